Background: an optimization exercise with open tools, aiming at small area and a short achievable clock period. Do not read the settings as production practice.
Where RTL was checked, it was by simulation tests only, not by an equivalence proof against the original.
Order is by start time. A run may have started before the one above it ended, and the first run may already hold edits.
Not every run is shown, and edits may drop behaviour that the tests do not exercise.
No functional check of the RTL was part of runs 11 to 13, 20, 21 and 25.
No driver is modelled on the clock port, so clocking that relies on it looks cheaper here than on a real chip.

===== design.v =====
`timescale 1ns/1ps
module apb_cfg_regs (
	input  logic        clk200_i,
	input  logic        gc_rst,
	input  logic        apb_psel_i,
	input  logic        apb_penable_i,
	input  logic        apb_pwrite_i,
	input  logic [7:0]  apb_paddr_i,
	input  logic [31:0] apb_pwdata_i,
	output logic [31:0] apb_prdata_o,
	output logic        apb_pready_o,
	output logic        apb_pslverr_o,
	output logic        cfg_enable,
	output logic        cfg_start,
	output logic [2:0]  cfg_mode,
	output logic [5:0]  cfg_index_bits,
	output logic [5:0]  cfg_stop_bits,
	output logic [13:0] cfg_tdc_shift,
	output logic [31:0] cfg_gate0_lo,
	output logic [31:0] cfg_gate0_hi,
	output logic [31:0] cfg_gate1_lo,
	output logic [31:0] cfg_gate1_hi,
	input  logic [31:0] cnt_total,
	input  logic [31:0] cnt_click0,
	input  logic [31:0] cnt_click1,
	input  logic        cnt_latched
);
	localparam int TDC_W  = 32;
	localparam int TIME_W = 14;
	localparam logic [7:0] REG_CTRL   = 8'h00;
	localparam logic [7:0] REG_FRAME  = 8'h04;
	localparam logic [7:0] REG_SHIFT  = 8'h08;
	localparam logic [7:0] REG_GATE0  = 8'h0C;
	localparam logic [7:0] REG_GATE1  = 8'h10;
	localparam logic [7:0] REG_TOTAL  = 8'h14;
	localparam logic [7:0] REG_CLICK0 = 8'h18;
	localparam logic [7:0] REG_CLICK1 = 8'h1C;
	localparam logic [2:0] MODE_OFF = 3'd0;
	logic [31:0]      gate0_r;
	logic [31:0]      gate1_r;
	logic [TDC_W-1:0] gate0_lo;
	logic [TDC_W-1:0] gate1_lo;
	logic             addr_hit;
	logic             wr_en;
	always_comb begin
		case (apb_paddr_i)
			REG_CTRL, REG_FRAME, REG_SHIFT, REG_GATE0,
			REG_GATE1, REG_TOTAL, REG_CLICK0, REG_CLICK1: addr_hit = 1'b1;
			default: addr_hit = 1'b0;
		endcase
	end
	assign apb_pready_o  = 1'b1;
	assign apb_pslverr_o = apb_psel_i & apb_penable_i & ~addr_hit;
	assign wr_en         = apb_psel_i & apb_penable_i & apb_pwrite_i & addr_hit;
	always_ff @(posedge clk200_i or posedge gc_rst) begin
		if (gc_rst) begin
			cfg_enable     <= 1'b0;
			cfg_start      <= 1'b0;
			cfg_mode       <= MODE_OFF;
			cfg_index_bits <= '0;
			cfg_stop_bits  <= '0;
			cfg_tdc_shift  <= '0;
			gate0_r        <= '0;
			gate1_r        <= '0;
		end else if (wr_en) begin
			case (apb_paddr_i)
				REG_CTRL: begin
					cfg_enable <= apb_pwdata_i[0];
					cfg_start  <= apb_pwdata_i[1];
					cfg_mode   <= apb_pwdata_i[4:2];
				end
				REG_FRAME: begin
					cfg_index_bits <= apb_pwdata_i[5:0];
					cfg_stop_bits  <= apb_pwdata_i[13:8];
				end
				REG_SHIFT: cfg_tdc_shift <= apb_pwdata_i[TIME_W-1:0];
				REG_GATE0: gate0_r <= apb_pwdata_i;
				REG_GATE1: gate1_r <= apb_pwdata_i;
				default: ;
			endcase
		end
	end
	assign gate0_lo     = {8'd0, gate0_r[23:0]};
	assign gate1_lo     = {8'd0, gate1_r[23:0]};
	assign cfg_gate0_lo = gate0_lo;
	assign cfg_gate1_lo = gate1_lo;
	assign cfg_gate0_hi = gate0_lo + {24'd0, gate0_r[31:24]};
	assign cfg_gate1_hi = gate1_lo + {24'd0, gate1_r[31:24]};
	always_comb begin
		case (apb_paddr_i)
			REG_CTRL:   apb_prdata_o = {23'd0, cnt_latched, 3'd0, cfg_mode, cfg_start, cfg_enable};
			REG_FRAME:  apb_prdata_o = {16'd0, 2'd0, cfg_stop_bits, 2'd0, cfg_index_bits};
			REG_SHIFT:  apb_prdata_o = {18'd0, cfg_tdc_shift};
			REG_GATE0:  apb_prdata_o = gate0_r;
			REG_GATE1:  apb_prdata_o = gate1_r;
			REG_TOTAL:  apb_prdata_o = cnt_total;
			REG_CLICK0: apb_prdata_o = cnt_click0;
			REG_CLICK1: apb_prdata_o = cnt_click1;
			default:    apb_prdata_o = '0;
		endcase
	end
endmodule
`timescale 1ns/1ps
module stop_frame_rx (
	input  logic        clk200_i,
	input  logic        gc_rst,
	input  logic        frame_i,
	input  logic        sdi_i,
	input  logic        cfg_enable,
	input  logic [5:0]  cfg_index_bits,
	input  logic [5:0]  cfg_stop_bits,
	output logic        stop_valid_o,
	output logic [31:0] stop_word_o
);
	localparam int TDC_W = 32;
	localparam int STRETCH_CYCLES = 4;
	localparam logic [2:0] IDLE       = 3'd0;
	localparam logic [2:0] WAIT_FRAME = 3'd1;
	localparam logic [2:0] SKIP_INDEX = 3'd2;
	localparam logic [2:0] SHIFT_STOP = 3'd3;
	localparam logic [2:0] HOLD       = 3'd4;
	logic [2:0]       state;
	logic [6:0]       bit_cnt;
	logic             sdi_r;
	logic             sdi_2r;
	logic [TDC_W-1:0] shreg;
	logic [TDC_W-1:0] shreg_next;
	logic             last_bit;
	assign shreg_next = {shreg[TDC_W-2:0], sdi_2r};
	assign last_bit   = (state == SHIFT_STOP) && (bit_cnt == '0);
	always_ff @(posedge clk200_i or posedge gc_rst) begin
		if (gc_rst) begin
			state        <= IDLE;
			bit_cnt      <= '0;
			stop_valid_o <= 1'b0;
		end else begin
			stop_valid_o <= 1'b0;
			case (state)
				IDLE: begin
					if (cfg_enable)
						state <= WAIT_FRAME;
				end
				WAIT_FRAME: begin
					if (!cfg_enable) begin
						state <= IDLE;
					end else if (frame_i) begin
						state   <= SKIP_INDEX;
						bit_cnt <= {1'b0, cfg_index_bits} + 7'd1;
					end
				end
				SKIP_INDEX: begin
					if (bit_cnt == '0) begin
						state   <= SHIFT_STOP;
						bit_cnt <= {1'b0, cfg_stop_bits} - 7'd1;
					end else begin
						bit_cnt <= bit_cnt - 7'd1;
					end
				end
				SHIFT_STOP: begin
					if (bit_cnt == '0) begin
						state        <= HOLD;
						stop_valid_o <= 1'b1;
						bit_cnt      <= 7'(STRETCH_CYCLES - 1);
					end else begin
						bit_cnt <= bit_cnt - 7'd1;
					end
				end
				HOLD: begin
					if (bit_cnt == '0)
						state <= WAIT_FRAME;
					else
						bit_cnt <= bit_cnt - 7'd1;
				end
				default: state <= IDLE;
			endcase
		end
	end
	always_ff @(posedge clk200_i) begin
		sdi_r  <= sdi_i;
		sdi_2r <= sdi_r;
		if (state == WAIT_FRAME)
			shreg <= '0;
		else if (state == SHIFT_STOP)
			shreg <= shreg_next;
		if (last_bit)
			stop_word_o <= shreg_next;
	end
endmodule
`timescale 1ns/1ps
module click_timestamp (
	input  logic        clk200_i,
	input  logic        gc_rst,
	input  logic        pps_i,
	input  logic        cfg_start,
	input  logic [2:0]  cfg_mode,
	input  logic [13:0] cfg_tdc_shift,
	input  logic [31:0] cfg_gate0_lo,
	input  logic [31:0] cfg_gate0_hi,
	input  logic [31:0] cfg_gate1_lo,
	input  logic [31:0] cfg_gate1_hi,
	input  logic        stop_valid_i,
	input  logic [31:0] stop_word_i,
	output logic        click_pulse_o,
	output logic        in_gate0_o,
	output logic        in_gate1_o,
	output logic        gc_running_o,
	output logic        rec_valid_o,
	output logic [1:0]  rec_click_o,
	output logic [47:0] rec_gc_o,
	output logic [31:0] rec_tdc_o
);
	localparam int GC_W   = 48;
	localparam int TDC_W  = 32;
	localparam int TIME_W = 14;
	localparam int GATE_PERIOD  = 625;
	localparam int PHASE_PERIOD = 1250;
	localparam int GC_PER_SLOT = 8;
	localparam int GC_LATENCY  = 12;
	localparam logic [2:0] MODE_NO_GATE = 3'd1;
	localparam logic [2:0] MODE_GATED   = 3'd2;
	localparam logic [1:0] IDLE       = 2'd0;
	localparam logic [1:0] WAIT_START = 2'd1;
	localparam logic [1:0] DETECT_PPS = 2'd2;
	localparam logic [1:0] RUN        = 2'd3;
	logic [1:0]        state;
	logic              pps_r;
	logic [GC_W-1:0]   gc;
	logic [TDC_W-1:0]  t_sum;
	logic [TIME_W-1:0] fine;
	logic [TDC_W-1:0]  gate_mod;
	logic [TDC_W-1:0]  phase_mod;
	logic [TDC_W-1:0]  bucket_q;
	logic [2:0]        slot;
	logic [3:0]        bucket;
	logic [GC_W-1:0]   gc_base;
	logic [GC_W-1:0]   gc_stamp;
	logic              hit_g0;
	logic              hit_g1;
	logic              phase_hi;
	logic              phase_zero;
	logic              stop_run;
	logic              rec_take;
	logic [1:0]        rec_code;
	assign t_sum     = stop_word_i + TDC_W'(cfg_tdc_shift);
	assign fine      = t_sum[TIME_W-1:0];
	assign gate_mod  = TDC_W'(fine) % TDC_W'(GATE_PERIOD);
	assign phase_mod = TDC_W'(fine) % TDC_W'(PHASE_PERIOD);
	assign slot     = t_sum[TIME_W+2:TIME_W] + 3'd1;
	assign bucket_q = TDC_W'(fine) / TDC_W'(PHASE_PERIOD);
	assign bucket   = (bucket_q >= 8) ? 4'd9 : bucket_q[3:0] + 4'd1;
	assign gc_base  = gc - GC_W'(GC_LATENCY);
	assign gc_stamp = {gc_base[GC_W-1:6], 6'd0} + GC_W'(GC_PER_SLOT) * GC_W'(slot)
		+ GC_W'(bucket);
	assign hit_g0     = (gate_mod >= cfg_gate0_lo) && (gate_mod < cfg_gate0_hi);
	assign hit_g1     = (gate_mod >= cfg_gate1_lo) && (gate_mod < cfg_gate1_hi);
	assign phase_hi   = phase_mod >= TDC_W'(PHASE_PERIOD / 2);
	assign phase_zero = phase_mod == '0;
	assign stop_run     = stop_valid_i && (state == RUN);
	assign gc_running_o = state == RUN;
	always_comb begin
		rec_take = 1'b0;
		rec_code = 2'b11;
		case (cfg_mode)
			MODE_NO_GATE: rec_take = 1'b1;
			MODE_GATED: begin
				rec_take = (hit_g0 | hit_g1) & ~phase_zero;
				rec_code = {~hit_g0, phase_hi};
			end
			default: rec_take = 1'b0;
		endcase
	end
	always_ff @(posedge clk200_i or posedge gc_rst) begin
		if (gc_rst) begin
			state         <= IDLE;
			pps_r         <= 1'b0;
			gc            <= '0;
			rec_valid_o   <= 1'b0;
			click_pulse_o <= 1'b0;
			in_gate0_o    <= 1'b0;
			in_gate1_o    <= 1'b0;
		end else begin
			pps_r <= pps_i;
			case (state)
				IDLE: state <= WAIT_START;
				WAIT_START: begin
					if (cfg_start && !pps_i)
						state <= DETECT_PPS;
				end
				DETECT_PPS: begin
					if (!cfg_start) begin
						state <= WAIT_START;
					end else if (pps_i && !pps_r) begin
						state <= RUN;
						gc    <= '0;
					end
				end
				RUN: gc <= gc + 1'b1;
				default: state <= IDLE;
			endcase
			rec_valid_o   <= stop_run & rec_take;
			click_pulse_o <= stop_run;
			in_gate0_o    <= stop_run & hit_g0;
			in_gate1_o    <= stop_run & hit_g1;
		end
	end
	always_ff @(posedge clk200_i) begin
		if (stop_run) begin
			rec_click_o <= rec_code;
			rec_gc_o    <= gc_stamp;
			rec_tdc_o   <= t_sum;
		end
	end
endmodule
`timescale 1ns/1ps
module click_rate_counters #(
	parameter int WINDOW_CYCLES = 1000
) (
	input  logic        clk200_i,
	input  logic        gc_rst,
	input  logic        click_pulse_i,
	input  logic        in_gate0_i,
	input  logic        in_gate1_i,
	input  logic        gc_running_i,
	output logic [31:0] cnt_total,
	output logic [31:0] cnt_click0,
	output logic [31:0] cnt_click1,
	output logic        cnt_latched,
	output logic        count_valid_o
);
	localparam int CNT_W = 32;
	localparam int WIN_W = $clog2(WINDOW_CYCLES);
	logic [WIN_W-1:0] win_cnt;
	logic             win_end;
	logic [CNT_W-1:0] total_cnt;
	logic [CNT_W-1:0] click0_cnt;
	logic [CNT_W-1:0] click1_cnt;
	logic [CNT_W-1:0] total_next;
	logic [CNT_W-1:0] click0_next;
	logic [CNT_W-1:0] click1_next;
	assign win_end = gc_running_i && (win_cnt == WIN_W'(WINDOW_CYCLES - 1));
	assign total_next  = total_cnt + CNT_W'(click_pulse_i);
	assign click0_next = click0_cnt + CNT_W'(click_pulse_i & in_gate0_i);
	assign click1_next = click1_cnt + CNT_W'(click_pulse_i & in_gate1_i);
	always_ff @(posedge clk200_i or posedge gc_rst) begin
		if (gc_rst) begin
			win_cnt       <= '0;
			total_cnt     <= '0;
			click0_cnt    <= '0;
			click1_cnt    <= '0;
			count_valid_o <= 1'b0;
			cnt_total     <= '0;
			cnt_click0    <= '0;
			cnt_click1    <= '0;
			cnt_latched   <= 1'b0;
		end else begin
			count_valid_o <= win_end;
			if (!gc_running_i) begin
				win_cnt    <= '0;
				total_cnt  <= '0;
				click0_cnt <= '0;
				click1_cnt <= '0;
			end else if (win_end) begin
				win_cnt     <= '0;
				total_cnt   <= '0;
				click0_cnt  <= '0;
				click1_cnt  <= '0;
				cnt_total   <= total_next;
				cnt_click0  <= click0_next;
				cnt_click1  <= click1_next;
				cnt_latched <= 1'b1;
			end else begin
				win_cnt    <= win_cnt + 1'b1;
				total_cnt  <= total_next;
				click0_cnt <= click0_next;
				click1_cnt <= click1_next;
			end
		end
	end
endmodule
`timescale 1ns/1ps
module tdc_click_top #(
	parameter int WINDOW_CYCLES = 1000
) (
	input  logic        clk200_i,
	input  logic        gc_rst,
	input  logic        apb_psel_i,
	input  logic        apb_penable_i,
	input  logic        apb_pwrite_i,
	input  logic [7:0]  apb_paddr_i,
	input  logic [31:0] apb_pwdata_i,
	output logic [31:0] apb_prdata_o,
	output logic        apb_pready_o,
	output logic        apb_pslverr_o,
	input  logic        frame_i,
	input  logic        sdi_i,
	input  logic        pps_i,
	output logic        rec_valid_o,
	output logic [1:0]  rec_click_o,
	output logic [47:0] rec_gc_o,
	output logic [31:0] rec_tdc_o,
	output logic        count_valid_o
);
	logic        cfg_enable;
	logic        cfg_start;
	logic [2:0]  cfg_mode;
	logic [5:0]  cfg_index_bits;
	logic [5:0]  cfg_stop_bits;
	logic [13:0] cfg_tdc_shift;
	logic [31:0] cfg_gate0_lo;
	logic [31:0] cfg_gate0_hi;
	logic [31:0] cfg_gate1_lo;
	logic [31:0] cfg_gate1_hi;
	logic [31:0] cnt_total;
	logic [31:0] cnt_click0;
	logic [31:0] cnt_click1;
	logic        cnt_latched;
	logic        stop_valid;
	logic [31:0] stop_word;
	logic        click_pulse;
	logic        in_gate0;
	logic        in_gate1;
	logic        gc_running;
	apb_cfg_regs i_apb_regs (
		.clk200_i       (clk200_i),
		.gc_rst         (gc_rst),
		.apb_psel_i     (apb_psel_i),
		.apb_penable_i  (apb_penable_i),
		.apb_pwrite_i   (apb_pwrite_i),
		.apb_paddr_i    (apb_paddr_i),
		.apb_pwdata_i   (apb_pwdata_i),
		.apb_prdata_o   (apb_prdata_o),
		.apb_pready_o   (apb_pready_o),
		.apb_pslverr_o  (apb_pslverr_o),
		.cfg_enable     (cfg_enable),
		.cfg_start      (cfg_start),
		.cfg_mode       (cfg_mode),
		.cfg_index_bits (cfg_index_bits),
		.cfg_stop_bits  (cfg_stop_bits),
		.cfg_tdc_shift  (cfg_tdc_shift),
		.cfg_gate0_lo   (cfg_gate0_lo),
		.cfg_gate0_hi   (cfg_gate0_hi),
		.cfg_gate1_lo   (cfg_gate1_lo),
		.cfg_gate1_hi   (cfg_gate1_hi),
		.cnt_total      (cnt_total),
		.cnt_click0     (cnt_click0),
		.cnt_click1     (cnt_click1),
		.cnt_latched    (cnt_latched)
	);
	stop_frame_rx i_frame_rx (
		.clk200_i       (clk200_i),
		.gc_rst         (gc_rst),
		.frame_i        (frame_i),
		.sdi_i          (sdi_i),
		.cfg_enable     (cfg_enable),
		.cfg_index_bits (cfg_index_bits),
		.cfg_stop_bits  (cfg_stop_bits),
		.stop_valid_o   (stop_valid),
		.stop_word_o    (stop_word)
	);
	click_timestamp i_timestamp (
		.clk200_i      (clk200_i),
		.gc_rst        (gc_rst),
		.pps_i         (pps_i),
		.cfg_start     (cfg_start),
		.cfg_mode      (cfg_mode),
		.cfg_tdc_shift (cfg_tdc_shift),
		.cfg_gate0_lo  (cfg_gate0_lo),
		.cfg_gate0_hi  (cfg_gate0_hi),
		.cfg_gate1_lo  (cfg_gate1_lo),
		.cfg_gate1_hi  (cfg_gate1_hi),
		.stop_valid_i  (stop_valid),
		.stop_word_i   (stop_word),
		.click_pulse_o (click_pulse),
		.in_gate0_o    (in_gate0),
		.in_gate1_o    (in_gate1),
		.gc_running_o  (gc_running),
		.rec_valid_o   (rec_valid_o),
		.rec_click_o   (rec_click_o),
		.rec_gc_o      (rec_gc_o),
		.rec_tdc_o     (rec_tdc_o)
	);
	click_rate_counters #(
		.WINDOW_CYCLES (WINDOW_CYCLES)
	) i_rate_cnt (
		.clk200_i      (clk200_i),
		.gc_rst        (gc_rst),
		.click_pulse_i (click_pulse),
		.in_gate0_i    (in_gate0),
		.in_gate1_i    (in_gate1),
		.gc_running_i  (gc_running),
		.cnt_total     (cnt_total),
		.cnt_click0    (cnt_click0),
		.cnt_click1    (cnt_click1),
		.cnt_latched   (cnt_latched),
		.count_valid_o (count_valid_o)
	);
endmodule

===== run.sh =====
#!/bin/bash
# synth_recipe.tcl (not shown) runs the flow's synth.tcl, then flattens the netlist and writes it again
# the make line also repeats each setting of config.mk as NAME=value (left out here)
make -C /OpenROAD-flow-scripts/flow DESIGN_CONFIG=/design/flow/config.mk WORK_HOME=/design/flow/orfs CLKGATE_MAP_FILE= SYNTH_SCRIPT=/design/flow/synth_recipe.tcl finish

===== config.mk =====
export PLATFORM = sky130hd
export DESIGN_NAME = tdc_click_top
export DESIGN_NICKNAME = tdc_click_top
export VERILOG_FILES = /design/flow/design.v
export SDC_FILE = /design/flow/constraint.sdc
export NUM_CORES = 4
export LEC_CHECK = 0
export CAP_MARGIN = 20
export CORE_MARGIN = 2
export CORE_UTILIZATION = 40
export SLEW_MARGIN = 20

===== constraint.sdc =====
create_clock -name core_clock -period 10.0 [get_ports {clk200_i}]
set_input_delay 2.0000 -clock core_clock [delete_from_list [all_inputs] [get_ports {clk200_i}]]
set_output_delay 2.0000 -clock core_clock [all_outputs]
set_load 0.01 [all_outputs]

==> results of run 1 <==
-- flip-flops by register name (all words and copies together) (netlist names), 2 cells and up --
register and cells:
i_rate_cnt.cnt_click1 32, i_apb_regs.cfg_tdc_shift 14, i_apb_regs.cfg_index_bits 6, i_apb_regs.cfg_mode 3, i_timestamp.rec_click_o 2, i_frame_rx.bit_cnt 7
i_timestamp.rec_tdc_o 32, i_apb_regs.gate1_r 32, i_rate_cnt.click1_cnt 32, i_rate_cnt.total_cnt 32, i_rate_cnt.win_cnt 10, i_frame_rx.shreg 31
i_frame_rx.stop_word_o 32, i_frame_rx.state 3, i_timestamp.gc 48, i_apb_regs.gate0_r 32, i_timestamp.state 2, i_rate_cnt.cnt_click0 32
i_rate_cnt.click0_cnt 32, i_apb_regs.cfg_stop_bits 6, i_timestamp.rec_gc_o 48, i_rate_cnt.cnt_total 32
-- cell families after synthesis --
kind of cell | share of synthesized area (%)
compound gates | 15.0
fa+ha+maj | 6.49
flops | 43.6
simple gates | 18.6
buf+inv | 3.17
xor+xnor | 8.81
other cells | 0.0124
mux | 4.28
-- metrics by stage --
| stage | instances | utilization, % | instance area (um2) | setup TNS, ns |
|---|---|---|---|---|
| floorplan | 3174 | - | 30300 | 0 |
| global placement | 4274 | 44.8 | 33400 | 0 |
| detailed placement | 4274 | 44.8 | 33400 | -0.0466 |
| CTS | 4382 | 47.5 | 35500 | 0 |
| global route | 4400 | 48.3 | 36100 | -0.0494 |
| finish | 4400 | 48.3 | 36100 | 0 |
-- layout by cell type (no fill, tap or decap), types with 10 or more instances in the layout --
cell type	instances
nor2b_1	32
o211ai_1	20
or2_2	12
clkbuf_1	15
o22ai_1	11
o21ai_1	13
a211oi_1	12
a21o_1	28
nand4_1	66
edfxtp_1	114
a22oi_1	73
nor3_2	12
nor2_1	386
buf_4	109
mux2i_1	14
xnor2_1	166
or3_1	22
o21ai_0	110
nor3_1	62
a31oi_1	25
a21oi_2	10
nand3_1	131
ha_1	145
mux2_2	102
dfxtp_1	33
inv_1	111
clkbuf_16	60
nand2b_1	33
a221oi_1	12
nand2_1	259
nor4_1	20
o21a_1	20
dfrtp_1	365
clkbuf_8	11
a21oi_1	171
xor2_1	129
clkdlybuf4s50_1	164
and2_1	27
and3_1	35
-- how the worst max path moves through the flow --
| stage | from | endpoint | cells after the start |
|---|---|---|---|
| floorplan | i_apb_regs.cfg_tdc_shift[0] | i_timestamp.rec_valid_o | 48 |
| finish | i_apb_regs.cfg_tdc_shift[11] | i_timestamp.rec_click_o[1] | 42 |
| CTS | i_apb_regs.cfg_tdc_shift[0] | i_timestamp.rec_valid_o | 42 |
| global placement | i_apb_regs.cfg_tdc_shift[0] | i_timestamp.rec_valid_o | 43 |
| global route | i_apb_regs.cfg_tdc_shift[1] | i_timestamp.rec_click_o[1] | 50 |
| detailed placement | i_apb_regs.cfg_tdc_shift[0] | i_timestamp.rec_valid_o | 43 |
-- area by class of cell --
class                      count  area [um2]
clock inverter                22         322
timing repair buffer         277        2530
inverter                     119         455
clock buffer                  86        1710
sequential                   512       13200
fill                        7051       38600
multi-input combinational   2415       16600
tap                          969        1210
-- repair_timing --
item                                    4_1_cts  5_1_grt
setup buffers                                 0       18
resized for setup                             2       94
endpoints found under the setup margin        3        9
pin swaps                                     0       32
hold buffers                                  0        0
-- critical path, delay by kind of cell, from the launching register on --
family | cells | cell delay [ns]
adders and majority gates | 3 | 0.95
AOI/OAI and AO/OA | 18 | 3.67
buffers and inverters | 5 | 0.73
and+or+nand+nor | 13 | 2.67
DFF | 1 | 0.48
xor gates and xnor gates | 3 | 0.64
-- metal layers --
metal,track usage (%),vias up
met3,2.39,118
met5,0,-
met4,5.73,0
li1,-,11800
met1,29.9,11800
met2,34.7,621
==> summary.txt, run 1 <==
Run status: timing/DRC/antenna clean
Mapped Nets: 3375
Die H: 279 um
First-pass DRT Iterations: 7
DRT antenna net count: 0
Max-cap viol count: 0
Initial antenna violation count: 0
Post-synth EDFFs: 114
Worst Path Max Fanout: 15
FF-to-FF End: i_timestamp.rec_click_o[1]
Synthesized flop and latch total: 512
Area grow syn2layout: 19.1%
Worst reg2reg path depth: 42
Buffers on Ports: 164
Warnings from Yosys: 4
Core area: 74700 um2
CTS H-tree depth: 2
Share of the synthesized area in the top cell type: 30.1%
Top Metal Used: met4
Top-count cell post-synth: nor2_1
Cell Rows: 100
Primary FF master, synth: dfrtp_1
Die X: 279 um
Fin nets: 3583
Drt total wl: 83700 um
Crit path DAT: 9.76 ns
R2r setup slk: 0.56 ns
Worst setup margin: 0.556 ns
Synth top area cells: dfrtp_1, edfxtp_1, ha_1
Clock sinks: 512
Final setup violating endpoints: 0
Measured slew at the worst slew-check pin: 1.06 ns
WL met2: 39000 um
Yosys top cell by area: dfrtp_1
First-pass GRT wire length: 132000 um
Num CTS Buffers: 57
Min-Delay Path Class: reg -> reg
Max clock buf depth: 3
Synth Instances: 3174
Max Fclk: 106 MHz
Vias per inst: 5.54
GP Congestion: 0.927
CP max-delay cell: or4b_4
Total GRT Usage: 21.3%
Placement Setup Slack: -0.0466 ns
Post-synth cell types: 117
Hold Path End: i_frame_rx.sdi_2r
Initial Util: 40.6%
Vias in the first global route: 23300
WP data required: 10.32 ns
Netlist area before placement: 30300 um2
Setup crit start kind: flop
Sequential fraction of the synthesis area: 43.6%
WS Path Type: reg -> reg
Synth top cells by count: nor2_1, dfrtp_1, nand2_1
Met3 WL: 4040 um
DRT iter0 DRCs: 1793
Remaining DRCs: 0
WL per Instance: 19.0 um
Total grt overflow: 0
Ys async rst share: 71.3%
Skew-Pair Late Insertion Delay: 0.63 ns
Antenna Cells: 0
Wl on met1: 38500 um
Final hold vios: 0
Top-level port count: 166
Clock root buffer: clkbuf_16
Critical Path Sink Type: flop
Fin crit period: 9.44 ns
Largest net degree at the start of global routing: 158
Min-Delay Path Depth: 0
Largest stage delay, worst path: 0.58 ns
Hold Path Origin: i_frame_rx.sdi_r
Post-Syn Area per Cell: 9.55 um2
Post-DP HPWL: 62200 um
Post-route clock period utilization: 94.4%
Clk slew on worst S/H paths: 0.06 ns
Max-slew violation count: 0
Hold slack: 0.343 ns
Worst slew margin: 29.0%
Full die area: 78000 um2
Routed vias: 24400
Clk_skew: 0.0273 ns
CTS tree: built
Worst r2r src: i_apb_regs.cfg_tdc_shift[11]
Share of cells above drive strength 1: 13.5%
Power of run 1 is not shown: the default activity estimate is doubtful for this run.
==> run 2: changes to the inputs <==
==> design.v (replaced) <==
`timescale 1ns/1ps
module apb_cfg_regs #(
	parameter int CNT_W = 32
) (
	input  logic             clk200_i,
	input  logic             gc_rst,
	input  logic             apb_psel_i,
	input  logic             apb_penable_i,
	input  logic             apb_pwrite_i,
	input  logic [7:0]       apb_paddr_i,
	input  logic [31:0]      apb_pwdata_i,
	output logic [31:0]      apb_prdata_o,
	output logic             apb_pready_o,
	output logic             apb_pslverr_o,
	output logic             cfg_enable,
	output logic             cfg_start,
	output logic [2:0]       cfg_mode,
	output logic [5:0]       cfg_index_bits,
	output logic [5:0]       cfg_stop_bits,
	output logic [13:0]      cfg_tdc_shift,
	output logic [31:0]      cfg_gate0,
	output logic [31:0]      cfg_gate1,
	input  logic [CNT_W-1:0] cnt_total,
	input  logic [CNT_W-1:0] cnt_click0,
	input  logic [CNT_W-1:0] cnt_click1,
	input  logic             cnt_latched
);
	localparam int TIME_W = 14;
	localparam logic [7:0] REG_CTRL   = 8'h00;
	localparam logic [7:0] REG_FRAME  = 8'h04;
	localparam logic [7:0] REG_SHIFT  = 8'h08;
	localparam logic [7:0] REG_GATE0  = 8'h0C;
	localparam logic [7:0] REG_GATE1  = 8'h10;
	localparam logic [7:0] REG_TOTAL  = 8'h14;
	localparam logic [7:0] REG_CLICK0 = 8'h18;
	localparam logic [7:0] REG_CLICK1 = 8'h1C;
	localparam logic [2:0] MODE_OFF = 3'd0;
	logic addr_hit;
	logic wr_en;
	assign addr_hit = (apb_paddr_i[7:5] == 3'd0) && (apb_paddr_i[1:0] == 2'd0);
	assign apb_pready_o  = 1'b1;
	assign apb_pslverr_o = apb_psel_i & apb_penable_i & ~addr_hit;
	assign wr_en         = apb_psel_i & apb_penable_i & apb_pwrite_i & addr_hit;
	always_ff @(posedge clk200_i or posedge gc_rst) begin
		if (gc_rst) begin
			cfg_enable     <= 1'b0;
			cfg_start      <= 1'b0;
			cfg_mode       <= MODE_OFF;
			cfg_index_bits <= '0;
			cfg_stop_bits  <= '0;
			cfg_tdc_shift  <= '0;
			cfg_gate0      <= '0;
			cfg_gate1      <= '0;
		end else if (wr_en) begin
			case (apb_paddr_i)
				REG_CTRL: begin
					cfg_enable <= apb_pwdata_i[0];
					cfg_start  <= apb_pwdata_i[1];
					cfg_mode   <= apb_pwdata_i[4:2];
				end
				REG_FRAME: begin
					cfg_index_bits <= apb_pwdata_i[5:0];
					cfg_stop_bits  <= apb_pwdata_i[13:8];
				end
				REG_SHIFT: cfg_tdc_shift <= apb_pwdata_i[TIME_W-1:0];
				REG_GATE0: cfg_gate0 <= apb_pwdata_i;
				REG_GATE1: cfg_gate1 <= apb_pwdata_i;
				default: ;
			endcase
		end
	end
	always_comb begin
		case (apb_paddr_i)
			REG_CTRL:   apb_prdata_o = {23'd0, cnt_latched, 3'd0, cfg_mode, cfg_start, cfg_enable};
			REG_FRAME:  apb_prdata_o = {16'd0, 2'd0, cfg_stop_bits, 2'd0, cfg_index_bits};
			REG_SHIFT:  apb_prdata_o = {18'd0, cfg_tdc_shift};
			REG_GATE0:  apb_prdata_o = cfg_gate0;
			REG_GATE1:  apb_prdata_o = cfg_gate1;
			REG_TOTAL:  apb_prdata_o = 32'(cnt_total);
			REG_CLICK0: apb_prdata_o = 32'(cnt_click0);
			REG_CLICK1: apb_prdata_o = 32'(cnt_click1);
			default:    apb_prdata_o = '0;
		endcase
	end
endmodule
`timescale 1ns/1ps
module stop_frame_rx (
	input  logic        clk200_i,
	input  logic        gc_rst,
	input  logic        frame_i,
	input  logic        sdi_i,
	input  logic        cfg_enable,
	input  logic [5:0]  cfg_index_bits,
	input  logic [5:0]  cfg_stop_bits,
	input  logic [31:0] sum_i,
	output logic        stop_valid_o,
	output logic [31:0] word_o
);
	localparam int TDC_W = 32;
	localparam int STRETCH_CYCLES = 4;
	localparam logic [2:0] IDLE       = 3'd0;
	localparam logic [2:0] WAIT_FRAME = 3'd1;
	localparam logic [2:0] SKIP_INDEX = 3'd2;
	localparam logic [2:0] SHIFT_STOP = 3'd3;
	localparam logic [2:0] HOLD       = 3'd4;
	logic [2:0]       state;
	logic [6:0]       bit_cnt;
	logic             sdi_r;
	logic             sdi_2r;
	logic [TDC_W-1:0] shreg;
	always_ff @(posedge clk200_i or posedge gc_rst) begin
		if (gc_rst) begin
			state        <= IDLE;
			stop_valid_o <= 1'b0;
		end else begin
			stop_valid_o <= 1'b0;
			case (state)
				IDLE: begin
					if (cfg_enable)
						state <= WAIT_FRAME;
				end
				WAIT_FRAME: begin
					if (!cfg_enable)
						state <= IDLE;
					else if (frame_i)
						state <= SKIP_INDEX;
				end
				SKIP_INDEX: begin
					if (bit_cnt == '0)
						state <= SHIFT_STOP;
				end
				SHIFT_STOP: begin
					if (bit_cnt == '0) begin
						state        <= HOLD;
						stop_valid_o <= 1'b1;
					end
				end
				HOLD: begin
					if (bit_cnt == '0)
						state <= WAIT_FRAME;
				end
				default: state <= IDLE;
			endcase
		end
	end
	always_ff @(posedge clk200_i) begin
		if (state == WAIT_FRAME)
			bit_cnt <= {1'b0, cfg_index_bits} + 7'd1;
		else if (state == SKIP_INDEX && bit_cnt == '0)
			bit_cnt <= {1'b0, cfg_stop_bits} - 7'd1;
		else if (state == SHIFT_STOP && bit_cnt == '0)
			bit_cnt <= 7'(STRETCH_CYCLES - 1);
		else
			bit_cnt <= bit_cnt - 7'd1;
	end
	always_ff @(posedge clk200_i) begin
		sdi_r  <= sdi_i;
		sdi_2r <= sdi_r;
		if (state == WAIT_FRAME)
			shreg <= '0;
		else if (state == SHIFT_STOP)
			shreg <= {shreg[TDC_W-2:0], sdi_2r};
		else if (stop_valid_o)
			shreg <= sum_i;
	end
	assign word_o = shreg;
endmodule
`timescale 1ns/1ps
module click_timestamp (
	input  logic        clk200_i,
	input  logic        gc_rst,
	input  logic        pps_i,
	input  logic        cfg_start,
	input  logic [2:0]  cfg_mode,
	input  logic [13:0] cfg_tdc_shift,
	input  logic [31:0] cfg_gate0,
	input  logic [31:0] cfg_gate1,
	input  logic        stop_valid_i,
	input  logic [31:0] word_i,
	output logic [31:0] sum_o,
	output logic        click_pulse_o,
	output logic        in_gate0_o,
	output logic        in_gate1_o,
	output logic        gc_running_o,
	output logic        rec_valid_o,
	output logic [1:0]  rec_click_o,
	output logic [47:0] rec_gc_o,
	output logic [31:0] rec_tdc_o
);
	localparam int GC_W   = 48;
	localparam int TIME_W = 14;
	localparam int GATE_PERIOD = 625;
	localparam int GC_LATENCY = 12;
	localparam logic [GC_W-1:0] GC_INIT = {GC_W{1'b1}} - GC_W'(GC_LATENCY);
	localparam logic [2:0] MODE_NO_GATE = 3'd1;
	localparam logic [2:0] MODE_GATED   = 3'd2;
	localparam logic [1:0] IDLE       = 2'd0;
	localparam logic [1:0] WAIT_START = 2'd1;
	localparam logic [1:0] DETECT_PPS = 2'd2;
	localparam logic [1:0] RUN        = 2'd3;
	logic [1:0]        state;
	logic              pps_r;
	logic [GC_W-1:0]   gcm;
	logic [TIME_W-1:0] fine;
	logic [4:0]        k625;
	logic [9:0]        gate_mod;
	logic [3:0]        bucket;
	logic [3:0]        bucket_r;
	logic              hit_g0;
	logic              hit_g1;
	logic              phase_hi;
	logic              phase_zero;
	logic              stop_run;
	logic              rec_take;
	logic [1:0]        rec_code;
	logic [2:0]        slot_lo;
	logic              stamp_cy;
	assign sum_o = word_i + 32'(cfg_tdc_shift);
	assign fine  = sum_o[TIME_W-1:0];
	assign k625     = 5'(fine / 14'd625);
	assign gate_mod = 10'(fine - 14'(k625) * 14'd625);
	assign phase_hi = k625[0];
	assign bucket   = (k625[4:1] >= 4'd8) ? 4'd9 : k625[4:1] + 4'd1;
	function automatic logic gate_hit(input logic [9:0] t, input logic [31:0] g);
		logic [10:0] d;
		d = {1'b0, t} - {1'b0, g[9:0]};
		gate_hit = (g[23:10] == '0) && !d[10] && (d[9:8] == 2'd0) && (d[7:0] < g[31:24]);
	endfunction
	assign hit_g0     = gate_hit(gate_mod, cfg_gate0);
	assign hit_g1     = gate_hit(gate_mod, cfg_gate1);
	assign phase_zero = (gate_mod == '0) && !phase_hi;
	assign stop_run     = stop_valid_i && (state == RUN);
	assign gc_running_o = state == RUN;
	always_comb begin
		rec_take = 1'b0;
		rec_code = 2'b11;
		case (cfg_mode)
			MODE_NO_GATE: rec_take = 1'b1;
			MODE_GATED: begin
				rec_take = (hit_g0 | hit_g1) & ~phase_zero;
				rec_code = {~hit_g0, phase_hi};
			end
			default: rec_take = 1'b0;
		endcase
	end
	always_ff @(posedge clk200_i or posedge gc_rst) begin
		if (gc_rst) begin
			state         <= IDLE;
			rec_valid_o   <= 1'b0;
			click_pulse_o <= 1'b0;
		end else begin
			case (state)
				IDLE: state <= WAIT_START;
				WAIT_START: begin
					if (cfg_start && !pps_i)
						state <= DETECT_PPS;
				end
				DETECT_PPS: begin
					if (!cfg_start)
						state <= WAIT_START;
					else if (pps_i && !pps_r)
						state <= RUN;
				end
				RUN: ;
				default: state <= IDLE;
			endcase
			rec_valid_o   <= stop_run & rec_take;
			click_pulse_o <= stop_run;
		end
	end
	always_ff @(posedge clk200_i) begin
		pps_r <= pps_i;
		if (state == RUN)
			gcm <= gcm + 1'b1;
		else
			gcm <= GC_INIT;
		in_gate0_o  <= hit_g0;
		in_gate1_o  <= hit_g1;
		rec_click_o <= rec_code;
		bucket_r    <= bucket;
	end
	assign slot_lo   = word_i[TIME_W+2:TIME_W] + 3'd1 + {2'd0, bucket_r[3]};
	assign stamp_cy  = (word_i[TIME_W+2:TIME_W] == 3'd6) & bucket_r[3];
	assign rec_gc_o  = {gcm[GC_W-1:6] + {41'd0, stamp_cy}, slot_lo, bucket_r[2:0]};
	assign rec_tdc_o = word_i;
endmodule
`timescale 1ns/1ps
module click_rate_counters #(
	parameter int WINDOW_CYCLES = 1000,
	parameter int CNT_W = $clog2(WINDOW_CYCLES / 8 + 2)
) (
	input  logic             clk200_i,
	input  logic             gc_rst,
	input  logic             click_pulse_i,
	input  logic             in_gate0_i,
	input  logic             in_gate1_i,
	input  logic             gc_running_i,
	output logic [CNT_W-1:0] cnt_total,
	output logic [CNT_W-1:0] cnt_click0,
	output logic [CNT_W-1:0] cnt_click1,
	output logic             cnt_latched,
	output logic             count_valid_o
);
	localparam int WIN_W = $clog2(WINDOW_CYCLES);
	logic [WIN_W-1:0] win_cnt;
	logic             win_end;
	logic [CNT_W-1:0] total_cnt;
	logic [CNT_W-1:0] click0_cnt;
	logic [CNT_W-1:0] click1_cnt;
	logic [CNT_W-1:0] total_next;
	logic [CNT_W-1:0] click0_next;
	logic [CNT_W-1:0] click1_next;
	assign win_end = gc_running_i && (win_cnt == WIN_W'(WINDOW_CYCLES - 1));
	assign total_next  = total_cnt + CNT_W'(click_pulse_i);
	assign click0_next = click0_cnt + CNT_W'(click_pulse_i & in_gate0_i);
	assign click1_next = click1_cnt + CNT_W'(click_pulse_i & in_gate1_i);
	always_ff @(posedge clk200_i) begin
		if (!gc_running_i || win_end) begin
			win_cnt    <= '0;
			total_cnt  <= '0;
			click0_cnt <= '0;
			click1_cnt <= '0;
		end else begin
			win_cnt    <= win_cnt + 1'b1;
			total_cnt  <= total_next;
			click0_cnt <= click0_next;
			click1_cnt <= click1_next;
		end
	end
	always_ff @(posedge clk200_i or posedge gc_rst) begin
		if (gc_rst) begin
			count_valid_o <= 1'b0;
			cnt_total     <= '0;
			cnt_click0    <= '0;
			cnt_click1    <= '0;
			cnt_latched   <= 1'b0;
		end else begin
			count_valid_o <= win_end;
			if (win_end) begin
				cnt_total   <= total_next;
				cnt_click0  <= click0_next;
				cnt_click1  <= click1_next;
				cnt_latched <= 1'b1;
			end
		end
	end
endmodule
`timescale 1ns/1ps
module tdc_click_top #(
	parameter int WINDOW_CYCLES = 1000
) (
	input  logic        clk200_i,
	input  logic        gc_rst,
	input  logic        apb_psel_i,
	input  logic        apb_penable_i,
	input  logic        apb_pwrite_i,
	input  logic [7:0]  apb_paddr_i,
	input  logic [31:0] apb_pwdata_i,
	output logic [31:0] apb_prdata_o,
	output logic        apb_pready_o,
	output logic        apb_pslverr_o,
	input  logic        frame_i,
	input  logic        sdi_i,
	input  logic        pps_i,
	output logic        rec_valid_o,
	output logic [1:0]  rec_click_o,
	output logic [47:0] rec_gc_o,
	output logic [31:0] rec_tdc_o,
	output logic        count_valid_o
);
	localparam int CNT_W = $clog2(WINDOW_CYCLES / 8 + 2);
	logic        cfg_enable;
	logic        cfg_start;
	logic [2:0]  cfg_mode;
	logic [5:0]  cfg_index_bits;
	logic [5:0]  cfg_stop_bits;
	logic [13:0] cfg_tdc_shift;
	logic [31:0] cfg_gate0;
	logic [31:0] cfg_gate1;
	logic [CNT_W-1:0] cnt_total;
	logic [CNT_W-1:0] cnt_click0;
	logic [CNT_W-1:0] cnt_click1;
	logic             cnt_latched;
	logic        stop_valid;
	logic [31:0] word;
	logic [31:0] sum;
	logic        click_pulse;
	logic        in_gate0;
	logic        in_gate1;
	logic        gc_running;
	apb_cfg_regs #(
		.CNT_W (CNT_W)
	) i_apb_regs (
		.clk200_i       (clk200_i),
		.gc_rst         (gc_rst),
		.apb_psel_i     (apb_psel_i),
		.apb_penable_i  (apb_penable_i),
		.apb_pwrite_i   (apb_pwrite_i),
		.apb_paddr_i    (apb_paddr_i),
		.apb_pwdata_i   (apb_pwdata_i),
		.apb_prdata_o   (apb_prdata_o),
		.apb_pready_o   (apb_pready_o),
		.apb_pslverr_o  (apb_pslverr_o),
		.cfg_enable     (cfg_enable),
		.cfg_start      (cfg_start),
		.cfg_mode       (cfg_mode),
		.cfg_index_bits (cfg_index_bits),
		.cfg_stop_bits  (cfg_stop_bits),
		.cfg_tdc_shift  (cfg_tdc_shift),
		.cfg_gate0      (cfg_gate0),
		.cfg_gate1      (cfg_gate1),
		.cnt_total      (cnt_total),
		.cnt_click0     (cnt_click0),
		.cnt_click1     (cnt_click1),
		.cnt_latched    (cnt_latched)
	);
	stop_frame_rx i_frame_rx (
		.clk200_i       (clk200_i),
		.gc_rst         (gc_rst),
		.frame_i        (frame_i),
		.sdi_i          (sdi_i),
		.cfg_enable     (cfg_enable),
		.cfg_index_bits (cfg_index_bits),
		.cfg_stop_bits  (cfg_stop_bits),
		.sum_i          (sum),
		.stop_valid_o   (stop_valid),
		.word_o         (word)
	);
	click_timestamp i_timestamp (
		.clk200_i      (clk200_i),
		.gc_rst        (gc_rst),
		.pps_i         (pps_i),
		.cfg_start     (cfg_start),
		.cfg_mode      (cfg_mode),
		.cfg_tdc_shift (cfg_tdc_shift),
		.cfg_gate0     (cfg_gate0),
		.cfg_gate1     (cfg_gate1),
		.stop_valid_i  (stop_valid),
		.word_i        (word),
		.sum_o         (sum),
		.click_pulse_o (click_pulse),
		.in_gate0_o    (in_gate0),
		.in_gate1_o    (in_gate1),
		.gc_running_o  (gc_running),
		.rec_valid_o   (rec_valid_o),
		.rec_click_o   (rec_click_o),
		.rec_gc_o      (rec_gc_o),
		.rec_tdc_o     (rec_tdc_o)
	);
	click_rate_counters #(
		.WINDOW_CYCLES (WINDOW_CYCLES),
		.CNT_W         (CNT_W)
	) i_rate_cnt (
		.clk200_i      (clk200_i),
		.gc_rst        (gc_rst),
		.click_pulse_i (click_pulse),
		.in_gate0_i    (in_gate0),
		.in_gate1_i    (in_gate1),
		.gc_running_i  (gc_running),
		.cnt_total     (cnt_total),
		.cnt_click0    (cnt_click0),
		.cnt_click1    (cnt_click1),
		.cnt_latched   (cnt_latched),
		.count_valid_o (count_valid_o)
	);
endmodule
==> summary.txt, run 2 <==
Post-synth cell types: 104 (-11%)
Initial Util: 40.3% (-0.31 points)
Share of cells above drive strength 1: 18.3% (+4.8 points)
First-pass DRT Iterations: 6 (-1)
Max Fclk: 99.4 MHz (-6.1%)
Warnings from Yosys: 4 (unchanged)
Crit path launch: i_apb_regs.cfg_tdc_shift[0]
Post-Syn Area per Cell: 8.90 um2 (-6.8%)
Total GRT Usage: 22.3% (+1.0 points)
Die X: 206 um (-26%)
Min-Delay Path Class: reg -> reg
Primary FF master, synth: dfxtp_1
WS Path Type: reg -> reg
Final instance count without filler cells: 2627 (-40%)
Filler Cell Count: 3818 (-46%)
Worst path most repeated cell: inv_2
Fin Setup TNS: -0.0610 ns (-0.0610 ns)
Top-count cell post-synth: nand2_1
Largest stage delay, worst path: 0.44 ns (-0.14 ns)
CP max-delay cell: fa_1
Buffers on Ports: 164 (unchanged)
Hold Path End: i_frame_rx.sdi_2r
WL per Instance: 18.2 um (-4.6%)
Sequential fraction of the synthesis area: 35.1% (-8.5 points)
Core area: 40600 um2 (-46%)
Layout Utilization: 51.3% (+3.0 points)
Crit path DAT: 10.58 ns (+0.82 ns)
Post-synth EDFFs: 0 (-100%)
Fin nets: 2222 (-38%)
DRT antenna net count: 0 (unchanged)
Total grt overflow: 0 (unchanged)
Setup crit start kind: flop
Yosys top cell by area: dfrtp_1
Full die area: 42500 um2 (-46%)
CTS tree: built
Share of the synthesized area in the top cell type: 19.3% (-11 points)
Placed insts: 2549 (-40%)
Fin crit period: 10.06 ns (+0.617 ns)
Area grow syn2layout: 27.4%
WP data required: 10.52 ns (+0.20 ns)
Synthesized flop and latch total: 255 (-50%)
Synth top cells by count: nand2_1, dfxtp_1, dfrtp_1
Num CTS Buffers: 29 (-49%)
DRT iter0 DRCs: 739 (-59%)
Largest net degree at the start of global routing: 67 (-58%)
Clk_skew: 0.0365 ns (+0.00917 ns)
Mapped Nets: 1983 (-41%)
Worst reg2reg path depth: 49 (+17%)
Max-slew violation count: 0 (unchanged)
Initial antenna violation count: 1 (+1)
CTS H-tree depth: 1 (-1)
GP Congestion: 0.917 (-1.1%)
Vias in the first global route: 14300 (-39%)
Layout Check Fails: negative setup slack
Routed vias: 14400 (-41%)
RSZ-0062 raised after global routing: true
Commonest non-fill, non-tap cell in the layout: nand2_1
Drt total wl: 47700 um (-43%)
Max clock buf depth: 3 (unchanged)
Post-DP HPWL: 35900 um (-42%)
Synth top area cells: dfrtp_1, dfxtp_1, ha_1
Worst setup margin: -0.0610 ns (-0.617 ns)
Ys async rst share: 49.4% (-22 points)
Clock sinks: 255 (-50%)
Worst slew margin: 27.5% (-1.5 points)
Clk slew on worst S/H paths: 0.06 ns (about the same)
Top-level port count: 166 (unchanged)
FF-to-FF End: i_timestamp.rec_valid_o
Measured slew at the worst slew-check pin: 1.08 ns (+0.0166 ns)
Final hold vios: 0 (unchanged)
Hold Path Origin: i_frame_rx.sdi_r
First-pass GRT wire length: 75900 um (-43%)
Max reg flops: 48
Worst Path Max Fanout: 6 (-9)
Skew-Pair Late Insertion Delay: 0.59 ns (-0.04 ns)
Critical Path Sink Type: flop
Post-route clock period utilization: 101% (+6.2 points)
Netlist area before placement: 16300 um2 (-46%)
Die H: 206 um (-26%)
R2r setup slk: -0.06 ns (-0.62 ns)
Remaining DRCs: 0 (unchanged)
Clock root buffer: clkbuf_16
Min-Delay Path Depth: 0 (unchanged)
Largest Register: i_timestamp.gcm
Synth Instances: 1834 (-42%)
Cell Rows: 74 (-26%)
Run status: failed layout checks
Worst r2r src: i_apb_regs.cfg_tdc_shift[0]
Most frequent cells in the layout: nand2_1, clkdlybuf4s50_1, dfxtp_1
Max-cap viol count: 0 (unchanged)
Final setup violating endpoints: 1 (+1)
Vias per inst: 5.47 (-1.3%)
[run 2: area by class of cell]
| class | instances | area [um2] | area share (%) |
|---|---|---|---|
| timing repair buffer | 289 | 2630 | 12.6 |
| clock buffer | 40 | 827 | 3.97 |
| tap | 532 | 666 | 3.20 |
| inverter | 95 | 367 | 1.76 |
| antenna | 1 | 2.50 | 0.0120 |
| sequential | 255 | 5740 | 27.6 |
| multi-input combinational | 1403 | 10400 | 50.2 |
| clock inverter | 12 | 138 | 0.661 |
[run 2: per-stage QoR]
| step | setup slack [ns] | instance area, um2 | hold slack (ns) |
|---|---|---|---|
| after floorplan | 0.00486 | 16400 | 0.310 |
| after global placement | 0.103 | 19200 | 0.321 |
| after detailed placement | -0.118 | 19200 | 0.321 |
| after CTS | 0.0105 | 20300 | 0.346 |
| after global routing | -0.452 | 20800 | 0.359 |
| final | -0.0610 | 20800 | 0.351 |
[run 2: worst max path at each step]
stage,to,slack [ns],cells after the start
after floorplan,i_timestamp.rec_valid_o,0.005,50
after global placement,i_timestamp.rec_valid_o,0.10,46
after detailed placement,i_timestamp.rec_valid_o,-0.12,50
after CTS,i_timestamp.rec_valid_o,0.01,51
after global routing,i_timestamp.rec_valid_o,-0.45,51
final,i_timestamp.rec_valid_o,-0.06,49
[run 2: kinds of logic after synthesis]
kind of cell | after synthesis | share of synthesized area, %
compound gates | 379 | 16.4
fa+ha+maj | 101 | 8.24
simple gates | 667 | 20.7
mux | 95 | 6.46
buf+inv | 176 | 4.31
flops | 255 | 35.1
other cells | 1 | 0.0230
xor+xnor | 160 | 8.74
[run 2: metal layers]
metal	track usage [%]	up-vias	wire, um
met5	0	-	0
met4	6.05	0	1150
met3	3.37	72	1980
met2	38.8	257	23400
met1	28.6	6969	21200
li1	-	7059	-
[run 2: critical path, delay by kind of cell (launching register included)]
family	cells	cell delay, ns
compound gates	18	3.82
xor+xnor	2	0.27
fa+ha+maj	8	2.18
buf+inv	8	0.85
flops	1	0.41
mux	2	0.42
simple gates	11	2.04
[run 2: what timing repair did]
action	in CTS	in global routing
hold endpoints to repair	0	0
endpoints found under the setup margin	1	4
setup buffers	7	17
hold buffers	0	0
gates resized for setup	20	75
pin swaps	16	40
Power of run 2 is not shown: the default activity estimate is doubtful for this run.
==> run 3: changes to the inputs <==
--- a/design.v
+++ b/design.v
@@ -19,4 +19,5 @@
 	output logic [5:0]       cfg_stop_bits,
 	output logic [13:0]      cfg_tdc_shift,
+	output logic [13:0]      shift_next,
 	output logic [31:0]      cfg_gate0,
 	output logic [31:0]      cfg_gate1,
@@ -70,4 +71,5 @@
 		end
 	end
+	assign shift_next = (wr_en && apb_paddr_i == REG_SHIFT) ? apb_pwdata_i[TIME_W-1:0] : cfg_tdc_shift;
 	always_comb begin
 		case (apb_paddr_i)
@@ -93,5 +95,5 @@
 	input  logic [5:0]  cfg_index_bits,
 	input  logic [5:0]  cfg_stop_bits,
-	input  logic [31:0] sum_i,
+	input  logic [13:0] shift_i,
 	output logic        stop_valid_o,
 	output logic [31:0] word_o
@@ -109,4 +111,8 @@
 	logic             sdi_2r;
 	logic [TDC_W-1:0] shreg;
+	logic [TDC_W-1:0] shreg_next;
+	logic             last_bit;
+	assign shreg_next = {shreg[TDC_W-2:0], sdi_2r};
+	assign last_bit   = (state == SHIFT_STOP) && (bit_cnt == '0);
 	always_ff @(posedge clk200_i or posedge gc_rst) begin
 		if (gc_rst) begin
@@ -159,8 +165,8 @@
 		if (state == WAIT_FRAME)
 			shreg <= '0;
+		else if (last_bit)
+			shreg <= shreg_next + {18'd0, shift_i};
 		else if (state == SHIFT_STOP)
-			shreg <= {shreg[TDC_W-2:0], sdi_2r};
-		else if (stop_valid_o)
-			shreg <= sum_i;
+			shreg <= shreg_next;
 	end
 	assign word_o = shreg;
@@ -173,10 +179,8 @@
 	input  logic        cfg_start,
 	input  logic [2:0]  cfg_mode,
-	input  logic [13:0] cfg_tdc_shift,
 	input  logic [31:0] cfg_gate0,
 	input  logic [31:0] cfg_gate1,
 	input  logic        stop_valid_i,
 	input  logic [31:0] word_i,
-	output logic [31:0] sum_o,
 	output logic        click_pulse_o,
 	output logic        in_gate0_o,
@@ -205,4 +209,6 @@
 	logic [4:0]        k625;
 	logic [9:0]        gate_mod;
+	logic [TIME_W-1:0] k_off;
+	logic [TIME_W-1:0] fine_off;
 	logic [3:0]        bucket;
 	logic [3:0]        bucket_r;
@@ -216,14 +222,23 @@
 	logic [2:0]        slot_lo;
 	logic              stamp_cy;
-	assign sum_o = word_i + 32'(cfg_tdc_shift);
-	assign fine  = sum_o[TIME_W-1:0];
-	assign k625     = 5'(fine / 14'd625);
-	assign gate_mod = 10'(fine - 14'(k625) * 14'd625);
+	assign fine = word_i[TIME_W-1:0];
+	always_comb begin
+		k625  = '0;
+		k_off = '0;
+		for (int i = 1; i <= 26; i++) begin
+			if (fine >= 14'(GATE_PERIOD * i)) begin
+				k625  = 5'(i);
+				k_off = 14'(GATE_PERIOD * i);
+			end
+		end
+	end
+	assign fine_off = fine - k_off;
+	assign gate_mod = fine_off[9:0];
 	assign phase_hi = k625[0];
 	assign bucket   = (k625[4:1] >= 4'd8) ? 4'd9 : k625[4:1] + 4'd1;
 	function automatic logic gate_hit(input logic [9:0] t, input logic [31:0] g);
-		logic [10:0] d;
-		d = {1'b0, t} - {1'b0, g[9:0]};
-		gate_hit = (g[23:10] == '0) && !d[10] && (d[9:8] == 2'd0) && (d[7:0] < g[31:24]);
+		logic [10:0] hi;
+		hi = {1'b0, g[9:0]} + {3'd0, g[31:24]};
+		gate_hit = (g[23:10] == '0) && (t >= g[9:0]) && ({1'b0, t} < hi);
 	endfunction
 	assign hit_g0     = gate_hit(gate_mod, cfg_gate0);
@@ -384,5 +399,5 @@
 	logic        stop_valid;
 	logic [31:0] word;
-	logic [31:0] sum;
+	logic [13:0] shift_next;
 	logic        click_pulse;
 	logic        in_gate0;
@@ -408,4 +423,5 @@
 		.cfg_stop_bits  (cfg_stop_bits),
 		.cfg_tdc_shift  (cfg_tdc_shift),
+		.shift_next     (shift_next),
 		.cfg_gate0      (cfg_gate0),
 		.cfg_gate1      (cfg_gate1),
@@ -423,5 +439,5 @@
 		.cfg_index_bits (cfg_index_bits),
 		.cfg_stop_bits  (cfg_stop_bits),
-		.sum_i          (sum),
+		.shift_i        (shift_next),
 		.stop_valid_o   (stop_valid),
 		.word_o         (word)
@@ -433,10 +449,8 @@
 		.cfg_start     (cfg_start),
 		.cfg_mode      (cfg_mode),
-		.cfg_tdc_shift (cfg_tdc_shift),
 		.cfg_gate0     (cfg_gate0),
 		.cfg_gate1     (cfg_gate1),
 		.stop_valid_i  (stop_valid),
 		.word_i        (word),
-		.sum_o         (sum),
 		.click_pulse_o (click_pulse),
 		.in_gate0_o    (in_gate0),
==> summary.txt, run 3 <==
RSZ-0062 raised after global routing: false
Ys async rst share: 49.4% (unchanged)
Xor/xnor share of the synthesized area: 8.98% (+0.24 points)
Seq. cell area: 5740 um2 (about the same)
Worst Path Max Fanout: 12 (+6)
Initial antenna violation count: 1 (unchanged)
Filler Cell Count: 3647 (-4.5%)
Final hold vios: 0 (unchanged)
Largest net degree at the start of global routing: 82 (+22%)
PostCTS Resize Cnt: 0 (-100%)
Final setup violating endpoints: 0 (-1)
First-pass DRT Iterations: 6 (unchanged)
Final instance count without filler cells: 2448 (-6.8%)
Vias per inst: 5.60 (+2.5%)
Area grow syn2layout: 20.2%
Simple-Gate Fraction of Synth Area: 19.5% (-1.2 points)
First-pass GRT wire length: 73700 um (-3.0%)
Die X: 202 um (-1.9%)
Synth Instances: 1782 (-2.8%)
Post-DP HPWL: 33500 um (-6.6%)
Area occupied by multi-input gates: 9340 um2 (-11%)
Buffers on Ports: 164 (unchanged)
Compound-Gate Fraction of Synth Area: 15.1% (-1.2 points)
Clock root buffer: clkbuf_16
Top-level port count: 166 (unchanged)
WP data required: 8.00 ns (-2.52 ns)
Min-Delay Path Class: reg -> reg
Run status: timing/DRC/antenna clean
Routed vias: 13700 (-4.5%)
Hold Path End: i_frame_rx.sdi_2r
Post-Syn Area per Cell: 8.81 um2 (-1.1%)
Hold Path Origin: i_frame_rx.sdi_r
Min-Delay Path Depth: 0 (unchanged)
Fin nets: 2050 (-7.7%)
FF-to-FF End: i_timestamp.rec_valid_o
Setup Buffers After CTS: 0 (-7)
Drt total wl: 45700 um (-4.1%)
Max clock buf depth: 3 (unchanged)
Fin crit period: 6.83 ns (-3.23 ns)
Fin area: 18900 um2 (-9.4%)
Total grt overflow: 0 (unchanged)
Max-slew violation count: 0 (unchanged)
CTS Hold Bufs: 0 (unchanged)
Netlist area before placement: 15700 um2 (-3.9%)
Largest family of logic cells by synthesized area: simple AND/OR/NAND/NOR gates
Synthesized flop and latch total: 255 (unchanged)
Worst reg2reg path depth: 23 (-53%)
Clk slew on worst S/H paths: 0.06 ns (about the same)
Worst slew margin: 23.1% (-4.4 points)
Vias in the first global route: 13300 (-6.8%)
R2r setup slk: 3.78 ns (+3.84 ns)
Share of cells above drive strength 1: 8.34% (-9.9 points)
Antenna Cells: 0 (-1)
Post-synth EDFFs: 0 (unchanged)
Synth top cells by count: nand2_1, nor2_1, dfxtp_1
Skew-Pair Late Insertion Delay: 0.60 ns (about the same)
Remaining DRCs: 0 (unchanged)
Share of the synthesized area in the top cell type: 20.1% (+0.78 points)
Clock sinks: 255 (unchanged)
Most frequent cells in the layout: nand2_1, clkdlybuf4s50_1, nor2_1
WS Path Type: in -> out
Post-synthesis adder-cell area fraction: 8.12% (-0.13 points)
DRT iter0 DRCs: 1268 (+72%)
Placed cell areas: 17700 um2 (-7.6%)
Measured slew at the worst slew-check pin: 1.15 ns (+0.0672 ns)
Largest Register: i_timestamp.gcm
Full die area: 40800 um2 (-3.8%)
Total GRT Usage: 22.2% (-0.039 points)
Max-cap viol count: 0 (unchanged)
Primary FF master, synth: dfxtp_1
Post-synth cell types: 80 (-23%)
Setup crit start kind: input pin
CTS tree: built
DRT antenna net count: 0 (unchanged)
Warnings from Yosys: 4 (unchanged)
Fin Setup TNS: 0 ns (+0.0610 ns)
Post-route clock period utilization: 68.3% (-32 points)
Mapped Nets: 1927 (-2.8%)
Max Fclk: 146 MHz (+47%)
Core area: 38600 um2 (-4.7%)
Crit path DAT: 4.83 ns (-5.75 ns)
Num CTS Buffers: 31 (+6.9%)
Sequential fraction of the synthesis area: 36.5% (+1.4 points)
Critical Path Sink Type: output pin
Placed insts: 2390 (-6.2%)
Mux cell area share after synthesis: 7.63% (+1.2 points)
Initial Util: 40.6% (+0.34 points)
Top-count cell post-synth: nand2_1
Yosys top cell by area: dfrtp_1
WL per Instance: 18.7 um (+2.9%)
Commonest non-fill, non-tap cell in the layout: nand2_1
Cell Rows: 72 (-2.7%)
Worst r2r src: i_frame_rx.shreg[6]
Clk_skew: 0.0320 ns (-0.00449 ns)
GP Congestion: 0.903 (-1.5%)
Die H: 202 um (-1.9%)
Synth top area cells: dfrtp_1, dfxtp_1, ha_1
Max reg flops: 48 (unchanged)
CTS H-tree depth: 1 (unchanged)
==> run 3: how the worst max path moves through the flow <==
stage | startpoint | slack (ns) | depth (start not counted) | end
after floorplan | apb_paddr_i[5] | 4.32 | 17 | i_frame_rx.shreg[12]
after global placement | apb_paddr_i[5] | 3.28 | 7 | apb_prdata_o[2]
after detailed placement | apb_paddr_i[5] | 3.27 | 7 | apb_prdata_o[0]
after CTS | apb_paddr_i[5] | 3.27 | 7 | apb_prdata_o[0]
after global routing | apb_paddr_i[5] | 3.05 | 7 | apb_prdata_o[0]
final | apb_paddr_i[5] | 3.17 | 7 | apb_prdata_o[0]
==> run 3: kinds of logic (layout without fill, tap and decap cells) <==
| logic type | Yosys count | in the layout |
|---|---|---|
| adders and majority gates | 100 | 100 |
| xor gates and xnor gates | 160 | 160 |
| buffers and inverters | 156 | 304 |
| muxes | 107 | 107 |
| AOI/OAI and AO/OA | 358 | 358 |
| DFF | 255 | 255 |
| other | 1 | 1 |
| and+or+nand+nor | 645 | 645 |
==> run 3: final cells by class <==
cell class              count  share of cell area, %
repair buffers            178                   9.28
clock inverters            16                   1.37
multi-input cells        1371                   49.5
flip-flops and latches    255                   30.4
well taps                 518                   3.44
inverters                  68                   1.37
clock buffers              42                   4.60
==> run 3: metrics by stage <==
stage	utilization (%)	hold slack, ns	setup slack, ns
floorplan	-	0.310	4.32
global placement	45.9	0.317	3.28
detailed placement	45.9	0.327	3.27
CTS	48.8	0.343	3.27
global route	48.8	0.358	3.05
finish	48.8	0.334	3.17
==> run 3: metal layers <==
layer | vias up | global-route usage (%) | wire (um)
met5 | - | 0 | 0
met4 | 0 | 6.54 | 1200
met3 | 83 | 3.00 | 2640
met2 | 438 | 35.1 | 21100
met1 | 6570 | 31.7 | 20800
li1 | 6619 | - | -
==> run 3: worst max-delay path: stages <==
cell and delay (ns):
clkdlybuf4s50_1 0.40, nor3_1 0.31, nand2b_1 0.20, nor2_1 0.91
a22oi_1 0.26, nand4_1 0.19, clkdlybuf4s50_1 0.56
Power of run 3 is not shown: the default activity estimate is doubtful for this run.
==> run 4: changes to the inputs <==
--- a/config.mk
+++ b/config.mk
@@ -9,3 +9,4 @@
 export CORE_MARGIN = 2
 export CORE_UTILIZATION = 40
+export SETUP_SLACK_MARGIN = 5
 export SLEW_MARGIN = 20
==> summary.txt, run 4 <==
Largest stage delay, worst path: 0.50 ns (-0.41 ns)
Final instance count without filler cells: 2580 (+5.4%)
Remaining DRCs: 0 (unchanged)
Min-Delay Path Class: reg -> reg
First-pass GRT wire length: 77300 um (+5.0%)
Buf+Inv Stages, Crit Path: 7 (+5)
Routed vias: 14400 (+5.2%)
Post-Syn Area per Cell: 8.81 um2 (unchanged)
Synth top cells by count: nand2_1, nor2_1, dfxtp_1
Total GRT Usage: 23.4% (+1.2 points)
Max reg flops: 48 (unchanged)
Max-slew violation count: 0 (unchanged)
Crit path DAT: 3.54 ns (-1.29 ns)
Placed insts: 2389 (-0.042%)
Yosys top cell by area: dfrtp_1
Top-level port count: 166 (unchanged)
Critical Path Sink Type: output pin
Post-DP HPWL: 33100 um (-1.3%)
Synth top area cells: dfrtp_1, dfxtp_1, ha_1
Run status: timing/DRC/antenna clean
CP max-delay cell: a222oi_1
Wl on met1: 21900 um (+5.4%)
Netlist area before placement: 15700 um2 (unchanged)
Clk_skew: 0.00978 ns (-0.0222 ns)
Final setup violating endpoints: 0 (unchanged)
Post-synth EDFFs: 0 (unchanged)
Clk slew on worst S/H paths: 0.06 ns (about the same)
Top Metal Used: met4
Worst slew margin: 31.9% (+8.8 points)
Top-count cell post-synth: nand2_1
Post-synth cell types: 80 (unchanged)
Vias in the first global route: 14000 (+5.2%)
DRT antenna net count: 0 (unchanged)
Max clock buf depth: 3 (unchanged)
Share of cells above drive strength 1: 24.9% (+17 points)
Largest Register: i_timestamp.gcm
Area grow syn2layout: 33.7%
Fin Setup TNS: 0 ns (unchanged)
Num CTS Buffers: 30 (-3.2%)
Fin crit period: 5.54 ns (-1.29 ns)
Measured slew at the worst slew-check pin: 1.02 ns (-0.131 ns)
Met3 WL: 2750 um (+3.9%)
Core area: 38600 um2 (unchanged)
Share of the synthesized area in the top cell type: 20.1% (unchanged)
Max Fclk: 181 MHz (+23%)
Sequential fraction of the synthesis area: 36.5% (unchanged)
CTS Hold Bufs: 0 (unchanged)
Max-cap viol count: 0 (unchanged)
Synth Instances: 1782 (unchanged)
Crit. path cell count: 11 (+4)
CTS H-tree depth: 1 (unchanged)
WL met2: 23600 um (+12%)
WL per Instance: 19.3 um (+3.3%)
Worst Path Max Fanout: 4 (-8)
Vias per inst: 5.59 (-0.21%)
Total grt overflow: 0 (unchanged)
Min-Delay Path Depth: 0 (unchanged)
Buffers on Ports: 164 (unchanged)
First-pass DRT Iterations: 7 (+1)
Final hold vios: 0 (unchanged)
Skew-Pair Late Insertion Delay: 0.58 ns (-0.02 ns)
Mapped Nets: 1927 (unchanged)
Most frequent cells in the layout: nand2_1, dfrtp_1, buf_4
Initial antenna violation count: 1 (unchanged)
Crit-path cells: buf_6 > nor3_4 > nand2_4 > nor4b_4 > buf_4 > buf_12 > buf_12 > buf_4 > a222oi_1 > inv_1 > buf_2
Worst reg2reg path depth: 27 (+17%)
Clock root buffer: clkbuf_16
WS Path Type: in -> out
Primary FF master, synth: dfxtp_1
Filler Cell Count: 3485 (-4.4%)
WP data required: 8.00 ns (about the same)
DRT iter0 DRCs: 1064 (-16%)
CTS tree: built
Top delay family on crit path: buffers and inverters
Post-route clock period utilization: 55.4% (-13 points)
Warnings from Yosys: 4 (unchanged)
Drt total wl: 49800 um (+8.9%)
Full die area: 40800 um2 (unchanged)
Setup crit start kind: input pin
Initial Util: 40.6% (unchanged)
Die X: 202 um (unchanged)
Cell Rows: 72 (unchanged)
GP Congestion: 0.884 (-2.1%)
Clock sinks: 255 (unchanged)
Largest net degree at the start of global routing: 74 (-9.8%)
Ys async rst share: 49.4% (unchanged)
Commonest non-fill, non-tap cell in the layout: nand2_1
Synthesized flop and latch total: 255 (unchanged)
Fin nets: 2182 (+6.4%)
Die H: 202 um (unchanged)
RSZ-0062 raised after global routing: true
==> run 4: cell counts after synthesis <==
No cell type changed its count.
==> run 4: path summary, 6_finish.rpt <==
path	from	end	slack [ns]
setup / recovery	apb_paddr_i[7]	apb_prdata_o[7]	4.46
hold / removal	i_frame_rx.sdi_r	i_frame_rx.sdi_2r	0.33
setup reg to reg	i_frame_rx.shreg[2]	i_timestamp.rec_valid_o	4.92
hold reg to reg	i_frame_rx.sdi_r	i_frame_rx.sdi_2r	0.33
max in group asynchronous	gc_rst	i_apb_regs.cfg_gate1[20]	6.59
min in group asynchronous	gc_rst	i_rate_cnt.cnt_latched	1.99
==> run 4: per-stage QoR <==
| step | hold slack [ns] | setup slack [ns] | area (um2) | util, % |
|---|---|---|---|---|
| floorplan | 0.310 | 4.82 | 15800 | - |
| global placement | 0.318 | 3.34 | 17800 | 46.1 |
| detailed placement | 0.319 | 3.28 | 17800 | 46.1 |
| CTS | 0.333 | 4.53 | 20100 | 51.9 |
| global route | 0.339 | 4.37 | 21000 | 54.3 |
| finish | 0.330 | 4.46 | 21000 | 54.3 |
==> run 4: cells by family after synthesis <==
| family | after synthesis | share of synthesized area (%) |
|---|---|---|
| AOI/OAI and AO/OA | 358 | 15.1 |
| xor gates and xnor gates | 160 | 8.98 |
| adders and majority gates | 100 | 8.12 |
| buffers and inverters | 156 | 4.06 |
| DFF | 255 | 36.5 |
| muxes | 107 | 7.63 |
| other | 1 | 0.0239 |
| and+or+nand+nor | 645 | 19.5 |
==> run 4: timing repair <==
item	CTS	global route
pin swaps	64	63
endpoints found under the setup margin	95	73
setup buffers	73	53
gates cloned	5	3
gates resized for setup	351	140
==> run 4: worst reg2reg max path: cells and delay by family (launching register included) <==
family | cells | cell delay, ns
AO/OA/AOI/OAI | 7 | 1.26
buffers and inverters | 13 | 1.67
AND/OR/NAND/NOR | 5 | 1.24
XOR/XNOR | 1 | 0.20
flip-flops | 1 | 0.37
adder cells (fa/ha/maj) | 1 | 0.28
==> run 4: final cells by class <==
| class | instances | area [um2] | share of cell area (%) |
|---|---|---|---|
| Timing Repair Buffer | 309 | 2840 | 13.5 |
| Inverter | 68 | 259 | 1.23 |
| Sequential cell | 255 | 5810 | 27.7 |
| Clock inverter | 8 | 123 | 0.584 |
| Multi-Input combinational cell | 1373 | 10400 | 49.6 |
| Clock buffer | 48 | 888 | 4.23 |
| Antenna cell | 1 | 2.50 | 0.0119 |
| Tap cell | 518 | 648 | 3.09 |
==> run 4: layer usage <==
metal | up-vias | GRT usage, %
li1 | 6893 | -
met1 | 6971 | 31.9
met2 | 460 | 38.4
met3 | 95 | 3.08
met4 | 0 | 7.35
met5 | - | 0
Power of run 4 is not shown: the default activity estimate is doubtful for this run.
==> run 5: changes to the inputs <==
--- a/config.mk
+++ b/config.mk
@@ -8,5 +8,5 @@
 export CAP_MARGIN = 20
 export CORE_MARGIN = 2
-export CORE_UTILIZATION = 40
+export CORE_UTILIZATION = 60
 export SETUP_SLACK_MARGIN = 5
 export SLEW_MARGIN = 20
==> summary.txt, run 5 <==
Max Fclk: 180 MHz (-0.32%)
DRT antenna net count: 0 (unchanged)
Post-synth EDFFs: 0 (unchanged)
Clk slew on worst S/H paths: 0.06 ns (about the same)
Post-DP HPWL: 31300 um (-5.4%)
Measured slew at the worst slew-check pin: 0.948 ns (-0.0697 ns)
Post-synth cell types: 80 (unchanged)
Share of the synthesized area in the top cell type: 20.1% (unchanged)
Largest net degree at the start of global routing: 80 (+8.1%)
Filler Cell Count: 1692 (-51%)
Num CTS Buffers: 28 (-6.7%)
Placement Setup Slack: 3.41 ns (+0.130 ns)
Buffers on Ports: 164 (unchanged)
CTS tree: built
Sequential fraction of the synthesis area: 36.5% (unchanged)
Setup crit start kind: input pin
Most frequent cells in the layout: nand2_1, dfrtp_1, buf_4
R2r setup slk: 4.82 ns (-0.10 ns)
Post-Syn Area per Cell: 8.81 um2 (unchanged)
Final hold vios: 0 (unchanged)
FF-to-FF End: i_timestamp.rec_valid_o
Skew-Pair Late Insertion Delay: 0.57 ns (about the same)
Max clock buf depth: 3 (unchanged)
Clock sinks: 255 (unchanged)
Synth top cells by count: nand2_1, nor2_1, dfxtp_1
Run status: timing/DRC/antenna clean
First-pass DRT Iterations: 6 (-1)
Min-Delay Path Depth: 0 (unchanged)
Vias per inst: 6.31 (+13%)
Worst reg2reg path depth: 24 (-11%)
DRT iter0 DRCs: 1530 (+44%)
CTS H-tree depth: 1 (unchanged)
Cell Rows: 59 (-18%)
Vias in the first global route: 14400 (+3.3%)
Worst slew margin: 36.6% (+4.7 points)
Full die area: 27500 um2 (-33%)
Hold Path End: i_frame_rx.sdi_2r
Hold Path Origin: i_frame_rx.sdi_r
Post-route clock period utilization: 55.5% (+0.18 points)
GP Congestion: 0.937 (+6.1%)
Fin Setup TNS: 0 ns (unchanged)
Wl on met1: 19700 um (-10%)
Routed vias: 15100 (+4.6%)
Synth top area cells: dfrtp_1, dfxtp_1, ha_1
WL met2: 24000 um (+1.6%)
Met3 WL: 3950 um (+44%)
Remaining DRCs: 0 (unchanged)
Max-slew violation count: 0 (unchanged)
Placed insts: 2202 (-7.8%)
Ys async rst share: 49.4% (unchanged)
Final instance count without filler cells: 2390 (-7.4%)
Placed cell areas: 17600 um2 (-1.5%)
Synthesized flop and latch total: 255 (unchanged)
Fin nets: 2175 (-0.32%)
Initial Util: 60.7% (+20 points)
Top-count cell post-synth: nand2_1
Clk_skew: 0.0256 ns (+0.0158 ns)
Area grow syn2layout: 31.9%
CTS Hold Bufs: 0 (unchanged)
Total grt overflow: 0 (unchanged)
WL per Instance: 20.8 um (+7.9%)
Top-level port count: 166 (unchanged)
Die X: 166 um (-18%)
Synth Instances: 1782 (unchanged)
Crit path DAT: 3.55 ns (about the same)
Primary FF master, synth: dfxtp_1
WS Path Type: in -> out
Total GRT Usage: 33.5% (+10 points)
Warnings from Yosys: 4 (unchanged)
Clock root buffer: clkbuf_16
Worst r2r src: i_frame_rx.shreg[1]
First-pass GRT wire length: 76000 um (-1.7%)
Final setup violating endpoints: 0 (unchanged)
Fin area: 20700 um2 (-1.4%)
Initial antenna violation count: 3 (+2)
Max-cap viol count: 0 (unchanged)
Worst Path Max Fanout: 5 (+1)
WP data required: 8.00 ns (about the same)
Largest Register: i_timestamp.gcm
Critical Path Sink Type: output pin
Share of cells above drive strength 1: 24.9% (-0.037 points)
Yosys top cell by area: dfrtp_1
Drt total wl: 49800 um (about the same)
Top Metal Used: met4
Commonest non-fill, non-tap cell in the layout: nand2_1
Max reg flops: 48 (unchanged)
Core area: 25800 um2 (-33%)
Mapped Nets: 1927 (unchanged)
Fin crit period: 5.55 ns (+0.0178 ns)
RSZ-0062 raised after global routing: true
Die H: 166 um (-18%)
Min-Delay Path Class: reg -> reg
Worst setup margin: 4.45 ns (-0.0178 ns)
Netlist area before placement: 15700 um2 (unchanged)
run 5: what timing repair did:
item	in CTS	in global routing
gates cloned	7	1
pin swaps	77	61
gates resized for setup	376	111
endpoints found under the hold margin	0	0
setup buffers	78	45
setup endpoints to repair	98	75
run 5: routing by layer:
metal  global-route usage [%]  vias to the layer above
met5                        0                        -
met4                     12.9                        0
met3                     4.80                      165
met2                     56.6                      745
met1                     43.7                     7289
li1                         -                     6887
run 5: worst max-delay path by stage:
stage,from,endpoint,slack (ns),cells past startpoint
2_1_floorplan,apb_paddr_i[7],apb_prdata_o[8],4.82,6
3_3_place_gp,apb_paddr_i[7],apb_prdata_o[2],3.44,7
3_5_place_dp,apb_paddr_i[7],apb_prdata_o[2],3.41,7
4_1_cts,apb_paddr_i[5],apb_prdata_o[18],4.56,10
5_1_grt,apb_paddr_i[2],apb_prdata_o[4],4.34,9
6_report,apb_paddr_i[2],apb_prdata_o[4],4.45,9
run 5: critical path, stage by stage:
cell      delay, ns
buf_4          0.14
nand3b_1       0.17
buf_4          0.15
nor2_4         0.04
buf_12         0.12
buf_12         0.12
a222oi_1       0.44
nand4_1        0.17
buf_2          0.19
run 5: kinds of logic after synthesis:
logic type      after synthesis  synth area share, %
simple gates                645                 19.5
compound gates              358                 15.1
flops                       255                 36.5
xor+xnor                    160                 8.98
buf+inv                     156                 4.06
mux                         107                 7.63
fa+ha+maj                   100                 8.12
other cells                   1               0.0239
run 5: area by class of cell:
cell class	instances	area [um2]	area share, %
clock inverters	12	97.6	0.472
multi-input cells	1373	10400	50.2
repair buffers	304	2840	13.7
well taps	335	419	2.03
diodes	3	7.51	0.0363
flip-flops and latches	255	5810	28.1
clock buffers	40	858	4.15
inverters	68	262	1.26
run 5: stage by stage:
step	hold slack, ns	utilization [%]
final	0.324	80.1
after global placement	0.313	68.0
after global routing	0.329	80.1
after detailed placement	0.325	68.0
after CTS	0.322	77.0
after floorplan	0.310	-
Power of run 5 is not shown: the default activity estimate is doubtful for this run.
==> run 6: changes to the inputs <==
--- a/config.mk
+++ b/config.mk
@@ -6,7 +6,8 @@
 export NUM_CORES = 4
 export LEC_CHECK = 0
+export ABC_CLOCK_PERIOD_IN_PS = 2000
 export CAP_MARGIN = 20
 export CORE_MARGIN = 2
-export CORE_UTILIZATION = 60
+export CORE_UTILIZATION = 40
 export SETUP_SLACK_MARGIN = 5
 export SLEW_MARGIN = 20
==> summary.txt, run 6 <==
Run status: timing/DRC/antenna clean
Setup crit end: apb_prdata_o[7]
Top-level port count: 166 (unchanged)
Post-Syn Area per Cell: 8.81 um2 (unchanged)
WP data required: 8.00 ns (about the same)
FF-to-FF End: i_timestamp.rec_valid_o
Fin Setup TNS: 0 ns (unchanged)
Primary FF master, synth: dfxtp_1
Full die area: 40800 um2 (+49%)
CTS H-tree depth: 1 (unchanged)
Filler Cell Count: 3485 (+110%)
Share of cells above drive strength 1: 24.9% (+0.037 points)
Num CTS Buffers: 30 (+7.1%)
Critical Path Sink Type: output pin
Warnings from Yosys: 4 (unchanged)
Crit path launch: apb_paddr_i[7]
M1 GR Usage: 31.9% (-12 points)
CTS tree: built
Core area: 38600 um2 (+50%)
Initial antenna violation count: 1 (-2)
Mapped Nets: 1927 (unchanged)
Post-synth EDFFs: 0 (unchanged)
Synth top cells by count: nand2_1, nor2_1, dfxtp_1
Netlist area before placement: 15700 um2 (unchanged)
Routed vias: 14400 (-4.4%)
Worst reg2reg path depth: 27 (+13%)
Clk slew on worst S/H paths: 0.06 ns (about the same)
Max clock buf depth: 3 (unchanged)
Yosys top cell by area: dfrtp_1
Fin crit period: 5.54 ns (-0.0178 ns)
Clock root buffer: clkbuf_16
Total GRT Usage: 23.4% (-10 points)
Skew-Pair Late Insertion Delay: 0.58 ns (about the same)
Setup crit start kind: input pin
Measured slew at the worst slew-check pin: 1.02 ns (+0.0697 ns)
Clock sinks: 255 (unchanged)
Post-synth cell types: 80 (unchanged)
Worst slew margin: 31.9% (-4.7 points)
GRT met3 Usage: 3.08% (-1.7 points)
Largest Register: i_timestamp.gcm
Synthesized flop and latch total: 255 (unchanged)
Final setup violating endpoints: 0 (unchanged)
Max-slew violation count: 0 (unchanged)
Hold Path Origin: i_frame_rx.sdi_r
Vias per inst: 5.59 (-11%)
Post-route clock period utilization: 55.4% (-0.18 points)
Buffers on Ports: 164 (unchanged)
Vias in the first global route: 14000 (-3.2%)
Synth top area cells: dfrtp_1, dfxtp_1, ha_1
Share of the synthesized area in the top cell type: 20.1% (unchanged)
Final hold vios: 0 (unchanged)
Die X: 202 um (+22%)
Total grt overflow: 0 (unchanged)
Crit path DAT: 3.54 ns (about the same)
Most Used Layer, Global Route: met2
Post-DP HPWL: 33100 um (+5.7%)
Remaining DRCs: 0 (unchanged)
Most frequent cells in the layout: nand2_1, dfrtp_1, buf_4
Initial Util: 40.6% (-20 points)
First-pass GRT wire length: 77300 um (+1.7%)
WL per Instance: 19.3 um (-7.4%)
DRT iter0 DRCs: 1064 (-30%)
RSZ-0062 raised after global routing: true
Max-cap viol count: 0 (unchanged)
Met2 Use GR: 38.4% (-18 points)
Max reg flops: 48 (unchanged)
Clk_skew: 0.00978 ns (-0.0158 ns)
GP Congestion: 0.884 (-5.7%)
Worst r2r src: i_frame_rx.shreg[2]
Synth Instances: 1782 (unchanged)
Cell Rows: 72 (+22%)
Drt total wl: 49800 um (about the same)
R2r setup slk: 4.92 ns (+0.10 ns)
Largest net degree at the start of global routing: 74 (-7.5%)
Ys async rst share: 49.4% (unchanged)
WS Path Type: in -> out
Top-count cell post-synth: nand2_1
Min-Delay Path Class: reg -> reg
CTS Hold Bufs: 0 (unchanged)
Fin nets: 2182 (+0.32%)
Commonest non-fill, non-tap cell in the layout: nand2_1
First-pass DRT Iterations: 7 (+1)
DRT antenna net count: 0 (unchanged)
Worst Path Max Fanout: 4 (-1)
Max Fclk: 181 MHz (+0.32%)
Sequential fraction of the synthesis area: 36.5% (unchanged)
Die H: 202 um (+22%)
Area grow syn2layout: 33.7%
run 6: cell counts after synthesis:
Identical to the previous run, type by type.
run 6: per-stage QoR:
step	cells	hold slack (ns)	utilization [%]	instance area, um2	setup slack [ns]
2_1_floorplan	1782	0.310	-	15800	4.82
3_3_place_gp	2389	0.318	46.1	17800	3.34
3_5_place_dp	2389	0.319	46.1	17800	3.28
6_report	2580	0.330	54.3	21000	4.46
4_1_cts	2523	0.333	51.9	20100	4.53
5_1_grt	2580	0.339	54.3	21000	4.37
run 6: per-layer routing:
metal	share of wire [%]	wire, um
met5	0	0
met4	3.0	1470
met3	5.5	2750
met2	47	23600
met1	44	21900
run 6: worst max-delay path, stage by stage:
cell and delay (ns):
buf_6 0.08, nor3_4 0.04, nand2_4 0.09, nor4b_4 0.05, buf_4 0.15, buf_12 0.13
buf_12 0.12, buf_4 0.13, a222oi_1 0.50, inv_1 0.08, buf_2 0.15
run 6: cell families (layout without fill, tap and decap cells):
family	Yosys count	count (layout)	synth area share, %
AOI/OAI and AO/OA	358	358	15.1
and+or+nand+nor	645	647	19.5
adders and majority gates	100	100	8.12
xor gates and xnor gates	160	160	8.98
DFF	255	255	36.5
muxes	107	107	7.63
buffers and inverters	156	433	4.06
other	1	2	0.0239
run 6: layout make-up:
type / count / area [um2] / area share, %
antenna: 1 / 2.50 / 0.0119
clock inverter: 8 / 123 / 0.584
tap: 518 / 648 / 3.09
clock buffer: 48 / 888 / 4.23
inverter: 68 / 259 / 1.23
sequential: 255 / 5810 / 27.7
multi-input combinational: 1373 / 10400 / 49.6
timing repair buffer: 309 / 2840 / 13.5
run 6: what timing repair did:
action	in CTS	in global routing
pin swaps	64	63
gates resized for setup	351	140
endpoints found under the setup margin	95	73
gates cloned	5	3
setup buffers	73	53
run 6: worst min path at each step:
stage	slack, ns	to	cells past startpoint
4_1_cts	0.33	i_frame_rx.sdi_2r	0
6_report	0.33	i_frame_rx.sdi_2r	0
3_5_place_dp	0.32	i_frame_rx.sdi_2r	0
3_3_place_gp	0.32	i_frame_rx.sdi_2r	0
5_1_grt	0.34	i_frame_rx.sdi_2r	0
2_1_floorplan	0.31	i_frame_rx.sdi_2r	0
Power of run 6 is not shown: the default activity estimate is doubtful for this run.
==> run 7: changes to the inputs <==
--- a/design.v
+++ b/design.v
@@ -19,5 +19,5 @@
 	output logic [5:0]       cfg_stop_bits,
 	output logic [13:0]      cfg_tdc_shift,
-	output logic [13:0]      shift_next,
+	output logic             shift_wr,
 	output logic [31:0]      cfg_gate0,
 	output logic [31:0]      cfg_gate1,
@@ -71,5 +71,5 @@
 		end
 	end
-	assign shift_next = (wr_en && apb_paddr_i == REG_SHIFT) ? apb_pwdata_i[TIME_W-1:0] : cfg_tdc_shift;
+	assign shift_wr = wr_en && (apb_paddr_i == REG_SHIFT);
 	always_comb begin
 		case (apb_paddr_i)
@@ -96,4 +96,6 @@
 	input  logic [5:0]  cfg_stop_bits,
 	input  logic [13:0] shift_i,
+	input  logic [13:0] shift_wdata_i,
+	input  logic        shift_wr_i,
 	output logic        stop_valid_o,
 	output logic [31:0] word_o
@@ -113,6 +115,10 @@
 	logic [TDC_W-1:0] shreg_next;
 	logic             last_bit;
+	logic [TDC_W-1:0] sum_reg;
+	logic [TDC_W-1:0] sum_wr;
 	assign shreg_next = {shreg[TDC_W-2:0], sdi_2r};
 	assign last_bit   = (state == SHIFT_STOP) && (bit_cnt == '0);
+	assign sum_reg    = shreg_next + {18'd0, shift_i};
+	assign sum_wr     = shreg_next + {18'd0, shift_wdata_i};
 	always_ff @(posedge clk200_i or posedge gc_rst) begin
 		if (gc_rst) begin
@@ -166,5 +172,5 @@
 			shreg <= '0;
 		else if (last_bit)
-			shreg <= shreg_next + {18'd0, shift_i};
+			shreg <= shift_wr_i ? sum_wr : sum_reg;
 		else if (state == SHIFT_STOP)
 			shreg <= shreg_next;
@@ -399,5 +405,5 @@
 	logic        stop_valid;
 	logic [31:0] word;
-	logic [13:0] shift_next;
+	logic        shift_wr;
 	logic        click_pulse;
 	logic        in_gate0;
@@ -423,5 +429,5 @@
 		.cfg_stop_bits  (cfg_stop_bits),
 		.cfg_tdc_shift  (cfg_tdc_shift),
-		.shift_next     (shift_next),
+		.shift_wr       (shift_wr),
 		.cfg_gate0      (cfg_gate0),
 		.cfg_gate1      (cfg_gate1),
@@ -439,5 +445,7 @@
 		.cfg_index_bits (cfg_index_bits),
 		.cfg_stop_bits  (cfg_stop_bits),
-		.shift_i        (shift_next),
+		.shift_i        (cfg_tdc_shift),
+		.shift_wdata_i  (apb_pwdata_i[13:0]),
+		.shift_wr_i     (shift_wr),
 		.stop_valid_o   (stop_valid),
 		.word_o         (word)
--- a/config.mk
+++ b/config.mk
@@ -6,5 +6,4 @@
 export NUM_CORES = 4
 export LEC_CHECK = 0
-export ABC_CLOCK_PERIOD_IN_PS = 2000
 export CAP_MARGIN = 20
 export CORE_MARGIN = 2
==> summary.txt, run 7 <==
Mapped Nets: 1961 (+1.8%)
Yosys top cell by area: dfrtp_1
Placed cell areas: 18100 um2 (+1.6%)
Min-Delay Path Class: reg -> reg
Vias in the first global route: 14700 (+5.3%)
Total grt overflow: 0 (unchanged)
Post-Syn Area per Cell: 8.75 um2 (-0.64%)
Synth Instances: 1816 (+1.9%)
RSZ-0062 raised after global routing: true
Clk slew on worst S/H paths: 0.06 ns (about the same)
Setup crit start kind: input pin
Fin area: 21100 um2 (+0.76%)
Max-slew violation count: 0 (unchanged)
CTS Hold Bufs: 0 (unchanged)
WL per Instance: 20.1 um (+4.3%)
Total GRT Usage: 24.7% (+1.3 points)
Synth top cells by count: nand2_1, nor2_1, dfxtp_1
CTS H-tree depth: 1 (unchanged)
CTS tree: built
Worst Path Max Fanout: 8 (+4)
DRT antenna net count: 0 (unchanged)
Skew-Pair Late Insertion Delay: 0.60 ns (+0.02 ns)
Top-level port count: 166 (unchanged)
Die X: 203 um (+0.61%)
WS Path Type: in -> out
Die H: 203 um (+0.61%)
Clock root buffer: clkbuf_16
Top-count cell post-synth: nand2_1
Commonest non-fill, non-tap cell in the layout: nand2_1
Clock sinks: 255 (unchanged)
Placement Setup Slack: 3.36 ns (+0.0803 ns)
Post-route clock period utilization: 54.3% (-1.1 points)
Drt total wl: 52500 um (+5.3%)
Share of cells above drive strength 1: 24.9% (+0.037 points)
Post-DP HPWL: 35300 um (+6.6%)
Primary FF master, synth: dfxtp_1
Final setup violating endpoints: 0 (unchanged)
Filler Cell Count: 3620 (+3.9%)
Initial antenna violation count: 6 (+5)
Final hold vios: 0 (unchanged)
First-pass DRT Iterations: 8 (+1)
Synth top area cells: dfrtp_1, dfxtp_1, ha_1
DRT iter0 DRCs: 1223 (+15%)
Max Fclk: 184 MHz (+2.0%)
Worst setup margin: 4.57 ns (+0.110 ns)
Most Used Layer, Global Route: met2
Max-cap viol count: 0 (unchanged)
Sequential fraction of the synthesis area: 36.1% (-0.45 points)
Critical Path Sink Type: output pin
Routed vias: 15000 (+4.2%)
Core area: 39500 um2 (+2.1%)
Buffers on Ports: 164 (unchanged)
Max clock buf depth: 3 (unchanged)
Warnings from Yosys: 4 (unchanged)
M1 GR Usage: 32.7% (+0.75 points)
Met2 Use GR: 41.2% (+2.7 points)
Worst slew margin: 32.2% (+0.24 points)
Post-synth cell types: 77 (-3.8%)
Most frequent cells in the layout: nand2_1, dfrtp_1, nor2_1
Placed insts: 2428 (+1.6%)
Max reg flops: 48 (unchanged)
Area occupied by multi-input gates: 10600 um2 (+2.0%)
Initial Util: 40.3% (-0.34 points)
Cell Rows: 73 (+1.4%)
Fin Setup TNS: 0 ns (unchanged)
Largest Register: i_timestamp.gcm
Crit path DAT: 3.43 ns (-0.11 ns)
Area grow syn2layout: 33.1%
Synthesized flop and latch total: 255 (unchanged)
WP data required: 8.00 ns (about the same)
Measured slew at the worst slew-check pin: 1.02 ns (+0.000158 ns)
Full die area: 41300 um2 (+1.2%)
Share of the synthesized area in the top cell type: 19.8% (-0.25 points)
Netlist area before placement: 15900 um2 (+1.3%)
Vias per inst: 5.77 (+3.2%)
Clk_skew: 0.0253 ns (+0.0155 ns)
Largest net degree at the start of global routing: 65 (-12%)
GRT met3 Usage: 3.66% (+0.58 points)
Ys async rst share: 49.4% (unchanged)
Seq. cell area: 5810 um2 (about the same)
Num CTS Buffers: 31 (+3.3%)
Post-synth EDFFs: 0 (unchanged)
First-pass GRT wire length: 81700 um (+5.7%)
Remaining DRCs: 0 (unchanged)
Fin crit period: 5.43 ns (-0.110 ns)
GP Congestion: 0.909 (+2.9%)
Run status: timing/DRC/antenna clean
Fin nets: 2194 (+0.55%)
Final instance count without filler cells: 2605 (+0.97%)
==> run 7: cell types whose count changed after synthesis, sizes merged, moves of 9 or more <==
cell	previous run	this run
clkbuf	59	73
nor2b	6	18
buf	29	18
nor4	18	29
xnor2	87	76
inv	68	58
nand2	216	225
==> run 7: area by class of cell <==
| class | instances | share of cell area, % |
|---|---|---|
| Timing Repair Buffer | 291 | 13.4 |
| Inverter | 59 | 1.07 |
| Multi-Input combinational cell | 1411 | 50.2 |
| Tap cell | 525 | 3.11 |
| Antenna cell | 6 | 0.0710 |
| Sequential cell | 255 | 27.5 |
| Clock inverter | 10 | 0.456 |
| Clock buffer | 48 | 4.26 |
==> run 7: final timing paths <==
kind	start	end	slack [ns]	depth (start not counted)
setup reg to reg	i_frame_rx.shreg[6]	i_timestamp.rec_valid_o	4.86	24
hold reg to reg	i_frame_rx.sdi_r	i_frame_rx.sdi_2r	0.33	0
max in group asynchronous	gc_rst	i_apb_regs.cfg_gate0[8]	6.61	4
setup / recovery	apb_paddr_i[5]	apb_prdata_o[13]	4.57	11
min in group asynchronous	gc_rst	i_rate_cnt.cnt_click1[4]	2.02	3
hold / removal	i_frame_rx.sdi_r	i_frame_rx.sdi_2r	0.33	0
==> run 7: through the flow <==
| stage | utilization [%] | hold WS [ns] |
|---|---|---|
| 2_1_floorplan | - | 0.310 |
| 3_3_place_gp | 45.9 | 0.318 |
| 3_5_place_dp | 45.9 | 0.318 |
| 4_1_cts | 52.1 | 0.334 |
| 5_1_grt | 53.6 | 0.346 |
| 6_report | 53.6 | 0.330 |
==> run 7: kinds of logic after synthesis <==
family	count (synthesis)	share of synthesized area (%)
xor+xnor	143	7.88
other cells	1	0.0236
buf+inv	150	3.69
flops	255	36.1
compound gates	376	16.0
simple gates	684	20.8
fa+ha+maj	101	8.08
mux	106	7.43
==> run 7: routing by layer <==
| metal | up-vias | wire (um) | share of wire (%) |
|---|---|---|---|
| met4 | 0 | 1620 | 3.1 |
| met5 | - | 0 | 0 |
| met3 | 114 | 3420 | 6.5 |
| li1 | 7036 | - | - |
| met2 | 531 | 25000 | 48 |
| met1 | 7347 | 22400 | 43 |
==> run 7: timing repair <==
item | in CTS | in global routing
cloned | 7 | 0
pin swaps | 85 | 39
setup buffers | 81 | 24
endpoints found under the setup margin | 96 | 83
gates resized for setup | 352 | 114
==> run 7: worst max-delay path, cell delays in order <==
cell     delay, ns
buf_6         0.10
nor3_4        0.20
nand2_2       0.12
nor4b_4       0.22
buf_4         0.17
buf_6         0.12
buf_6         0.10
buf_8         0.13
nand2_1       0.06
nand2_1       0.08
buf_2         0.13
Power of run 7 is not shown: the default activity estimate is doubtful for this run.
==> run 8: changes to the inputs <==
--- a/config.mk
+++ b/config.mk
@@ -9,4 +9,4 @@
 export CORE_MARGIN = 2
 export CORE_UTILIZATION = 40
-export SETUP_SLACK_MARGIN = 5
+export SETUP_SLACK_MARGIN = 4.0
 export SLEW_MARGIN = 20
==> summary.txt, run 8 <==
DRT iter0 DRCs: 1230 (+0.57%)
Synth top cells by count: nand2_1, nor2_1, dfxtp_1
Worst setup margin: 4.01 ns (-0.559 ns)
Max-slew violation count: 0 (unchanged)
Full die area: 41300 um2 (unchanged)
Synth top area cells: dfrtp_1, dfxtp_1, ha_1
R2r setup slk: 4.11 ns (-0.75 ns)
WS Path Type: in -> out
CTS tree: built
Core area: 39500 um2 (unchanged)
Fin Setup TNS: 0 ns (unchanged)
Cell Rows: 73 (unchanged)
Critical Path Sink Type: output pin
Placed cell areas: 18000 um2 (-0.40%)
Antenna Cells: 0 (-6)
WL per Instance: 19.9 um (-1.1%)
RSZ-0062 raised after global routing: true
Top-level port count: 166 (unchanged)
Fin area: 19500 um2 (-7.8%)
First-pass DRT Iterations: 7 (-1)
Fin nets: 2112 (-3.7%)
Yosys top cell by area: dfrtp_1
Post-synth cell types: 77 (unchanged)
GP Congestion: 0.937 (+3.1%)
Initial Util: 40.3% (unchanged)
Clock root buffer: clkbuf_16
CTS H-tree depth: 1 (unchanged)
Post-synth EDFFs: 0 (unchanged)
Share of the synthesized area in the top cell type: 19.8% (unchanged)
Skew-Pair Late Insertion Delay: 0.58 ns (-0.02 ns)
Buffers on Ports: 164 (unchanged)
Routed vias: 14400 (-4.2%)
Max-cap viol count: 0 (unchanged)
Ys async rst share: 49.4% (unchanged)
Area occupied by multi-input gates: 9800 um2 (-7.7%)
Clock sinks: 255 (unchanged)
Seq. cell area: 5750 um2 (-1.0%)
Die H: 203 um (unchanged)
Final instance count without filler cells: 2515 (-3.5%)
WP data required: 8.00 ns (about the same)
Commonest non-fill, non-tap cell in the layout: nand2_1
Total grt overflow: 0 (unchanged)
Measured slew at the worst slew-check pin: 1.04 ns (+0.0190 ns)
Synthesized flop and latch total: 255 (unchanged)
Post-Syn Area per Cell: 8.75 um2 (unchanged)
Die X: 203 um (unchanged)
Vias in the first global route: 13900 (-5.4%)
Clk_skew: 0.0305 ns (+0.00514 ns)
Min-Delay Path Class: reg -> reg
First-pass GRT wire length: 78500 um (-4.0%)
Synth Instances: 1816 (unchanged)
Num CTS Buffers: 29 (-6.5%)
Netlist area before placement: 15900 um2 (unchanged)
Warnings from Yosys: 4 (unchanged)
Post-DP HPWL: 36000 um (+2.0%)
Max clock buf depth: 3 (unchanged)
Drt total wl: 50100 um (-4.6%)
Worst slew margin: 30.5% (-1.6 points)
Setup crit start kind: input pin
Primary FF master, synth: dfxtp_1
Most frequent cells in the layout: nand2_1, clkdlybuf4s50_1, dfrtp_1
Largest net degree at the start of global routing: 68 (+4.6%)
Area grow syn2layout: 22.6%
Top-count cell post-synth: nand2_1
DRT antenna net count: 0 (unchanged)
Worst Path Max Fanout: 6 (-2)
Clk slew on worst S/H paths: 0.06 ns (about the same)
Initial antenna violation count: 0 (-6)
Share of cells above drive strength 1: 13.4% (-12 points)
Remaining DRCs: 0 (unchanged)
Largest Register: i_timestamp.gcm
Placement Setup Slack: 2.96 ns (-0.399 ns)
Fin crit period: 5.99 ns (+0.559 ns)
Placed insts: 2436 (+0.33%)
Sequential fraction of the synthesis area: 36.1% (unchanged)
Vias per inst: 5.72 (-0.80%)
Filler Cell Count: 3756 (+3.8%)
Crit path DAT: 3.99 ns (+0.56 ns)
Max reg flops: 48 (unchanged)
Run status: timing/DRC/antenna clean
Max Fclk: 167 MHz (-9.3%)
Mapped Nets: 1961 (unchanged)
Final hold vios: 0 (unchanged)
Post-route clock period utilization: 59.9% (+5.6 points)
Final setup violating endpoints: 0 (unchanged)
Total GRT Usage: 23.7% (-1.0 points)
run 8: kinds of logic after synthesis:
kind of cell	Yosys count	share of synthesized area [%]
other	1	0.0236
adders and majority gates	101	8.08
AOI/OAI and AO/OA	376	16.0
and+or+nand+nor	684	20.8
muxes	106	7.43
xor gates and xnor gates	143	7.88
DFF	255	36.1
buffers and inverters	150	3.69
run 8: final cells by class:
class / instances / area share [%]
clock buffers: 42 / 4.33
clock inverters: 12 / 0.861
inverters: 59 / 1.16
multi-input cells: 1411 / 50.3
flip-flops and latches: 255 / 29.5
well taps: 525 / 3.37
repair buffers: 211 / 10.5
run 8: metal layers:
| layer | vias to the layer above | wire length, um | GRT usage, % |
|---|---|---|---|
| li1 | 6858 | - | - |
| met1 | 7005 | 22600 | 32.4 |
| met2 | 426 | 23100 | 38.4 |
| met3 | 104 | 2790 | 3.66 |
| met4 | 0 | 1570 | 7.51 |
| met5 | - | 0 | 0 |
run 8: final timing paths:
path,startpoint,to,cells past startpoint
min in group asynchronous,gc_rst,i_apb_regs.cfg_gate1[21],2
min,i_frame_rx.sdi_r,i_frame_rx.sdi_2r,0
min reg2reg,i_frame_rx.sdi_r,i_frame_rx.sdi_2r,0
max reg2reg,i_frame_rx.shreg[6],i_timestamp.rec_valid_o,24
max in group asynchronous,gc_rst,i_frame_rx.state[1],3
max,apb_paddr_i[7],apb_prdata_o[5],9
run 8: what timing repair did:
action / 4_1_cts / 5_1_grt
hold buffers: 0 / 0
cloned: 3 / 1
pin swaps: 7 / 15
setup endpoints to repair: 47 / 45
setup buffers: 14 / 6
gates resized for setup: 73 / 49
run 8: worst max-delay path, stage by stage:
cell and delay, ns:
clkdlybuf4s50_1 0.44, nor3_4 0.28, nand2_2 0.14, nor4b_4 0.31, buf_4 0.19, buf_6 0.13, a222oi_1 0.08, nand3_1 0.13
dlygate4sd2_1 0.28
run 8: stage by stage:
stage | hold WS [ns] | utilization, %
floorplan | 0.310 | -
global placement | 0.388 | 45.7
detailed placement | 0.382 | 45.7
CTS | 0.399 | 49.0
global route | 0.390 | 49.4
finish | 0.398 | 49.4
Power of run 8 is not shown: the default activity estimate is doubtful for this run.
==> run 9: changes to the inputs <==
--- a/config.mk
+++ b/config.mk
@@ -9,4 +9,4 @@
 export CORE_MARGIN = 2
 export CORE_UTILIZATION = 40
-export SETUP_SLACK_MARGIN = 4.0
+export SETUP_SLACK_MARGIN = 4.5
 export SLEW_MARGIN = 20
==> summary.txt, run 9 <==
First-pass GRT wire length: 78400 um (about the same)
Clk slew on worst S/H paths: 0.06 ns (about the same)
WS Path Type: in -> out
Fin nets: 2155 (+2.0%)
Clock sinks: 255 (unchanged)
Post-DP HPWL: 35600 um (-1.1%)
Synth top area cells: dfrtp_1, dfxtp_1, ha_1
Area occupied by multi-input gates: 10100 um2 (+2.8%)
Routed vias: 14600 (+1.2%)
Remaining DRCs: 0 (unchanged)
Initial Util: 40.3% (unchanged)
Worst Path Max Fanout: 4 (-2)
Vias per inst: 5.69 (-0.51%)
Top-count cell post-synth: nand2_1
Cell Rows: 73 (unchanged)
Die H: 203 um (unchanged)
Measured slew at the worst slew-check pin: 0.971 ns (-0.0650 ns)
Fin crit period: 5.61 ns (-0.371 ns)
Final setup violating endpoints: 0 (unchanged)
Post-synth cell types: 77 (unchanged)
Synth Instances: 1816 (unchanged)
Post-Syn Area per Cell: 8.75 um2 (unchanged)
Largest net degree at the start of global routing: 72 (+5.9%)
Synth top cells by count: nand2_1, nor2_1, dfxtp_1
Run status: timing/DRC/antenna clean
Total grt overflow: 0 (unchanged)
Area grow syn2layout: 27.3%
First-pass DRT Iterations: 6 (-1)
CTS H-tree depth: 1 (unchanged)
Post-synth EDFFs: 0 (unchanged)
Commonest non-fill, non-tap cell in the layout: nand2_1
DRT antenna net count: 0 (unchanged)
Setup crit start kind: input pin
Ys async rst share: 49.4% (unchanged)
Post-route clock period utilization: 56.1% (-3.7 points)
Top-level port count: 166 (unchanged)
Worst slew margin: 35.2% (+4.7 points)
Seq. cell area: 5780 um2 (+0.57%)
Skew-Pair Late Insertion Delay: 0.59 ns (about the same)
Placed insts: 2430 (-0.25%)
CTS tree: built
Drt total wl: 49900 um (-0.26%)
Mapped Nets: 1961 (unchanged)
RSZ-0062 raised after global routing: true
Min-Delay Path Class: reg -> reg
Max reg flops: 48 (unchanged)
Total GRT Usage: 23.5% (-0.22 points)
Num CTS Buffers: 29 (unchanged)
WP data required: 8.00 ns (about the same)
CTS Hold Bufs: 0 (unchanged)
Fin Setup TNS: 0 ns (unchanged)
Clk_skew: 0.0341 ns (+0.00363 ns)
Primary FF master, synth: dfxtp_1
Initial antenna violation count: 0 (unchanged)
Warnings from Yosys: 4 (unchanged)
Max clock buf depth: 3 (unchanged)
Full die area: 41300 um2 (unchanged)
Die X: 203 um (unchanged)
Buffers on Ports: 164 (unchanged)
Yosys top cell by area: dfrtp_1
Synthesized flop and latch total: 255 (unchanged)
Critical Path Sink Type: output pin
Sequential fraction of the synthesis area: 36.1% (unchanged)
Final instance count without filler cells: 2558 (+1.7%)
WL per Instance: 19.5 um (-1.9%)
Max-cap viol count: 0 (unchanged)
Max Fclk: 178 MHz (+6.6%)
Share of the synthesized area in the top cell type: 19.8% (unchanged)
Share of cells above drive strength 1: 19.1% (+5.7 points)
Vias in the first global route: 14000 (+0.73%)
Antenna Cells: 0 (unchanged)
Max-slew violation count: 0 (unchanged)
Most frequent cells in the layout: nand2_1, dfrtp_1, clkdlybuf4s50_1
Core area: 39500 um2 (unchanged)
Largest Register: i_timestamp.gcm
Final hold vios: 0 (unchanged)
Clock root buffer: clkbuf_16
GP Congestion: 0.890 (-5.0%)
DRT iter0 DRCs: 944 (-23%)
Filler Cell Count: 3689 (-1.8%)
Netlist area before placement: 15900 um2 (unchanged)
Crit path DAT: 3.61 ns (-0.38 ns)
-- run 9: path summary, 6_finish.rpt --
kind | startpoint | end | slack [ns] | cells after the start
hold reg to reg | i_frame_rx.sdi_r | i_frame_rx.sdi_2r | 0.35 | 0
setup / recovery | apb_paddr_i[5] | apb_prdata_o[6] | 4.39 | 11
hold / removal | i_frame_rx.sdi_r | i_frame_rx.sdi_2r | 0.35 | 0
max in group asynchronous | gc_rst | i_apb_regs.cfg_gate1[7] | 6.68 | 3
setup reg to reg | i_frame_rx.shreg[2] | i_timestamp.rec_valid_o | 4.67 | 27
min in group asynchronous | gc_rst | i_apb_regs.cfg_gate1[22] | 1.88 | 2
-- run 9: final cells by class --
| type | count | share of cell area [%] |
|---|---|---|
| Clock buffer | 37 | 3.94 |
| Clock inverter | 17 | 1.51 |
| Inverter | 59 | 1.11 |
| Multi-Input combinational cell | 1411 | 49.8 |
| Sequential cell | 255 | 28.6 |
| Tap cell | 525 | 3.25 |
| Timing Repair Buffer | 254 | 11.8 |
-- run 9: layer usage --
| layer | global-route usage, % | share of wire [%] | routed length, um |
|---|---|---|---|
| met4 | 6.36 | 2.7 | 1340 |
| met1 | 32.7 | 46 | 23000 |
| met3 | 2.86 | 4.8 | 2370 |
| met5 | 0 | 0 | 0 |
| met2 | 38.4 | 46 | 23200 |
-- run 9: logic make-up after synthesis --
group / count (synthesis) / synth area share (%)
compound gates: 376 / 16.0
xor+xnor: 143 / 7.88
fa+ha+maj: 101 / 8.08
buf+inv: 150 / 3.69
flops: 255 / 36.1
mux: 106 / 7.43
other cells: 1 / 0.0236
simple gates: 684 / 20.8
-- run 9: what timing repair did --
item                                   4_1_cts  5_1_grt
setup endpoints to repair                   68       60
resized for setup                          200       97
gates cloned                                 3        2
setup buffers                               41       26
endpoints found under the hold margin        0        0
pin swaps                                   19       33
-- run 9: worst max-delay path, stage by stage --
cell and delay, ns:
buf_6 0.10, nor3_4 0.19, nand2_2 0.10, nor4b_4 0.34, buf_4 0.17, buf_6 0.13, buf_12 0.11, buf_6 0.08
a222oi_1 0.09, nand2_1 0.15, buf_2 0.15
-- run 9: per-stage QoR --
stage	util (%)	setup slack, ns	instance area, um2	hold slack (ns)
floorplan	-	4.50	15900	0.310
global placement	45.7	2.94	18000	0.318
detailed placement	45.7	2.87	18000	0.321
CTS	50.0	4.47	19700	0.353
global route	51.2	4.28	20200	0.354
finish	51.2	4.39	20200	0.353
Power of run 9 is not shown: the default activity estimate is doubtful for this run.
==> run 10: changes to the inputs <==
==> flow/run.sh (new file) <==
#!/bin/bash
# layout flow: the standard flow with the smallest buffer on the ports
export BUFFER_PORTS_ARGS="-buffer_cell sky130_fd_sc_hd__buf_1"
bash standard.sh > standard.log 2>&1
==> standard.sh (new file) <==
#!/bin/bash
# synth_recipe.tcl (not shown) runs the flow's synth.tcl, then flattens the netlist and writes it again
# the make line also repeats each setting of config.mk as NAME=value (left out here)
make -C /OpenROAD-flow-scripts/flow DESIGN_CONFIG=/design/flow/config.mk WORK_HOME=/design/flow/orfs CLKGATE_MAP_FILE= SYNTH_SCRIPT=/design/flow/synth_recipe.tcl "${@:-finish}"
removed: run.sh
==> summary.txt, run 10 <==
Max-slew violation count: 0 (unchanged)
Num CTS Buffers: 34 (+17%)
CTS tree: built
First-pass GRT wire length: 77400 um (-1.3%)
Filler Cell Count: 3856 (+4.5%)
CTS H-tree depth: 2 (+1)
Ys async rst share: 49.4% (unchanged)
Total GRT Usage: 23.3% (-0.14 points)
Total grt overflow: 0 (unchanged)
Largest net degree at the start of global routing: 77 (+6.9%)
Run status: timing/DRC/antenna clean
Seq. cell area: 5780 um2 (about the same)
Netlist area before placement: 15900 um2 (unchanged)
Worst setup margin: 4.51 ns (+0.124 ns)
Clk_skew: 0.0216 ns (-0.0125 ns)
Critical Path Sink Type: output pin
Synthesized flop and latch total: 255 (unchanged)
RSZ-0062 raised after global routing: true
Layout Utilization: 48.4% (-2.9 points)
Fin crit period: 5.49 ns (-0.124 ns)
Post-synthesis adder-cell area fraction: 8.08% (unchanged)
Initial antenna violation count: 0 (unchanged)
DRT antenna net count: 0 (unchanged)
Largest Register: i_timestamp.gcm
Buffers on Ports: 164 (unchanged)
Worst path most repeated cell: buf_6
Mapped Nets: 1961 (unchanged)
Synth top cells by count: nand2_1, nor2_1, dfxtp_1
Sequential fraction of the synthesis area: 36.1% (unchanged)
Remaining DRCs: 0 (unchanged)
Top-count cell post-synth: nand2_1
Compound-Gate Fraction of Synth Area: 16.0% (unchanged)
Commonest non-fill, non-tap cell in the layout: nand2_1
Primary FF master, synth: dfxtp_1
Warnings from Yosys: 4 (unchanged)
Max Fclk: 182 MHz (+2.3%)
Simple-Gate Fraction of Synth Area: 20.8% (unchanged)
Post-synth cell types: 77 (unchanged)
WS Path Type: in -> out
Clock root buffer: clkbuf_16
Max reg flops: 48 (unchanged)
Post-Syn Area per Cell: 8.75 um2 (unchanged)
Area occupied by multi-input gates: 10000 um2 (-0.73%)
CP max-delay cell: nor3_4
Full die area: 41300 um2 (unchanged)
Hold slack: 0.391 ns (+0.0388 ns)
Core area: 39500 um2 (unchanged)
Clk slew on worst S/H paths: 0.06 ns (about the same)
Max-cap viol count: 0 (unchanged)
Worst Path Max Fanout: 6 (+2)
Largest family of logic cells by synthesized area: simple AND/OR/NAND/NOR gates
Fin nets: 2137 (-0.84%)
Setup crit start kind: input pin
Most frequent cells in the layout: nand2_1, buf_1, dfrtp_1
Skew-Pair Late Insertion Delay: 0.55 ns (-0.04 ns)
Xor/xnor share of the synthesized area: 7.88% (unchanged)
Final hold vios: 0 (unchanged)
Die X: 203 um (unchanged)
WL per Instance: 19.6 um (+0.38%)
Max clock buf depth: 3 (unchanged)
Largest stage delay, worst path: 0.30 ns (-0.04 ns)
Crit path DAT: 3.49 ns (-0.12 ns)
CTS Hold Bufs: 0 (unchanged)
Cell Rows: 73 (unchanged)
Crit-path cells: buf_6 > nor3_4 > nand2_4 > nor4b_4 > buf_4 > buf_6 > a222oi_1 > nand3_1 > buf_2
Die H: 203 um (unchanged)
Post-DP HPWL: 35800 um (+0.59%)
Synth Instances: 1816 (unchanged)
Fin Setup TNS: 0 ns (unchanged)
Share of the synthesized area in the top cell type: 19.8% (unchanged)
WP data required: 8.00 ns (about the same)
Antenna Cells: 0 (unchanged)
Vias in the first global route: 13800 (-1.9%)
Final setup violating endpoints: 0 (unchanged)
Post-synth EDFFs: 0 (unchanged)
Clock sinks: 255 (unchanged)
GP Congestion: 0.913 (+2.6%)
Top-level port count: 166 (unchanged)
Worst slew margin: 27.8% (-7.4 points)
Measured slew at the worst slew-check pin: 1.08 ns (+0.105 ns)
Share of cells above drive strength 1: 16.4% (-2.7 points)
Yosys top cell by area: dfrtp_1
Top delay family on crit path: simple AND/OR/NAND/NOR gates
Routed vias: 14600 (+0.44%)
First-pass DRT Iterations: 6 (unchanged)
Initial Util: 40.3% (unchanged)
Mux cell area share after synthesis: 7.43% (unchanged)
Placement Setup Slack: 3.46 ns (+0.592 ns)
Min-Delay Path Class: reg -> reg
Drt total wl: 49800 um (-0.25%)
Buf+Inv Stages, Crit Path: 4 (-2)
Post-route clock period utilization: 54.9% (-1.2 points)
Area grow syn2layout: 20.2%
Synth top area cells: dfrtp_1, dfxtp_1, ha_1
DRT iter0 DRCs: 1087 (+15%)
Vias per inst: 5.75 (+1.1%)
## run 10: cell count changes in the layout (fill, tap and decap cells not counted), sizes merged
| cell | change |
|---|---|
| clkdlybuf4s50 | -124 |
| bufinv | -3 |
| bufbuf | -1 |
| buf | +107 |
| clkdlybuf4s15 | -2 |
| clkbuf | +13 |
| clkinv | -2 |
| dlygate4sd2 | -4 |
## run 10: final cells by class
type | count | share of cell area [%]
clock buffers | 49 | 5.18
clock inverters | 12 | 1.02
inverters | 59 | 1.18
multi-input cells | 1411 | 52.4
flip-flops and latches | 255 | 30.3
well taps | 525 | 3.44
repair buffers | 231 | 6.57
## run 10: worst paths after layout
path,startpoint,end,slack [ns],cells after the start
worst min register to register,i_frame_rx.sdi_r,i_frame_rx.sdi_2r,0.39,0
worst min-delay path,i_frame_rx.sdi_r,i_frame_rx.sdi_2r,0.39,0
min in group asynchronous,gc_rst,i_apb_regs.cfg_gate1[14],1.56,2
worst max-delay path,apb_paddr_i[7],apb_prdata_o[5],4.51,9
max in group asynchronous,gc_rst,i_timestamp.click_pulse_o,7.00,3
worst max register to register,i_frame_rx.shreg[5],i_timestamp.rec_valid_o,4.70,26
## run 10: what timing repair did
action	CTS	global route
resized for setup	47	108
cloned	0	3
endpoints found under the setup margin	49	54
pin swaps	9	40
setup buffers	11	33
## run 10: cell families after synthesis
kind of cell / Yosys count
xor gates and xnor gates: 143
and+or+nand+nor: 684
muxes: 106
DFF: 255
other: 1
AOI/OAI and AO/OA: 376
buffers and inverters: 150
adders and majority gates: 101
## run 10: routing by layer
layer  share of wire (%)  wire length (um)  global-route usage, %
met5                   0                 0                      0
met4                 2.0               977                   6.52
met3                 5.9              2950                   2.83
met2                  47             23500                   38.1
met1                  45             22300                   32.5
## run 10: stage by stage
stage | cells | instance area, um2
after global placement | 2434 | 17000
after floorplan | 1816 | 15900
final | 2542 | 19100
after CTS | 2506 | 18400
after detailed placement | 2434 | 17000
after global routing | 2542 | 19100
## run 10: worst register-to-register path, delay by kind of cell (launching register included)
| kind | cells | cell delay (ns) |
|---|---|---|
| AOI/OAI and AO/OA | 15 | 2.58 |
| and+or+nand+nor | 4 | 1.08 |
| adders and majority gates | 3 | 0.73 |
| DFF | 1 | 0.36 |
| buffers and inverters | 3 | 0.30 |
| xor gates and xnor gates | 1 | 0.19 |
Power of run 10 is not shown: the default activity estimate is doubtful for this run.
==> run 11: changes to the inputs <==
--- a/design.v
+++ b/design.v
@@ -115,10 +115,16 @@
 	logic [TDC_W-1:0] shreg_next;
 	logic             last_bit;
-	logic [TDC_W-1:0] sum_reg;
-	logic [TDC_W-1:0] sum_wr;
+	logic [14:0]      sum_reg;
+	logic [14:0]      sum_wr;
+	logic [14:0]      sum_lo;
+	logic [TDC_W-1:14] up;
+	logic [TDC_W-1:14] up_inc;
 	assign shreg_next = {shreg[TDC_W-2:0], sdi_2r};
 	assign last_bit   = (state == SHIFT_STOP) && (bit_cnt == '0);
-	assign sum_reg    = shreg_next + {18'd0, shift_i};
-	assign sum_wr     = shreg_next + {18'd0, shift_wdata_i};
+	assign sum_reg    = {1'b0, shreg_next[13:0]} + {1'b0, shift_i};
+	assign sum_wr     = {1'b0, shreg_next[13:0]} + {1'b0, shift_wdata_i};
+	assign sum_lo     = shift_wr_i ? sum_wr : sum_reg;
+	assign up         = shreg_next[TDC_W-1:14];
+	assign up_inc     = up + 1'b1;
 	always_ff @(posedge clk200_i or posedge gc_rst) begin
 		if (gc_rst) begin
@@ -172,5 +178,5 @@
 			shreg <= '0;
 		else if (last_bit)
-			shreg <= shift_wr_i ? sum_wr : sum_reg;
+			shreg <= {sum_lo[14] ? up_inc : up, sum_lo[13:0]};
 		else if (state == SHIFT_STOP)
 			shreg <= shreg_next;
==> summary.txt, run 11 <==
Run status: timing/DRC/antenna clean
DRT antenna net count: 0 (unchanged)
Remaining DRCs: 0 (unchanged)
Initial antenna violation count: 1 (+1)
Sequential fraction of the synthesis area: 36.0% (-0.079 points)
Routed vias: 14100 (-3.9%)
Mapped Nets: 1919 (-2.1%)
Vias per inst: 5.65 (-1.9%)
Area occupied by multi-input gates: 10100 um2 (+0.81%)
Die H: 204 um (+0.11%)
Commonest non-fill, non-tap cell in the layout: nand2_1
Full die area: 41400 um2 (+0.22%)
Fin crit period: 5.78 ns (+0.288 ns)
Min-Delay Path Class: reg -> reg
Vias in the first global route: 13600 (-1.3%)
GP Congestion: 0.916 (+0.28%)
RSZ-0062 raised after global routing: true
CTS tree: built
Seq. cell area: 5770 um2 (about the same)
Post-Syn Area per Cell: 8.98 um2 (+2.7%)
Final setup violating endpoints: 0 (unchanged)
Synth Instances: 1773 (-2.4%)
Largest net degree at the start of global routing: 74 (-3.9%)
Share of cells above drive strength 1: 19.2% (+2.8 points)
Largest Register: i_timestamp.gcm
Max reg flops: 48 (unchanged)
First-pass DRT Iterations: 5 (-1)
Die X: 204 um (+0.11%)
Synth top area cells: dfrtp_1, dfxtp_1, mux2_2
Buffers on Ports: 164 (unchanged)
Top-count cell post-synth: nand2_1
CTS H-tree depth: 1 (-1)
Fin Setup TNS: 0 ns (unchanged)
Netlist area before placement: 15900 um2 (+0.22%)
Ys async rst share: 49.4% (unchanged)
Max-slew violation count: 0 (unchanged)
WP data required: 8.00 ns (about the same)
Synth top cells by count: nand2_1, nor2_1, dfxtp_1
WL per Instance: 19.4 um (-1.3%)
Total grt overflow: 0 (unchanged)
Clock sinks: 255 (unchanged)
R2r setup slk: 4.62 ns (-0.08 ns)
Core area: 39500 um2 (+0.23%)
Setup crit start kind: input pin
Final hold vios: 0 (unchanged)
First-pass GRT wire length: 74800 um (-3.3%)
Worst slew margin: 30.8% (+3.0 points)
Antenna Cells: 0 (unchanged)
Initial Util: 40.3% (about the same)
Drt total wl: 48100 um (-3.4%)
Post-DP HPWL: 33800 um (-5.7%)
Share of the synthesized area in the top cell type: 19.8% (-0.044 points)
Synthesized flop and latch total: 255 (unchanged)
Critical Path Sink Type: output pin
Clk slew on worst S/H paths: 0.06 ns (about the same)
Post-synth EDFFs: 0 (unchanged)
Yosys top cell by area: dfrtp_1
Worst Path Max Fanout: 8 (+2)
Max Fclk: 173 MHz (-5.0%)
Num CTS Buffers: 30 (-12%)
CTS Hold Bufs: 0 (unchanged)
Crit path DAT: 3.78 ns (+0.29 ns)
Post-route clock period utilization: 57.8% (+2.9 points)
Measured slew at the worst slew-check pin: 1.04 ns (-0.0410 ns)
DRT iter0 DRCs: 1069 (-1.7%)
Clock root buffer: clkbuf_16
Most frequent cells in the layout: nand2_1, buf_1, dfrtp_1
Post-synth cell types: 85 (+10%)
Top-level port count: 166 (unchanged)
WS Path Type: in -> out
Max-cap viol count: 0 (unchanged)
Warnings from Yosys: 4 (unchanged)
Filler Cell Count: 3724 (-3.4%)
Primary FF master, synth: dfxtp_1
Fin nets: 2085 (-2.4%)
Clk_skew: 0.0528 ns (+0.0312 ns)
Skew-Pair Late Insertion Delay: 0.61 ns (+0.06 ns)
Max clock buf depth: 3 (unchanged)
Cell Rows: 73 (unchanged)
Area grow syn2layout: 20.7%
Total GRT Usage: 22.4% (-0.92 points)
run 11: cells by family (layout without fill, tap and decap cells):
group,after synthesis,in the layout,synth area share [%]
AOI/OAI and AO/OA,360,360,15.3
and+or+nand+nor,622,623,19.1
DFF,255,255,36.0
buffers and inverters,151,340,4.10
adders and majority gates,99,99,7.95
other,1,1,0.0235
xor gates and xnor gates,168,168,9.33
muxes,117,117,8.23
run 11: critical path, stage by stage:
cell and delay [ns]:
buf_1 0.07, or3_4 0.40, nor3_4 0.20, buf_12 0.14
nand2_4 0.08, nor3_4 0.22, buf_12 0.14, buf_12 0.12
a22oi_1 0.08, nand2_1 0.15, buf_2 0.16
run 11: through the flow:
| step | setup WS [ns] | hold slack, ns | cell area [um2] | std cells | utilization, % |
|---|---|---|---|---|---|
| after floorplan | 4.36 | 0.310 | 16000 | 1773 | - |
| after global placement | 3.28 | 0.318 | 16900 | 2384 | 42.8 |
| after detailed placement | 3.14 | 0.323 | 16900 | 2384 | 42.8 |
| after CTS | 4.31 | 0.337 | 18600 | 2464 | 47.0 |
| after global routing | 4.17 | 0.341 | 19200 | 2488 | 48.6 |
| final | 4.22 | 0.333 | 19200 | 2488 | 48.6 |
run 11: repair_timing:
item | CTS | global route
gates cloned | 2 | 3
resized for setup | 96 | 82
setup buffers | 22 | 21
endpoints found under the setup margin | 60 | 63
pin swaps | 37 | 42
run 11: cell type report:
| cell class | instances | share of cell area [%] |
|---|---|---|
| Clock buffer | 34 | 4.09 |
| Clock inverter | 22 | 1.59 |
| Inverter | 61 | 1.20 |
| Multi-Input combinational cell | 1368 | 52.4 |
| Sequential cell | 255 | 30.0 |
| Tap cell | 525 | 3.42 |
| Timing Repair Buffer | 223 | 7.25 |
run 11: path summary, 6_finish.rpt:
kind / from / depth (start not counted) / endpoint
max in group asynchronous: gc_rst / 3 / i_apb_regs.cfg_tdc_shift[8]
setup / recovery: apb_paddr_i[7] / 11 / apb_prdata_o[10]
hold reg to reg: i_frame_rx.sdi_r / 0 / i_frame_rx.sdi_2r
setup reg to reg: i_frame_rx.shreg[1] / 24 / i_timestamp.rec_valid_o
min in group asynchronous: gc_rst / 2 / i_rate_cnt.cnt_click1[2]
hold / removal: i_frame_rx.sdi_r / 0 / i_frame_rx.sdi_2r
run 11: metal layers:
layer / wire (um) / track usage (%)
met1: 21100 / 29.9
met2: 23200 / 37.9
met3: 2580 / 3.21
met4: 1240 / 6.10
met5: 0 / 0
Power of run 11 is not shown: the default activity estimate is doubtful for this run.
==> run 12: changes to the inputs <==
--- a/config.mk
+++ b/config.mk
@@ -9,4 +9,7 @@
 export CORE_MARGIN = 2
 export CORE_UTILIZATION = 40
+export CTS_BUF_LIST = sky130_fd_sc_hd__clkbuf_8
+export CTS_CLUSTER_DIAMETER = 60
+export CTS_CLUSTER_SIZE = 16
 export SETUP_SLACK_MARGIN = 4.5
 export SLEW_MARGIN = 20
==> summary.txt, run 12 <==
Run status: timing/DRC/antenna clean
Min-Delay Path Class: reg -> reg
Cell Rows: 73 (unchanged)
Max-cap viol count: 0 (unchanged)
Total GRT Usage: 22.4% (about the same)
Post-DP HPWL: 33800 um (unchanged)
Clock sinks: 255 (unchanged)
Core area: 39500 um2 (unchanged)
FF-to-FF End: i_timestamp.rec_valid_o
Mapped Nets: 1919 (unchanged)
Area grow syn2layout: 18.9%
Synth Instances: 1773 (unchanged)
Total grt overflow: 0 (unchanged)
Largest Register: i_timestamp.gcm
Fin nets: 2093 (+0.38%)
Min-Delay Path Depth: 0 (unchanged)
Commonest non-fill, non-tap cell in the layout: nand2_1
GRT met3 Usage: 3.24% (+0.032 points)
Max reg flops: 48 (unchanged)
Final hold vios: 0 (unchanged)
Fin crit period: 5.78 ns (-0.00260 ns)
First-pass DRT Iterations: 5 (unchanged)
Worst r2r src: i_frame_rx.shreg[1]
Clock root buffer: clkbuf_8
Drt total wl: 47400 um (-1.5%)
Most frequent cells in the layout: nand2_1, buf_1, dfrtp_1
Die H: 204 um (unchanged)
Hold Path End: i_frame_rx.sdi_2r
Routed vias: 13900 (-0.74%)
Vias in the first global route: 13600 (+0.096%)
Area occupied by multi-input gates: 10100 um2 (about the same)
Synth top area cells: dfrtp_1, dfxtp_1, mux2_2
Share of cells above drive strength 1: 19.8% (+0.64 points)
Post-route clock period utilization: 57.8% (about the same)
Filler Cell Count: 3792 (+1.8%)
Worst slew margin: 27.0% (-3.8 points)
Initial antenna violation count: 1 (unchanged)
WP data required: 8.00 ns (about the same)
M1 GR Usage: 30.1% (+0.19 points)
Crit-path cells: buf_1 > or3_4 > nor3_4 > buf_12 > buf_12 > nand2_8 > nor2_4 > buf_12 > buf_12 > buf_12 > a222oi_1 > inv_1 > buf_6
DRT iter0 DRCs: 1012 (-5.3%)
Sequential fraction of the synthesis area: 36.0% (unchanged)
Die X: 204 um (unchanged)
Primary FF master, synth: dfxtp_1
CTS tree: built
Post-Syn Area per Cell: 8.98 um2 (unchanged)
Most Used Layer, Global Route: met2
WL per Instance: 19.0 um (-1.8%)
Top-level port count: 166 (unchanged)
Antenna Cells: 0 (unchanged)
Setup crit start kind: input pin
Buffers on Ports: 164 (unchanged)
Remaining DRCs: 0 (unchanged)
Initial Util: 40.3% (unchanged)
CTS H-tree depth: 1 (unchanged)
Top-count cell post-synth: nand2_1
Fin Setup TNS: 0 ns (unchanged)
Max-slew violation count: 0 (unchanged)
Worst Path Max Fanout: 7 (-1)
Num CTS Buffers: 30 (unchanged)
Post-synth EDFFs: 0 (unchanged)
Max Fclk: 173 MHz (about the same)
Seq. cell area: 5770 um2 (about the same)
Worst path most repeated cell: buf_12
Clk slew on worst S/H paths: 0.08 ns (+0.02 ns)
Largest stage delay, worst path: 0.40 ns (about the same)
Warnings from Yosys: 4 (unchanged)
Final setup violating endpoints: 0 (unchanged)
GP Congestion: 0.916 (unchanged)
Hold Path Origin: i_frame_rx.sdi_r
Post-synth cell types: 85 (unchanged)
Crit path DAT: 3.78 ns (about the same)
Largest net degree at the start of global routing: 74 (unchanged)
Synthesized flop and latch total: 255 (unchanged)
Measured slew at the worst slew-check pin: 1.09 ns (+0.0564 ns)
RSZ-0062 raised after global routing: true
Skew-Pair Late Insertion Delay: 0.65 ns (+0.04 ns)
Ys async rst share: 49.4% (unchanged)
Netlist area before placement: 15900 um2 (unchanged)
CP max-delay cell: or3_4
First-pass GRT wire length: 74500 um (-0.36%)
Vias per inst: 5.59 (-1.0%)
CTS Hold Bufs: 0 (unchanged)
Worst reg2reg path depth: 24 (unchanged)
R2r setup slk: 4.47 ns (-0.15 ns)
Full die area: 41400 um2 (unchanged)
Clk_skew: 0.0276 ns (-0.0252 ns)
WS Path Type: in -> out
Synth top cells by count: nand2_1, nor2_1, dfxtp_1
Critical Path Sink Type: output pin
Max clock buf depth: 3 (unchanged)
Yosys top cell by area: dfrtp_1
Share of the synthesized area in the top cell type: 19.8% (unchanged)
Met2 Use GR: 37.5% (-0.44 points)
DRT antenna net count: 0 (unchanged)
==> run 12: cell counts after synthesis <==
Identical to the previous run, type by type.
==> run 12: kinds of logic (layout without fill, tap and decap cells) <==
kind of cell	Yosys count	after routing	share of synthesized area, %
buffers and inverters	151	347	4.10
AO/OA/AOI/OAI	360	360	15.3
flip-flops	255	255	36.0
adder cells (fa/ha/maj)	99	99	7.95
other	1	1	0.0235
XOR/XNOR	168	168	9.33
AND/OR/NAND/NOR	622	623	19.1
multiplexers	117	117	8.23
==> run 12: per-layer routing <==
layer | vias up | part of all wire (%)
met3 | 92 | 5.4
met5 | - | 0
met1 | 6811 | 44
li1 | 6672 | -
met4 | 0 | 2.9
met2 | 374 | 48
==> run 12: worst max-delay path by stage <==
stage / from / to / slack [ns] / depth (start not counted)
2_1_floorplan: apb_paddr_i[5] / i_frame_rx.shreg[19] / 4.36 / 17
3_3_place_gp: apb_paddr_i[5] / i_frame_rx.shreg[20] / 3.28 / 18
3_5_place_dp: apb_paddr_i[5] / i_frame_rx.shreg[20] / 3.14 / 18
4_1_cts: apb_paddr_i[7] / apb_prdata_o[6] / 4.28 / 13
5_1_grt: apb_paddr_i[7] / apb_prdata_o[12] / 4.16 / 13
6_report: apb_paddr_i[7] / apb_prdata_o[7] / 4.22 / 13
==> run 12: final cells by class <==
type	instances	share of cell area, %
clock buffer	33	2.40
clock inverter	22	1.32
tap	525	3.47
sequential	255	30.5
inverter	61	1.22
multi-input combinational	1368	53.3
timing repair buffer	231	7.84
==> run 12: what timing repair did <==
action / 4_1_cts / 5_1_grt
gates cloned: 5 / 0
setup buffers: 31 / 20
resized for setup: 124 / 76
setup endpoints to repair: 63 / 63
pin swaps: 31 / 22
==> run 12: worst max-delay path: cells and delay by family <==
kind / cells / cell delay, ns
buffers and inverters: 8 / 0.92
AND/OR/NAND/NOR: 4 / 0.79
AO/OA/AOI/OAI: 1 / 0.07
==> run 12: stage by stage <==
step                      hold WS (ns)  setup slack, ns  area, um2  utilization (%)  instances
after floorplan                  0.310             4.36      16000                -       1773
after global placement           0.318             3.28      16900             42.8       2384
after detailed placement         0.323             3.14      16900             42.8       2384
after CTS                        0.343             4.28      18500             46.7       2475
after global routing             0.346             4.16      18900             47.9       2495
final                            0.337             4.22      18900             47.9       2495
Power of run 12 is not shown: the default activity estimate is doubtful for this run.
==> run 13: changes to the inputs <==
==> flow/run.sh (replaced) <==
#!/bin/bash
# layout flow: the standard flow with the smallest buffer on the ports and an
# area recovery step (flow/downsize.tcl) after clock tree synthesis
export BUFFER_PORTS_ARGS="-buffer_cell sky130_fd_sc_hd__buf_1"
export POST_CTS_TCL="$(pwd)/flow/downsize.tcl"
bash standard.sh > standard.log 2>&1
==> flow/downsize.tcl (new file) <==
# area recovery after clock tree synthesis: give each logic cell the smallest
# drive strength of its kind that keeps the worst setup slack where it is;
# flip-flops, clock tree cells and tie/tap/fill cells are left alone
estimate_parasitics -placement
set ws0 [sta::worst_slack_cmd max]
set a0 [rsz::design_area]
set n 0
foreach inst [get_cells *] {
  set lc [get_property $inst ref_name]
  if {![regexp {^(sky130_fd_sc_hd__\w+?)_(\d+)$} $lc -> base sz]} continue
  if {[regexp {df|dl|clk|tap|fill|decap|conb|diode|lpflow|probe} $base]} continue
  set cands {}
  foreach s {0 1 2 4 6 8 12 16} {
    if {$s < $sz} {
      set c [get_lib_cells -quiet ${base}_$s]
      if {[llength $c]} { lappend cands $c }
    }
  }
  foreach c $cands {
    replace_cell $inst $c
    if {[sta::worst_slack_cmd max] >= $ws0 - 2e-12} {
      incr n
      break
    }
    replace_cell $inst [get_lib_cells $lc]
  }
}
puts "downsize: $n cells, worst slack [sta::worst_slack_cmd max] (was $ws0), area [rsz::design_area] (was $a0)"
==> summary.txt, run 13 <==
Synth top cells by count: nand2_1, nor2_1, dfxtp_1
Setup crit start kind: input pin
Largest stage delay, worst path: 0.40 ns (about the same)
Worst Path Max Fanout: 3 (-4)
Commonest non-fill, non-tap cell in the layout: nand2_1
Fin nets: 2103 (+0.48%)
WS Path Type: in -> out
Synthesized flop and latch total: 255 (unchanged)
Post-route clock period utilization: 58.9% (+1.1 points)
Top-count cell post-synth: nand2_1
Clk_skew: 0.0362 ns (+0.00864 ns)
Buffers on Ports: 164 (unchanged)
Synth top area cells: dfrtp_1, dfxtp_1, mux2_2
Post-synth EDFFs: 0 (unchanged)
Fin crit period: 5.89 ns (+0.114 ns)
Post-synth cell types: 85 (unchanged)
Full die area: 41400 um2 (unchanged)
CP max-delay cell: or3_4
Post-DP HPWL: 33800 um (unchanged)
Synth Instances: 1773 (unchanged)
Post-Syn Area per Cell: 8.98 um2 (unchanged)
WL per Instance: 19.0 um (about the same)
Max-cap viol count: 0 (unchanged)
Top delay family on crit path: simple AND/OR/NAND/NOR gates
Final instance count without filler cells: 2505 (+0.40%)
Final hold vios: 0 (unchanged)
Mapped Nets: 1919 (unchanged)
Initial antenna violation count: 2 (+1)
Initial Util: 40.3% (unchanged)
Placement Setup Slack: 3.14 ns (unchanged)
Share of cells above drive strength 1: 13.3% (-6.5 points)
WP data required: 8.00 ns (about the same)
Total grt overflow: 0 (unchanged)
Final setup violating endpoints: 0 (unchanged)
Hold slack: 0.340 ns (+0.00237 ns)
Routed vias: 14100 (+1.3%)
Clk slew on worst S/H paths: 0.08 ns (about the same)
Largest Register: i_timestamp.gcm
GP Congestion: 0.916 (unchanged)
DRT iter0 DRCs: 838 (-17%)
Vias per inst: 5.64 (+0.88%)
Max reg flops: 48 (unchanged)
Primary FF master, synth: dfxtp_1
Core area: 39500 um2 (unchanged)
Run status: timing/DRC/antenna clean
Min-Delay Path Class: reg -> reg
Max Fclk: 170 MHz (-1.9%)
Largest net degree at the start of global routing: 74 (unchanged)
Worst slew margin: 12.4% (-15 points)
Die X: 204 um (unchanged)
First-pass DRT Iterations: 5 (unchanged)
Skew-Pair Late Insertion Delay: 0.65 ns (about the same)
Top-level port count: 166 (unchanged)
Warnings from Yosys: 4 (unchanged)
Crit path DAT: 3.89 ns (+0.11 ns)
Placed insts: 2384 (unchanged)
Critical Path Sink Type: output pin
RSZ-0062 raised after global routing: true
Clock sinks: 255 (unchanged)
First-pass GRT wire length: 74400 um (-0.12%)
Share of the synthesized area in the top cell type: 19.8% (unchanged)
Vias in the first global route: 13600 (-0.26%)
Area grow syn2layout: 18.7%
Measured slew at the worst slew-check pin: 1.30 ns (+0.212 ns)
DRT antenna net count: 0 (unchanged)
Sequential fraction of the synthesis area: 36.0% (unchanged)
Most frequent cells in the layout: nand2_1, buf_1, dfrtp_1
Antenna Cells: 0 (unchanged)
Yosys top cell by area: dfrtp_1
Netlist area before placement: 15900 um2 (unchanged)
Die H: 204 um (unchanged)
Cell Rows: 73 (unchanged)
Max-slew violation count: 0 (unchanged)
Fin Setup TNS: 0 ns (unchanged)
Crit-path cells: buf_1 > or3_4 > nor3_4 > buf_12 > buf_12 > nand2_8 > nor2_4 > buf_6 > buf_6 > a22o_1 > a221oi_2 > nand3_1 > buf_2
Drt total wl: 47600 um (+0.37%)
CTS tree: built
Buf+Inv Stages, Crit Path: 6 (-2)
Total GRT Usage: 22.4% (-0.038 points)
Worst setup margin: 4.11 ns (-0.114 ns)
Remaining DRCs: 0 (unchanged)
Ys async rst share: 49.4% (unchanged)
## run 13: layout make-up
cell class / instances / area (um2)
clock buffer: 33 / 454
multi-input combinational: 1368 / 9970
timing repair buffer: 241 / 1570
clock inverter: 22 / 250
tap: 525 / 657
fill: 3790 / 20600
inverter: 61 / 231
sequential: 255 / 5770
## run 13: kinds of logic after synthesis
logic type / after synthesis / share of synthesized area [%]
muxes: 117 / 8.23
adders and majority gates: 99 / 7.95
and+or+nand+nor: 622 / 19.1
buffers and inverters: 151 / 4.10
DFF: 255 / 36.0
other: 1 / 0.0235
AOI/OAI and AO/OA: 360 / 15.3
xor gates and xnor gates: 168 / 9.33
## run 13: final timing paths
kind | start | end | slack, ns | cells past startpoint
min in group asynchronous | gc_rst | i_rate_cnt.cnt_click1[2] | 1.46 | 2
max | apb_paddr_i[5] | apb_prdata_o[1] | 4.11 | 13
max reg2reg | i_frame_rx.shreg[4] | i_timestamp.rec_valid_o | 4.47 | 24
min | i_frame_rx.sdi_r | i_frame_rx.sdi_2r | 0.34 | 0
min reg2reg | i_frame_rx.sdi_r | i_frame_rx.sdi_2r | 0.34 | 0
max in group asynchronous | gc_rst | i_timestamp.rec_valid_o | 7.44 | 4
## run 13: per-stage QoR
stage,instance area (um2),util (%)
after floorplan,16000,-
after global placement,16900,42.8
after global routing,18900,47.8
after detailed placement,16900,42.8
final,18900,47.8
## run 13: routing by layer
| layer | wire length (um) | track usage [%] | up-vias |
|---|---|---|---|
| li1 | - | - | 6715 |
| met1 | 20800 | 30.1 | 6885 |
| met2 | 22700 | 37.5 | 435 |
| met5 | 0 | 0 | - |
| met4 | 1360 | 6.60 | 0 |
| met3 | 2730 | 3.15 | 93 |
Power of run 13 is not shown: the default activity estimate is doubtful for this run.
==> run 14: changes to the inputs <==
--- a/design.v
+++ b/design.v
@@ -115,16 +115,10 @@
 	logic [TDC_W-1:0] shreg_next;
 	logic             last_bit;
-	logic [14:0]      sum_reg;
-	logic [14:0]      sum_wr;
-	logic [14:0]      sum_lo;
-	logic [TDC_W-1:14] up;
-	logic [TDC_W-1:14] up_inc;
+	logic [TDC_W-1:0] sum_reg;
+	logic [TDC_W-1:0] sum_wr;
 	assign shreg_next = {shreg[TDC_W-2:0], sdi_2r};
 	assign last_bit   = (state == SHIFT_STOP) && (bit_cnt == '0);
-	assign sum_reg    = {1'b0, shreg_next[13:0]} + {1'b0, shift_i};
-	assign sum_wr     = {1'b0, shreg_next[13:0]} + {1'b0, shift_wdata_i};
-	assign sum_lo     = shift_wr_i ? sum_wr : sum_reg;
-	assign up         = shreg_next[TDC_W-1:14];
-	assign up_inc     = up + 1'b1;
+	assign sum_reg    = shreg_next + {18'd0, shift_i};
+	assign sum_wr     = shreg_next + {18'd0, shift_wdata_i};
 	always_ff @(posedge clk200_i or posedge gc_rst) begin
 		if (gc_rst) begin
@@ -178,5 +172,5 @@
 			shreg <= '0;
 		else if (last_bit)
-			shreg <= {sum_lo[14] ? up_inc : up, sum_lo[13:0]};
+			shreg <= shift_wr_i ? sum_wr : sum_reg;
 		else if (state == SHIFT_STOP)
 			shreg <= shreg_next;
==> flow/run.sh (replaced) <==
#!/bin/bash
# layout flow: the standard flow with the smallest buffer on the ports and an
# area recovery step (flow/downsize.tcl) after clock tree synthesis and after
# global routing
export BUFFER_PORTS_ARGS="-buffer_cell sky130_fd_sc_hd__buf_1"
export POST_CTS_TCL="$(pwd)/flow/post_cts.tcl"
export POST_GLOBAL_ROUTE_TCL="$(pwd)/flow/post_grt.tcl"
bash standard.sh > standard.log 2>&1
--- a/flow/downsize.tcl
+++ b/flow/downsize.tcl
@@ -1,6 +1,6 @@
-# area recovery after clock tree synthesis: give each logic cell the smallest
+# area recovery: give each logic cell the smallest
 # drive strength of its kind that keeps the worst setup slack where it is;
 # flip-flops, clock tree cells and tie/tap/fill cells are left alone
-estimate_parasitics -placement
+estimate_parasitics $::downsize_parasitics
 set ws0 [sta::worst_slack_cmd max]
 set a0 [rsz::design_area]
==> flow/post_cts.tcl (new file) <==
# after clock tree synthesis and its timing repair
set ::downsize_parasitics -placement
source [file join [file dirname [info script]] downsize.tcl]
==> flow/post_grt.tcl (new file) <==
# after global routing and its timing repair: recover area again, reroute the
# nets whose cells changed and write the guides again for detailed routing
set ::downsize_parasitics -global_routing
global_route -start_incremental
source [file join [file dirname [info script]] downsize.tcl]
global_route -end_incremental
estimate_parasitics -global_routing
write_guides $::env(RESULTS_DIR)/route.guide
==> summary.txt, run 14 <==
Fin nets: 2138 (+1.7%)
Warnings from Yosys: 4 (unchanged)
Synthesized flop and latch total: 255 (unchanged)
WS Path Type: reg -> reg
Critical Path Sink Type: flop
Largest Register: i_timestamp.gcm
First-pass DRT Iterations: 5 (unchanged)
Placed insts: 2434 (+2.1%)
Total grt overflow: 0 (unchanged)
Setup crit start kind: flop
Max reg flops: 48 (unchanged)
Core area: 39500 um2 (-0.23%)
Vias per inst: 5.72 (+1.5%)
Most frequent cells in the layout: nand2_1, buf_1, nor2_1
Drt total wl: 49300 um (+3.6%)
WL per Instance: 19.4 um (+2.1%)
Layout Check Fails: max-capacitance violations, max-slew violations
Sequential fraction of the synthesis area: 36.1% (+0.079 points)
Run status: failed layout checks
Die H: 203 um (-0.11%)
Final instance count without filler cells: 2542 (+1.5%)
Mapped Nets: 1961 (+2.2%)
Initial Util: 40.3% (about the same)
DRT antenna net count: 0 (unchanged)
Max-cap viol count: 1 (+1)
Post-synth EDFFs: 0 (unchanged)
Worst slew margin: -19.2% (-32 points)
Skew-Pair Late Insertion Delay: 0.66 ns (about the same)
First-pass GRT wire length: 76600 um (+2.9%)
Max-slew violation count: 16 (+16)
Worst setup margin: 3.82 ns (-0.294 ns)
Ys async rst share: 49.4% (unchanged)
Hold slack: 0.404 ns (+0.0640 ns)
Die X: 203 um (-0.11%)
Routed vias: 14500 (+3.0%)
Area grow syn2layout: 14.3%
Buffers on Ports: 164 (unchanged)
R2r setup slk: 3.82 ns (-0.65 ns)
Synth Instances: 1816 (+2.4%)
Synth top area cells: dfrtp_1, dfxtp_1, ha_1
Worst r2r src: i_frame_rx.shreg[10]
Commonest non-fill, non-tap cell in the layout: nand2_1
Setup crit end: i_timestamp.rec_valid_o
Post-DP HPWL: 35800 um (+6.1%)
Max Fclk: 162 MHz (-4.7%)
Synth top cells by count: nand2_1, nor2_1, dfxtp_1
Final hold vios: 0 (unchanged)
Post-route clock period utilization: 61.8% (+2.9 points)
Post-Syn Area per Cell: 8.75 um2 (-2.6%)
CTS tree: built
Fin crit period: 6.18 ns (+0.294 ns)
Top-count cell post-synth: nand2_1
Top-level port count: 166 (unchanged)
Share of cells above drive strength 1: 7.29% (-6.0 points)
Total GRT Usage: 22.9% (+0.47 points)
Clk slew on worst S/H paths: 0.09 ns (about the same)
WP data required: 10.56 ns (+2.56 ns)
Post-synth cell types: 77 (-9.4%)
Clock sinks: 255 (unchanged)
GP Congestion: 0.913 (-0.28%)
Yosys top cell by area: dfrtp_1
Primary FF master, synth: dfxtp_1
Final setup violating endpoints: 0 (unchanged)
Placement Setup Slack: 3.46 ns (+0.321 ns)
Worst Path Max Fanout: 16 (+13)
Netlist area before placement: 15900 um2 (-0.22%)
Filler Cell Count: 3985 (+5.1%)
Worst reg2reg path depth: 26 (+8.3%)
DRT iter0 DRCs: 1189 (+42%)
Min-Delay Path Class: reg -> reg
Remaining DRCs: 0 (unchanged)
Crit path DAT: 6.75 ns (+2.86 ns)
Vias in the first global route: 13700 (+1.0%)
Full die area: 41300 um2 (-0.22%)
Measured slew at the worst slew-check pin: 1.78 ns (+0.481 ns)
Fin Setup TNS: 0 ns (unchanged)
Clk_skew: 0.0603 ns (+0.0241 ns)
Cell Rows: 73 (unchanged)
Share of the synthesized area in the top cell type: 19.8% (+0.044 points)
Largest net degree at the start of global routing: 77 (+4.1%)
Initial antenna violation count: 1 (-1)
Crit path launch: i_frame_rx.shreg[10]
FF-to-FF End: i_timestamp.rec_valid_o
-- run 14: cell count changes after synthesis, moves of 7 or more --
cell / before / now
a21o_1: 17 / 9
a222oi_1: 2 / 15
a22oi_1: 27 / 17
and3_1: 44 / 34
buf_2: 15 / 7
clkbuf_1: 61 / 73
mux2_2: 111 / 95
nand2_1: 201 / 225
nand3_1: 62 / 77
nor2b_1: 6 / 18
nor4_1: 20 / 29
o21ai_0: 85 / 109
o21bai_1: 13 / 6
xnor2_1: 97 / 76
-- run 14: area by class of cell --
type | count | area [um2] | share of cell area [%]
multi-input cells | 1411 | 9590 | 52.8
flip-flops and latches | 255 | 5780 | 31.8
well taps | 525 | 657 | 3.62
repair buffers | 237 | 1240 | 6.84
clock buffers | 31 | 427 | 2.35
inverters | 59 | 224 | 1.23
diodes | 1 | 2.50 | 0.0138
clock inverters | 23 | 244 | 1.34
-- run 14: cell families after synthesis --
family | Yosys count | synth area share (%)
AND/OR/NAND/NOR | 684 | 20.8
buffers and inverters | 150 | 3.69
adder cells (fa/ha/maj) | 101 | 8.08
AO/OA/AOI/OAI | 376 | 16.0
multiplexers | 106 | 7.43
flip-flops | 255 | 36.1
XOR/XNOR | 143 | 7.88
other | 1 | 0.0236
-- run 14: worst min-delay path by stage --
stage,start,endpoint,slack [ns],depth (start not counted)
3_5_place_dp,i_frame_rx.sdi_r,i_frame_rx.sdi_2r,0.37,0
2_1_floorplan,i_frame_rx.sdi_r,i_frame_rx.sdi_2r,0.31,0
3_3_place_gp,i_frame_rx.sdi_r,i_frame_rx.sdi_2r,0.39,0
6_report,i_frame_rx.sdi_r,i_frame_rx.sdi_2r,0.40,0
-- run 14: routing by layer --
| layer | part of all wire (%) | GRT usage [%] | vias up |
|---|---|---|---|
| li1 | - | - | 6910 |
| met1 | 45 | 32.1 | 7092 |
| met2 | 47 | 37.5 | 462 |
| met3 | 6.1 | 2.84 | 84 |
| met4 | 2.1 | 5.21 | 0 |
| met5 | 0 | 0 | - |
-- run 14: metrics by stage --
stage / instance area (um2) / util [%]
final: 18200 / 46.0
after detailed placement: 17000 / 43.1
after global placement: 17000 / 43.1
after floorplan: 15900 / -
-- run 14: critical path: stages (launching register included) --
cell	delay, ns
dfxtp_4	0.43
buf_1	0.54
and2_2	0.41
a21oi_1	0.13
a211oi_2	0.32
o21ai_0	0.18
nor2_1	0.28
nor4_2	0.10
a21oi_1	0.19
inv_1	0.09
ha_1	0.23
fa_2	0.35
nand2b_1	0.15
a21oi_1	0.22
a21o_1	0.15
a21oi_1	0.11
o21a_1	0.22
xor2_1	0.18
inv_1	0.13
ha_1	0.30
o21ai_0	0.14
a21oi_1	0.09
a21oi_1	0.15
o21ai_0	0.11
a2111oi_1	0.56
o31ai_1	0.18
a41oi_1	0.19
Power of run 14 is not shown: the default activity estimate is doubtful for this run.
==> run 15: changes to the inputs <==
--- a/flow/downsize.tcl
+++ b/flow/downsize.tcl
@@ -1,6 +1,14 @@
-# area recovery: give each logic cell the smallest
-# drive strength of its kind that keeps the worst setup slack where it is;
-# flip-flops, clock tree cells and tie/tap/fill cells are left alone
+# area recovery: give each logic cell the smallest drive strength of its kind
+# that keeps the worst setup slack where it is and keeps slew and load within
+# 10% of their limits; flip-flops, clock tree cells and tie/tap/fill cells are
+# left alone
 estimate_parasitics $::downsize_parasitics
+set ::ds_ts [expr {min(0.1, [sta::max_slew_check_slack_limit])}]
+set ::ds_tc [expr {min(0.1, [sta::max_capacitance_check_slack_limit])}]
+proc downsize_limits_ok {} {
+  set s [sta::max_slew_check_slack_limit]
+  set c [sta::max_capacitance_check_slack_limit]
+  return [expr {$s >= $::ds_ts && $c >= $::ds_tc}]
+}
 set ws0 [sta::worst_slack_cmd max]
 set a0 [rsz::design_area]
@@ -19,5 +27,5 @@
   foreach c $cands {
     replace_cell $inst $c
-    if {[sta::worst_slack_cmd max] >= $ws0 - 2e-12} {
+    if {[sta::worst_slack_cmd max] >= $ws0 - 2e-12 && [downsize_limits_ok]} {
       incr n
       break
==> summary.txt, run 15 <==
Largest stage delay, worst path: 0.64 ns (+0.08 ns)
Worst setup margin: 3.82 ns (-0.00225 ns)
Synth top cells by count: nand2_1, nor2_1, dfxtp_1
Sequential fraction of the synthesis area: 36.1% (unchanged)
Full die area: 41300 um2 (unchanged)
Buf+Inv Stages, Crit Path: 3 (unchanged)
Min-Delay Path Class: reg -> reg
Worst path most repeated cell: a21oi_1
Post-route clock period utilization: 61.8% (about the same)
Setup crit start kind: flop
Initial Util: 40.3% (unchanged)
Buffers on Ports: 164 (unchanged)
DRT antenna net count: 0 (unchanged)
Synthesized flop and latch total: 255 (unchanged)
WL per Instance: 19.4 um (-0.20%)
Top-level port count: 166 (unchanged)
Critical Path Sink Type: flop
Routed vias: 14500 (-0.65%)
Cell Rows: 73 (unchanged)
Placed insts: 2434 (unchanged)
Core area: 39500 um2 (unchanged)
Run status: timing/DRC/antenna clean
WS Path Type: reg -> reg
Initial antenna violation count: 1 (unchanged)
Area grow syn2layout: 12.2%
Primary FF master, synth: dfxtp_1
Antenna Cells: 0 (-1)
Total grt overflow: 0 (unchanged)
Top-count cell post-synth: nand2_1
Vias per inst: 5.70 (-0.38%)
Most frequent cells in the layout: nand2_1, buf_1, nor2_1
Max-slew violation count: 0 (-16)
Worst slew margin: 27.0% (+46 points)
Die X: 203 um (unchanged)
Max Fclk: 162 MHz (about the same)
Drt total wl: 49100 um (-0.48%)
Commonest non-fill, non-tap cell in the layout: nand2_1
Netlist area before placement: 15900 um2 (unchanged)
Layout Utilization: 45.2% (-0.85 points)
GP Congestion: 0.913 (unchanged)
Mapped Nets: 1961 (unchanged)
Fin Setup TNS: 0 ns (unchanged)
Final setup violating endpoints: 0 (unchanged)
Skew-Pair Late Insertion Delay: 0.65 ns (about the same)
Max-cap viol count: 0 (-1)
Fin nets: 2132 (-0.28%)
Final instance count without filler cells: 2535 (-0.28%)
First-pass DRT Iterations: 6 (+1)
Yosys top cell by area: dfrtp_1
Synth Instances: 1816 (unchanged)
Total GRT Usage: 22.9% (about the same)
Remaining DRCs: 0 (unchanged)
Final hold vios: 0 (unchanged)
Measured slew at the worst slew-check pin: 1.09 ns (-0.692 ns)
Max reg flops: 48 (unchanged)
Post-synth EDFFs: 0 (unchanged)
Warnings from Yosys: 4 (unchanged)
Vias in the first global route: 13700 (+0.051%)
Clock sinks: 255 (unchanged)
DRT iter0 DRCs: 1055 (-11%)
Clk slew on worst S/H paths: 0.08 ns (about the same)
Post-synth cell types: 77 (unchanged)
Synth top area cells: dfrtp_1, dfxtp_1, ha_1
Clk_skew: 0.0679 ns (+0.00763 ns)
WP data required: 10.55 ns (about the same)
Worst Path Max Fanout: 18 (+2)
Die H: 203 um (unchanged)
Placement Setup Slack: 3.46 ns (unchanged)
Fin crit period: 6.18 ns (+0.00225 ns)
CTS tree: built
Post-DP HPWL: 35800 um (unchanged)
Post-Syn Area per Cell: 8.75 um2 (unchanged)
First-pass GRT wire length: 76600 um (about the same)
Crit path DAT: 6.73 ns (-0.02 ns)
Share of cells above drive strength 1: 5.12% (-2.2 points)
Largest Register: i_timestamp.gcm
Ys async rst share: 49.4% (unchanged)
Share of the synthesized area in the top cell type: 19.8% (unchanged)
Top delay family on crit path: compound AO/OA/AOI/OAI gates
CP max-delay cell: buf_1
Largest net degree at the start of global routing: 77 (unchanged)
[run 15: cell counts after synthesis]
Identical to the previous run, type by type.
[run 15: kinds of logic after synthesis]
logic type / after synthesis / synth area share, %
flip-flops: 255 / 36.1
XOR/XNOR: 143 / 7.88
buffers and inverters: 150 / 3.69
other: 1 / 0.0236
AO/OA/AOI/OAI: 376 / 16.0
AND/OR/NAND/NOR: 684 / 20.8
multiplexers: 106 / 7.43
adder cells (fa/ha/maj): 101 / 8.08
[run 15: final cells by class]
cell class              instances  area [um2]
flip-flops and latches        255        5780
fillers                      4045       21600
clock inverters                23         184
multi-input cells            1411        9640
well taps                     525         657
clock buffers                  31         427
repair buffers                231         926
inverters                      59         224
[run 15: path summary, 6_finish.rpt]
| check | endpoint | startpoint | cells past startpoint | slack, ns |
|---|---|---|---|---|
| setup / recovery | i_timestamp.rec_valid_o | i_frame_rx.shreg[9] | 26 | 3.82 |
| hold / removal | i_frame_rx.sdi_2r | i_frame_rx.sdi_r | 0 | 0.38 |
| min in group asynchronous | i_rate_cnt.cnt_click0[6] | gc_rst | 2 | 1.48 |
| max in group asynchronous | i_frame_rx.state[0] | gc_rst | 3 | 6.97 |
| hold reg to reg | i_frame_rx.sdi_2r | i_frame_rx.sdi_r | 0 | 0.38 |
| setup reg to reg | i_timestamp.rec_valid_o | i_frame_rx.shreg[9] | 26 | 3.82 |
[run 15: worst register-to-register path: stages (launching register included)]
cell and delay, ns:
dfxtp_2 0.42, buf_1 0.64, and2_0 0.29, nand2_1 0.08
o21ai_0 0.36, nand2_1 0.29, a22oi_1 0.28, nor4_2 0.09
a21oi_1 0.19, inv_1 0.08, ha_1 0.21, fa_1 0.40
nand2b_1 0.15, a21oi_1 0.21, a21o_1 0.15, a21oi_1 0.12
o21a_1 0.22, xor2_1 0.20, inv_1 0.14, ha_1 0.30
o21ai_0 0.14, a21oi_1 0.09, a21oi_1 0.15, o21ai_0 0.13
a2111oi_2 0.46, o31ai_1 0.15, a41oi_1 0.19
[run 15: metal layers]
layer / wire [um] / vias up / GRT usage [%]
li1: - / 6896 / -
met3: 2770 / 86 / 2.84
met4: 1070 / 2 / 5.21
met1: 22200 / 7075 / 32.1
met5: 13 / - / 0
met2: 23000 / 394 / 37.5
[run 15: metrics by stage]
| step | cell area [um2] | hold slack, ns |
|---|---|---|
| after floorplan | 15900 | 0.310 |
| after detailed placement | 17000 | 0.365 |
| after global placement | 17000 | 0.392 |
| final | 17800 | 0.384 |
Power of run 15 is not shown: the default activity estimate is doubtful for this run.
==> run 16: changes to the inputs <==
==> flow/run.sh (replaced) <==
#!/bin/bash
# layout flow: the standard flow with the smallest buffer on the ports and an
# area recovery step (flow/downsize.tcl) after clock tree synthesis
export BUFFER_PORTS_ARGS="-buffer_cell sky130_fd_sc_hd__buf_1"
export POST_CTS_TCL="$(pwd)/flow/downsize.tcl"
bash standard.sh > standard.log 2>&1
==> flow/downsize.tcl (replaced) <==
# area recovery after clock tree synthesis: give each logic cell the smallest
# drive strength of its kind that keeps the worst setup slack where it is;
# flip-flops, clock tree cells and tie/tap/fill cells are left alone
estimate_parasitics -placement
set ws0 [sta::worst_slack_cmd max]
set a0 [rsz::design_area]
set n 0
foreach inst [get_cells *] {
  set lc [get_property $inst ref_name]
  if {![regexp {^(sky130_fd_sc_hd__\w+?)_(\d+)$} $lc -> base sz]} continue
  if {[regexp {df|dl|clk|tap|fill|decap|conb|diode|lpflow|probe} $base]} continue
  set cands {}
  foreach s {0 1 2 4 6 8 12 16} {
    if {$s < $sz} {
      set c [get_lib_cells -quiet ${base}_$s]
      if {[llength $c]} { lappend cands $c }
    }
  }
  foreach c $cands {
    replace_cell $inst $c
    if {[sta::worst_slack_cmd max] >= $ws0 - 2e-12} {
      incr n
      break
    }
    replace_cell $inst [get_lib_cells $lc]
  }
}
puts "downsize: $n cells, worst slack [sta::worst_slack_cmd max] (was $ws0), area [rsz::design_area] (was $a0)"
removed: flow/post_cts.tcl
removed: flow/post_grt.tcl
==> summary.txt, run 16 <==
Run status: timing/DRC/antenna clean
Largest Register: i_timestamp.gcm
Hold Path End: i_frame_rx.sdi_2r
Warnings from Yosys: 4 (unchanged)
R2r setup slk: 4.63 ns (+0.81 ns)
Share of the synthesized area in the top cell type: 19.8% (unchanged)
CP max-delay cell: a222oi_1
Max reg flops: 48 (unchanged)
Fin nets: 2138 (+0.28%)
Synth top cells by count: nand2_1, nor2_1, dfxtp_1
RSZ-0062 raised after global routing: true
Buffers on Ports: 164 (unchanged)
Skew-Pair Late Insertion Delay: 0.66 ns (about the same)
Share of cells above drive strength 1: 10.9% (+5.8 points)
WL per Instance: 19.4 um (about the same)
Top delay family on crit path: simple AND/OR/NAND/NOR gates
Worst Path Max Fanout: 7 (-11)
WS Path Type: in -> out
Final hold vios: 0 (unchanged)
Netlist area before placement: 15900 um2 (unchanged)
Hold Path Origin: i_frame_rx.sdi_r
Initial Util: 40.3% (unchanged)
Initial antenna violation count: 1 (unchanged)
Largest net degree at the start of global routing: 77 (unchanged)
Fin crit period: 5.53 ns (-0.659 ns)
Vias in the first global route: 13700 (-0.051%)
Vias per inst: 5.71 (+0.18%)
Clk slew on worst S/H paths: 0.08 ns (about the same)
Total grt overflow: 0 (unchanged)
Full die area: 41300 um2 (unchanged)
Area grow syn2layout: 17.5%
Post-synth cell types: 77 (unchanged)
Buf+Inv Stages, Crit Path: 3 (unchanged)
Core area: 39500 um2 (unchanged)
Post-route clock period utilization: 55.3% (-6.6 points)
Measured slew at the worst slew-check pin: 1.02 ns (-0.0708 ns)
Max Fclk: 181 MHz (+12%)
Min-Delay Path Depth: 0 (unchanged)
DRT iter0 DRCs: 1085 (+2.8%)
Crit path DAT: 3.53 ns (-3.20 ns)
Yosys top cell by area: dfrtp_1
Min-Delay Path Class: reg -> reg
WP data required: 8.00 ns (-2.55 ns)
Remaining DRCs: 0 (unchanged)
Top-count cell post-synth: nand2_1
Critical Path Sink Type: output pin
Max-cap viol count: 0 (unchanged)
Synth top area cells: dfrtp_1, dfxtp_1, ha_1
FF-to-FF End: i_timestamp.rec_valid_o
Largest stage delay, worst path: 0.44 ns (-0.20 ns)
Worst r2r src: i_frame_rx.shreg[4]
Sequential fraction of the synthesis area: 36.1% (unchanged)
Mapped Nets: 1961 (unchanged)
Hold slack: 0.405 ns (+0.0213 ns)
Total GRT Usage: 22.9% (about the same)
Layout Utilization: 47.3% (+2.1 points)
Setup crit start kind: input pin
Die X: 203 um (unchanged)
Drt total wl: 49300 um (+0.34%)
Top-level port count: 166 (unchanged)
Routed vias: 14500 (+0.46%)
Crit-path cells: buf_1 > nor2_4 > nand3_2 > nor2_1 > buf_4 > a222oi_1 > nand4_1 > buf_2
Cell Rows: 73 (unchanged)
Commonest non-fill, non-tap cell in the layout: nand2_1
GP Congestion: 0.913 (unchanged)
Post-synth EDFFs: 0 (unchanged)
Clock sinks: 255 (unchanged)
Clk_skew: 0.0587 ns (-0.00922 ns)
Worst reg2reg path depth: 25 (-3.8%)
Post-Syn Area per Cell: 8.75 um2 (unchanged)
First-pass GRT wire length: 76600 um (about the same)
CTS tree: built
Most frequent cells in the layout: nand2_1, buf_1, dfrtp_1
Final setup violating endpoints: 0 (unchanged)
Worst slew margin: 31.9% (+4.9 points)
DRT antenna net count: 0 (unchanged)
Filler Cell Count: 3893 (-3.8%)
Post-DP HPWL: 35800 um (unchanged)
First-pass DRT Iterations: 8 (+2)
Primary FF master, synth: dfxtp_1
Ys async rst share: 49.4% (unchanged)
Synth Instances: 1816 (unchanged)
Synthesized flop and latch total: 255 (unchanged)
Max-slew violation count: 0 (unchanged)
Die H: 203 um (unchanged)
Fin Setup TNS: 0 ns (unchanged)
[run 16: cell counts after synthesis]
No cell type changed its count.
[run 16: cell families (layout without fill, tap and decap cells)]
family / Yosys count / count (layout) / synth area share [%]
other: 1 / 2 / 0.0236
buffers and inverters: 150 / 350 / 3.69
and+or+nand+nor: 684 / 684 / 20.8
muxes: 106 / 106 / 7.43
DFF: 255 / 255 / 36.1
adders and majority gates: 101 / 101 / 8.08
AOI/OAI and AO/OA: 376 / 376 / 16.0
xor gates and xnor gates: 143 / 143 / 7.88
[run 16: final cells by class]
class | count | area, um2 | area share (%)
antenna | 1 | 2.50 | 0.0134
clock buffer | 31 | 427 | 2.28
clock inverter | 23 | 244 | 1.31
inverter | 59 | 224 | 1.20
multi-input combinational | 1411 | 10000 | 53.6
sequential | 255 | 5780 | 30.9
tap | 525 | 657 | 3.52
timing repair buffer | 237 | 1330 | 7.12
[run 16: per-stage QoR]
step	instance area, um2	setup slack [ns]	instances
2_1_floorplan	15900	4.50	1816
3_3_place_gp	17000	3.51	2434
3_5_place_dp	17000	3.46	2434
5_1_grt	18700	4.32	2541
6_report	18700	4.47	2542
[run 16: per-layer routing]
metal	track usage (%)	vias up	share of wire [%]	wire [um]
li1	-	6916	-	-
met1	32.1	7088	45	22200
met2	37.5	441	47	23100
met3	2.84	74	5.9	2910
met4	5.21	0	2.1	1010
met5	0	-	0	0
[run 16: worst register-to-register path: cells and delay by family (launching register included)]
kind / cells / cell delay [ns]
simple gates: 5 / 1.09
xor+xnor: 2 / 0.34
flops: 1 / 0.38
buf+inv: 2 / 0.30
fa+ha+maj: 2 / 0.63
compound gates: 14 / 2.52
[run 16: worst max path at each step]
stage,start,to,slack [ns],depth (start not counted)
floorplan,apb_paddr_i[5],apb_prdata_o[6],4.50,6
global placement,i_frame_rx.shreg[13],i_timestamp.rec_valid_o,3.51,23
detailed placement,i_frame_rx.shreg[13],i_timestamp.rec_valid_o,3.46,25
global route,i_frame_rx.shreg[4],i_timestamp.rec_valid_o,4.32,25
finish,apb_paddr_i[1],apb_prdata_o[0],4.47,8
Power of run 16 is not shown: the default activity estimate is doubtful for this run.
==> run 17: changes to the inputs <==
==> flow/run.sh (replaced) <==
#!/bin/bash
# layout flow: the standard flow with the smallest buffer on the ports and an
# area recovery step (flow/downsize.tcl) after clock tree synthesis and after
# global routing
export BUFFER_PORTS_ARGS="-buffer_cell sky130_fd_sc_hd__buf_1"
export POST_CTS_TCL="$(pwd)/flow/post_cts.tcl"
export POST_GLOBAL_ROUTE_TCL="$(pwd)/flow/post_grt.tcl"
bash standard.sh > standard.log 2>&1
==> flow/downsize.tcl (replaced) <==
# area recovery: give each logic cell the smallest drive strength of its kind
# that keeps every path within ::downsize_guard of the worst slack (and the
# worst slack itself) from getting slower, and keeps slew and load within 10%
# of their limits; flip-flops, clock tree cells and tie/tap/fill cells are
# left alone
estimate_parasitics $::downsize_parasitics
set ::ds_ts [expr {min(0.1, [sta::max_slew_check_slack_limit])}]
set ::ds_tc [expr {min(0.1, [sta::max_capacitance_check_slack_limit])}]
proc downsize_limits_ok {} {
  set s [sta::max_slew_check_slack_limit]
  set c [sta::max_capacitance_check_slack_limit]
  return [expr {$s >= $::ds_ts && $c >= $::ds_tc}]
}
set ws0 [sta::worst_slack_cmd max]
set a0 [rsz::design_area]
# paths with less slack than this count as critical while cells are swapped
set_clock_uncertainty -setup [expr {$ws0 + $::downsize_guard}] [all_clocks]
set tns [sta::total_negative_slack_cmd max]
set wsu [sta::worst_slack_cmd max]
set n 0
foreach inst [get_cells *] {
  set lc [get_property $inst ref_name]
  if {![regexp {^(sky130_fd_sc_hd__\w+?)_(\d+)$} $lc -> base sz]} continue
  if {[regexp {df|dl|clk|tap|fill|decap|conb|diode|lpflow|probe} $base]} continue
  set cands {}
  foreach s {0 1 2 4 6 8 12 16} {
    if {$s < $sz} {
      set c [get_lib_cells -quiet ${base}_$s]
      if {[llength $c]} { lappend cands $c }
    }
  }
  foreach c $cands {
    replace_cell $inst $c
    estimate_parasitics $::downsize_parasitics
    set t [sta::total_negative_slack_cmd max]
    if {$t >= $tns - 1e-13 && [sta::worst_slack_cmd max] >= $wsu - 1e-13 && [downsize_limits_ok]} {
      set tns $t
      incr n
      break
    }
    replace_cell $inst [get_lib_cells $lc]
    estimate_parasitics $::downsize_parasitics
  }
}
set_clock_uncertainty -setup 0 [all_clocks]
puts "downsize: $n cells, worst slack [sta::worst_slack_cmd max] (was $ws0), area [rsz::design_area] (was $a0)"
==> flow/post_cts.tcl (new file) <==
# after clock tree synthesis and its timing repair
set ::downsize_parasitics -placement
set ::downsize_guard 0.3e-9
source [file join [file dirname [info script]] downsize.tcl]
==> flow/post_grt.tcl (new file) <==
# after global routing and its timing repair: recover area again, reroute the
# nets whose cells changed and write the guides again for detailed routing
set ::downsize_parasitics -global_routing
set ::downsize_guard 0.3e-9
global_route -start_incremental
source [file join [file dirname [info script]] downsize.tcl]
global_route -end_incremental
estimate_parasitics -global_routing
write_guides $::env(RESULTS_DIR)/route.guide
--- a/config.mk
+++ b/config.mk
@@ -12,4 +12,4 @@
 export CTS_CLUSTER_DIAMETER = 60
 export CTS_CLUSTER_SIZE = 16
-export SETUP_SLACK_MARGIN = 4.5
+export SETUP_SLACK_MARGIN = 5.0
 export SLEW_MARGIN = 20
==> summary.txt, run 17 <==
Run status: timing/DRC/antenna clean
Max Fclk: 180 MHz (-0.42%)
Max reg flops: 48 (unchanged)
Critical Path Sink Type: output pin
Initial Util: 40.3% (unchanged)
Top-level port count: 166 (unchanged)
Clk_skew: 0.0645 ns (+0.00583 ns)
Placed cell areas: 17100 um2 (+0.54%)
Most frequent cells in the layout: nand2_1, buf_1, dfrtp_1
CP max-delay cell: a222oi_1
Cell Rows: 73 (unchanged)
Fin crit period: 5.55 ns (+0.0231 ns)
Mapped Nets: 1961 (unchanged)
Commonest non-fill, non-tap cell in the layout: nand2_1
Buffers on Ports: 164 (unchanged)
CTS tree: built
Post-synth EDFFs: 0 (unchanged)
Total grt overflow: 0 (unchanged)
Skew-Pair Late Insertion Delay: 0.63 ns (-0.03 ns)
Post-Syn Area per Cell: 8.75 um2 (unchanged)
Yosys top cell by area: dfrtp_1
Core area: 39500 um2 (unchanged)
Largest stage delay, worst path: 0.52 ns (+0.08 ns)
Setup crit start kind: input pin
Final hold vios: 0 (unchanged)
Remaining DRCs: 0 (unchanged)
First-pass DRT Iterations: 7 (-1)
Vias per inst: 5.73 (+0.26%)
Largest net degree at the start of global routing: 74 (-3.9%)
Full die area: 41300 um2 (unchanged)
Routed vias: 14900 (+2.6%)
Area grow syn2layout: 17.6% (about the same)
Sequential fraction of the synthesis area: 36.1% (unchanged)
Hold slack: 0.331 ns (-0.0741 ns)
Max-cap viol count: 0 (unchanged)
Worst path most repeated cell: buf_2
Fin nets: 2193 (+2.6%)
DRT iter0 DRCs: 1191 (+9.8%)
Drt total wl: 51800 um (+5.2%)
Worst Path Max Fanout: 5 (-2)
WP data required: 8.00 ns (about the same)
Total GRT Usage: 24.3% (+1.4 points)
Fin Setup TNS: 0 ns (unchanged)
WL per Instance: 19.9 um (+2.8%)
Clk slew on worst S/H paths: 0.07 ns (about the same)
Primary FF master, synth: dfxtp_1
Crit-path cells: buf_2 > nor3_4 > nand2_2 > nor4b_4 > buf_4 > buf_6 > a222oi_1 > nand4_1 > buf_2
Die H: 203 um (unchanged)
Max-slew violation count: 0 (unchanged)
Synth Instances: 1816 (unchanged)
Warnings from Yosys: 4 (unchanged)
Worst slew margin: 21.8% (-10 points)
Post-DP HPWL: 35600 um (-0.59%)
Synth top area cells: dfrtp_1, dfxtp_1, ha_1
DRT antenna net count: 0 (unchanged)
Synth top cells by count: nand2_1, nor2_1, dfxtp_1
Crit path DAT: 3.55 ns (+0.02 ns)
Post-route clock period utilization: 55.5% (+0.23 points)
WS Path Type: in -> out
Top-count cell post-synth: nand2_1
Die X: 203 um (unchanged)
Initial antenna violation count: 4 (+3)
Fin area: 18700 um2 (about the same)
Netlist area before placement: 15900 um2 (unchanged)
Clock sinks: 255 (unchanged)
First-pass GRT wire length: 80600 um (+5.2%)
Ys async rst share: 49.4% (unchanged)
Final setup violating endpoints: 0 (unchanged)
Largest Register: i_timestamp.gcm
Post-synth cell types: 77 (unchanged)
Share of the synthesized area in the top cell type: 19.8% (unchanged)
GP Congestion: 0.909 (-0.46%)
Synthesized flop and latch total: 255 (unchanged)
Vias in the first global route: 14600 (+6.7%)
Min-Delay Path Class: reg -> reg
Share of cells above drive strength 1: 10.4% (-0.52 points)
Measured slew at the worst slew-check pin: 1.17 ns (+0.145 ns)
-- run 17: final timing paths --
kind	slack, ns	start	endpoint	cells past startpoint
worst min-delay path	0.33	i_frame_rx.sdi_r	i_frame_rx.sdi_2r	0
max in group asynchronous	6.97	gc_rst	i_apb_regs.cfg_gate0[9]	4
worst max register to register	4.75	i_frame_rx.shreg[5]	i_timestamp.rec_valid_o	26
worst max-delay path	4.45	apb_paddr_i[7]	apb_prdata_o[2]	9
min in group asynchronous	1.69	gc_rst	i_rate_cnt.cnt_click1[2]	3
worst min register to register	0.33	i_frame_rx.sdi_r	i_frame_rx.sdi_2r	0
-- run 17: stage by stage --
stage | setup WS (ns) | std cells | util, %
floorplan | 4.66 | 1816 | -
finish | 4.45 | 2601 | 47.4
global placement | 3.75 | 2432 | 43.4
detailed placement | 3.70 | 2432 | 43.4
-- run 17: cell families (layout without fill, tap and decap cells) --
| family | Yosys count | count (layout) | share of synthesized area, % |
|---|---|---|---|
| AND/OR/NAND/NOR | 684 | 684 | 20.8 |
| other | 1 | 8 | 0.0236 |
| XOR/XNOR | 143 | 143 | 7.88 |
| buffers and inverters | 150 | 403 | 3.69 |
| flip-flops | 255 | 255 | 36.1 |
| adder cells (fa/ha/maj) | 101 | 101 | 8.08 |
| multiplexers | 106 | 106 | 7.43 |
| AO/OA/AOI/OAI | 376 | 376 | 16.0 |
-- run 17: critical path: cells and delay by family --
kind | cells | cell delay, ns
AND/OR/NAND/NOR | 4 | 0.44
buffers and inverters | 4 | 0.59
AO/OA/AOI/OAI | 1 | 0.52
-- run 17: layout make-up --
cell class / instances / area (um2)
diodes: 7 / 17.5
multi-input cells: 1411 / 10000
flip-flops and latches: 255 / 5780
well taps: 525 / 657
clock inverters: 22 / 200
fillers: 3942 / 20800
clock buffers: 29 / 399
inverters: 59 / 226
repair buffers: 293 / 1400
-- run 17: per-layer routing --
layer  wire length, um  part of all wire (%)  up-vias  track usage [%]
met5                 0                     0        -                0
met4              1960                   3.8        0             9.20
met3              3520                   6.8      133             4.23
met2             24500                    47      512             40.4
met1             21800                    42     7231             31.5
li1                  -                     -     7018                -
Power of run 17 is not shown: the default activity estimate is doubtful for this run.
==> run 18: changes to the inputs <==
--- a/config.mk
+++ b/config.mk
@@ -12,4 +12,4 @@
 export CTS_CLUSTER_DIAMETER = 60
 export CTS_CLUSTER_SIZE = 16
-export SETUP_SLACK_MARGIN = 5.0
+export SETUP_SLACK_MARGIN = 4.0
 export SLEW_MARGIN = 20
==> summary.txt, run 18 <==
Max-slew violation count: 0 (unchanged)
Primary FF master, synth: dfxtp_1
Yosys top cell by area: dfrtp_1
Area occupied by multi-input gates: 9660 um2 (-3.4%)
Post-route clock period utilization: 59.5% (+4.0 points)
Crit-path cells: buf_1 > nor3_1 > nand2b_1 > nor2_2 > buf_2 > buf_2 > a22oi_1 > nand4_1 > buf_1
Clk slew on worst S/H paths: 0.09 ns (+0.02 ns)
Mux cell area share after synthesis: 7.43% (unchanged)
Worst Path Max Fanout: 7 (+2)
Synth top area cells: dfrtp_1, dfxtp_1, ha_1
Skew-Pair Late Insertion Delay: 0.64 ns (about the same)
Buf+Inv Stages, Crit Path: 4 (unchanged)
Share of the synthesized area in the top cell type: 19.8% (unchanged)
Simple-Gate Fraction of Synth Area: 20.8% (unchanged)
Most frequent cells in the layout: nand2_1, buf_1, nor2_1
Max Fclk: 168 MHz (-6.7%)
Critical Path Sink Type: output pin
Worst slew margin: 23.1% (+1.3 points)
Clk_skew: 0.0669 ns (+0.00231 ns)
DRT antenna net count: 0 (unchanged)
Post-Syn Area per Cell: 8.75 um2 (unchanged)
Synth Instances: 1816 (unchanged)
Filler Cell Count: 4005 (+1.6%)
Mapped Nets: 1961 (unchanged)
Total grt overflow: 0 (unchanged)
Largest Register: i_timestamp.gcm
Netlist area before placement: 15900 um2 (unchanged)
Synth top cells by count: nand2_1, nor2_1, dfxtp_1
Total GRT Usage: 23.3% (-0.98 points)
Share of cells above drive strength 1: 5.03% (-5.4 points)
Buffers on Ports: 164 (unchanged)
Min-Delay Path Class: reg -> reg
Fin crit period: 5.95 ns (+0.397 ns)
Crit path DAT: 3.95 ns (+0.40 ns)
Vias per inst: 5.76 (+0.64%)
Fin Setup TNS: 0 ns (unchanged)
Compound-Gate Fraction of Synth Area: 16.0% (unchanged)
Initial Util: 40.3% (unchanged)
Seq. cell area: 5750 um2 (-0.54%)
CTS tree: built
Die H: 203 um (unchanged)
Area grow syn2layout: 11.2%
Core area: 39500 um2 (unchanged)
Remaining DRCs: 0 (unchanged)
Cell Rows: 73 (unchanged)
Largest net degree at the start of global routing: 74 (unchanged)
Max-cap viol count: 0 (unchanged)
Vias in the first global route: 13600 (-6.8%)
WP data required: 8.00 ns (about the same)
Setup crit start kind: input pin
Top delay family on crit path: simple AND/OR/NAND/NOR gates
GP Congestion: 0.932 (+2.5%)
Die X: 203 um (unchanged)
CP max-delay cell: nor2_2
Post-DP HPWL: 35900 um (+0.97%)
Measured slew at the worst slew-check pin: 1.15 ns (-0.0166 ns)
Post-synth cell types: 77 (unchanged)
Xor/xnor share of the synthesized area: 7.88% (unchanged)
DRT iter0 DRCs: 1194 (+0.25%)
Full die area: 41300 um2 (unchanged)
Run status: timing/DRC/antenna clean
First-pass GRT wire length: 77100 um (-4.4%)
Post-synthesis adder-cell area fraction: 8.08% (unchanged)
Antenna Cells: 0 (-7)
Max reg flops: 48 (unchanged)
Synthesized flop and latch total: 255 (unchanged)
Fin nets: 2092 (-4.6%)
Warnings from Yosys: 4 (unchanged)
Ys async rst share: 49.4% (unchanged)
Largest family of logic cells by synthesized area: simple AND/OR/NAND/NOR gates
Drt total wl: 49200 um (-5.1%)
Top-count cell post-synth: nand2_1
Initial antenna violation count: 0 (-4)
Sequential fraction of the synthesis area: 36.1% (unchanged)
WS Path Type: in -> out
Final setup violating endpoints: 0 (unchanged)
Commonest non-fill, non-tap cell in the layout: nand2_1
Final hold vios: 0 (unchanged)
WL per Instance: 19.7 um (-0.98%)
Top-level port count: 166 (unchanged)
Post-synth EDFFs: 0 (unchanged)
Clock sinks: 255 (unchanged)
Largest stage delay, worst path: 0.36 ns (-0.16 ns)
First-pass DRT Iterations: 6 (-1)
Routed vias: 14400 (-3.5%)
[run 18: cell count changes in the layout (fill, tap and decap cells not counted), sizes merged, moves of 3 or more]
cell / previous run / this run
buf: 272 / 186
diode: 7 / 0
clkinvlp: 4 / 1
clkinv: 6 / 10
clkbuf: 48 / 35
[run 18: worst paths after layout]
check                               startpoint                  endpoint  slack (ns)  cells past startpoint
min reg2reg                   i_frame_rx.sdi_r         i_frame_rx.sdi_2r        0.40                      0
max                             apb_paddr_i[5]           apb_prdata_o[4]        4.05                      9
max in group asynchronous               gc_rst       i_frame_rx.state[1]        7.01                      3
max reg2reg                i_frame_rx.shreg[2]   i_timestamp.rec_valid_o        4.22                     25
min in group asynchronous               gc_rst  i_apb_regs.cfg_gate1[22]        1.46                      2
min                           i_frame_rx.sdi_r         i_frame_rx.sdi_2r        0.40                      0
[run 18: metrics by stage]
stage,utilization [%],setup slack (ns),hold slack (ns),instances,area [um2]
final,44.8,4.05,0.404,2494,17700
after global placement,43.0,3.19,0.394,2429,17000
after detailed placement,43.0,3.20,0.390,2429,17000
after floorplan,-,4.02,0.310,1816,15900
[run 18: final cells by class]
type,count,area share (%)
inverter,59,1.27
sequential,255,32.6
clock inverter,23,1.03
multi-input combinational,1411,54.7
timing repair buffer,191,4.38
tap,525,3.72
clock buffer,30,2.34
[run 18: kinds of logic after synthesis]
group | count (synthesis)
buffers and inverters | 150
muxes | 106
xor gates and xnor gates | 143
DFF | 255
other | 1
and+or+nand+nor | 684
AOI/OAI and AO/OA | 376
adders and majority gates | 101
[run 18: routing by layer]
layer / vias up / routed length (um) / track usage [%]
met4: 0 / 1210 / 6.60
met5: - / 0 / 0
met1: 6955 / 22400 / 32.8
li1: 6836 / - / -
met3: 84 / 3080 / 3.45
met2: 497 / 22500 / 37.2
Power of run 18 is not shown: the default activity estimate is doubtful for this run.
==> run 19: changes to the inputs <==
--- a/config.mk
+++ b/config.mk
@@ -12,4 +12,4 @@
 export CTS_CLUSTER_DIAMETER = 60
 export CTS_CLUSTER_SIZE = 16
-export SETUP_SLACK_MARGIN = 4.0
+export SETUP_SLACK_MARGIN = 4.5
 export SLEW_MARGIN = 20
==> summary.txt, run 19 <==
Post-route clock period utilization: 55.8% (-3.6 points)
Min-Delay Path Class: reg -> reg
Full die area: 41300 um2 (unchanged)
Total GRT Usage: 22.9% (-0.44 points)
Largest net degree at the start of global routing: 77 (+4.1%)
DRT iter0 DRCs: 1028 (-14%)
Share of cells above drive strength 1: 7.40% (+2.4 points)
Die H: 203 um (unchanged)
Wl on met1: 22200 um (-1.1%)
Largest stage delay, worst path: 0.34 ns (-0.02 ns)
Ys async rst share: 49.4% (unchanged)
Max reg flops: 48 (unchanged)
Filler Cell Count: 3995 (-0.25%)
Worst Path Max Fanout: 7 (unchanged)
Worst path most repeated cell: buf_1
Simple-Gate Fraction of Synth Area: 20.8% (unchanged)
Crit path DAT: 3.58 ns (-0.37 ns)
R2r setup slk: 4.62 ns (+0.40 ns)
Largest Register: i_timestamp.gcm
Max Fclk: 179 MHz (+6.5%)
Fin nets: 2136 (+2.1%)
Top Metal Used: met4
Top-level port count: 166 (unchanged)
Clk slew on worst S/H paths: 0.07 ns (-0.02 ns)
Post-DP HPWL: 35800 um (-0.38%)
Vias in the first global route: 13700 (+0.34%)
Max-slew violation count: 0 (unchanged)
Fin Setup TNS: 0 ns (unchanged)
DRT antenna net count: 0 (unchanged)
Post-synth cell types: 77 (unchanged)
Critical Path Sink Type: output pin
Crit-path cells: buf_1 > nor2_1 > nand3b_1 > buf_1 > nor2_2 > a22oi_1 > nand4_1 > buf_1
Total grt overflow: 0 (unchanged)
Primary FF master, synth: dfxtp_1
Drt total wl: 49100 um (-0.28%)
Synthesized flop and latch total: 255 (unchanged)
Warnings from Yosys: 4 (unchanged)
Routed vias: 14600 (+1.3%)
Most frequent cells in the layout: nand2_1, buf_1, dfrtp_1
Remaining DRCs: 0 (unchanged)
Initial Util: 40.3% (unchanged)
Yosys top cell by area: dfrtp_1
Vias per inst: 5.73 (-0.51%)
Mux cell area share after synthesis: 7.43% (unchanged)
Netlist area before placement: 15900 um2 (unchanged)
Area grow syn2layout: 13.8%
Synth top cells by count: nand2_1, nor2_1, dfxtp_1
Post-synthesis adder-cell area fraction: 8.08% (unchanged)
First-pass DRT Iterations: 5 (-1)
Buffers on Ports: 164 (unchanged)
CTS tree: built
Run status: timing/DRC/antenna clean
Mapped Nets: 1961 (unchanged)
Met3 WL: 2850 um (-7.6%)
Clk_skew: 0.0712 ns (+0.00438 ns)
Compound-Gate Fraction of Synth Area: 16.0% (unchanged)
Skew-Pair Late Insertion Delay: 0.66 ns (+0.02 ns)
First-pass GRT wire length: 76700 um (-0.54%)
Setup crit start kind: input pin
Top-count cell post-synth: nand2_1
Share of the synthesized area in the top cell type: 19.8% (unchanged)
Worst slew margin: 25.2% (+2.0 points)
Area occupied by multi-input gates: 9810 um2 (+1.5%)
Fin crit period: 5.58 ns (-0.364 ns)
Largest family of logic cells by synthesized area: simple AND/OR/NAND/NOR gates
Cell Rows: 73 (unchanged)
Xor/xnor share of the synthesized area: 7.88% (unchanged)
Post-Syn Area per Cell: 8.75 um2 (unchanged)
Synth top area cells: dfrtp_1, dfxtp_1, ha_1
Initial antenna violation count: 1 (+1)
Antenna Cells: 0 (unchanged)
Max-cap viol count: 0 (unchanged)
Synth Instances: 1816 (unchanged)
Die X: 203 um (unchanged)
CP max-delay cell: nor2_2
Seq. cell area: 5780 um2 (+0.41%)
Sequential fraction of the synthesis area: 36.1% (unchanged)
Post-synth EDFFs: 0 (unchanged)
Final setup violating endpoints: 0 (unchanged)
WS Path Type: in -> out
Clock sinks: 255 (unchanged)
Final hold vios: 0 (unchanged)
WL per Instance: 19.3 um (-2.0%)
GP Congestion: 0.913 (-1.9%)
WP data required: 8.00 ns (about the same)
Core area: 39500 um2 (unchanged)
WL met2: 23100 um (+2.6%)
Commonest non-fill, non-tap cell in the layout: nand2_1
Measured slew at the worst slew-check pin: 1.12 ns (-0.0339 ns)
## run 19: cell count changes in the layout (fill, tap and decap cells not counted), moves of 4 or more
cell and delta:
buf_1 +25, buf_2 +7, buf_6 +8, clkinvlp_4 +4, dfxtp_1 -7, dfxtp_4 +6, nor2_1 -4, o21ai_0 -6
o21ai_1 +6
## run 19: critical path, delay by kind of cell
| family | cells | cell delay, ns |
|---|---|---|
| and+or+nand+nor | 4 | 0.95 |
| buffers and inverters | 3 | 0.43 |
| AOI/OAI and AO/OA | 1 | 0.18 |
## run 19: kinds of logic after synthesis
logic type | Yosys count
other | 1
multiplexers | 106
flip-flops | 255
XOR/XNOR | 143
adder cells (fa/ha/maj) | 101
AND/OR/NAND/NOR | 684
buffers and inverters | 150
AO/OA/AOI/OAI | 376
## run 19: final timing paths
kind / start / end / cells past startpoint
setup / recovery: apb_paddr_i[1] / apb_prdata_o[2] / 8
hold / removal: i_frame_rx.sdi_r / i_frame_rx.sdi_2r / 0
setup reg to reg: i_frame_rx.shreg[4] / i_timestamp.rec_valid_o / 25
hold reg to reg: i_frame_rx.sdi_r / i_frame_rx.sdi_2r / 0
max in group asynchronous: gc_rst / i_frame_rx.state[0] / 3
min in group asynchronous: gc_rst / i_rate_cnt.cnt_click0[6] / 2
## run 19: metal layers
metal	GRT usage [%]	up-vias
met5	0	-
met4	5.16	0
met3	2.59	81
met2	37.6	456
met1	32.2	7119
li1	-	6900
## run 19: layout make-up
class	count	area share, %
flip-flops and latches	255	31.9
clock buffers	31	2.36
inverters	59	1.24
repair buffers	235	5.58
well taps	525	3.63
clock inverters	23	1.02
multi-input cells	1411	54.2
## run 19: through the flow
| stage | setup WS [ns] | area, um2 | instances | utilization (%) | hold WS [ns] |
|---|---|---|---|---|---|
| 2_1_floorplan | 4.50 | 15900 | 1816 | - | 0.310 |
| 3_3_place_gp | 3.51 | 17000 | 2434 | 43.1 | 0.392 |
| 3_5_place_dp | 3.46 | 17000 | 2434 | 43.1 | 0.365 |
| 6_report | 4.42 | 18100 | 2539 | 45.8 | 0.388 |
Power of run 19 is not shown: the default activity estimate is doubtful for this run.
==> run 20: changes to the inputs <==
--- a/design.v
+++ b/design.v
@@ -38,4 +38,5 @@
 	localparam logic [2:0] MODE_OFF = 3'd0;
 	logic addr_hit;
+	logic [31:0] rd_sel;
 	logic wr_en;
 	assign addr_hit = (apb_paddr_i[7:5] == 3'd0) && (apb_paddr_i[1:0] == 2'd0);
@@ -73,16 +74,16 @@
 	assign shift_wr = wr_en && (apb_paddr_i == REG_SHIFT);
 	always_comb begin
-		case (apb_paddr_i)
-			REG_CTRL:   apb_prdata_o = {23'd0, cnt_latched, 3'd0, cfg_mode, cfg_start, cfg_enable};
-			REG_FRAME:  apb_prdata_o = {16'd0, 2'd0, cfg_stop_bits, 2'd0, cfg_index_bits};
-			REG_SHIFT:  apb_prdata_o = {18'd0, cfg_tdc_shift};
-			REG_GATE0:  apb_prdata_o = cfg_gate0;
-			REG_GATE1:  apb_prdata_o = cfg_gate1;
-			REG_TOTAL:  apb_prdata_o = 32'(cnt_total);
-			REG_CLICK0: apb_prdata_o = 32'(cnt_click0);
-			REG_CLICK1: apb_prdata_o = 32'(cnt_click1);
-			default:    apb_prdata_o = '0;
+		case (apb_paddr_i[4:2])
+			3'd0:    rd_sel = {23'd0, cnt_latched, 3'd0, cfg_mode, cfg_start, cfg_enable};
+			3'd1:    rd_sel = {16'd0, 2'd0, cfg_stop_bits, 2'd0, cfg_index_bits};
+			3'd2:    rd_sel = {18'd0, cfg_tdc_shift};
+			3'd3:    rd_sel = cfg_gate0;
+			3'd4:    rd_sel = cfg_gate1;
+			3'd5:    rd_sel = 32'(cnt_total);
+			3'd6:    rd_sel = 32'(cnt_click0);
+			default: rd_sel = 32'(cnt_click1);
 		endcase
 	end
+	assign apb_prdata_o = rd_sel & {32{addr_hit}};
 endmodule
 `timescale 1ns/1ps
==> summary.txt, run 20 <==
Initial antenna violation count: 2 (+1)
Post-DP HPWL: 34500 um (-3.7%)
Ys async rst share: 49.4% (unchanged)
DRT iter0 DRCs: 1247 (+21%)
Fin Setup TNS: 0 ns (unchanged)
Final instance count without filler cells: 2543 (+0.16%)
Sequential fraction of the synthesis area: 35.4% (-0.73 points)
Placed insts: 2464 (+1.2%)
Total grt overflow: 0 (unchanged)
Critical Path Sink Type: output pin
Most frequent cells in the layout: nand2_1, buf_1, nor2_1
Commonest non-fill, non-tap cell in the layout: nand2_1
WP data required: 8.00 ns (about the same)
Xor/xnor share of the synthesized area: 8.29% (+0.41 points)
First-pass GRT wire length: 75400 um (-1.7%)
Drt total wl: 48300 um (-1.6%)
Core area: 39900 um2 (+1.2%)
Worst slew margin: 27.3% (+2.2 points)
WS Path Type: in -> out
Largest stage delay, worst path: 0.54 ns (+0.20 ns)
GP Congestion: 0.897 (-1.8%)
Crit path DAT: 3.64 ns (+0.06 ns)
Area occupied by multi-input gates: 9940 um2 (+1.3%)
Cell Rows: 73 (unchanged)
Routed vias: 14600 (+0.33%)
Buf+Inv Stages, Crit Path: 3 (unchanged)
Top-level port count: 166 (unchanged)
Post-synth cell types: 80 (+3.9%)
Clk slew on worst S/H paths: 0.09 ns (+0.02 ns)
Post-synthesis adder-cell area fraction: 8.06% (-0.024 points)
Seq. cell area: 5780 um2 (unchanged)
DRT antenna net count: 0 (unchanged)
Netlist area before placement: 16200 um2 (+2.1%)
Top-count cell post-synth: nand2_1
Layout Utilization: 45.2% (-0.69 points)
CP max-delay cell: or4_1
Share of cells above drive strength 1: 5.30% (-2.1 points)
Clock sinks: 255 (unchanged)
CTS tree: built
Primary FF master, synth: dfxtp_1
Die X: 205 um (+1.0%)
Largest Register: i_timestamp.gcm
Clk_skew: 0.0402 ns (-0.0310 ns)
Setup crit start kind: input pin
Min-Delay Path Class: reg -> reg
Vias per inst: 5.74 (+0.17%)
Largest family of logic cells by synthesized area: simple AND/OR/NAND/NOR gates
Post-Syn Area per Cell: 8.65 um2 (-1.1%)
Antenna Cells: 0 (unchanged)
Yosys top cell by area: dfrtp_1
Max Fclk: 177 MHz (-1.0%)
Measured slew at the worst slew-check pin: 1.09 ns (-0.0266 ns)
Final hold vios: 0 (unchanged)
Synth Instances: 1874 (+3.2%)
Compound-Gate Fraction of Synth Area: 15.6% (-0.38 points)
Total GRT Usage: 22.3% (-0.58 points)
Full die area: 42200 um2 (+2.0%)
Largest net degree at the start of global routing: 76 (-1.3%)
Die H: 205 um (+1.0%)
Mapped Nets: 2024 (+3.2%)
Mux cell area share after synthesis: 7.85% (+0.42 points)
WL per Instance: 19.0 um (-1.8%)
Warnings from Yosys: 4 (unchanged)
Filler Cell Count: 3977 (-0.45%)
Crit-path cells: buf_1 > or4_1 > nor2_1 > buf_2 > nand2_4 > nor2_1 > buf_1
Fin crit period: 5.64 ns (+0.0564 ns)
Remaining DRCs: 0 (unchanged)
Initial Util: 40.6% (+0.36 points)
Synthesized flop and latch total: 255 (unchanged)
Synth top area cells: dfrtp_1, dfxtp_1, ha_1
Run status: timing/DRC/antenna clean
Area grow syn2layout: 11.1%
Post-route clock period utilization: 56.4% (+0.56 points)
Share of the synthesized area in the top cell type: 19.4% (-0.40 points)
First-pass DRT Iterations: 6 (+1)
Synth top cells by count: nand2_1, nor2_1, dfxtp_1
Buffers on Ports: 164 (unchanged)
Post-synth EDFFs: 0 (unchanged)
Fin nets: 2146 (+0.47%)
Max-slew violation count: 0 (unchanged)
Skew-Pair Late Insertion Delay: 0.62 ns (-0.04 ns)
Vias in the first global route: 13900 (+1.6%)
Worst Path Max Fanout: 25 (+18)
Top delay family on crit path: simple AND/OR/NAND/NOR gates
Max reg flops: 48 (unchanged)
Simple-Gate Fraction of Synth Area: 20.5% (-0.26 points)
Final setup violating endpoints: 0 (unchanged)
Max-cap viol count: 0 (unchanged)
run 20: cell types whose count changed after synthesis, moves of 11 or more:
cell      delta
a22o_1      -15
a222oi_1    -15
a21o_1      +11
nand2_1     -16
nand2b_1    -11
nor2_1      +31
run 20: worst reg2reg max path: cells and delay by family (launching register included):
kind,cells,cell delay [ns]
AOI/OAI and AO/OA,14,3.02
and+or+nand+nor,6,1.00
adders and majority gates,2,0.56
DFF,1,0.38
xor gates and xnor gates,1,0.31
buffers and inverters,2,0.24
run 20: area by class of cell:
type                    count  share of cell area, %
flip-flops and latches    255                   32.1
well taps                 525                   3.64
clock inverters            21                  0.909
repair buffers            199                   4.55
multi-input cells        1449                   55.2
clock buffers              31                   2.37
inverters                  63                   1.32
run 20: per-stage QoR:
stage	setup WS [ns]	instance area [um2]	hold slack, ns
2_1_floorplan	4.18	16300	0.310
3_5_place_dp	3.52	17200	0.363
6_report	4.36	18000	0.349
3_3_place_gp	3.60	17200	0.373
run 20: cell families after synthesis:
logic type      after synthesis
simple gates                692
compound gates              389
flops                       255
buf+inv                     172
xor+xnor                    152
mux                         111
fa+ha+maj                   102
other cells                   1
run 20: final timing paths:
path                                     start                  endpoint  slack [ns]  depth (start not counted)
max                             apb_paddr_i[7]           apb_prdata_o[7]        4.36                          7
min in group asynchronous               gc_rst  i_apb_regs.cfg_gate1[11]        1.52                          2
max reg2reg                i_frame_rx.shreg[4]   i_timestamp.rec_valid_o        4.44                         25
max in group asynchronous               gc_rst   i_apb_regs.cfg_gate1[0]        6.94                          3
min reg2reg                   i_frame_rx.sdi_r         i_frame_rx.sdi_2r        0.35                          0
min                           i_frame_rx.sdi_r         i_frame_rx.sdi_2r        0.35                          0
run 20: metal layers:
metal / wire length (um) / part of all wire (%) / track usage [%] / vias up
li1: - / - / - / 6968
met1: 21100 / 44 / 30.0 / 7024
met2: 22400 / 46 / 36.4 / 517
met3: 3230 / 6.7 / 3.91 / 95
met4: 1470 / 3.0 / 6.94 / 0
met5: 0 / 0 / 0 / -
Power of run 20 is not shown: the default activity estimate is doubtful for this run.
==> run 21: changes to the inputs <==
--- a/design.v
+++ b/design.v
@@ -38,5 +38,4 @@
 	localparam logic [2:0] MODE_OFF = 3'd0;
 	logic addr_hit;
-	logic [31:0] rd_sel;
 	logic wr_en;
 	assign addr_hit = (apb_paddr_i[7:5] == 3'd0) && (apb_paddr_i[1:0] == 2'd0);
@@ -74,16 +73,16 @@
 	assign shift_wr = wr_en && (apb_paddr_i == REG_SHIFT);
 	always_comb begin
-		case (apb_paddr_i[4:2])
-			3'd0:    rd_sel = {23'd0, cnt_latched, 3'd0, cfg_mode, cfg_start, cfg_enable};
-			3'd1:    rd_sel = {16'd0, 2'd0, cfg_stop_bits, 2'd0, cfg_index_bits};
-			3'd2:    rd_sel = {18'd0, cfg_tdc_shift};
-			3'd3:    rd_sel = cfg_gate0;
-			3'd4:    rd_sel = cfg_gate1;
-			3'd5:    rd_sel = 32'(cnt_total);
-			3'd6:    rd_sel = 32'(cnt_click0);
-			default: rd_sel = 32'(cnt_click1);
+		case (apb_paddr_i)
+			REG_CTRL:   apb_prdata_o = {23'd0, cnt_latched, 3'd0, cfg_mode, cfg_start, cfg_enable};
+			REG_FRAME:  apb_prdata_o = {16'd0, 2'd0, cfg_stop_bits, 2'd0, cfg_index_bits};
+			REG_SHIFT:  apb_prdata_o = {18'd0, cfg_tdc_shift};
+			REG_GATE0:  apb_prdata_o = cfg_gate0;
+			REG_GATE1:  apb_prdata_o = cfg_gate1;
+			REG_TOTAL:  apb_prdata_o = 32'(cnt_total);
+			REG_CLICK0: apb_prdata_o = 32'(cnt_click0);
+			REG_CLICK1: apb_prdata_o = 32'(cnt_click1);
+			default:    apb_prdata_o = '0;
 		endcase
 	end
-	assign apb_prdata_o = rd_sel & {32{addr_hit}};
 endmodule
 `timescale 1ns/1ps
@@ -116,10 +115,16 @@
 	logic [TDC_W-1:0] shreg_next;
 	logic             last_bit;
-	logic [TDC_W-1:0] sum_reg;
-	logic [TDC_W-1:0] sum_wr;
+	logic [14:0]      sum_reg;
+	logic [14:0]      sum_wr;
+	logic [14:0]      sum_lo;
+	logic [TDC_W-1:14] up;
+	logic [TDC_W-1:14] up_inc;
 	assign shreg_next = {shreg[TDC_W-2:0], sdi_2r};
 	assign last_bit   = (state == SHIFT_STOP) && (bit_cnt == '0);
-	assign sum_reg    = shreg_next + {18'd0, shift_i};
-	assign sum_wr     = shreg_next + {18'd0, shift_wdata_i};
+	assign sum_reg    = {1'b0, shreg_next[13:0]} + {1'b0, shift_i};
+	assign sum_wr     = {1'b0, shreg_next[13:0]} - {1'b1, ~shift_wdata_i} - 15'd1;
+	assign sum_lo     = shift_wr_i ? sum_wr : sum_reg;
+	assign up         = shreg_next[TDC_W-1:14];
+	assign up_inc     = up + 1'b1;
 	always_ff @(posedge clk200_i or posedge gc_rst) begin
 		if (gc_rst) begin
@@ -173,5 +178,5 @@
 			shreg <= '0;
 		else if (last_bit)
-			shreg <= shift_wr_i ? sum_wr : sum_reg;
+			shreg <= {sum_lo[14] ? up_inc : up, sum_lo[13:0]};
 		else if (state == SHIFT_STOP)
 			shreg <= shreg_next;
==> summary.txt, run 21 <==
Synth top cells by count: nand2_1, nor2_1, dfxtp_1
CTS tree: built
Area grow syn2layout: 13.1%
Final instance count without filler cells: 2608 (+2.6%)
Fin nets: 2227 (+3.8%)
Run status: timing/DRC/antenna clean
GP Congestion: 0.950 (+5.9%)
Max-cap viol count: 0 (unchanged)
Die X: 206 um (+0.12%)
Mapped Nets: 2077 (+2.6%)
CP max-delay cell: a222oi_1
Total GRT Usage: 24.5% (+2.2 points)
Synth top area cells: dfrtp_1, dfxtp_1, ha_1
Top delay family on crit path: buffers and inverters
Min-Delay Path Class: reg -> reg
Setup crit start kind: input pin
Fin crit period: 5.58 ns (-0.0597 ns)
First-pass GRT wire length: 81100 um (+7.5%)
Share of cells above drive strength 1: 7.54% (+2.2 points)
Buffers on Ports: 164 (unchanged)
Max-slew violation count: 0 (unchanged)
Largest stage delay, worst path: 0.42 ns (-0.12 ns)
Most Used Layer, Global Route: met2
WL per Instance: 20.3 um (+7.0%)
Layout Utilization: 46.1% (+0.90 points)
Die H: 206 um (+0.12%)
Post-synth EDFFs: 0 (unchanged)
Core area: 39900 um2 (unchanged)
Critical Path Sink Type: output pin
Sequential fraction of the synthesis area: 35.3% (-0.084 points)
Buf+Inv Stages, Crit Path: 5 (+2)
Vias per inst: 5.74 (-0.10%)
Crit path launch: apb_paddr_i[5]
Clk_skew: 0.0643 ns (+0.0241 ns)
Warnings from Yosys: 4 (unchanged)
Ys async rst share: 49.4% (unchanged)
Worst slew margin: 19.4% (-7.9 points)
Worst Path Max Fanout: 7 (-72%)
Measured slew at the worst slew-check pin: 1.21 ns (+0.117 ns)
Placed insts: 2530 (+2.7%)
Yosys top cell by area: dfrtp_1
R2r setup slk: 4.60 ns (+0.16 ns)
Initial Util: 40.7% (+0.097 points)
Vias in the first global route: 14400 (+3.5%)
Crit path DAT: 3.58 ns (-0.06 ns)
M1 GR Usage: 30.8% (+0.84 points)
Synth Instances: 1915 (+2.2%)
Most frequent cells in the layout: nand2_1, buf_1, o21ai_0
Share of the synthesized area in the top cell type: 19.4% (-0.046 points)
Worst path most repeated cell: buf_2
Antenna Cells: 0 (unchanged)
Clk slew on worst S/H paths: 0.09 ns (about the same)
Remaining DRCs: 0 (unchanged)
WP data required: 8.00 ns (about the same)
Drt total wl: 52900 um (+9.7%)
Max reg flops: 48 (unchanged)
DRT iter0 DRCs: 1003 (-20%)
GRT met3 Usage: 4.39% (+0.48 points)
Post-synth cell types: 82 (+2.5%)
Netlist area before placement: 16300 um2 (+0.24%)
Top-count cell post-synth: nand2_1
Top-level port count: 166 (unchanged)
Skew-Pair Late Insertion Delay: 0.60 ns (-0.02 ns)
DRT antenna net count: 0 (unchanged)
Post-route clock period utilization: 55.8% (-0.60 points)
Post-DP HPWL: 38300 um (+11%)
Final setup violating endpoints: 0 (unchanged)
Clock sinks: 255 (unchanged)
Crit-path cells: buf_1 > nor3_2 > buf_2 > nand2b_1 > buf_2 > nor2_4 > buf_2 > a222oi_1 > nand4_1 > buf_1
Initial antenna violation count: 2 (unchanged)
Cell Rows: 73 (unchanged)
Largest Register: i_timestamp.gcm
Routed vias: 15000 (+2.5%)
Max Fclk: 179 MHz (+1.1%)
Primary FF master, synth: dfxtp_1
Worst r2r src: i_frame_rx.shreg[6]
Filler Cell Count: 3954 (-0.58%)
Total grt overflow: 0 (unchanged)
Largest net degree at the start of global routing: 76 (unchanged)
WS Path Type: in -> out
Full die area: 42300 um2 (+0.24%)
Hold Path Origin: i_frame_rx.sdi_r
First-pass DRT Iterations: 6 (unchanged)
Post-Syn Area per Cell: 8.49 um2 (-1.9%)
Commonest non-fill, non-tap cell in the layout: nand2_1
Fin Setup TNS: 0 ns (unchanged)
Final hold vios: 0 (unchanged)
Synthesized flop and latch total: 255 (unchanged)
Met2 Use GR: 40.6% (+4.3 points)
-- run 21: cell types whose count changed in the layout (fill, tap and decap cells not counted), moves of 14 or more --
cell	before	now
nor2_1	156	125
buf_1	181	166
clkbuf_2	1	22
nand3_1	88	73
o21ai_0	108	138
a222oi_1	0	15
mux2_1	99	62
nand2_1	208	257
a22o_1	4	18
-- run 21: logic make-up after synthesis --
| logic type | after synthesis | synth area share, % |
|---|---|---|
| buffers and inverters | 163 | 3.96 |
| AND/OR/NAND/NOR | 733 | 21.6 |
| flip-flops | 255 | 35.3 |
| multiplexers | 63 | 4.36 |
| adder cells (fa/ha/maj) | 115 | 9.07 |
| other | 1 | 0.0231 |
| XOR/XNOR | 162 | 8.73 |
| AO/OA/AOI/OAI | 423 | 16.9 |
-- run 21: per-stage QoR --
| step | area, um2 | setup WS (ns) | hold WS (ns) |
|---|---|---|---|
| 2_1_floorplan | 16300 | 4.58 | 0.310 |
| 3_3_place_gp | 17300 | 3.73 | 0.336 |
| 3_5_place_dp | 17400 | 3.79 | 0.328 |
| 6_report | 18400 | 4.42 | 0.353 |
-- run 21: cell type report --
type	instances	area [um2]	area share, %
tap	525	657	3.57
clock inverter	17	139	0.756
multi-input combinational	1497	10200	55.2
sequential	255	5770	31.4
inverter	67	255	1.39
timing repair buffer	219	1020	5.55
clock buffer	28	385	2.10
-- run 21: metal layers --
layer | wire length, um | up-vias
li1 | - | 7147
met1 | 22100 | 7215
met2 | 24800 | 463
met3 | 3410 | 135
met4 | 2620 | 2
met5 | 16 | -
-- run 21: final timing paths --
path                                                 end  depth (start not counted)
worst max-delay path                     apb_prdata_o[3]                         10
worst min-delay path                   i_frame_rx.sdi_2r                          0
worst max register to register   i_timestamp.rec_valid_o                         27
worst min register to register         i_frame_rx.sdi_2r                          0
max in group asynchronous       i_apb_regs.cfg_gate0[23]                          3
min in group asynchronous       i_rate_cnt.cnt_click0[5]                          2
Power of run 21 is not shown: the default activity estimate is doubtful for this run.
==> run 22: changes to the inputs <==
--- a/design.v
+++ b/design.v
@@ -115,16 +115,10 @@
 	logic [TDC_W-1:0] shreg_next;
 	logic             last_bit;
-	logic [14:0]      sum_reg;
-	logic [14:0]      sum_wr;
-	logic [14:0]      sum_lo;
-	logic [TDC_W-1:14] up;
-	logic [TDC_W-1:14] up_inc;
+	logic [TDC_W-1:0] sum_reg;
+	logic [TDC_W-1:0] sum_wr;
 	assign shreg_next = {shreg[TDC_W-2:0], sdi_2r};
 	assign last_bit   = (state == SHIFT_STOP) && (bit_cnt == '0);
-	assign sum_reg    = {1'b0, shreg_next[13:0]} + {1'b0, shift_i};
-	assign sum_wr     = {1'b0, shreg_next[13:0]} - {1'b1, ~shift_wdata_i} - 15'd1;
-	assign sum_lo     = shift_wr_i ? sum_wr : sum_reg;
-	assign up         = shreg_next[TDC_W-1:14];
-	assign up_inc     = up + 1'b1;
+	assign sum_reg    = shreg_next + {18'd0, shift_i};
+	assign sum_wr     = shreg_next + {18'd0, shift_wdata_i};
 	always_ff @(posedge clk200_i or posedge gc_rst) begin
 		if (gc_rst) begin
@@ -178,5 +172,5 @@
 			shreg <= '0;
 		else if (last_bit)
-			shreg <= {sum_lo[14] ? up_inc : up, sum_lo[13:0]};
+			shreg <= shift_wr_i ? sum_wr : sum_reg;
 		else if (state == SHIFT_STOP)
 			shreg <= shreg_next;
--- a/config.mk
+++ b/config.mk
@@ -12,4 +12,5 @@
 export CTS_CLUSTER_DIAMETER = 60
 export CTS_CLUSTER_SIZE = 16
-export SETUP_SLACK_MARGIN = 4.5
+export SETUP_SLACK_MARGIN = 5.0
 export SLEW_MARGIN = 20
+export TNS_END_PERCENT = 20
==> summary.txt, run 22 <==
Cell Rows: 73 (unchanged)
Final hold vios: 0 (unchanged)
Run status: timing/DRC/antenna clean
Largest net degree at the start of global routing: 65 (-14%)
Fin crit period: 5.45 ns (-0.129 ns)
Netlist area before placement: 15900 um2 (-2.2%)
DRT antenna net count: 0 (unchanged)
Synth top cells by count: nand2_1, nor2_1, dfxtp_1
Vias per inst: 5.72 (-0.37%)
Top-level port count: 166 (unchanged)
Most frequent cells in the layout: nand2_1, buf_1, dfrtp_1
Synthesized flop and latch total: 255 (unchanged)
Share of the synthesized area in the top cell type: 19.8% (+0.45 points)
WS Path Type: in -> out
Max Fclk: 184 MHz (+2.4%)
Seq. cell area: 5800 um2 (+0.41%)
First-pass DRT Iterations: 6 (unchanged)
Post-synth cell types: 77 (-6.1%)
Post-synth EDFFs: 0 (unchanged)
Ys async rst share: 49.4% (unchanged)
Final setup violating endpoints: 0 (unchanged)
DRT iter0 DRCs: 1252 (+25%)
Min-Delay Path Depth: 1 (+1)
Mapped Nets: 1961 (-5.6%)
Max-slew violation count: 0 (unchanged)
Sequential fraction of the synthesis area: 36.1% (+0.81 points)
Max-cap viol count: 0 (unchanged)
Area grow syn2layout: 16.0%
Max reg flops: 48 (unchanged)
Filler Cell Count: 3950 (-0.10%)
Clock sinks: 255 (unchanged)
Buffers on Ports: 164 (unchanged)
Post-DP HPWL: 35200 um (-8.0%)
Min-Delay Path Class: reg -> reg
GP Congestion: 0.878 (-7.6%)
Skew-Pair Late Insertion Delay: 0.65 ns (+0.05 ns)
First-pass GRT wire length: 77000 um (-5.1%)
Die H: 203 um (-1.1%)
Warnings from Yosys: 4 (unchanged)
Commonest non-fill, non-tap cell in the layout: nand2_1
Worst reg2reg path depth: 25 (-7.4%)
Worst slew margin: 22.1% (+2.7 points)
Setup crit start kind: input pin
Drt total wl: 50600 um (-4.3%)
Full die area: 41300 um2 (-2.2%)
Area occupied by multi-input gates: 10000 um2 (-1.2%)
Measured slew at the worst slew-check pin: 1.17 ns (-0.0407 ns)
Critical Path Sink Type: output pin
Total grt overflow: 0 (unchanged)
Crit path DAT: 3.45 ns (-0.13 ns)
Synth Instances: 1816 (-5.2%)
Initial antenna violation count: 1 (-1)
Total GRT Usage: 23.2% (-1.2 points)
Largest Register: i_timestamp.gcm
WP data required: 8.00 ns (about the same)
Worst Path Max Fanout: 7 (unchanged)
Share of cells above drive strength 1: 9.12% (+1.6 points)
Initial Util: 40.3% (-0.45 points)
Top-count cell post-synth: nand2_1
CTS tree: built
Fin Setup TNS: 0 ns (unchanged)
Core area: 39500 um2 (-1.1%)
Clk_skew: 0.0929 ns (+0.0286 ns)
Fin nets: 2152 (-3.4%)
Routed vias: 14600 (-2.4%)
Post-route clock period utilization: 54.5% (-1.3 points)
Primary FF master, synth: dfxtp_1
Vias in the first global route: 13900 (-3.1%)
Synth top area cells: dfrtp_1, dfxtp_1, ha_1
Die X: 203 um (-1.1%)
Post-Syn Area per Cell: 8.75 um2 (+3.1%)
WL per Instance: 19.8 um (-2.4%)
Yosys top cell by area: dfrtp_1
Remaining DRCs: 0 (unchanged)
Clk slew on worst S/H paths: 0.08 ns (about the same)
run 22: layout make-up:
| type | instances | area share, % |
|---|---|---|
| Multi-Input combinational cell | 1412 | 54.4 |
| Sequential cell | 255 | 31.5 |
| Timing Repair Buffer | 251 | 6.20 |
| Tap cell | 525 | 3.56 |
| Clock buffer | 31 | 2.31 |
| Inverter | 59 | 1.22 |
| Clock inverter | 21 | 0.815 |
| Antenna cell | 2 | 0.0272 |
run 22: worst paths after layout:
kind	start	endpoint	slack (ns)
min in group asynchronous	gc_rst	i_rate_cnt.cnt_click1[4]	1.30
worst min register to register	i_timestamp.gcm[0]	i_timestamp.gcm[0]	0.44
worst max-delay path	apb_paddr_i[7]	apb_prdata_o[0]	4.55
worst max register to register	i_frame_rx.shreg[1]	i_timestamp.rec_valid_o	4.73
max in group asynchronous	gc_rst	i_apb_regs.cfg_gate0[8]	6.91
worst min-delay path	i_timestamp.gcm[0]	i_timestamp.gcm[0]	0.44
run 22: kinds of logic (layout without fill, tap and decap cells):
group           after synthesis  in the layout  synth area share [%]
simple gates                684            685                  20.8
mux                         106            106                  7.43
flops                       255            255                  36.1
xor+xnor                    143            143                  7.88
fa+ha+maj                   101            101                  8.08
compound gates              376            376                  16.0
other cells                   1              3                0.0236
buf+inv                     150            362                  3.69
run 22: metrics by stage:
| step | worst slack, ns | instance area (um2) | hold WS (ns) | std cells | utilization [%] |
|---|---|---|---|---|---|
| 2_1_floorplan | 4.66 | 16000 | 0.310 | 1816 | - |
| 3_3_place_gp | 3.69 | 17000 | 0.369 | 2425 | 43.2 |
| 6_report | 4.55 | 18400 | 0.437 | 2556 | 46.7 |
| 3_5_place_dp | 3.61 | 17000 | 0.376 | 2425 | 43.2 |
run 22: worst max-delay path: stages:
cell and delay (ns):
clkbuf_2 0.10, nor3_4 0.22, nand2_2 0.12, nor4_1 0.29, buf_2 0.25, a222oi_1 0.12, nand4_1 0.17, buf_1 0.17
run 22: layer usage:
metal  global-route usage, %  up-vias  part of all wire [%]  wire length [um]
li1                        -     6927                     -                 -
met1                    31.1     7132                    44             22200
met2                    38.6      450                    47             23900
met3                    3.45      100                   5.9              2970
met4                    7.33        0                   3.0              1540
met5                       0        -                     0                 0
Power of run 22 is not shown: the default activity estimate is doubtful for this run.
==> run 23: changes to the inputs <==
==> flow/post_cts.tcl (replaced) <==
# after clock tree synthesis and its timing repair
set ::downsize_parasitics -placement
set ::downsize_guard 0.15e-9
source [file join [file dirname [info script]] downsize.tcl]
--- a/flow/post_grt.tcl
+++ b/flow/post_grt.tcl
@@ -2,5 +2,5 @@
 # nets whose cells changed and write the guides again for detailed routing
 set ::downsize_parasitics -global_routing
-set ::downsize_guard 0.3e-9
+set ::downsize_guard 0.15e-9
 global_route -start_incremental
 source [file join [file dirname [info script]] downsize.tcl]
--- a/config.mk
+++ b/config.mk
@@ -12,5 +12,5 @@
 export CTS_CLUSTER_DIAMETER = 60
 export CTS_CLUSTER_SIZE = 16
-export SETUP_SLACK_MARGIN = 5.0
+export SETUP_SLACK_MARGIN = 4.5
 export SLEW_MARGIN = 20
 export TNS_END_PERCENT = 20
==> summary.txt, run 23 <==
Worst path most repeated cell: buf_2
Clock sinks: 255 (unchanged)
Min-Delay Path Class: reg -> reg
Post-DP HPWL: 35700 um (+1.4%)
Remaining DRCs: 0 (unchanged)
Clk_skew: 0.0854 ns (-0.00751 ns)
Max-slew violation count: 0 (unchanged)
Worst Path Max Fanout: 10 (+3)
Total grt overflow: 0 (unchanged)
Fin area: 18000 um2 (-2.3%)
Crit path launch: apb_paddr_i[7]
First-pass DRT Iterations: 5 (-1)
Largest net degree at the start of global routing: 77 (+18%)
Critical Path Sink Type: output pin
Synthesized flop and latch total: 255 (unchanged)
Initial antenna violation count: 1 (unchanged)
Crit-path cells: buf_2 > nor3_4 > buf_2 > nand2b_4 > nor2_1 > buf_4 > buf_2 > a222oi_1 > nand4_1 > buf_1
Die H: 203 um (unchanged)
Antenna Cells: 0 (-2)
Post-route clock period utilization: 55.7% (+1.2 points)
First-pass GRT wire length: 76300 um (-0.83%)
Fin nets: 2119 (-1.5%)
Total GRT Usage: 22.9% (-0.30 points)
WL per Instance: 19.5 um (-1.8%)
WP data required: 8.00 ns (about the same)
Synth Instances: 1816 (unchanged)
Run status: timing/DRC/antenna clean
Buffers on Ports: 164 (unchanged)
Placed cell areas: 17000 um2 (-0.25%)
Commonest non-fill, non-tap cell in the layout: nand2_1
Share of the synthesized area in the top cell type: 19.8% (unchanged)
Area grow syn2layout: 13.4%
Post-Syn Area per Cell: 8.75 um2 (unchanged)
Worst r2r src: i_frame_rx.shreg[1]
DRT iter0 DRCs: 1028 (-18%)
Core area: 39500 um2 (unchanged)
Drt total wl: 49000 um (-3.2%)
Initial Util: 40.3% (unchanged)
Full die area: 41300 um2 (unchanged)
Crit path DAT: 3.57 ns (+0.12 ns)
Warnings from Yosys: 4 (unchanged)
Top-count cell post-synth: nand2_1
WS Path Type: in -> out
Final hold vios: 0 (unchanged)
Setup crit start kind: input pin
Clk slew on worst S/H paths: 0.05 ns (-0.03 ns)
Primary FF master, synth: dfxtp_1
DRT antenna net count: 0 (unchanged)
Max Fclk: 180 MHz (-2.2%)
GP Congestion: 0.943 (+7.4%)
Largest stage delay, worst path: 0.35 ns (+0.06 ns)
Max-cap viol count: 0 (unchanged)
Final setup violating endpoints: 0 (unchanged)
Buf+Inv Stages, Crit Path: 5 (+2)
Largest Register: i_timestamp.gcm
Measured slew at the worst slew-check pin: 1.14 ns (-0.0215 ns)
CP max-delay cell: a222oi_1
Cell Rows: 73 (unchanged)
Netlist area before placement: 15900 um2 (unchanged)
Filler Cell Count: 3974 (+0.61%)
Die X: 203 um (unchanged)
Most frequent cells in the layout: nand2_1, buf_1, dfrtp_1
Vias per inst: 5.72 (about the same)
Sequential fraction of the synthesis area: 36.1% (unchanged)
Yosys top cell by area: dfrtp_1
Hold Path Origin: i_frame_rx.sdi_r
Worst slew margin: 23.3% (+1.2 points)
Vias in the first global route: 13600 (-2.4%)
Max reg flops: 48 (unchanged)
Synth top cells by count: nand2_1, nor2_1, dfxtp_1
Top delay family on crit path: buffers and inverters
CTS tree: built
Skew-Pair Late Insertion Delay: 0.63 ns (-0.02 ns)
Post-synth EDFFs: 0 (unchanged)
Top-level port count: 166 (unchanged)
Mapped Nets: 1961 (unchanged)
Fin crit period: 5.57 ns (+0.120 ns)
Share of cells above drive strength 1: 7.16% (-2.0 points)
Routed vias: 14400 (-1.4%)
Fin Setup TNS: 0 ns (unchanged)
Synth top area cells: dfrtp_1, dfxtp_1, ha_1
Ys async rst share: 49.4% (unchanged)
Post-synth cell types: 77 (unchanged)
[run 23: cell type report]
class                   instances  area [um2]  share of cell area [%]
inverters                      59         225                    1.25
clock inverters                22         183                    1.01
multi-input cells            1412        9820                    54.5
clock buffers                  31         427                    2.37
well taps                     525         657                    3.65
flip-flops and latches        255        5770                    32.0
repair buffers                217         931                    5.17
[run 23: stage by stage]
stage	hold WS [ns]	utilization, %	setup WS (ns)	std cells
after floorplan	0.310	-	4.50	1816
after global placement	0.319	43.1	3.22	2432
after detailed placement	0.323	43.1	3.25	2432
final	0.333	45.6	4.43	2521
[run 23: metal layers]
| metal | track usage (%) | part of all wire, % | up-vias |
|---|---|---|---|
| met3 | 2.88 | 5.6 | 83 |
| met1 | 32.3 | 46 | 7001 |
| li1 | - | - | 6864 |
| met2 | 37.1 | 46 | 461 |
| met5 | 0 | 0.027 | - |
| met4 | 6.20 | 2.5 | 2 |
[run 23: kinds of logic (layout without fill, tap and decap cells)]
logic type | Yosys count | after routing | share of synthesized area (%)
AND/OR/NAND/NOR | 684 | 684 | 20.8
AO/OA/AOI/OAI | 376 | 377 | 16.0
flip-flops | 255 | 255 | 36.1
buffers and inverters | 150 | 329 | 3.69
XOR/XNOR | 143 | 143 | 7.88
multiplexers | 106 | 106 | 7.43
adder cells (fa/ha/maj) | 101 | 101 | 8.08
other | 1 | 1 | 0.0236
[run 23: worst paths after layout]
kind / cells past startpoint / slack, ns / endpoint
setup / recovery: 10 / 4.43 / apb_prdata_o[2]
hold / removal: 0 / 0.33 / i_frame_rx.sdi_2r
setup reg to reg: 26 / 4.75 / i_timestamp.rec_valid_o
hold reg to reg: 0 / 0.33 / i_frame_rx.sdi_2r
max in group asynchronous: 3 / 7.11 / i_frame_rx.state[2]
min in group asynchronous: 2 / 1.57 / i_apb_regs.cfg_gate1[21]
Power of run 23 is not shown: the default activity estimate is doubtful for this run.
==> run 24: changes to the inputs <==
==> flow/post_cts.tcl (replaced) <==
# after clock tree synthesis and its timing repair
set ::downsize_parasitics -placement
set ::downsize_guard 0.3e-9
source [file join [file dirname [info script]] downsize.tcl]
--- a/flow/post_grt.tcl
+++ b/flow/post_grt.tcl
@@ -2,5 +2,5 @@
 # nets whose cells changed and write the guides again for detailed routing
 set ::downsize_parasitics -global_routing
-set ::downsize_guard 0.15e-9
+set ::downsize_guard 0.3e-9
 global_route -start_incremental
 source [file join [file dirname [info script]] downsize.tcl]
==> summary.txt, run 24 <==
Warnings from Yosys: 4 (unchanged)
Post-Syn Area per Cell: 8.75 um2 (unchanged)
Filler Cell Count: 3974 (unchanged)
Share of cells above drive strength 1: 7.16% (unchanged)
Drt total wl: 49000 um (unchanged)
Placed cell areas: 17000 um2 (unchanged)
Full die area: 41300 um2 (unchanged)
Sequential fraction of the synthesis area: 36.1% (unchanged)
Share of the synthesized area in the top cell type: 19.8% (unchanged)
Simple-Gate Fraction of Synth Area: 20.8% (unchanged)
Clk slew on worst S/H paths: 0.05 ns (about the same)
Initial antenna violation count: 1 (unchanged)
Antenna Cells: 0 (unchanged)
WL per Instance: 19.5 um (unchanged)
Top-level port count: 166 (unchanged)
Fin area: 18000 um2 (unchanged)
Final instance count without filler cells: 2521 (unchanged)
Final setup violating endpoints: 0 (unchanged)
Compound-Gate Fraction of Synth Area: 16.0% (unchanged)
Synth Instances: 1816 (unchanged)
Fin crit period: 5.57 ns (unchanged)
Post-synth EDFFs: 0 (unchanged)
Fin nets: 2119 (unchanged)
Run status: timing/DRC/antenna clean
Post-synth cell types: 77 (unchanged)
Area occupied by multi-input gates: 9820 um2 (unchanged)
Vias per inst: 5.72 (unchanged)
Crit path DAT: 3.57 ns (about the same)
Mapped Nets: 1961 (unchanged)
Yosys top cell by area: dfrtp_1
Critical Path Sink Type: output pin
Buffers on Ports: 164 (unchanged)
Max reg flops: 48 (unchanged)
GP Congestion: 0.943 (unchanged)
Top-count cell post-synth: nand2_1
Largest family of logic cells by synthesized area: simple AND/OR/NAND/NOR gates
First-pass GRT wire length: 76300 um (unchanged)
Xor/xnor share of the synthesized area: 7.88% (unchanged)
Post-DP HPWL: 35700 um (unchanged)
Final hold vios: 0 (unchanged)
DRT antenna net count: 0 (unchanged)
Skew-Pair Late Insertion Delay: 0.63 ns (about the same)
Mux cell area share after synthesis: 7.43% (unchanged)
Largest Register: i_timestamp.gcm
Netlist area before placement: 15900 um2 (unchanged)
Min-Delay Path Class: reg -> reg
DRT iter0 DRCs: 1028 (unchanged)
Max Fclk: 180 MHz (unchanged)
Cell Rows: 73 (unchanged)
Initial Util: 40.3% (unchanged)
Top Metal Used: met5
Total GRT Usage: 22.9% (unchanged)
Total grt overflow: 0 (unchanged)
Max-slew violation count: 0 (unchanged)
Commonest non-fill, non-tap cell in the layout: nand2_1
Most frequent cells in the layout: nand2_1, buf_1, dfrtp_1
Seq. cell area: 5770 um2 (unchanged)
Met3 WL: 2760 um (unchanged)
WP data required: 8.00 ns (about the same)
Post-synthesis adder-cell area fraction: 8.08% (unchanged)
WL met2: 22500 um (unchanged)
Measured slew at the worst slew-check pin: 1.14 ns (unchanged)
Worst Path Max Fanout: 10 (unchanged)
Routed vias: 14400 (unchanged)
Hold slack: 0.333 ns (unchanged)
First-pass DRT Iterations: 5 (unchanged)
Largest net degree at the start of global routing: 77 (unchanged)
WS Path Type: in -> out
Synth top area cells: dfrtp_1, dfxtp_1, ha_1
Die H: 203 um (unchanged)
Wl on met1: 22600 um (unchanged)
Ys async rst share: 49.4% (unchanged)
Core area: 39500 um2 (unchanged)
Synth top cells by count: nand2_1, nor2_1, dfxtp_1
Clock sinks: 255 (unchanged)
Primary FF master, synth: dfxtp_1
Fin Setup TNS: 0 ns (unchanged)
Area grow syn2layout: 13.4% (unchanged)
Clk_skew: 0.0854 ns (unchanged)
Worst slew margin: 23.3% (unchanged)
Placed insts: 2432 (unchanged)
Die X: 203 um (unchanged)
Max-cap viol count: 0 (unchanged)
Setup crit start kind: input pin
CTS tree: built
Remaining DRCs: 0 (unchanged)
Post-route clock period utilization: 55.7% (unchanged)
Synthesized flop and latch total: 255 (unchanged)
Vias in the first global route: 13600 (unchanged)
## run 24: cell counts in the layout (fill, tap and decap cells not counted)
Identical to the previous run, type by type.
## run 24: area by class of cell
class / count / share of cell area [%]
clock buffer: 31 / 2.37
inverter: 59 / 1.25
clock inverter: 22 / 1.01
multi-input combinational: 1412 / 54.5
tap: 525 / 3.65
sequential: 255 / 32.0
timing repair buffer: 217 / 5.17
## run 24: logic make-up (layout without fill, tap and decap cells)
family,count (synthesis),after routing
xor gates and xnor gates,143,143
adders and majority gates,101,101
muxes,106,106
DFF,255,255
and+or+nand+nor,684,684
AOI/OAI and AO/OA,376,377
buffers and inverters,150,329
other,1,1
## run 24: path summary, 6_finish.rpt
check	startpoint	endpoint	slack, ns	cells after the start
worst max-delay path	apb_paddr_i[7]	apb_prdata_o[2]	4.43	10
worst min-delay path	i_frame_rx.sdi_r	i_frame_rx.sdi_2r	0.33	0
worst max register to register	i_frame_rx.shreg[1]	i_timestamp.rec_valid_o	4.75	26
worst min register to register	i_frame_rx.sdi_r	i_frame_rx.sdi_2r	0.33	0
max in group asynchronous	gc_rst	i_frame_rx.state[2]	7.11	3
min in group asynchronous	gc_rst	i_apb_regs.cfg_gate1[21]	1.57	2
## run 24: layer usage
layer	track usage, %	vias up
li1	-	6864
met5	0	-
met4	6.20	2
met3	2.88	83
met2	37.1	461
met1	32.3	7001
## run 24: stage by stage
| step | worst slack [ns] | util (%) |
|---|---|---|
| after floorplan | 4.50 | - |
| after global placement | 3.22 | 43.1 |
| after detailed placement | 3.25 | 43.1 |
| final | 4.43 | 45.6 |
## run 24: critical path: stages
cell and delay (ns):
buf_2 0.10, nor3_4 0.05, buf_2 0.13, nand2b_4 0.11, nor2_1 0.06, buf_4 0.18, buf_2 0.17, a222oi_1 0.35
nand4_1 0.23, buf_1 0.18
Power of run 24 is not shown: the default activity estimate is doubtful for this run.
==> run 25: changes to the inputs <==
--- a/design.v
+++ b/design.v
@@ -38,4 +38,5 @@
 	localparam logic [2:0] MODE_OFF = 3'd0;
 	logic addr_hit;
+	logic [31:0] rd_sel;
 	logic wr_en;
 	assign addr_hit = (apb_paddr_i[7:5] == 3'd0) && (apb_paddr_i[1:0] == 2'd0);
@@ -73,16 +74,16 @@
 	assign shift_wr = wr_en && (apb_paddr_i == REG_SHIFT);
 	always_comb begin
-		case (apb_paddr_i)
-			REG_CTRL:   apb_prdata_o = {23'd0, cnt_latched, 3'd0, cfg_mode, cfg_start, cfg_enable};
-			REG_FRAME:  apb_prdata_o = {16'd0, 2'd0, cfg_stop_bits, 2'd0, cfg_index_bits};
-			REG_SHIFT:  apb_prdata_o = {18'd0, cfg_tdc_shift};
-			REG_GATE0:  apb_prdata_o = cfg_gate0;
-			REG_GATE1:  apb_prdata_o = cfg_gate1;
-			REG_TOTAL:  apb_prdata_o = 32'(cnt_total);
-			REG_CLICK0: apb_prdata_o = 32'(cnt_click0);
-			REG_CLICK1: apb_prdata_o = 32'(cnt_click1);
-			default:    apb_prdata_o = '0;
+		case (apb_paddr_i[4:2])
+			3'd0:    rd_sel = {23'd0, cnt_latched, 3'd0, cfg_mode, cfg_start, cfg_enable};
+			3'd1:    rd_sel = {16'd0, 2'd0, cfg_stop_bits, 2'd0, cfg_index_bits};
+			3'd2:    rd_sel = {18'd0, cfg_tdc_shift};
+			3'd3:    rd_sel = cfg_gate0;
+			3'd4:    rd_sel = cfg_gate1;
+			3'd5:    rd_sel = 32'(cnt_total);
+			3'd6:    rd_sel = 32'(cnt_click0);
+			default: rd_sel = 32'(cnt_click1);
 		endcase
 	end
+	assign apb_prdata_o = rd_sel & {32{addr_hit}};
 endmodule
 `timescale 1ns/1ps
==> summary.txt, run 25 <==
Crit-path cells: buf_1 > buf_2 > nor2_2 > a22oi_1 > nor2_1 > a221oi_1 > nor2_1 > buf_1
Buf+Inv Stages, Crit Path: 3 (-2)
First-pass DRT Iterations: 5 (unchanged)
Max reg flops: 48 (unchanged)
Max-cap viol count: 0 (unchanged)
FF-to-FF End: i_timestamp.rec_valid_o
Post-route clock period utilization: 56.6% (+0.90 points)
Crit. path cell count: 8 (-2)
Cell Rows: 73 (unchanged)
Vias per inst: 5.70 (-0.28%)
Measured slew at the worst slew-check pin: 1.20 ns (+0.0557 ns)
Commonest non-fill, non-tap cell in the layout: nand2_1
CTS tree: built
Die H: 205 um (+1.0%)
Share of the synthesized area in the top cell type: 19.4% (-0.40 points)
Clock sinks: 255 (unchanged)
Total grt overflow: 0 (unchanged)
Total GRT Usage: 21.9% (-1.1 points)
Min-Delay Path Class: reg -> reg
R2r setup slk: 4.45 ns (-0.30 ns)
Skew-Pair Late Insertion Delay: 0.60 ns (-0.03 ns)
Worst reg2reg path depth: 26 (unchanged)
Max Fclk: 177 MHz (-1.6%)
Layout Utilization: 44.9% (-0.71 points)
Max-slew violation count: 0 (unchanged)
Top-level port count: 166 (unchanged)
Post-Syn Area per Cell: 8.65 um2 (-1.1%)
Run status: timing/DRC/antenna clean
Setup crit start kind: input pin
WP data required: 8.00 ns (about the same)
First-pass GRT wire length: 74300 um (-2.7%)
GP Congestion: 0.912 (-3.3%)
Filler Cell Count: 3964 (-0.25%)
Final hold vios: 0 (unchanged)
Fin Setup TNS: 0 ns (unchanged)
Synth top cells by count: nand2_1, nor2_1, dfxtp_1
Post-synth cell types: 80 (+3.9%)
Largest net degree at the start of global routing: 71 (-7.8%)
Area grow syn2layout: 10.6%
Routed vias: 14500 (+0.51%)
Ys async rst share: 49.4% (unchanged)
Sequential fraction of the synthesis area: 35.4% (-0.73 points)
Hold Path Origin: i_frame_rx.sdi_r
Synth Instances: 1874 (+3.2%)
Top delay family on crit path: compound AO/OA/AOI/OAI gates
Critical Path Sink Type: output pin
Crit path DAT: 3.66 ns (+0.09 ns)
Fin nets: 2147 (+1.3%)
Largest Register: i_timestamp.gcm
WL per Instance: 18.7 um (-4.1%)
Full die area: 42200 um2 (+2.0%)
Most frequent cells in the layout: nand2_1, buf_1, nor2_1
WS Path Type: in -> out
Mapped Nets: 2024 (+3.2%)
Buffers on Ports: 164 (unchanged)
CP max-delay cell: a221oi_1
Vias in the first global route: 13700 (+0.77%)
Top-count cell post-synth: nand2_1
Drt total wl: 47400 um (-3.3%)
Synthesized flop and latch total: 255 (unchanged)
Synth top area cells: dfrtp_1, dfxtp_1, ha_1
Min-Delay Path Depth: 0 (unchanged)
Warnings from Yosys: 4 (unchanged)
Worst slew margin: 19.8% (-3.5 points)
Netlist area before placement: 16200 um2 (+2.1%)
Yosys top cell by area: dfrtp_1
Post-synth EDFFs: 0 (unchanged)
Primary FF master, synth: dfxtp_1
Largest stage delay, worst path: 0.45 ns (+0.10 ns)
Final setup violating endpoints: 0 (unchanged)
Core area: 39900 um2 (+1.2%)
DRT iter0 DRCs: 1126 (+9.5%)
Fin crit period: 5.66 ns (+0.0899 ns)
Share of cells above drive strength 1: 4.86% (-2.3 points)
Clk slew on worst S/H paths: 0.08 ns (+0.03 ns)
DRT antenna net count: 0 (unchanged)
Clk_skew: 0.0563 ns (-0.0291 ns)
Antenna Cells: 0 (unchanged)
Worst r2r src: i_frame_rx.shreg[7]
Initial antenna violation count: 2 (+1)
Worst Path Max Fanout: 23 (+13)
Hold Path End: i_frame_rx.sdi_2r
Post-DP HPWL: 34400 um (-3.6%)
Initial Util: 40.6% (+0.36 points)
Remaining DRCs: 0 (unchanged)
Die X: 205 um (+1.0%)
-- run 25: cell count changes after synthesis, sizes merged, moves of 10 or more --
cell,before,now
nor2,131,162
a222oi,15,0
buf,18,28
nand2,225,209
a22oi,17,27
a21o,9,20
a22o,19,4
nand3,77,88
nand2b,20,9
-- run 25: worst reg2reg max path, cell delays in order (launching register included) --
cell       delay, ns
dfxtp_1         0.38
buf_6           0.20
a31oi_1         0.18
o21ai_0         0.10
a211oi_1        0.53
a21boi_0        0.34
a2bb2oi_2       0.11
nand3_1         0.09
a21oi_1         0.08
nor3b_2         0.20
ha_1            0.29
nand2_1         0.10
nand2_1         0.06
a41o_1          0.21
o41a_1          0.34
a21o_1          0.19
a21oi_1         0.15
xnor3_1         0.29
ha_1            0.30
nor2_1          0.04
nor3_1          0.14
nand4_1         0.22
a311oi_2        0.29
o32ai_1         0.14
o21ai_0         0.17
and3_1          0.18
o41a_1          0.15
-- run 25: worst max path at each step --
stage / startpoint / to / slack, ns
global placement: apb_paddr_i[7] / i_frame_rx.shreg[26] / 3.58
detailed placement: apb_paddr_i[7] / i_frame_rx.shreg[19] / 3.52
floorplan: apb_paddr_i[7] / i_frame_rx.shreg[19] / 4.18
finish: apb_paddr_i[3] / apb_prdata_o[9] / 4.34
-- run 25: layer usage --
layer / wire [um] / share of wire (%) / up-vias / GRT usage, %
li1: - / - / 6962 / -
met1: 20900 / 44 / 6940 / 30.0
met2: 22200 / 47 / 483 / 36.1
met3: 3000 / 6.3 / 97 / 3.10
met4: 1290 / 2.7 / 2 / 5.96
met5: 13 / 0.027 / - / 0
-- run 25: kinds of logic (layout without fill, tap and decap cells) --
family                     after synthesis  after routing  share of synthesized area (%)
other                                    1              1                         0.0231
DFF                                    255            255                           35.4
and+or+nand+nor                        692            693                           20.5
adders and majority gates              102            102                           8.06
xor gates and xnor gates               152            152                           8.29
buffers and inverters                  172            313                           4.25
AOI/OAI and AO/OA                      389            389                           15.6
muxes                                  111            111                           7.85
-- run 25: metrics by stage --
| step | setup WS (ns) | hold WS, ns | std cells | area [um2] |
|---|---|---|---|---|
| 3_3_place_gp | 3.58 | 0.373 | 2467 | 17200 |
| 6_report | 4.34 | 0.348 | 2541 | 17900 |
| 3_5_place_dp | 3.52 | 0.364 | 2467 | 17200 |
| 2_1_floorplan | 4.18 | 0.310 | 1874 | 16300 |
-- run 25: layout make-up --
cell class | count | area [um2] | area share, %
repair buffers | 202 | 806 | 4.49
well taps | 525 | 657 | 3.66
flip-flops and latches | 255 | 5760 | 32.1
clock inverters | 20 | 154 | 0.858
clock buffers | 28 | 385 | 2.15
multi-input cells | 1448 | 9930 | 55.4
inverters | 63 | 239 | 1.33
Power of run 25 is not shown: the default activity estimate is doubtful for this run.
==> run 26: changes to the inputs <==
--- a/design.v
+++ b/design.v
@@ -38,5 +38,4 @@
 	localparam logic [2:0] MODE_OFF = 3'd0;
 	logic addr_hit;
-	logic [31:0] rd_sel;
 	logic wr_en;
 	assign addr_hit = (apb_paddr_i[7:5] == 3'd0) && (apb_paddr_i[1:0] == 2'd0);
@@ -74,16 +73,16 @@
 	assign shift_wr = wr_en && (apb_paddr_i == REG_SHIFT);
 	always_comb begin
-		case (apb_paddr_i[4:2])
-			3'd0:    rd_sel = {23'd0, cnt_latched, 3'd0, cfg_mode, cfg_start, cfg_enable};
-			3'd1:    rd_sel = {16'd0, 2'd0, cfg_stop_bits, 2'd0, cfg_index_bits};
-			3'd2:    rd_sel = {18'd0, cfg_tdc_shift};
-			3'd3:    rd_sel = cfg_gate0;
-			3'd4:    rd_sel = cfg_gate1;
-			3'd5:    rd_sel = 32'(cnt_total);
-			3'd6:    rd_sel = 32'(cnt_click0);
-			default: rd_sel = 32'(cnt_click1);
+		case (apb_paddr_i)
+			REG_CTRL:   apb_prdata_o = {23'd0, cnt_latched, 3'd0, cfg_mode, cfg_start, cfg_enable};
+			REG_FRAME:  apb_prdata_o = {16'd0, 2'd0, cfg_stop_bits, 2'd0, cfg_index_bits};
+			REG_SHIFT:  apb_prdata_o = {18'd0, cfg_tdc_shift};
+			REG_GATE0:  apb_prdata_o = cfg_gate0;
+			REG_GATE1:  apb_prdata_o = cfg_gate1;
+			REG_TOTAL:  apb_prdata_o = 32'(cnt_total);
+			REG_CLICK0: apb_prdata_o = 32'(cnt_click0);
+			REG_CLICK1: apb_prdata_o = 32'(cnt_click1);
+			default:    apb_prdata_o = '0;
 		endcase
 	end
-	assign apb_prdata_o = rd_sel & {32{addr_hit}};
 endmodule
 `timescale 1ns/1ps
--- a/config.mk
+++ b/config.mk
@@ -8,5 +8,5 @@
 export CAP_MARGIN = 20
 export CORE_MARGIN = 2
-export CORE_UTILIZATION = 40
+export CORE_UTILIZATION = 55
 export CTS_BUF_LIST = sky130_fd_sc_hd__clkbuf_8
 export CTS_CLUSTER_DIAMETER = 60
==> summary.txt, run 26 <==
Max Fclk: 181 MHz (+2.4%)
Drt total wl: 47000 um (-0.96%)
Clk_skew: 0.0351 ns (-0.0212 ns)
Critical Path Sink Type: output pin
WP data required: 8.00 ns (about the same)
Synth Instances: 1816 (-3.1%)
Synth top cells by count: nand2_1, nor2_1, dfxtp_1
Netlist area before placement: 15900 um2 (-2.0%)
GP Congestion: 0.910 (-0.19%)
DRT iter0 DRCs: 932 (-17%)
Top-level port count: 166 (unchanged)
Post-synth cell types: 77 (-3.8%)
Die H: 174 um (-15%)
Crit-path cells: buf_1 > nor2_2 > nand3b_1 > nor2_1 > a22oi_1 > nand4_1 > clkbuf_2
Share of the synthesized area in the top cell type: 19.8% (+0.40 points)
Initial Util: 55.7% (+15 points)
Core area: 28500 um2 (-28%)
Measured slew at the worst slew-check pin: 1.20 ns (-0.00157 ns)
Largest stage delay, worst path: 0.49 ns (+0.04 ns)
Worst slew margin: 19.7% (-0.093 points)
Largest net degree at the start of global routing: 68 (-4.2%)
R2r setup slk: 4.62 ns (+0.17 ns)
Most frequent cells in the layout: nand2_1, buf_1, dfrtp_1
Xor/xnor share of the synthesized area: 7.88% (-0.41 points)
First-pass DRT Iterations: 6 (+1)
Fin Setup TNS: 0 ns (unchanged)
WS Path Type: in -> out
WL per Instance: 19.8 um (+6.3%)
Largest Register: i_timestamp.gcm
Simple-Gate Fraction of Synth Area: 20.8% (+0.26 points)
Primary FF master, synth: dfxtp_1
Buffers on Ports: 164 (unchanged)
Ys async rst share: 49.4% (unchanged)
Die X: 174 um (-15%)
Clk slew on worst S/H paths: 0.10 ns (+0.02 ns)
Crit path DAT: 3.53 ns (-0.13 ns)
Warnings from Yosys: 4 (unchanged)
Skew-Pair Late Insertion Delay: 0.62 ns (+0.02 ns)
Total GRT Usage: 30.1% (+8.2 points)
Worst r2r src: i_frame_rx.shreg[3]
CTS tree: built
Max-slew violation count: 0 (unchanged)
Setup crit start kind: input pin
Max reg flops: 48 (unchanged)
CP max-delay cell: nor2_1
Post-DP HPWL: 33100 um (-3.8%)
Final hold vios: 0 (unchanged)
Cell Rows: 62 (-15%)
Synth top area cells: dfrtp_1, dfxtp_1, ha_1
Final setup violating endpoints: 0 (unchanged)
Hold Path End: i_frame_rx.sdi_2r
Routed vias: 14500 (-0.11%)
Mapped Nets: 1961 (-3.1%)
Worst reg2reg path depth: 22 (-15%)
Buf+Inv Stages, Crit Path: 2 (-1)
Clock sinks: 255 (unchanged)
Sequential fraction of the synthesis area: 36.1% (+0.73 points)
Remaining DRCs: 0 (unchanged)
Max-cap viol count: 0 (unchanged)
Initial antenna violation count: 3 (+1)
DRT antenna net count: 0 (unchanged)
Synthesized flop and latch total: 255 (unchanged)
Vias in the first global route: 13700 (+0.18%)
Fin crit period: 5.53 ns (-0.134 ns)
Min-Delay Path Depth: 0 (unchanged)
Top-count cell post-synth: nand2_1
Compound-Gate Fraction of Synth Area: 16.0% (+0.38 points)
Post-synth EDFFs: 0 (unchanged)
Full die area: 30300 um2 (-28%)
Commonest non-fill, non-tap cell in the layout: nand2_1
FF-to-FF End: i_timestamp.rec_valid_o
Vias per inst: 6.11 (+7.2%)
First-pass GRT wire length: 74200 um (about the same)
Top delay family on crit path: simple AND/OR/NAND/NOR gates
Hold Path Origin: i_frame_rx.sdi_r
Run status: timing/DRC/antenna clean
Share of cells above drive strength 1: 6.91% (+2.0 points)
Fin nets: 2106 (-1.9%)
Worst Path Max Fanout: 7 (-70%)
Post-Syn Area per Cell: 8.75 um2 (+1.1%)
Area grow syn2layout: 12.7%
Min-Delay Path Class: reg -> reg
Post-synthesis adder-cell area fraction: 8.08% (+0.024 points)
Largest family of logic cells by synthesized area: simple AND/OR/NAND/NOR gates
Yosys top cell by area: dfrtp_1
Total grt overflow: 0 (unchanged)
Post-route clock period utilization: 55.3% (-1.3 points)
Mux cell area share after synthesis: 7.43% (-0.42 points)
==> run 26: cell count changes after synthesis, sizes merged, moves of 9 or more <==
cell and change:
nand2 +16, a221oi -9, a22oi -10, nor2 -31, a21o -11, buf -10, and2 +9, nand3 -11
a22o +15, a222oi +15, nor3 -9, nand2b +11
==> run 26: worst max-delay path by stage <==
stage               cells past startpoint            startpoint  slack (ns)                 endpoint
global placement                       25  i_frame_rx.shreg[13]        3.74  i_timestamp.rec_valid_o
detailed placement                     25  i_frame_rx.shreg[13]        3.63  i_timestamp.rec_valid_o
finish                                  7        apb_paddr_i[1]        4.47          apb_prdata_o[4]
floorplan                               6        apb_paddr_i[5]        4.50          apb_prdata_o[6]
==> run 26: area by class of cell <==
class                           count  area [um2]
Antenna cell                        1        2.50
Sequential cell                   255        5770
Clock buffer                       31         427
Fill cell                        2633       10600
Timing Repair Buffer              206         902
Inverter                           59         225
Tap cell                          384         480
Multi-Input combinational cell   1411        9900
Clock inverter                     21         206
==> run 26: logic make-up after synthesis <==
| group | Yosys count |
|---|---|
| flops | 255 |
| mux | 106 |
| other cells | 1 |
| xor+xnor | 143 |
| buf+inv | 150 |
| simple gates | 684 |
| compound gates | 376 |
| fa+ha+maj | 101 |
==> run 26: per-layer routing <==
| layer | part of all wire (%) | GRT usage (%) | wire length [um] | vias up |
|---|---|---|---|---|
| li1 | - | - | - | 6861 |
| met1 | 44 | 41.5 | 20600 | 6956 |
| met2 | 46 | 48.7 | 21700 | 533 |
| met3 | 6.3 | 4.13 | 2940 | 118 |
| met4 | 3.7 | 10.5 | 1740 | 0 |
| met5 | 0 | 0 | 0 | - |
==> run 26: worst reg2reg max path: stages, from the launching register on <==
cell       delay (ns)
dfxtp_4          0.36
buf_12           0.14
or4_4            0.53
a311oi_2         0.31
and2_1           0.17
o21ai_0          0.09
a21oi_1          0.16
o21ai_1          0.10
a21boi_1         0.22
nor2_1           0.09
ha_1             0.28
nor2b_1          0.19
o21a_1           0.14
nor2_1           0.06
xnor2_2          0.42
ha_1             0.29
a2111oi_0        0.06
or3_1            0.38
maj3_1           0.39
o21a_1           0.22
a2111oi_4        0.38
o31ai_2          0.12
a41oi_1          0.20
==> run 26: stage by stage <==
step	instances	worst slack [ns]	hold slack (ns)	util, %	instance area (um2)
global placement	2291	3.74	0.313	58.9	16800
floorplan	1816	4.50	0.310	-	15900
finish	2368	4.47	0.348	62.7	17900
detailed placement	2292	3.63	0.322	58.9	16800
Power of run 26 is not shown: the default activity estimate is doubtful for this run.
==> run 27: changes to the inputs <==
--- a/config.mk
+++ b/config.mk
@@ -8,5 +8,5 @@
 export CAP_MARGIN = 20
 export CORE_MARGIN = 2
-export CORE_UTILIZATION = 55
+export CORE_UTILIZATION = 30
 export CTS_BUF_LIST = sky130_fd_sc_hd__clkbuf_8
 export CTS_CLUSTER_DIAMETER = 60
==> summary.txt, run 27 <==
Die X: 234 um (+35%)
Fin nets: 2124 (+0.85%)
Synth top area cells: dfrtp_1, dfxtp_1, ha_1
Clock sinks: 255 (unchanged)
Primary FF master, synth: dfxtp_1
Max-cap viol count: 0 (unchanged)
Max Fclk: 180 MHz (-0.57%)
DRT iter0 DRCs: 1140 (+22%)
Total grt overflow: 0 (unchanged)
Top-count cell post-synth: nand2_1
Ys async rst share: 49.4% (unchanged)
Largest net degree at the start of global routing: 77 (+13%)
Measured slew at the worst slew-check pin: 1.16 ns (-0.0380 ns)
Worst slew margin: 22.2% (+2.5 points)
Min-Delay Path Class: reg -> reg
Most frequent cells in the layout: nand2_1, buf_1, dfrtp_1
CP max-delay cell: nor4_1
Area grow syn2layout: 15.5%
Share of cells above drive strength 1: 7.54% (+0.63 points)
Setup crit start kind: input pin
WL per Instance: 19.3 um (-2.9%)
Commonest non-fill, non-tap cell in the layout: nand2_1
Top delay family on crit path: simple AND/OR/NAND/NOR gates
WS Path Type: in -> out
Final setup violating endpoints: 0 (unchanged)
Post-synth EDFFs: 0 (unchanged)
DRT antenna net count: 0 (unchanged)
Cell Rows: 84 (+35%)
Mapped Nets: 1961 (unchanged)
Synth top cells by count: nand2_1, nor2_1, dfxtp_1
Post-route clock period utilization: 55.6% (+0.32 points)
Crit-path cells: buf_1 > nor3_4 > nand2_2 > nor4_1 > buf_2 > a222oi_1 > nand4_1 > buf_1
Full die area: 54800 um2 (+81%)
Buf+Inv Stages, Crit Path: 3 (+1)
Worst path most repeated cell: buf_1
Total GRT Usage: 17.8% (-12 points)
Clk_skew: 0.0712 ns (+0.0361 ns)
Max-slew violation count: 0 (unchanged)
Filler Cell Count: 5422 (+110%)
Yosys top cell by area: dfrtp_1
Vias in the first global route: 13700 (-0.48%)
Vias per inst: 5.40 (-12%)
Share of the synthesized area in the top cell type: 19.8% (unchanged)
Critical Path Sink Type: output pin
CTS tree: built
Initial Util: 30.3% (-25 points)
Worst Path Max Fanout: 7 (unchanged)
Post-synth cell types: 77 (unchanged)
Drt total wl: 51800 um (+10%)
First-pass DRT Iterations: 9 (+3)
Fin crit period: 5.56 ns (+0.0316 ns)
Skew-Pair Late Insertion Delay: 0.67 ns (+0.05 ns)
Routed vias: 14500 (+0.44%)
Post-Syn Area per Cell: 8.75 um2 (unchanged)
Max reg flops: 48 (unchanged)
Run status: timing/DRC/antenna clean
Fin Setup TNS: 0 ns (unchanged)
Netlist area before placement: 15900 um2 (unchanged)
Synth Instances: 1816 (unchanged)
WP data required: 8.00 ns (about the same)
Remaining DRCs: 0 (unchanged)
Crit path DAT: 3.56 ns (+0.03 ns)
Die H: 234 um (+35%)
Antenna Cells: 0 (-1)
Buffers on Ports: 164 (unchanged)
Largest Register: i_timestamp.gcm
Warnings from Yosys: 4 (unchanged)
Core area: 52400 um2 (+84%)
Largest stage delay, worst path: 0.40 ns (-0.09 ns)
Synthesized flop and latch total: 255 (unchanged)
Clk slew on worst S/H paths: 0.08 ns (-0.02 ns)
Final hold vios: 0 (unchanged)
Post-DP HPWL: 36800 um (+11%)
Top-level port count: 166 (unchanged)
GP Congestion: 0.920 (+1.1%)
First-pass GRT wire length: 77600 um (+4.6%)
Sequential fraction of the synthesis area: 36.1% (unchanged)
Initial antenna violation count: 2 (-1)
run 27: cell count changes in the layout (fill, tap and decap cells not counted), moves of 3 or more:
cell      change
nor2_2        +3
clkbuf_2      +4
dfxtp_1       -5
buf_6         -3
ha_4          -3
buf_1         +6
nand2_1       -4
inv_1         +8
bufinv_8      -3
nand2_2       +4
dfxtp_4       +3
buf_2         +6
run 27: path summary, 6_finish.rpt:
kind	end	startpoint	cells after the start	slack (ns)
min	i_frame_rx.sdi_2r	i_frame_rx.sdi_r	0	0.35
min in group asynchronous	i_rate_cnt.cnt_click1[2]	gc_rst	2	1.46
max in group asynchronous	i_apb_regs.cfg_gate0[18]	gc_rst	3	6.96
max	apb_prdata_o[0]	apb_paddr_i[6]	8	4.44
min reg2reg	i_frame_rx.sdi_2r	i_frame_rx.sdi_r	0	0.35
max reg2reg	i_timestamp.rec_valid_o	i_frame_rx.shreg[7]	18	4.59
run 27: routing by layer:
metal  routed length (um)  global-route usage, %  vias up
met4                 1270                   4.19        2
met3                 3450                   3.26       91
met5                   13                      0        -
met2                25000                   30.1      445
li1                     -                      -     6876
met1                22200                   23.5     7117
run 27: logic make-up after synthesis:
kind of cell             Yosys count  synth area share, %
AND/OR/NAND/NOR                  684                 20.8
buffers and inverters            150                 3.69
flip-flops                       255                 36.1
adder cells (fa/ha/maj)          101                 8.08
multiplexers                     106                 7.43
XOR/XNOR                         143                 7.88
AO/OA/AOI/OAI                    376                 16.0
other                              1               0.0236
run 27: stage by stage:
| step | util, % | instance area, um2 | instances | setup WS (ns) | hold WS, ns |
|---|---|---|---|---|---|
| 3_5_place_dp | 32.8 | 17200 | 2593 | 3.44 | 0.312 |
| 2_1_floorplan | - | 15900 | 1816 | 4.50 | 0.310 |
| 6_report | 35.0 | 18300 | 2691 | 4.44 | 0.349 |
| 3_3_place_gp | 32.8 | 17200 | 2593 | 3.49 | 0.318 |
run 27: worst reg2reg max path: cells and delay by family (launching register included):
family                   cells  cell delay [ns]
adder cells (fa/ha/maj)      4             1.24
flip-flops                   1             0.40
XOR/XNOR                     1             0.55
buffers and inverters        2             0.23
AO/OA/AOI/OAI                8             1.77
AND/OR/NAND/NOR              3             1.09
run 27: cell type report:
cell class                      instances  area (um2)  share of cell area (%)
Multi-Input combinational cell       1412        9890                    53.9
Tap cell                              688         861                    4.69
Timing Repair Buffer                  221         975                    5.31
Sequential cell                       255        5780                    31.5
Clock buffer                           30         413                    2.25
Clock inverter                         26         201                    1.10
Inverter                               59         224                    1.22
Power of run 27 is not shown: the default activity estimate is doubtful for this run.
==> run 28: changes to the inputs <==
--- a/config.mk
+++ b/config.mk
@@ -8,9 +8,9 @@
 export CAP_MARGIN = 20
 export CORE_MARGIN = 2
-export CORE_UTILIZATION = 30
+export CORE_UTILIZATION = 40
 export CTS_BUF_LIST = sky130_fd_sc_hd__clkbuf_8
 export CTS_CLUSTER_DIAMETER = 60
 export CTS_CLUSTER_SIZE = 16
-export SETUP_SLACK_MARGIN = 4.5
+export SETUP_SLACK_MARGIN = 4.7
 export SLEW_MARGIN = 20
 export TNS_END_PERCENT = 20
==> summary.txt, run 28 <==
Run status: timing/DRC/antenna clean
Max-slew violation count: 0 (unchanged)
Die X: 203 um (-13%)
Synthesized flop and latch total: 255 (unchanged)
Warnings from Yosys: 4 (unchanged)
Skew-Pair Late Insertion Delay: 0.64 ns (-0.03 ns)
Hold slack: 0.338 ns (-0.0111 ns)
Top-count cell post-synth: nand2_1
Top delay family on crit path: buffers and inverters
Buffers on Ports: 164 (unchanged)
Critical Path Sink Type: output pin
Share of cells above drive strength 1: 9.31% (+1.8 points)
Seq. cell area: 5780 um2 (about the same)
Cell Rows: 73 (-13%)
WS Path Type: in -> out
Mapped Nets: 1961 (unchanged)
CTS tree: built
DRT iter0 DRCs: 1033 (-9.4%)
Synth top cells by count: nand2_1, nor2_1, dfxtp_1
Post-DP HPWL: 34900 um (-5.2%)
DRT antenna net count: 0 (unchanged)
Clock sinks: 255 (unchanged)
Max-cap viol count: 0 (unchanged)
Most frequent cells in the layout: nand2_1, buf_1, nor2_1, dfrtp_1, dfxtp_1
Fin crit period: 5.50 ns (-0.0551 ns)
Clk slew on worst S/H paths: 0.09 ns (about the same)
Commonest non-fill, non-tap cell in the layout: nand2_1
Share of the synthesized area in the top cell type: 19.8% (unchanged)
Max reg flops: 48 (unchanged)
Post-synth cell types: 77 (unchanged)
Clk_skew: 0.0600 ns (-0.0112 ns)
Fin nets: 2132 (+0.38%)
Core area: 39500 um2 (-25%)
Post-synth EDFFs: 0 (unchanged)
Worst Path Max Fanout: 8 (+1)
Top-level port count: 166 (unchanged)
Largest net degree at the start of global routing: 56 (-27%)
Post-Syn Area per Cell: 8.75 um2 (unchanged)
Largest Register: i_timestamp.gcm
Synth top area cells: dfrtp_1, dfxtp_1, ha_1
Worst r2r src: i_frame_rx.shreg[3]
Primary FF master, synth: dfxtp_1
Setup crit start kind: input pin
Full die area: 41300 um2 (-25%)
Area grow syn2layout: 15.2%
WP data required: 8.00 ns (about the same)
Die H: 203 um (-13%)
Total GRT Usage: 23.1% (+5.3 points)
Worst path most repeated cell: buf_6
Hold Path Origin: i_frame_rx.sdi_r
Largest stage delay, worst path: 0.26 ns (-0.14 ns)
Crit path launch: apb_paddr_i[6]
Post-route clock period utilization: 55.0% (-0.55 points)
Met3 WL: 3090 um (-10%)
Top Metal Used: met4
Filler Cell Count: 3978 (-27%)
Fin Setup TNS: 0 ns (unchanged)
Total grt overflow: 0 (unchanged)
Final hold vios: 0 (unchanged)
Initial antenna violation count: 6 (+4)
Min-Delay Path Class: reg -> reg
Drt total wl: 49700 um (-4.2%)
Routed vias: 14400 (-0.89%)
Max Fclk: 182 MHz (+1.0%)
Crit path DAT: 3.50 ns (-0.06 ns)
Remaining DRCs: 0 (unchanged)
Crit-path cells: buf_6 > nor3_4 > nand2_2 > nor4b_2 > buf_4 > buf_6 > buf_6 > buf_8 > a22o_1 > buf_1
CP max-delay cell: nor4b_2
Ys async rst share: 49.4% (unchanged)
Worst slew margin: 22.5% (+0.30 points)
Synth Instances: 1816 (unchanged)
Vias in the first global route: 13900 (+1.3%)
Initial Util: 40.3% (+10 points)
Vias per inst: 5.67 (+5.0%)
First-pass GRT wire length: 76400 um (-1.5%)
Yosys top cell by area: dfrtp_1
Sequential fraction of the synthesis area: 36.1% (unchanged)
First-pass DRT Iterations: 6 (-3)
Area occupied by multi-input gates: 9930 um2 (+0.42%)
Netlist area before placement: 15900 um2 (unchanged)
Wl on met1: 21400 um (-3.2%)
Buf+Inv Stages, Crit Path: 6 (+3)
WL met2: 23300 um (-6.6%)
Layout Utilization: 46.4% (+11 points)
GP Congestion: 0.877 (-4.7%)
Measured slew at the worst slew-check pin: 1.16 ns (-0.00452 ns)
WL per Instance: 19.6 um (+1.5%)
Final setup violating endpoints: 0 (unchanged)
run 28: cell counts after synthesis:
Identical to the previous run, type by type.
run 28: cells by family (layout without fill, tap and decap cells):
family / after synthesis / after routing / share of synthesized area [%]
fa+ha+maj: 101 / 101 / 8.08
flops: 255 / 255 / 36.1
mux: 106 / 106 / 7.43
other cells: 1 / 6 / 0.0236
compound gates: 376 / 376 / 16.0
simple gates: 684 / 684 / 20.8
buf+inv: 150 / 343 / 3.69
xor+xnor: 143 / 143 / 7.88
run 28: final timing paths:
check                                           end  slack (ns)  cells past startpoint
min in group asynchronous  i_apb_regs.cfg_gate0[18]        1.45                      2
hold / removal                    i_frame_rx.sdi_2r        0.34                      0
hold reg to reg                   i_frame_rx.sdi_2r        0.34                      0
max in group asynchronous      i_timestamp.state[1]        7.14                      3
setup / recovery                   apb_prdata_o[28]        4.50                     10
setup reg to reg            i_timestamp.rec_valid_o        4.71                     27
run 28: layer usage:
layer	track usage, %	up-vias
li1	-	6902
met1	29.9	6958
met2	37.9	422
met3	4.41	120
met4	8.94	0
met5	0	-
run 28: area by class of cell:
cell class                      instances  share of cell area, %
Antenna cell                            5                 0.0683
Clock buffer                           30                   2.26
Clock inverter                         23                  0.793
Inverter                               59                   1.24
Multi-Input combinational cell       1411                   54.2
Sequential cell                       255                   31.6
Tap cell                              525                   3.59
Timing Repair Buffer                  231                   6.23
run 28: through the flow:
stage | setup WS (ns) | cell area [um2] | cells
6_report | 4.50 | 18300 | 2539
3_3_place_gp | 3.50 | 17100 | 2430
3_5_place_dp | 3.51 | 17100 | 2430
2_1_floorplan | 4.66 | 16000 | 1816
Power of run 28 is not shown: the default activity estimate is doubtful for this run.
==> run 29: changes to the inputs <==
==> flow/post_cts.tcl (replaced) <==
# after clock tree synthesis and its timing repair
set ::downsize_parasitics -placement
set ::downsize_guard 0.6e-9
source [file join [file dirname [info script]] downsize.tcl]
--- a/flow/post_grt.tcl
+++ b/flow/post_grt.tcl
@@ -2,5 +2,5 @@
 # nets whose cells changed and write the guides again for detailed routing
 set ::downsize_parasitics -global_routing
-set ::downsize_guard 0.3e-9
+set ::downsize_guard 0.6e-9
 global_route -start_incremental
 source [file join [file dirname [info script]] downsize.tcl]
--- a/config.mk
+++ b/config.mk
@@ -12,5 +12,5 @@
 export CTS_CLUSTER_DIAMETER = 60
 export CTS_CLUSTER_SIZE = 16
-export SETUP_SLACK_MARGIN = 4.7
+export SETUP_SLACK_MARGIN = 4.5
 export SLEW_MARGIN = 20
 export TNS_END_PERCENT = 20
==> summary.txt, run 29 <==
Synthesized flop and latch total: 255 (unchanged)
Full die area: 41300 um2 (unchanged)
Seq. cell area: 5770 um2 (-0.28%)
Vias in the first global route: 13600 (-1.8%)
Core area: 39500 um2 (unchanged)
Area grow syn2layout: 13.4%
Post-synth EDFFs: 0 (unchanged)
Placed cell areas: 17000 um2 (-0.37%)
Post-route clock period utilization: 55.7% (+0.67 points)
Post-DP HPWL: 35700 um (+2.4%)
Fin crit period: 5.57 ns (+0.0671 ns)
Clk_skew: 0.0854 ns (+0.0254 ns)
WS Path Type: in -> out
First-pass GRT wire length: 76300 um (-0.15%)
CTS tree: built
Worst path most repeated cell: buf_2
Filler Cell Count: 3974 (-0.10%)
Post-Syn Area per Cell: 8.75 um2 (unchanged)
Skew-Pair Late Insertion Delay: 0.63 ns (about the same)
Drt total wl: 49000 um (-1.2%)
Setup crit start kind: input pin
Clock sinks: 255 (unchanged)
Worst Path Max Fanout: 10 (+2)
Initial antenna violation count: 1 (-5)
Max-slew violation count: 0 (unchanged)
Final setup violating endpoints: 0 (unchanged)
Warnings from Yosys: 4 (unchanged)
Fin area: 18000 um2 (-1.6%)
Synth top area cells: dfrtp_1, dfxtp_1, ha_1
Die H: 203 um (unchanged)
Fin nets: 2119 (-0.61%)
Yosys top cell by area: dfrtp_1
Vias per inst: 5.72 (+0.78%)
Commonest non-fill, non-tap cell in the layout: nand2_1
Top-count cell post-synth: nand2_1
Largest Register: i_timestamp.gcm
CP max-delay cell: a222oi_1
Routed vias: 14400 (+0.062%)
GP Congestion: 0.943 (+7.5%)
Sequential fraction of the synthesis area: 36.1% (unchanged)
Largest stage delay, worst path: 0.35 ns (+0.09 ns)
Cell Rows: 73 (unchanged)
Final hold vios: 0 (unchanged)
Primary FF master, synth: dfxtp_1
Total grt overflow: 0 (unchanged)
Measured slew at the worst slew-check pin: 1.14 ns (-0.0116 ns)
Fin Setup TNS: 0 ns (unchanged)
WL per Instance: 19.5 um (-0.54%)
Die X: 203 um (unchanged)
Share of cells above drive strength 1: 7.16% (-2.1 points)
Critical Path Sink Type: output pin
Synth Instances: 1816 (unchanged)
Crit path DAT: 3.57 ns (+0.07 ns)
Antenna Cells: 0 (-5)
Buf+Inv Stages, Crit Path: 5 (-1)
Ys async rst share: 49.4% (unchanged)
Synth top cells by count: nand2_1, nor2_1, dfxtp_1
DRT antenna net count: 0 (unchanged)
Clk slew on worst S/H paths: 0.05 ns (-0.04 ns)
Initial Util: 40.3% (unchanged)
Layout Utilization: 45.6% (-0.75 points)
First-pass DRT Iterations: 5 (-1)
Max-cap viol count: 0 (unchanged)
Worst slew margin: 23.3% (+0.78 points)
Max reg flops: 48 (unchanged)
Netlist area before placement: 15900 um2 (unchanged)
R2r setup slk: 4.75 ns (+0.04 ns)
Most frequent cells in the layout: nand2_1, buf_1, dfrtp_1
Remaining DRCs: 0 (unchanged)
Crit-path cells: buf_2 > nor3_4 > buf_2 > nand2b_4 > nor2_1 > buf_4 > buf_2 > a222oi_1 > nand4_1 > buf_1
Largest net degree at the start of global routing: 77 (+38%)
Area occupied by multi-input gates: 9820 um2 (-1.1%)
Run status: timing/DRC/antenna clean
Mapped Nets: 1961 (unchanged)
Share of the synthesized area in the top cell type: 19.8% (unchanged)
WP data required: 8.00 ns (about the same)
Top-level port count: 166 (unchanged)
Max Fclk: 180 MHz (-1.2%)
Post-synth cell types: 77 (unchanged)
Top delay family on crit path: buffers and inverters
Total GRT Usage: 22.9% (-0.12 points)
Buffers on Ports: 164 (unchanged)
Min-Delay Path Class: reg -> reg
DRT iter0 DRCs: 1028 (-0.48%)
Hold slack: 0.333 ns (-0.00525 ns)
## run 29: metrics by stage
| stage | cells | setup WS (ns) |
|---|---|---|
| floorplan | 1816 | 4.50 |
| global placement | 2432 | 3.22 |
| detailed placement | 2432 | 3.25 |
| finish | 2521 | 4.43 |
## run 29: layout make-up
cell class	instances	share of cell area (%)
Inverter	59	1.25
Tap cell	525	3.65
Multi-Input combinational cell	1412	54.5
Clock inverter	22	1.01
Sequential cell	255	32.0
Clock buffer	31	2.37
Timing Repair Buffer	217	5.17
## run 29: kinds of logic (layout without fill, tap and decap cells)
family,count (synthesis),count (layout),share of synthesized area (%)
flops,255,255,36.1
other cells,1,1,0.0236
mux,106,106,7.43
xor+xnor,143,143,7.88
simple gates,684,684,20.8
buf+inv,150,329,3.69
compound gates,376,377,16.0
fa+ha+maj,101,101,8.08
## run 29: worst reg2reg max path, stage by stage, from the launching register on
cell,delay (ns)
dfxtp_1,0.33
buf_4,0.23
o21a_1,0.24
a41o_1,0.24
a41oi_1,0.36
o21ai_0,0.19
nor2_1,0.26
nor4_2,0.09
a21oi_1,0.18
inv_1,0.07
ha_2,0.20
fa_2,0.35
nand2b_1,0.16
a21oi_2,0.17
a21o_1,0.16
a21oi_2,0.08
o21a_1,0.20
xor2_2,0.16
inv_2,0.09
ha_1,0.29
o21ai_0,0.16
a21oi_1,0.08
a21oi_1,0.16
o21ai_1,0.12
a2111oi_4,0.34
o31ai_2,0.12
a41oi_1,0.18
## run 29: routing by layer
metal	global-route usage [%]	wire, um	vias to the layer above
li1	-	-	6864
met1	32.3	22600	7001
met2	37.1	22500	461
met3	2.88	2760	83
met4	6.20	1210	2
met5	0	13	-
## run 29: path summary, 6_finish.rpt
path                                     start                  endpoint  depth (start not counted)
hold / removal                i_frame_rx.sdi_r         i_frame_rx.sdi_2r                          0
setup reg to reg           i_frame_rx.shreg[1]   i_timestamp.rec_valid_o                         26
hold reg to reg               i_frame_rx.sdi_r         i_frame_rx.sdi_2r                          0
setup / recovery                apb_paddr_i[7]           apb_prdata_o[2]                         10
min in group asynchronous               gc_rst  i_apb_regs.cfg_gate1[21]                          2
max in group asynchronous               gc_rst       i_frame_rx.state[2]                          3
Power of run 29 is not shown: the default activity estimate is doubtful for this run.

==> afterwards: timing with drivers on the ports <==
The flow's constraints put no driver on any port. The routed layouts listed below were extracted and timed again, unchanged, in two steps.
Step 1: set_driving_cell puts a clkbuf_16 on clk200_i and a buf_2 on each other input, an assumption about the parent block.
Step 2 adds t to the input delays and takes it off the output delays; t is the mean of the earliest and latest rising clock arrival at the registers after step 1. Input paths then give back, and output paths get back, about the clock's delay inside the block.
Slacks: no drivers / after step 1 / after step 2; pairs: no drivers / after step 1.
run	shift t [ns]	setup WS [ns]	latest minus earliest clock arrival (ns)
run 1	0.685	0.556 / 0.556 / 0.556	0.028 / 0.028
run 2	0.630	-0.061 / -0.061 / -0.061	0.037 / 0.036
run 3	0.637	3.173 / 3.148 / 3.148	0.033 / 0.033
run 4	0.631	4.464 / 4.410 / 4.087	0.011 / 0.011
run 5	0.605	4.446 / 4.395 / 4.322	0.026 / 0.026
run 6	0.631	4.464 / 4.410 / 4.087	0.011 / 0.011
run 7	0.639	4.574 / 4.540 / 4.297	0.025 / 0.025
run 8	0.617	4.015 / 3.987 / 3.518	0.031 / 0.032
run 9	0.626	4.386 / 4.355 / 4.013	0.036 / 0.036
run 10	0.585	4.510 / 4.471 / 4.091	0.030 / 0.029
run 11	0.635	4.222 / 4.196 / 3.743	0.056 / 0.057
run 12	0.680	4.225 / 4.198 / 3.880	0.031 / 0.030
run 13	0.683	4.111 / 4.086 / 3.703	0.040 / 0.040
run 14	0.677	3.817 / 3.817 / 3.510	0.065 / 0.065
run 15	0.672	3.815 / 3.815 / 3.546	0.076 / 0.076
run 16	0.678	4.475 / 4.436 / 3.971	0.063 / 0.063
run 17	0.653	4.451 / 4.416 / 3.978	0.065 / 0.065
run 18	0.657	4.054 / 4.034 / 3.602	0.067 / 0.068
run 19	0.674	4.418 / 4.385 / 3.887	0.078 / 0.078
run 20	0.653	4.362 / 4.340 / 3.793	0.043 / 0.043
run 21	0.619	4.421 / 4.385 / 3.996	0.064 / 0.064
run 22	0.658	4.551 / 4.529 / 3.993	0.094 / 0.094
run 23	0.645	4.430 / 4.410 / 3.951	0.087 / 0.087
run 24	0.645	4.430 / 4.410 / 3.951	0.087 / 0.087
run 25	0.623	4.340 / 4.298 / 3.777	0.058 / 0.058
run 26	0.654	4.474 / 4.451 / 3.969	0.036 / 0.036
run 27	0.684	4.442 / 4.413 / 3.871	0.073 / 0.074
run 28	0.668	4.497 / 4.465 / 3.953	0.061 / 0.061
run 29	0.645	4.430 / 4.410 / 3.951	0.087 / 0.087
For run 27, which loses most, drivers alone change the setup slack by -0.029 ns; drivers and shift together by -0.571 ns.
